Source: an optimization exercise on an open RTL-to-GDS flow (aim: small area and a short achievable clock period). Production flows keep margins and buffers that such runs may drop.
In this exercise RTL edits were held to simulation tests only and were not proved equivalent to the original.
The runs stand in the order in which they began. Some may have run side by side, so a run need not build on the results above it, and the first need not be the original design.
Not every run is shown, and edits may drop behaviour that the tests do not exercise.
Power is estimated from default activity; no workload was simulated.

**flow/run.sh**
```bash
#!/bin/bash
# synth_recipe.tcl (not shown) runs the flow's synth.tcl, then flattens the netlist and writes it again
# the make line also repeats each setting of config.mk as NAME=value (left out here)
make -C /OpenROAD-flow-scripts/flow DESIGN_CONFIG=/design/flow/config.mk WORK_HOME=/design/flow/orfs CLKGATE_MAP_FILE= SYNTH_SCRIPT=/design/flow/synth_recipe.tcl finish
```
**flow/config.mk**
```make
export PLATFORM = sky130hd
export DESIGN_NAME = vecProcessor
export DESIGN_NICKNAME = vecProcessor
export VERILOG_FILES = /design/flow/design.v
export SDC_FILE = /design/flow/constraint.sdc
export NUM_CORES = 4
export LEC_CHECK = 0
export CAP_MARGIN = 20
export CORE_MARGIN = 2
export CORE_UTILIZATION = 40
export SLEW_MARGIN = 20
```
**flow/constraint.sdc**
```tcl
create_clock -name core_clock -period 4.7 [get_ports {clk}]
set_input_delay 0.9400 -clock core_clock [delete_from_list [all_inputs] [get_ports {clk}]]
set_output_delay 0.9400 -clock core_clock [all_outputs]
set_load 0.01 [all_outputs]
```
**flow/design.v**
```verilog
`default_nettype none
package vecProcPkg;
    typedef logic [8-1:0] laneT;
    typedef logic [4*8-1:0] vecT;
    typedef logic [15:0] instrT;
    typedef logic [$clog2(256)-1:0] pcT;
    typedef logic [3:0] regSelT;
    typedef enum logic [3:0] {
        OP_NOP = 4'd0,
        OP_ADD = 4'd1,
        OP_SUB = 4'd2,
        OP_AND = 4'd3,
        OP_OR  = 4'd4,
        OP_XOR = 4'd5,
        OP_LI  = 4'd6,
        OP_LD  = 4'd7,
        OP_ST  = 4'd8,
        OP_CMP = 4'd9,
        OP_JMP = 4'd10,
        OP_BZ  = 4'd11
    } opcodeT;
    typedef enum logic [2:0] {
        ALU_ADD  = 3'd0,
        ALU_SUB  = 3'd1,
        ALU_AND  = 3'd2,
        ALU_OR   = 3'd3,
        ALU_XOR  = 3'd4,
        ALU_PASS = 3'd5
    } aluOpT;
    typedef enum logic [1:0] {
        WB_ALU = 2'd0,
        WB_IMM = 2'd1,
        WB_MEM = 2'd2
    } wbSrcT;
    typedef struct packed {
        logic   memWrite;
        wbSrcT  wbSrc;
        regSelT rd;
        laneT   imm;
        logic   regWrite;
        logic   isBranch;
        logic   isJump;
        logic   setFlags;
        aluOpT  aluOp;
    } ctrlT;
    typedef struct packed {
        logic valid;
        ctrlT ctrl;
        vecT  op1;
        vecT  op2;
    } decExT;
    typedef struct packed {
        logic valid;
        ctrlT ctrl;
        logic pcWrite;
        vecT  result;
    } exWbT;
    typedef struct packed {
        regSelT rd;
        vecT    data;
    } retireT;
endpackage
`default_nettype wire
`timescale 1ns/1ps
`default_nettype none
module fetchStage (
    input  logic  clk,
    input  logic  arstN,
    input  logic  run,
    input  logic  imemWe,
    input  vecProcPkg::pcT    imemAddr,
    input  vecProcPkg::instrT imemData,
    input  logic  pcWrite,
    input  vecProcPkg::pcT    pcTarget,
    output vecProcPkg::instrT instr
);
    vecProcPkg::instrT imem [256];
    vecProcPkg::pcT pc;
    always_ff @(posedge clk) begin
        if (imemWe) begin
            imem[imemAddr] <= imemData;
        end
    end
    always_ff @(posedge clk or negedge arstN) begin
        if (!arstN) begin
            pc <= '0;
        end else if (run) begin
            if (pcWrite) begin
                pc <= pcTarget;
            end else begin
                pc <= pc + vecProcPkg::pcT'(1);
            end
        end
    end
    assign instr = imem[pc];
endmodule
`default_nettype wire
`timescale 1ns/1ps
`default_nettype none
module decoderStage (
    input  vecProcPkg::instrT  instr,
    output vecProcPkg::ctrlT   ctrl,
    output vecProcPkg::regSelT rs1,
    output vecProcPkg::regSelT rs2
);
    logic [3:0] opcode;
    assign opcode = instr[15:12];
    assign rs1 = instr[11:8];
    assign rs2 = instr[7:4];
    always_comb begin
        ctrl = '0;
        ctrl.aluOp = vecProcPkg::ALU_PASS;
        ctrl.wbSrc = vecProcPkg::WB_ALU;
        ctrl.imm = instr[7:0];
        ctrl.rd = instr[3:0];
        case (opcode)
            vecProcPkg::OP_ADD: begin
                ctrl.regWrite = 1'b1;
                ctrl.aluOp = vecProcPkg::ALU_ADD;
            end
            vecProcPkg::OP_SUB: begin
                ctrl.regWrite = 1'b1;
                ctrl.aluOp = vecProcPkg::ALU_SUB;
            end
            vecProcPkg::OP_AND: begin
                ctrl.regWrite = 1'b1;
                ctrl.aluOp = vecProcPkg::ALU_AND;
            end
            vecProcPkg::OP_OR: begin
                ctrl.regWrite = 1'b1;
                ctrl.aluOp = vecProcPkg::ALU_OR;
            end
            vecProcPkg::OP_XOR: begin
                ctrl.regWrite = 1'b1;
                ctrl.aluOp = vecProcPkg::ALU_XOR;
            end
            vecProcPkg::OP_LI: begin
                ctrl.regWrite = 1'b1;
                ctrl.wbSrc = vecProcPkg::WB_IMM;
                ctrl.rd = instr[11:8];
            end
            vecProcPkg::OP_LD: begin
                ctrl.regWrite = 1'b1;
                ctrl.wbSrc = vecProcPkg::WB_MEM;
                ctrl.rd = instr[11:8];
            end
            vecProcPkg::OP_ST: ctrl.memWrite = 1'b1;
            vecProcPkg::OP_CMP: begin
                ctrl.setFlags = 1'b1;
                ctrl.aluOp = vecProcPkg::ALU_SUB;
            end
            vecProcPkg::OP_JMP: ctrl.isJump = 1'b1;
            vecProcPkg::OP_BZ: ctrl.isBranch = 1'b1;
            default: ctrl.regWrite = 1'b0;
        endcase
    end
endmodule
`default_nettype wire
`timescale 1ns/1ps
`default_nettype none
module regFile (
    input  logic   clk,
    input  logic   arstN,
    input  vecProcPkg::regSelT rs1,
    input  vecProcPkg::regSelT rs2,
    output vecProcPkg::vecT    op1,
    output vecProcPkg::vecT    op2,
    input  logic   we,
    input  vecProcPkg::regSelT wsel,
    input  vecProcPkg::vecT    wdata
);
    localparam int IdxW = $clog2(4);
    vecProcPkg::laneT sReg [4];
    vecProcPkg::vecT  vReg [4];
    assign op1 = rs1[3] ? vReg[rs1[IdxW-1:0]] : vecProcPkg::vecT'(sReg[rs1[IdxW-1:0]]);
    assign op2 = rs2[3] ? vReg[rs2[IdxW-1:0]] : vecProcPkg::vecT'(sReg[rs2[IdxW-1:0]]);
    always_ff @(posedge clk) begin
        if (we && arstN) begin
            if (wsel[3]) begin
                vReg[wsel[IdxW-1:0]] <= wdata;
            end else begin
                sReg[wsel[IdxW-1:0]] <= wdata[8-1:0];
            end
        end
    end
endmodule
`default_nettype wire
`timescale 1ns/1ps
`default_nettype none
module executeStage (
    input  logic  clk,
    input  logic  arstN,
    input  logic  run,
    input  vecProcPkg::decExT dIn,
    output vecProcPkg::exWbT  eOut
);
    localparam int W = 8;
    vecProcPkg::vecT  aluRes;
    logic zFlag;
    logic takeBranch;
    vecProcPkg::exWbT eNext;
    always_comb begin
        vecProcPkg::laneT a;
        vecProcPkg::laneT b;
        aluRes = '0;
        for (int i = 0; i < 4; i++) begin
            a = dIn.op1[i*W +: W];
            b = dIn.op2[i*W +: W];
            case (dIn.ctrl.aluOp)
                vecProcPkg::ALU_ADD: aluRes[i*W +: W] = a + b;
                vecProcPkg::ALU_SUB: aluRes[i*W +: W] = a - b;
                vecProcPkg::ALU_AND: aluRes[i*W +: W] = a & b;
                vecProcPkg::ALU_OR:  aluRes[i*W +: W] = a | b;
                vecProcPkg::ALU_XOR: aluRes[i*W +: W] = a ^ b;
                default: aluRes[i*W +: W] = a;
            endcase
        end
    end
    assign takeBranch = dIn.valid && (dIn.ctrl.isJump || (dIn.ctrl.isBranch && zFlag));
    always_comb begin
        eNext = '0;
        eNext.valid = dIn.valid;
        eNext.ctrl = dIn.ctrl;
        eNext.ctrl.regWrite = dIn.ctrl.regWrite && dIn.valid;
        eNext.ctrl.memWrite = dIn.ctrl.memWrite && dIn.valid;
        eNext.pcWrite = takeBranch;
        eNext.result = aluRes;
    end
    always_ff @(posedge clk or negedge arstN) begin
        if (!arstN) begin
            zFlag <= 1'b0;
        end else if (run && dIn.valid && dIn.ctrl.setFlags) begin
            zFlag <= (aluRes[W-1:0] == '0);
        end
    end
    always_ff @(posedge clk or negedge arstN) begin
        if (!arstN) begin
            eOut <= '0;
        end else if (run) begin
            eOut <= eNext;
        end
    end
endmodule
`default_nettype wire
`timescale 1ns/1ps
`default_nettype none
module writebackStage (
    input  logic   clk,
    input  logic   arstN,
    input  logic   run,
    input  vecProcPkg::exWbT   wIn,
    output logic   we,
    output vecProcPkg::regSelT wsel,
    output vecProcPkg::vecT    wdata,
    output logic   pcWrite,
    output vecProcPkg::pcT     pcTarget,
    output logic   retireValid,
    output vecProcPkg::retireT retire
);
    localparam int W = 8;
    localparam int AddrW = $clog2(16);
    vecProcPkg::vecT dmem [16];
    logic [AddrW-1:0] dAddr;
    logic commit;
    vecProcPkg::vecT wbVal;
    assign dAddr = wIn.ctrl.imm[AddrW-1:0];
    assign commit = run && wIn.valid;
    always_ff @(posedge clk) begin
        if (arstN && commit && wIn.ctrl.memWrite) begin
            dmem[dAddr] <= wIn.result;
        end
    end
    always_comb begin
        case (wIn.ctrl.wbSrc)
            vecProcPkg::WB_IMM:  wbVal = {4{wIn.ctrl.imm}};
            vecProcPkg::WB_MEM:  wbVal = dmem[dAddr];
            default: wbVal = wIn.result;
        endcase
    end
    assign wdata = wIn.ctrl.rd[3] ? wbVal : vecProcPkg::vecT'(wbVal[W-1:0]);
    assign we = commit && wIn.ctrl.regWrite;
    assign wsel = wIn.ctrl.rd;
    assign pcWrite = commit && wIn.pcWrite;
    assign pcTarget = vecProcPkg::pcT'(wIn.ctrl.imm);
    assign retireValid = we;
    assign retire = {wIn.ctrl.rd, wdata};
endmodule
`default_nettype wire
`timescale 1ns/1ps
`default_nettype none
module vecProcessor (
    input  logic   clk,
    input  logic   arstN,
    input  logic   run,
    input  logic   imemWe,
    input  vecProcPkg::pcT     imemAddr,
    input  vecProcPkg::instrT  imemData,
    output logic   retireValid,
    output vecProcPkg::retireT retire
);
    vecProcPkg::instrT  fInstr;
    vecProcPkg::instrT  fdInstr;
    logic   fdValid;
    vecProcPkg::ctrlT   dCtrl;
    vecProcPkg::regSelT rs1;
    vecProcPkg::regSelT rs2;
    vecProcPkg::vecT    op1;
    vecProcPkg::vecT    op2;
    vecProcPkg::decExT  deReg;
    vecProcPkg::exWbT   exWb;
    logic   we;
    vecProcPkg::regSelT wsel;
    vecProcPkg::vecT    wdata;
    logic   pcWrite;
    vecProcPkg::pcT     pcTarget;
    fetchStage fetchInst (
        .clk      (clk),
        .arstN    (arstN),
        .run      (run),
        .imemWe   (imemWe),
        .imemAddr (imemAddr),
        .imemData (imemData),
        .pcWrite  (pcWrite),
        .pcTarget (pcTarget),
        .instr    (fInstr)
    );
    always_ff @(posedge clk or negedge arstN) begin
        if (!arstN) begin
            fdInstr <= '0;
            fdValid <= 1'b0;
        end else if (run) begin
            fdInstr <= fInstr;
            fdValid <= 1'b1;
        end
    end
    decoderStage decodeInst (
        .instr (fdInstr),
        .ctrl  (dCtrl),
        .rs1   (rs1),
        .rs2   (rs2)
    );
    regFile regFileInst (
        .clk   (clk),
        .arstN (arstN),
        .rs1   (rs1),
        .rs2   (rs2),
        .op1   (op1),
        .op2   (op2),
        .we    (we),
        .wsel  (wsel),
        .wdata (wdata)
    );
    always_ff @(posedge clk or negedge arstN) begin
        if (!arstN) begin
            deReg <= '0;
        end else if (run) begin
            deReg <= {fdValid, dCtrl, op1, op2};
        end
    end
    executeStage executeInst (
        .clk   (clk),
        .arstN (arstN),
        .run   (run),
        .dIn   (deReg),
        .eOut  (exWb)
    );
    writebackStage writebackInst (
        .clk         (clk),
        .arstN       (arstN),
        .run         (run),
        .wIn         (exWb),
        .we          (we),
        .wsel        (wsel),
        .wdata       (wdata),
        .pcWrite     (pcWrite),
        .pcTarget    (pcTarget),
        .retireValid (retireValid),
        .retire      (retire)
    );
endmodule
`default_nettype wire
```
==> results of run 1 <==
## cell families (layout without fill, tap and decap cells)
kind of cell / after synthesis / after routing / share of synthesized area
AND/OR/NAND/NOR: 936 / 936 / 0.0214
AO/OA/AOI/OAI: 977 / 977 / 0.0334
XOR/XNOR: 49 / 49 / 0.00223
other: 0 / 13 / 0
flip-flops: 4931 / 4931 / 0.764
adder cells (fa/ha/maj): 103 / 103 / 0.00684
buffers and inverters: 656 / 1721 / 0.0162
multiplexers: 1555 / 1555 / 0.156
## what timing repair did
| item | in CTS | in global routing |
|---|---|---|
| endpoints found under the hold margin | 1 | 0 |
| gates cloned | 2 | 0 |
| resized for setup | 55 | 9 |
| setup endpoints to repair | 32 | 4 |
| pin swaps | 0 | 0 |
| setup buffers | 15 | 0 |
| hold buffers | 1 | 0 |
## path summary, 6_finish.rpt
check	depth (start not counted)	from	slack (ps)	endpoint
worst max-delay path	8	executeInst.eOut[40]	100	retire[14]
worst min-delay path	2	arstN	340	executeInst.eOut[20]
worst max register to register	9	fetchInst.pc[0]	470	fdInstr[15]
worst min register to register	1	fdValid	460	fdValid
max in group asynchronous	4	arstN	2130	fdInstr[4]
min in group core_clock	1	imemData[4]	380	fetchInst.imem[28][4]
## flip-flops by register name (all words and copies together) (netlist names)
register            cells
deReg                  87
regFileInst.sReg       32
fetchInst.imem       4096
executeInst.zFlag       1
executeInst.eOut       50
fetchInst.pc            8
writebackInst.dmem    512
fdValid                 1
regFileInst.vReg      128
fdInstr                16
## where the power goes
part           switching, mW  internal (mW)  total [mW]
combinational           20.4           14.5        34.9
sequential              2.14           49.9        52.1
clock                   16.4           20.7        37.1
total                   39.0           85.1         124
## layout make-up
| class | instances | area, µm² | share of cell area |
|---|---|---|---|
| clock buffer | 581 | 12400 | 0.0561 |
| tap | 6400 | 8010 | 0.0363 |
| timing repair buffer | 752 | 7080 | 0.0321 |
| inverter | 112 | 420 | 0.00191 |
| sequential | 4931 | 147000 | 0.668 |
| antenna | 13 | 32.5 | 0.000148 |
| clock inverter | 276 | 2590 | 0.0117 |
| multi-input combinational | 3620 | 42700 | 0.194 |
## cell usage after synthesis, types with 65 or more instances
master,n,area share
mux2i_1,292,0.015
o22ai_1,268,0.0087
a211oi_1,83,0.0032
inv_1,108,0.0021
dfrtp_1,163,0.021
ha_1,99,0.0064
a21oi_1,129,0.0033
buf_1,70,0.0014
nor3_1,65,0.0017
o21ai_0,156,0.0040
nand3_1,88,0.0023
nor2_1,443,0.0086
edfxtp_1,4768,0.74
a22oi_1,72,0.0028
nand2_1,196,0.0038
buf_2,123,0.0032
mux2_2,110,0.0064
mux4_2,1153,0.13
o221ai_1,96,0.0044
clkbuf_1,259,0.0050
## metal layers
metal,global-route usage,up-vias
met2,0.327,4853
met4,0.0503,12
met1,0.301,52560
met3,0.0404,696
li1,-,39813
met5,0,-
==> flow_summary.ini, run 1 <==
[outcome]
status = finished clean

[drt]
dr_wl_met3_mm = 48.4
vias_per_cell = 5.87
post-route-drc-count = 0
via_count = 97934
wl_per_cell_um = 31.1
wl_met1_mm = 215
topRoutingLayerUsed = met5
wl_met2_mm = 244
wl_mm = 520
drt_iter0_drc = 13318
ant_nets = 0
firstDrtPassIters = 7

[cells_and_area]
nets = 10018
final_common_cell = edfxtp_1
fin_cells = 16685
drive_gt1_frac = 0.265
mostFrequentLayoutCells = edfxtp_1 (4,768), mux4_2 (1,153), buf_4 (592), clkbuf_16 (475), nor2_1 (405)
postLayoutCellArea_um2 = 221000
final_util = 0.460
n_fill_cell = 39654
syn2layout_area_growth_pct = 14.4

[clock_tree]
cts_tree = done
clock-sinks = 4931
numCtsBuffers = 470
clock_latency_ps = 1030
h-tree-depth = 5
cts-root-buf = clkbuf_16
clk_pin_slew_worst_paths_ps = 70
clock_path_buffers = 4

[synthesis]
synth_edf_count = 4768
syn_area_per_cell_um2 = 20.9
synth_area_um2 = 193000
synth_ff_type = edfxtp_1
ys_types = 66
synthArstFlopShare = 0.0331
synth_cells = 9207
yosys_warnings = 6
synth-seq-cells = 4931
synth_fp_nets = 9338
ys_seq_area_frac = 0.764

[floorplanning]
placementRows = 254
ioPinCount = 65
die_h_um = 698
die_area_um2 = 488000
placeableCoreArea_um2 = 479000
fp.dieW_um = 698
start_util = 0.402

[critical_path]
worst-path-buf-inv = 4
path_delay_family = multiplexers
cpPeakStageDelay_ps = 550
cp_cell_sequence = buf_12 > buf_4 > buf_4 > mux4_2 > mux4_2 > nand2_1 > a21oi_1 > clkdlybuf4s15_1
crit_required_ps = 3760
end_kind = primary output
crit_arrival_ps = 3660
cp_max_fo = 7
slowest_stage = mux4_2
cp-start-kind = flip-flop
criticalPathCategory = reg2out

[sta]
finClkSkew_ps = 76.5
fin_tns_setup_ps = 0
fin_crit_ps = 4600
slew_headroom = 0.182
worst_slack_ps = 98.7
worst_pin_slew_ps = 1230
hold_violations = 0
rsz0062_at_grt = true
setup_violations = 0
post-route-period-util = 0.979
hold_slack_ps = 339
fmaxAchievable_mhz = 217
slew_viol_final = 0

[placement]
place.detailed.hpwl_mm = 318
placed_cell_area_um2 = 205000
portBuffers = 64
gp_congestion = 0.866
dp.cells = 15794
pre_cts_ws_ps = 360

[global_route]
grt_max_degree = 137
grt_pass1_wl_mm = 733
grt_pass1_vias = 96837
grt_usage = 0.208
antenna_found_initial = 28
grt-ovfl-total = 0

[min_path]
hold_path.class = in2async

[power_and_ir_drop]
p_total_mw = 124
p_leak_nw = 70.4
powerDensity_nw_per_um2 = 563
ir_worst_vdd_mv = 0.446

[job]
max-cap-violations = 0
==> inputs of run 2 (changes only) <==
==> flow/design.v (replaced) <==
`default_nettype none
package vecProcPkg;
    typedef logic [8-1:0] laneT;
    typedef logic [4*8-1:0] vecT;
    typedef logic [15:0] instrT;
    typedef logic [$clog2(256)-1:0] pcT;
    typedef logic [3:0] regSelT;
    typedef logic [12:0] cinstrT;
    typedef struct packed {
        regSelT rd;
        vecT    data;
    } retireT;
endpackage
`default_nettype wire
`timescale 1ns/1ps
`default_nettype none
module fetchStage (
    input  logic  clk,
    input  logic  arstN,
    input  logic  run,
    input  logic  imemWe,
    input  vecProcPkg::pcT    imemAddr,
    input  vecProcPkg::instrT imemData,
    input  logic  pcWrite,
    input  vecProcPkg::pcT    pcTarget,
    output vecProcPkg::cinstrT fdInstr,
    output logic  fdValid
);
    localparam int D = 256;
    vecProcPkg::cinstrT wData;
    vecProcPkg::cinstrT fdGroup [4];
    logic [1:0] fdSel;
    vecProcPkg::pcT pc;
    logic [3:0] op;
    logic [2:0] a, b, mn, mx;
    logic le;
    assign op = imemData[15:12];
    assign a = {imemData[11], imemData[9:8]};
    assign b = {imemData[7], imemData[5:4]};
    assign le = (a <= b);
    assign mn = le ? a : b;
    assign mx = le ? b : a;
    logic isAlu, isLi, isLd, isSt, isJb, swapAB, keepAB;
    assign isLi = (op == 4'd6);
    assign isLd = (op == 4'd7);
    assign isSt = (op == 4'd8);
    assign isJb = (op == 4'd10) || (op == 4'd11);
    assign isAlu = (op >= 4'd1) && (op <= 4'd5);
    assign keepAB = (op == 4'd2) || ((op == 4'd5) && (a == b));
    assign swapAB = (op == 4'd4) || (op == 4'd5);
    always_comb begin
        wData[12] = isLi;
        if (isLi) begin
            wData[11:10] = imemData[11:10];
        end else if (keepAB) begin
            wData[11:10] = 2'd2;
        end else if (op == 4'd1 || op == 4'd5) begin
            wData[11:10] = 2'd0;
        end else if (op == 4'd3 || op == 4'd4) begin
            wData[11:10] = 2'd1;
        end else begin
            wData[11:10] = 2'd3;
        end
        if (isLi || isJb) begin
            wData[9:4] = imemData[5:0];
        end else if (isLd) begin
            wData[9:4] = {imemData[2:0], imemData[10:8]};
        end else if (isSt) begin
            wData[9:4] = {imemData[2:0], a};
        end else if (keepAB) begin
            wData[9:4] = {a, b};
        end else if (swapAB) begin
            wData[9:4] = {mx, mn};
        end else if (isAlu || op == 4'd9) begin
            wData[9:4] = {mn, mx};
        end else begin
            wData[9:4] = 6'b001000;
        end
        if (isLi) begin
            wData[3:0] = imemData[9:6];
        end else if (isAlu) begin
            wData[3:0] = imemData[3:0];
        end else if (isLd) begin
            wData[3:0] = {2'b10, imemData[11], imemData[3]};
        end else if (isSt) begin
            wData[3:0] = {3'b110, imemData[3]};
        end else if (isJb) begin
            wData[3:0] = {1'b0, op[0], imemData[7:6]};
        end else begin
            wData[3:0] = 4'hf;
        end
    end
    vecProcPkg::cinstrT imem [D];
    always_ff @(posedge clk) begin
        if (imemWe) begin
            imem[imemAddr] <= wData;
        end
    end
    always_ff @(posedge clk or negedge arstN) begin
        if (!arstN) begin
            pc <= '0;
        end else if (run) begin
            if (pcWrite) begin
                pc <= pcTarget;
            end else begin
                pc <= pc + vecProcPkg::pcT'(1);
            end
        end
    end
    always_ff @(posedge clk or negedge arstN) begin
        if (!arstN) begin
            fdValid <= 1'b0;
        end else if (run) begin
            fdValid <= 1'b1;
        end
    end
    always_ff @(posedge clk) begin
        if (run) begin
            for (int k = 0; k < 4; k++) begin
                fdGroup[k] <= imem[{pc[7:2], 2'(k)}];
            end
            fdSel <= pc[1:0];
        end
    end
    assign fdInstr = fdGroup[fdSel];
endmodule
`default_nettype wire
`timescale 1ns/1ps
`default_nettype none
module decoderStage (
    input  vecProcPkg::cinstrT instr,
    input  logic         valid,
    output logic [2:0]   rsA,
    output logic [2:0]   rsB,
    output logic         regWrite,
    output logic         memWrite,
    output logic         setFlags,
    output logic         isJump,
    output logic         isBranch,
    output logic [2:0]   kind,
    output vecProcPkg::regSelT rd,
    output vecProcPkg::laneT   imm
);
    logic isLi, misc, alu, le;
    logic isLd, isSt;
    logic [1:0] slot;
    assign rsA = instr[9:7];
    assign rsB = instr[6:4];
    assign slot = instr[11:10];
    assign isLi = instr[12];
    assign misc = !instr[12] && (slot == 2'd3);
    assign alu = !instr[12] && (slot != 2'd3);
    assign le = (rsA <= rsB);
    assign imm = {instr[1:0], instr[9:4]};
    assign isLd = misc && (instr[3:2] == 2'd2);
    assign isSt = misc && (instr[3:1] == 3'b110);
    assign regWrite = valid && (alu || isLi || isLd);
    assign memWrite = valid && isSt;
    assign setFlags = valid && misc && (instr[3:0] == 4'hf) && le;
    assign isJump = valid && misc && (instr[3:2] == 2'd0);
    assign isBranch = valid && misc && (instr[3:2] == 2'd1);
    always_comb begin
        if (isLi) begin
            kind = 3'd5;
        end else if (misc) begin
            kind = isLd ? 3'd6 : 3'd7;
        end else begin
            case (slot)
                2'd0: kind = le ? 3'd0 : 3'd4;
                2'd1: kind = le ? 3'd2 : 3'd3;
                default: kind = 3'd1;
            endcase
        end
    end
    always_comb begin
        if (isLi) begin
            rd = {instr[11:10], instr[3:2]};
        end else if (misc) begin
            rd = {imm[7], imm[2:0]};
        end else begin
            rd = instr[3:0];
        end
    end
endmodule
`default_nettype wire
`timescale 1ns/1ps
`default_nettype none
module regFile (
    input  logic   clk,
    input  logic [2:0] rsA,
    input  logic [2:0] rsB,
    output vecProcPkg::vecT    op1,
    output vecProcPkg::vecT    op2,
    input  logic   we,
    input  vecProcPkg::regSelT wsel,
    input  vecProcPkg::vecT    wdata
);
    vecProcPkg::laneT sReg [4];
    vecProcPkg::vecT  vReg [4];
    assign op1 = rsA[2] ? vReg[rsA[1:0]] : vecProcPkg::vecT'(sReg[rsA[1:0]]);
    assign op2 = rsB[2] ? vReg[rsB[1:0]] : vecProcPkg::vecT'(sReg[rsB[1:0]]);
    always_ff @(posedge clk) begin
        if (we) begin
            if (wsel[3]) begin
                vReg[wsel[1:0]] <= wdata;
            end else begin
                sReg[wsel[1:0]] <= wdata[8-1:0];
            end
        end
    end
endmodule
`default_nettype wire
`timescale 1ns/1ps
`default_nettype none
module executeStage (
    input  logic  clk,
    input  logic  arstN,
    input  logic  run,
    input  logic  regWrite,
    input  logic  memWrite,
    input  logic  setFlags,
    input  logic  isJump,
    input  logic  isBranch,
    input  logic [2:0] kind,
    input  vecProcPkg::regSelT rd,
    input  vecProcPkg::laneT   imm,
    input  vecProcPkg::vecT    op1,
    input  vecProcPkg::vecT    op2,
    output logic [3:0] dAddr,
    input  vecProcPkg::vecT    dData,
    output logic  ewRw,
    output logic  ewMw,
    output logic  ewJv,
    output logic [7:0] ewF,
    output vecProcPkg::vecT ewVal
);
    localparam int W = 8;
    logic zFlag;
    logic fwd;
    vecProcPkg::vecT aluRes, memVal, val;
    logic [7:0] fNext;
    always_comb begin
        vecProcPkg::laneT x;
        vecProcPkg::laneT y;
        for (int i = 0; i < 4; i++) begin
            x = op1[i*W +: W];
            y = op2[i*W +: W];
            case (kind)
                3'd0: aluRes[i*W +: W] = x + y;
                3'd1: aluRes[i*W +: W] = x - y;
                3'd2: aluRes[i*W +: W] = x & y;
                3'd3: aluRes[i*W +: W] = x | y;
                3'd4: aluRes[i*W +: W] = x ^ y;
                default: aluRes[i*W +: W] = y;
            endcase
        end
    end
    assign dAddr = imm[6:3];
    assign fwd = ewMw && (ewF[3:0] == dAddr);
    assign memVal = fwd ? ewVal : dData;
    always_comb begin
        case (kind)
            3'd5: val = {4{imm}};
            3'd6: val = memVal;
            default: val = aluRes;
        endcase
        if (kind != 3'd7 && !rd[3]) begin
            val[4*W-1:W] = '0;
        end
    end
    always_comb begin
        if (isJump || isBranch) begin
            fNext = imm;
        end else if (kind == 3'd7) begin
            fNext = {4'd0, imm[6:3]};
        end else begin
            fNext = {4'd0, rd};
        end
    end
    always_ff @(posedge clk or negedge arstN) begin
        if (!arstN) begin
            zFlag <= 1'b0;
        end else if (run && setFlags) begin
            zFlag <= (op1[W-1:0] == op2[W-1:0]);
        end
    end
    always_ff @(posedge clk or negedge arstN) begin
        if (!arstN) begin
            ewRw <= 1'b0;
            ewMw <= 1'b0;
            ewJv <= 1'b0;
        end else if (run) begin
            ewRw <= regWrite;
            ewMw <= memWrite;
            ewJv <= isJump || (isBranch && zFlag);
        end
    end
    always_ff @(posedge clk) begin
        if (run) begin
            ewF <= fNext;
            ewVal <= val;
        end
    end
endmodule
`default_nettype wire
`timescale 1ns/1ps
`default_nettype none
module writebackStage (
    input  logic   clk,
    input  logic   run,
    input  logic   ewRw,
    input  logic   ewMw,
    input  logic   ewJv,
    input  logic [7:0] ewF,
    input  vecProcPkg::vecT ewVal,
    input  logic [3:0] dAddr,
    output vecProcPkg::vecT dData,
    output logic   we,
    output logic   pcWrite,
    output logic   retireValid,
    output vecProcPkg::retireT retire
);
    vecProcPkg::vecT dmem [16];
    always_ff @(posedge clk) begin
        if (run && ewMw) begin
            dmem[ewF[3:0]] <= ewVal;
        end
    end
    assign dData = dmem[dAddr];
    assign we = run && ewRw;
    assign pcWrite = run && ewJv;
    assign retireValid = we;
    assign retire = {ewF[3:0], ewVal};
endmodule
`default_nettype wire
`timescale 1ns/1ps
`default_nettype none
module vecProcessor (
    input  logic   clk,
    input  logic   arstN,
    input  logic   run,
    input  logic   imemWe,
    input  vecProcPkg::pcT     imemAddr,
    input  vecProcPkg::instrT  imemData,
    output logic   retireValid,
    output vecProcPkg::retireT retire
);
    vecProcPkg::cinstrT fdInstr;
    logic   fdValid;
    logic [2:0] rsA, rsB;
    logic   dRw, dMw, dCmp, dJmp, dBz;
    logic [2:0] dKind;
    vecProcPkg::regSelT dRd;
    vecProcPkg::laneT   dImm;
    vecProcPkg::vecT    op1, op2;
    logic   deRw, deMw, deCmp, deJmp, deBz;
    logic [2:0] deKind;
    vecProcPkg::regSelT deRd;
    vecProcPkg::laneT   deImm;
    vecProcPkg::vecT    deOp1, deOp2;
    logic   ewRw, ewMw, ewJv;
    logic [7:0] ewF;
    vecProcPkg::vecT ewVal;
    logic [3:0] dAddr;
    vecProcPkg::vecT dData;
    logic   we;
    logic   pcWrite;
    fetchStage fetchInst (
        .clk      (clk),
        .arstN    (arstN),
        .run      (run),
        .imemWe   (imemWe),
        .imemAddr (imemAddr),
        .imemData (imemData),
        .pcWrite  (pcWrite),
        .pcTarget (ewF),
        .fdInstr  (fdInstr),
        .fdValid  (fdValid)
    );
    decoderStage decodeInst (
        .instr    (fdInstr),
        .valid    (fdValid),
        .rsA      (rsA),
        .rsB      (rsB),
        .regWrite (dRw),
        .memWrite (dMw),
        .setFlags (dCmp),
        .isJump   (dJmp),
        .isBranch (dBz),
        .kind     (dKind),
        .rd       (dRd),
        .imm      (dImm)
    );
    regFile regFileInst (
        .clk   (clk),
        .rsA   (rsA),
        .rsB   (rsB),
        .op1   (op1),
        .op2   (op2),
        .we    (we),
        .wsel  (ewF[3:0]),
        .wdata (ewVal)
    );
    always_ff @(posedge clk or negedge arstN) begin
        if (!arstN) begin
            deRw <= 1'b0;
            deMw <= 1'b0;
            deCmp <= 1'b0;
            deJmp <= 1'b0;
            deBz <= 1'b0;
        end else if (run) begin
            deRw <= dRw;
            deMw <= dMw;
            deCmp <= dCmp;
            deJmp <= dJmp;
            deBz <= dBz;
        end
    end
    always_ff @(posedge clk) begin
        if (run) begin
            deKind <= dKind;
            deRd <= dRd;
            deImm <= dImm;
            deOp1 <= op1;
            deOp2 <= op2;
        end
    end
    executeStage executeInst (
        .clk      (clk),
        .arstN    (arstN),
        .run      (run),
        .regWrite (deRw),
        .memWrite (deMw),
        .setFlags (deCmp),
        .isJump   (deJmp),
        .isBranch (deBz),
        .kind     (deKind),
        .rd       (deRd),
        .imm      (deImm),
        .op1      (deOp1),
        .op2      (deOp2),
        .dAddr    (dAddr),
        .dData    (dData),
        .ewRw     (ewRw),
        .ewMw     (ewMw),
        .ewJv     (ewJv),
        .ewF      (ewF),
        .ewVal    (ewVal)
    );
    writebackStage writebackInst (
        .clk         (clk),
        .run         (run),
        .ewRw        (ewRw),
        .ewMw        (ewMw),
        .ewJv        (ewJv),
        .ewF         (ewF),
        .ewVal       (ewVal),
        .dAddr       (dAddr),
        .dData       (dData),
        .we          (we),
        .pcWrite     (pcWrite),
        .retireValid (retireValid),
        .retire      (retire)
    );
endmodule
`default_nettype wire
--- a/flow/config.mk
+++ b/flow/config.mk
@@ -9,3 +9,4 @@
 export CORE_MARGIN = 2
-export CORE_UTILIZATION = 40
+export CORE_UTILIZATION = 55
+export SETUP_SLACK_MARGIN = 2.2
 export SLEW_MARGIN = 20
==> run 2 against run 1 <==
  * Clock-buffer cell count shrank 52
  * Critical path type is now reg2reg
  * Still clean
  * Sequential share of layout area shrank 3.5 points
  * Area after synthesis shrank 14%
==> flow_summary.ini, run 2 <==
[outcome]
status = finished clean

[critical_path]
path_delay_family = multiplexers
startpoint = fetchInst.pc[2]
cpPeakStageDelay_ps = 550
cp-endpoint = fetchInst.fdGroup[2][9]
cp_cell_sequence = buf_12 > buf_12 > buf_16 > buf_16 > buf_16 > mux4_2 > mux4_2 > a221o_1
cp-start-kind = flip-flop
rr_endpoint = fetchInst.fdGroup[2][9]
cp.depth = 8
crit_arrival_ps = 3810
slowest_stage = mux4_2
r2r-start = fetchInst.pc[2]
end_kind = flip-flop
crit_required_ps = 5360
cp_max_fo = 6
reg2regPathDepth = 8
worst-path-buf-inv = 5
reg2reg_slack_ps = 1550
cpMostUsedCell = buf_16
criticalPathCategory = reg2reg

[floorplanning]
ioPinCount = 65
die_area_um2 = 306000
placementRows = 201
fp.dieW_um = 553
start_util = 0.553
die_h_um = 553
placeableCoreArea_um2 = 300000

[placement]
dp.cells = 11699
placed_cell_area_um2 = 176000
place.detailed.hpwl_mm = 255
gp_congestion = 0.848
portBuffers = 64
pre_cts_ws_ps = 108

[sta]
finClkSkew_ps = 38.5
hold_slack_ps = 467
setup_violations = 0
slew_headroom = 0.295
fmaxAchievable_mhz = 317
slew_viol_final = 0
rsz0062_at_grt = true
worst_slack_ps = 1550
hold_violations = 0
worst_pin_slew_ps = 1060
fin_crit_ps = 3150
post-route-period-util = 0.671

[cells_and_area]
final_common_cell = edfxtp_1
mostFrequentLayoutCells = edfxtp_1 (4,173), mux4_2 (1,263), buf_4 (690), clkbuf_16 (476), nor2_1 (307)
syn2layout_area_growth_pct = 19.8
drive_gt1_frac = 0.375
regMostFlops = fetchInst.imem
largest_register_ffs = 3328
nets = 8804
n_fill_cell = 19334
seq_area_um2 = 126000
fin_cells = 12985
postLayoutCellArea_um2 = 199000
final_util = 0.663
multi_input_area_um2 = 39800

[global_route]
grt-ovfl-total = 0
antenna_found_initial = 30
grt_pass1_vias = 83827
grt_pass1_wl_mm = 632
grt_usage = 0.292
grt_max_degree = 114

[drt]
wl_per_cell_um = 35.3
vias_per_cell = 6.56
firstDrtPassIters = 6
via_count = 85173
drt_iter0_drc = 11668
ant_nets = 0
wl_mm = 459
post-route-drc-count = 0

[synthesis]
synth_top_area_frac = 0.755
netlist_top_cells_area = edfxtp_1 (75%), mux4_2 (17%), nor2_1 (0.80%)
synthSimpleGateAreaFrac = 0.0207
synth_edf_count = 4173
ys_types = 69
synth-seq-cells = 4195
synth_fp_nets = 7659
post-synth-top-count-cell = edfxtp_1
yosys.area.top_type = edfxtp_1
syn_area_per_cell_um2 = 22.1
synth_cells = 7524
synth_ff_type = edfxtp_1
synth_compound_area_frac = 0.0210
synth.mux.area_fraction = 0.176
ys_seq_area_frac = 0.758
yosys_warnings = 7
synth_commonest_cells = edfxtp_1 (4,173), mux4_2 (1,265), nor2_1 (356)
synth_area_um2 = 166000
synthArstFlopShare = 0.00429
synth_xor_area_frac = 0.00195
synth_comb_area_leader = multiplexers
synth_fa_ha_area_frac = 0.00829

[power_and_ir_drop]
ir_worst_vdd_mv = 0.589
powerDensity_nw_per_um2 = 595
p_leak_nw = 65.7

[clock_tree]
h-tree-depth = 5
clk_pin_slew_worst_paths_ps = 60
clock_path_buffers = 4
clock_latency_ps = 970
clock-sinks = 4195
cts-root-buf = clkbuf_16
cts_tree = done
numCtsBuffers = 424

[job]
max-cap-violations = 0

[min_path]
hold_path.class = in2async
run 2: changes by cell type after synthesis, sizes merged, moves of 48 or more:
cell / before / now
a22oi: 72 / 120
nor2: 443 / 356
a211oi: 83 / 26
buf: 285 / 181
edfxtp: 4768 / 4173
dfrtp: 163 / 18
mux4: 1153 / 1265
o22ai: 268 / 35
nand3: 88 / 38
mux2: 110 / 17
o21ai: 174 / 85
mux2i: 292 / 52
o221ai: 96 / 2
run 2: area by class of cell:
| cell class | instances | share of cell area |
|---|---|---|
| repair buffers | 1157 | 0.0722 |
| diodes | 7 | 0.0000880 |
| well taps | 3958 | 0.0249 |
| multi-input cells | 2791 | 0.200 |
| clock buffers | 529 | 0.0560 |
| flip-flops and latches | 4195 | 0.633 |
| clock inverters | 248 | 0.0122 |
| inverters | 100 | 0.00197 |
run 2: routing by layer:
metal  share of wire  GRT usage
met1            0.40      0.433
met4           0.030     0.0801
met3           0.095     0.0432
met5         0.00019          0
met2            0.48      0.460
run 2: how the worst min path moves through the flow:
stage / slack (ps) / cells past startpoint / start / endpoint
3_5_place_dp: 470 / 1 / fetchInst.fdValid / fetchInst.fdValid
4_1_cts: 410 / 3 / run / deBz
3_3_place_gp: 470 / 1 / fetchInst.fdValid / fetchInst.fdValid
5_1_grt: 470 / 1 / run / deImm[7]
2_1_floorplan: 450 / 1 / fetchInst.fdValid / fetchInst.fdValid
6_report: 470 / 1 / arstN / fetchInst.pc[2]
run 2: worst reg2reg max path: stages, from the launching register on:
cell     delay, ps
dfrtp_4        440
buf_12         170
buf_12         160
buf_16         160
buf_16         180
buf_16         170
mux4_2         550
mux4_2         550
a221o_1        490
run 2: stage by stage:
| step | total power [mW] | TNS, ps |
|---|---|---|
| after global placement | 76.1 | 0 |
| after CTS | 115 | 0 |
| after detailed placement | 76.4 | 0 |
| after floorplan | 65.6 | -8673280 |
| after global routing | 122 | 0 |
| final | 118 | 0 |
run 2: timing repair:
item,CTS,global route
setup buffers,213,158
setup endpoints to repair,4193,3017
gates cloned,74,57
resized for setup,708,292
pin swaps,125,156
hold buffers,0,0
run 2: cells by family (layout without fill, tap and decap cells):
group           after synthesis  after routing
compound gates              524            525
fa+ha+maj                   107            107
mux                        1334           1334
buf+inv                     541           2034
simple gates                786            788
xor+xnor                     37             37
flops                      4195           4195
other cells                   0              7
run 2: power breakdown:
part | leakage [nW] | switching (mW) | internal (mW)
combinational | 19.8 | 20.5 | 19.5
sequential | 39.3 | 1.35 | 44.0
clock | 6.59 | 14.1 | 18.9
==> inputs of run 3 (changes only) <==
--- a/flow/config.mk
+++ b/flow/config.mk
@@ -10,3 +10,3 @@
 export CORE_UTILIZATION = 55
-export SETUP_SLACK_MARGIN = 2.2
+export SETUP_SLACK_MARGIN = 1.7
 export SLEW_MARGIN = 20
==> run 3 against run 2 <==
  * Still clean on timing, DRC and antenna
  * Clock-buffer cell count unchanged
  * Clock skew down 7.1 ps
  * Critical path depth up 3
  * Die area unchanged
  * Sequential share of layout area up 1.7 points
  * Design area down 2.6%
  * Maximum frequency down 0.95%
  * Setup slack worse by 30 ps
  * Flip-flop and latch count unchanged
  * Critical path type unchanged
  * Largest cell class unchanged
==> flow_summary.ini, run 3 <==
[synthesis]
yosys.area.top_type = edfxtp_1
netlist_top_cells_area = edfxtp_1 (75%), mux4_2 (17%), nor2_1 (0.80%)
synth-seq-cells = 4195
syn_area_per_cell_um2 = 22.1
synth_commonest_cells = edfxtp_1 (4,173), mux4_2 (1,265), nor2_1 (356)
post-synth-top-count-cell = edfxtp_1
synth_area_um2 = 166000
synthArstFlopShare = 0.00429
synth_fp_nets = 7659
ys_seq_area_frac = 0.758
synth_ff_type = edfxtp_1
yosys_warnings = 7
synth_edf_count = 4173
synth_top_area_frac = 0.755
ys_types = 69
synth_cells = 7524

[critical_path]
cpMostUsedCell = buf_12
crit_arrival_ps = 3860
end_kind = flip-flop
cp-start-kind = flip-flop
cpPeakStageDelay_ps = 520
cp_max_fo = 7
slowest_stage = mux4_2
crit_required_ps = 5380
criticalPathCategory = reg2reg
cp_cell_sequence = buf_12 > buf_12 > buf_16 > buf_16 > buf_12 > buf_16 > buf_12 > mux4_2 > mux4_2 > a22oi_2 > nand2_2

[global_route]
grt-ovfl-total = 0
grt_pass1_vias = 82389
grt_max_degree = 114
grt_pass1_wl_mm = 613
antenna_found_initial = 22
grt_usage = 0.282

[outcome]
status = finished clean

[drt]
wl_per_cell_um = 34.1
via_count = 82615
wl_met2_mm = 211
wl_met1_mm = 177
wl_mm = 434
vias_per_cell = 6.49
dr_wl_met3_mm = 37.1
ant_nets = 0
drt_iter0_drc = 10755
post-route-drc-count = 0
firstDrtPassIters = 5
topRoutingLayerUsed = met5

[job]
max-cap-violations = 0

[placement]
place.detailed.hpwl_mm = 255
pre_cts_ws_ps = 108
gp_congestion = 0.848
portBuffers = 64

[floorplanning]
die_area_um2 = 306000
placementRows = 201
ioPinCount = 65
die_h_um = 553
placeableCoreArea_um2 = 300000
fp.dieW_um = 553
start_util = 0.553

[sta]
hold_violations = 0
fin_tns_setup_ps = 0
post-route-period-util = 0.677
slew_viol_final = 0
fin_crit_ps = 3180
rsz0062_at_grt = true
fmaxAchievable_mhz = 314
finClkSkew_ps = 31.4
worst_slack_ps = 1520
setup_violations = 0
slew_headroom = 0.303
worst_pin_slew_ps = 1050

[cells_and_area]
nets = 8548
drive_gt1_frac = 0.330
regMostFlops = fetchInst.imem
mostFrequentLayoutCells = edfxtp_1 (4,173), mux4_2 (1,263), buf_4 (594), clkbuf_16 (450), nor2_1 (334)
largest_register_ffs = 3328
syn2layout_area_growth_pct = 16.7
final_common_cell = edfxtp_1

[clock_tree]
clock-sinks = 4195
clock_path_buffers = 4
clk_pin_slew_worst_paths_ps = 60
cts-root-buf = clkbuf_16
clock_latency_ps = 960
numCtsBuffers = 424
cts_tree = done
h-tree-depth = 5

[power_and_ir_drop]
powerDensity_nw_per_um2 = 582
ir_worst_vdd_mv = 0.800
p_leak_nw = 63.2

[min_path]
hold_path.class = in2reg
[run 3: cell count changes in the layout (fill, tap and decap cells not counted), moves of 22 or more]
| cell | delta |
|---|---|
| and2_1 | +31 |
| nor2_1 | +27 |
| dlygate4sd2_1 | +26 |
| and2_4 | -32 |
| buf_16 | -49 |
| buf_4 | -96 |
| buf_12 | -29 |
| clkdlybuf4s50_1 | +22 |
| buf_6 | -59 |
| clkbuf_16 | -26 |
[run 3: critical path: cells and delay by family, from the launching register on]
kind	cells	cell delay [ps]
AOI/OAI and AO/OA	1	220
buffers and inverters	7	1020
DFF	1	500
muxes	2	970
and+or+nand+nor	1	130
[run 3: stage by stage]
stage / utilization / hold WS, ps / power, mW / cell area [µm²] / instances
CTS: 0.641 / 406 / 112 / 192000 / 12619
global placement: 0.585 / 467 / 76.1 / 176000 / 11698
global route: 0.646 / 467 / 117 / 194000 / 12724
detailed placement: 0.585 / 474 / 76.4 / 176000 / 11699
finish: 0.646 / 443 / 113 / 194000 / 12725
floorplan: - / 446 / 65.6 / 166000 / 7524
[run 3: power breakdown]
group          total (mW)  internal [mW]  switching (mW)
registers            45.4           44.0            1.40
clock network        33.0           18.9            14.1
logic                34.4           16.2            18.2
total                 113           79.0            33.7
[run 3: layout make-up]
type	count	area, µm²
antenna	3	7.51
clock buffer	529	11100
clock inverter	248	2430
fill	19849	106000
inverter	100	375
multi-input combinational	2788	38800
sequential	4195	126000
tap	3958	4950
timing repair buffer	904	10200
[run 3: per-layer routing]
metal	up-vias	global-route usage
met5	-	0
met4	16	0.0646
met3	550	0.0446
met2	3689	0.449
met1	44769	0.418
li1	33591	-
[run 3: worst paths after layout]
path	startpoint	endpoint	slack, ps	cells past startpoint
worst min-delay path	run	fetchInst.pc[6]	440	2
worst max register to register	fetchInst.pc[2]	fetchInst.fdGroup[2][8]	1520	11
max in group asynchronous	arstN	fetchInst.pc[4]	3620	1
min in group asynchronous	arstN	fetchInst.pc[2]	460	1
worst min register to register	deCmp	deCmp	490	1
worst max-delay path	fetchInst.pc[2]	fetchInst.fdGroup[2][8]	1520	11
[run 3: kinds of logic after synthesis]
kind of cell               Yosys count  share of synthesized area
DFF                               4195                      0.758
muxes                             1334                      0.176
and+or+nand+nor                    786                     0.0207
buffers and inverters              541                     0.0142
AOI/OAI and AO/OA                  524                     0.0210
adders and majority gates          107                    0.00829
xor gates and xnor gates            37                    0.00195
[run 3: timing repair]
item	CTS	global route
pin swaps	53	55
resized for setup	263	94
hold buffers	0	0
setup endpoints to repair	1503	1429
gates cloned	32	22
setup buffers	111	81
==> inputs of run 4 (changes only) <==
--- a/flow/design.v
+++ b/flow/design.v
@@ -116,2 +116,27 @@
     end
+    localparam int NCOPY = 8;
+    logic [1:0] pcGrp [NCOPY];
+    for (genvar r = 0; r < NCOPY; r++) begin : gCopy
+        always_ff @(posedge clk or negedge arstN) begin
+            if (!arstN) begin
+                pcGrp[r] <= '0;
+            end else if (run) begin
+                if (pcWrite) begin
+                    pcGrp[r] <= pcTarget[3:2];
+                end else begin
+                    pcGrp[r] <= pcGrp[r] + {1'b0, &pc[1:0]};
+                end
+            end
+        end
+    end
+    vecProcPkg::cinstrT blkGrp [16][4];
+    always_comb begin
+        for (int blk = 0; blk < 16; blk++) begin
+            for (int k = 0; k < 4; k++) begin
+                blkGrp[blk][k] = pcGrp[blk/2][1]
+                    ? (pcGrp[blk/2][0] ? imem[blk*16 + 12 + k] : imem[blk*16 + 8 + k])
+                    : (pcGrp[blk/2][0] ? imem[blk*16 + 4 + k] : imem[blk*16 + k]);
+            end
+        end
+    end
     always_ff @(posedge clk) begin
@@ -119,3 +144,3 @@
             for (int k = 0; k < 4; k++) begin
-                fdGroup[k] <= imem[{pc[7:2], 2'(k)}];
+                fdGroup[k] <= blkGrp[pc[7:4]][k];
             end
@@ -241,2 +266,4 @@
     logic [7:0] fNext;
+    logic sub;
+    assign sub = (kind == 3'd1);
     always_comb begin
@@ -248,4 +275,3 @@
             case (kind)
-                3'd0: aluRes[i*W +: W] = x + y;
-                3'd1: aluRes[i*W +: W] = x - y;
+                3'd0, 3'd1: aluRes[i*W +: W] = x + (y ^ {W{sub}}) + vecProcPkg::laneT'(sub);
                 3'd2: aluRes[i*W +: W] = x & y;
@@ -350,7 +376,5 @@
     logic [2:0] rsA, rsB;
-    logic   dRw, dMw, dCmp, dJmp, dBz;
-    logic [2:0] dKind;
-    vecProcPkg::regSelT dRd;
-    vecProcPkg::laneT   dImm;
     vecProcPkg::vecT    op1, op2;
+    logic   deValid;
+    vecProcPkg::cinstrT deInstr;
     logic   deRw, deMw, deCmp, deJmp, deBz;
@@ -379,16 +403,4 @@
     );
-    decoderStage decodeInst (
-        .instr    (fdInstr),
-        .valid    (fdValid),
-        .rsA      (rsA),
-        .rsB      (rsB),
-        .regWrite (dRw),
-        .memWrite (dMw),
-        .setFlags (dCmp),
-        .isJump   (dJmp),
-        .isBranch (dBz),
-        .kind     (dKind),
-        .rd       (dRd),
-        .imm      (dImm)
-    );
+    assign rsA = fdInstr[9:7];
+    assign rsB = fdInstr[6:4];
     regFile regFileInst (
@@ -405,13 +417,5 @@
         if (!arstN) begin
-            deRw <= 1'b0;
-            deMw <= 1'b0;
-            deCmp <= 1'b0;
-            deJmp <= 1'b0;
-            deBz <= 1'b0;
+            deValid <= 1'b0;
         end else if (run) begin
-            deRw <= dRw;
-            deMw <= dMw;
-            deCmp <= dCmp;
-            deJmp <= dJmp;
-            deBz <= dBz;
+            deValid <= fdValid;
         end
@@ -420,5 +424,3 @@
         if (run) begin
-            deKind <= dKind;
-            deRd <= dRd;
-            deImm <= dImm;
+            deInstr <= fdInstr;
             deOp1 <= op1;
@@ -427,2 +429,16 @@
     end
+    decoderStage decodeInst (
+        .instr    (deInstr),
+        .valid    (deValid),
+        .rsA      (),
+        .rsB      (),
+        .regWrite (deRw),
+        .memWrite (deMw),
+        .setFlags (deCmp),
+        .isJump   (deJmp),
+        .isBranch (deBz),
+        .kind     (deKind),
+        .rd       (deRd),
+        .imm      (deImm)
+    );
     executeStage executeInst (
--- a/flow/config.mk
+++ b/flow/config.mk
@@ -10,3 +10,3 @@
 export CORE_UTILIZATION = 55
-export SETUP_SLACK_MARGIN = 1.7
+export SETUP_SLACK_MARGIN = 2.0
 export SLEW_MARGIN = 20
==> run 4 against run 3 <==
  * Maximum frequency is 7.2% higher
  * Critical endpoint is now executeInst.ewVal[31]
  * Still clean
  * Critical path depth is 2 higher
  * Hold slack worse by 360 ps
  * Flip-flop and latch count is 10 higher
==> flow_summary.ini, run 4 <==
[clock_tree]
h-tree-depth = 5
clock_latency_ps = 960
clock-sinks = 4205
hold_buffers = 0
cts-root-buf = clkbuf_16
clock_path_buffers = 4
numCtsBuffers = 429
cts_tree = done
clk_pin_slew_worst_paths_ps = 60

[global_route]
grt_pass1_wl_mm = 695
grt_pass1_vias = 86596
grt_max_degree = 148
antenna_found_initial = 27
grt-ovfl-total = 0
grt_usage = 0.334

[synthesis]
synth_top_area_frac = 0.762
yosys_warnings = 9
synthArstFlopShare = 0.00713
synth_area_um2 = 164000
synth_ff_type = edfxtp_1
synth-seq-cells = 4205
synth_fp_nets = 7826
ys_types = 72
syn_area_per_cell_um2 = 21.4
ys_seq_area_frac = 0.767
synth_cells = 7691
post-synth-top-count-cell = edfxtp_1
synth_commonest_cells = edfxtp_1 (4,171), mux4_2 (1,067), a22oi_1 (411)
yosys.area.top_type = edfxtp_1
netlist_top_cells_area = edfxtp_1 (76%), mux4_2 (15%), a22oi_1 (1.9%)
synth_edf_count = 4171

[min_path]
hold_path.class = in2async

[placement]
pre_cts_ws_ps = 298
portBuffers = 64
place.detailed.hpwl_mm = 298
gp_congestion = 0.905

[power_and_ir_drop]
combPwrFrac = 0.331
powerDensity_nw_per_um2 = 601
p_seq_frac = 0.384
switching_share = 0.318
internal_power_mw = 80.5
p_switching_mw = 37.6
clkPwrFrac = 0.285
ir_worst_vdd_mv = 0.450
p_leak_nw = 63.7
p_total_mw = 118

[critical_path]
startpoint = deInstr[11]
end_kind = flip-flop
r2r-start = deInstr[11]
slowest_stage = edfxtp_1
crit_required_ps = 5390
cpPeakStageDelay_ps = 470
cp_cell_sequence = buf_4 > nor3b_4 > buf_6 > buf_12 > buf_4 > buf_4 > xnor2_1 > ha_2 > a2111o_1 > o221ai_2 > xnor2_1 > nand2_1 > a31oi_1
cpMostUsedCell = buf_4
criticalPathCategory = reg2reg
cp-start-kind = flip-flop
cp_max_fo = 6
crit_arrival_ps = 3660

[drt]
wl_mm = 507
drt_iter0_drc = 12612
firstDrtPassIters = 7
via_count = 87973
post-route-drc-count = 0
vias_per_cell = 6.70
wl_per_cell_um = 38.6
ant_nets = 0

[floorplanning]
die_area_um2 = 303000
placeableCoreArea_um2 = 297000
die_h_um = 551
placementRows = 200
fp.dieW_um = 551
start_util = 0.553
ioPinCount = 65

[job]
max-cap-violations = 0

[sta]
setup_violations = 0
worst_pin_slew_ps = 1170
post-route-period-util = 0.631
fin_crit_ps = 2970
fmaxAchievable_mhz = 337
hold_slack_ps = 78.8
finClkSkew_ps = 44.6
hold_violations = 0
worst_slack_ps = 1730
rsz0062_at_grt = true
fin_tns_setup_ps = 0
slew_viol_final = 0
slew_headroom = 0.221

[cells_and_area]
largest_register_ffs = 3328
syn2layout_area_growth_pct = 19.5
mostFrequentLayoutCells = edfxtp_1 (4,171), mux4_2 (1,067), buf_4 (749), clkbuf_16 (446), nor2_1 (349)
final_common_cell = edfxtp_1
nets = 8954
drive_gt1_frac = 0.352
regMostFlops = fetchInst.imem

[outcome]
status = finished clean
run 4: what timing repair did:
action,4_1_cts,5_1_grt
gates resized for setup,552,163
endpoints found under the setup margin,2833,1721
setup buffers,298,93
cloned,42,10
pin swaps,151,150
run 4: logic make-up after synthesis:
family	count (synthesis)	share of synthesized area
AOI/OAI and AO/OA	788	0.0335
xor gates and xnor gates	56	0.00298
adders and majority gates	107	0.00832
buffers and inverters	541	0.0135
DFF	4205	0.767
muxes	1121	0.150
and+or+nand+nor	873	0.0253
run 4: worst max-delay path, delay by kind of cell (launching register included):
family | cells | cell delay [ps]
AOI/OAI and AO/OA | 3 | 650
xor gates and xnor gates | 2 | 250
adders and majority gates | 1 | 360
buffers and inverters | 5 | 760
DFF | 1 | 470
and+or+nand+nor | 2 | 210
run 4: final timing paths:
| kind | endpoint | slack (ps) | cells past startpoint |
|---|---|---|---|
| min in group core_clock | fetchInst.fdValid | 480 | 1 |
| min reg2reg | fetchInst.fdValid | 480 | 1 |
| min | fetchInst.pcGrp[7][0] | 80 | 1 |
| max in group asynchronous | fetchInst.pcGrp[5][1] | 4020 | 1 |
| max | executeInst.ewVal[31] | 1730 | 13 |
| max reg2reg | executeInst.ewVal[31] | 1730 | 13 |
run 4: power groups by stage:
stage               registers (mW)  logic [mW]  clock network, mW
floorplan                     45.9        18.2                  0
global placement              47.7        28.9                  0
detailed placement            47.7        29.2                  0
CTS                           45.4        37.3               34.0
global route                  45.4        40.3               35.4
finish                        45.4        39.1               33.7
run 4: area by class of cell:
type	count	area (µm²)
diodes	10	25.0
clock buffers	525	11300
clock inverters	272	2490
fillers	19429	101000
inverters	88	335
multi-input cells	2947	38300
flip-flops and latches	4205	126000
well taps	3939	4930
repair buffers	1148	12900
run 4: stage by stage:
| stage | util | cell area [µm²] | cells |
|---|---|---|---|
| after floorplan | - | 165000 | 7691 |
| after global placement | 0.588 | 175000 | 11883 |
| after detailed placement | 0.588 | 175000 | 11884 |
| after CTS | 0.655 | 195000 | 13021 |
| after global routing | 0.661 | 196000 | 13127 |
| final | 0.661 | 196000 | 13134 |
run 4: layer usage:
layer  part of all wire  up-vias  global-route usage
li1                   -    34776                   -
met1               0.37    47255               0.455
met2               0.48     4996               0.535
met3              0.091      932              0.0545
met4              0.055       14               0.158
met5            0.00020        -                   0
==> inputs of run 5 (changes only) <==
--- a/flow/design.v
+++ b/flow/design.v
@@ -117,3 +117,3 @@
     localparam int NCOPY = 8;
-    logic [1:0] pcGrp [NCOPY];
+    logic [3:0] grpSel [NCOPY];
     for (genvar r = 0; r < NCOPY; r++) begin : gCopy
@@ -121,8 +121,8 @@
             if (!arstN) begin
-                pcGrp[r] <= '0;
+                grpSel[r] <= 4'b0001;
             end else if (run) begin
                 if (pcWrite) begin
-                    pcGrp[r] <= pcTarget[3:2];
-                end else begin
-                    pcGrp[r] <= pcGrp[r] + {1'b0, &pc[1:0]};
+                    grpSel[r] <= 4'b0001 << pcTarget[3:2];
+                end else if (&pc[1:0]) begin
+                    grpSel[r] <= {grpSel[r][2:0], grpSel[r][3]};
                 end
@@ -135,5 +135,20 @@
             for (int k = 0; k < 4; k++) begin
-                blkGrp[blk][k] = pcGrp[blk/2][1]
-                    ? (pcGrp[blk/2][0] ? imem[blk*16 + 12 + k] : imem[blk*16 + 8 + k])
-                    : (pcGrp[blk/2][0] ? imem[blk*16 + 4 + k] : imem[blk*16 + k]);
+                blkGrp[blk][k] = '0;
+                for (int g = 0; g < 4; g++) begin
+                    blkGrp[blk][k] = blkGrp[blk][k]
+                        | ({13{grpSel[blk/2][g]}} & imem[blk*16 + g*4 + k]);
+                end
+            end
+        end
+    end
+    logic [15:0] blkSel;
+    vecProcPkg::cinstrT grpWord [4];
+    always_comb begin
+        for (int blk = 0; blk < 16; blk++) begin
+            blkSel[blk] = (pc[7:4] == 4'(blk));
+        end
+        for (int k = 0; k < 4; k++) begin
+            grpWord[k] = '0;
+            for (int blk = 0; blk < 16; blk++) begin
+                grpWord[k] = grpWord[k] | ({13{blkSel[blk]}} & blkGrp[blk][k]);
             end
@@ -144,3 +159,3 @@
             for (int k = 0; k < 4; k++) begin
-                fdGroup[k] <= blkGrp[pc[7:4]][k];
+                fdGroup[k] <= grpWord[k];
             end
@@ -248,3 +263,5 @@
     input  logic  isBranch,
-    input  logic [2:0] kind,
+    input  logic [6:0] sel,
+    input  logic  sub,
+    input  logic  keepHi,
     input  vecProcPkg::regSelT rd,
@@ -264,6 +281,4 @@
     logic fwd;
-    vecProcPkg::vecT aluRes, memVal, val;
+    vecProcPkg::vecT aluRes, val;
     logic [7:0] fNext;
-    logic sub;
-    assign sub = (kind == 3'd1);
     always_comb begin
@@ -274,9 +289,8 @@
             y = op2[i*W +: W];
-            case (kind)
-                3'd0, 3'd1: aluRes[i*W +: W] = x + (y ^ {W{sub}}) + vecProcPkg::laneT'(sub);
-                3'd2: aluRes[i*W +: W] = x & y;
-                3'd3: aluRes[i*W +: W] = x | y;
-                3'd4: aluRes[i*W +: W] = x ^ y;
-                default: aluRes[i*W +: W] = y;
-            endcase
+            aluRes[i*W +: W] = ({W{sel[0]}} & (x + y + vecProcPkg::laneT'(sub)))
+                             | ({W{sel[1]}} & (x & y))
+                             | ({W{sel[2]}} & (x | y))
+                             | ({W{sel[3]}} & (x ^ y))
+                             | ({W{sel[4]}} & imm)
+                             | ({W{sel[6]}} & y);
         end
@@ -285,10 +299,6 @@
     assign fwd = ewMw && (ewF[3:0] == dAddr);
-    assign memVal = fwd ? ewVal : dData;
     always_comb begin
-        case (kind)
-            3'd5: val = {4{imm}};
-            3'd6: val = memVal;
-            default: val = aluRes;
-        endcase
-        if (kind != 3'd7 && !rd[3]) begin
+        val = aluRes | ({32{sel[5] && fwd}} & ewVal)
+                     | ({32{sel[5] && !fwd}} & dData);
+        if (!keepHi) begin
             val[4*W-1:W] = '0;
@@ -299,3 +309,3 @@
             fNext = imm;
-        end else if (kind == 3'd7) begin
+        end else if (memWrite) begin
             fNext = {4'd0, imm[6:3]};
@@ -379,4 +389,5 @@
     vecProcPkg::cinstrT deInstr;
+    logic [6:0] deSel;
+    logic   deSub, deKeepHi;
     logic   deRw, deMw, deCmp, deJmp, deBz;
-    logic [2:0] deKind;
     vecProcPkg::regSelT deRd;
@@ -405,2 +416,26 @@
     assign rsB = fdInstr[6:4];
+    logic [2:0] dKind;
+    vecProcPkg::regSelT dRd;
+    logic [6:0] dSel;
+    logic dSub, dKeepHi;
+    vecProcPkg::vecT op2x;
+    decoderStage predecodeInst (
+        .instr    (fdInstr),
+        .valid    (1'b1),
+        .rsA      (),
+        .rsB      (),
+        .regWrite (),
+        .memWrite (),
+        .setFlags (),
+        .isJump   (),
+        .isBranch (),
+        .kind     (dKind),
+        .rd       (dRd),
+        .imm      ()
+    );
+    assign dSub = (dKind == 3'd1);
+    assign dSel = {dKind == 3'd7, dKind == 3'd6, dKind == 3'd5, dKind == 3'd4,
+                   dKind == 3'd3, dKind == 3'd2, dKind <= 3'd1};
+    assign dKeepHi = dRd[3] || (dKind == 3'd7);
+    assign op2x = op2 ^ {32{dSub}};
     regFile regFileInst (
@@ -425,4 +460,7 @@
             deInstr <= fdInstr;
+            deSel <= dSel;
+            deSub <= dSub;
+            deKeepHi <= dKeepHi;
             deOp1 <= op1;
-            deOp2 <= op2;
+            deOp2 <= op2x;
         end
@@ -439,3 +477,3 @@
         .isBranch (deBz),
-        .kind     (deKind),
+        .kind     (),
         .rd       (deRd),
@@ -452,3 +490,5 @@
         .isBranch (deBz),
-        .kind     (deKind),
+        .sel      (deSel),
+        .sub      (deSub),
+        .keepHi   (deKeepHi),
         .rd       (deRd),
--- a/flow/config.mk
+++ b/flow/config.mk
@@ -10,3 +10,3 @@
 export CORE_UTILIZATION = 55
-export SETUP_SLACK_MARGIN = 2.0
+export SETUP_SLACK_MARGIN = 2.1
 export SLEW_MARGIN = 20
==> run 5 against run 4 <==
  * Clock power is essentially flat
  * Sequential share of layout area is 0.13 points higher
  * Core utilization rose by 1.7 points
  * Cell count increased by 6.8%
  * First-iteration DRC count grew 36%
  * Hold slack better by 3.2 ps
  * Critical path type unchanged
==> flow_summary.ini, run 5 <==
[global_route]
grt_pass1_wl_mm = 769
grt-ovfl-total = 0
grt_max_degree = 143
grt_usage = 0.378
antenna_found_initial = 30
grt_pass1_vias = 94472

[min_path]
hold_path.class = in2async

[critical_path]
crit_required_ps = 5430
cp-start-kind = flip-flop
rr_endpoint = fetchInst.fdGroup[2][10]
criticalPathCategory = reg2reg
reg2reg_slack_ps = 1880
r2r-start = fetchInst.grpSel[2][0]
end_kind = flip-flop
cp_max_fo = 8
reg2regPathDepth = 7
crit_arrival_ps = 3550

[floorplanning]
die_area_um2 = 297000
placementRows = 198
die_h_um = 545
start_util = 0.553
fp.dieW_um = 545
ioPinCount = 65
placeableCoreArea_um2 = 291000

[power_and_ir_drop]
internal_power_mw = 80.5
ir_worst_vdd_mv = 0.501
powerDensity_nw_per_um2 = 636
p_leak_nw = 65.1
p_seq_frac = 0.371
combPwrFrac = 0.360
switching_share = 0.359
p_switching_mw = 45.0
clkPwrFrac = 0.269

[clock_tree]
clock_latency_ps = 1030
cts_tree = done
numCtsBuffers = 424
clock_path_buffers = 4
clk_pin_slew_worst_paths_ps = 70
cts-root-buf = clkbuf_16
h-tree-depth = 5
clock-sinks = 4230

[sta]
fmaxAchievable_mhz = 355
fin_tns_setup_ps = 0
slew_headroom = 0.201
slew_viol_final = 0
finClkSkew_ps = 89.2
post-route-period-util = 0.600
rsz0062_at_grt = true
hold_slack_ps = 82.0
fin_crit_ps = 2820
hold_violations = 0
worst_pin_slew_ps = 1190
setup_violations = 0

[drt]
vias_per_cell = 7.14
firstDrtPassIters = 9
wl_met2_mm = 264
wl_mm = 577
drt_iter0_drc = 17164
dr_wl_met3_mm = 69.2
topRoutingLayerUsed = met5
ant_nets = 0
wl_met1_mm = 199
via_count = 100210
post-route-drc-count = 0
wl_per_cell_um = 41.1

[synthesis]
syn_area_per_cell_um2 = 18.4
yosys_warnings = 10
synth_cells = 8723
synth_ff_type = edfxtp_1
netlist_top_cells_area = edfxtp_1 (78%), a221oi_1 (4.7%), a22o_1 (4.6%)
synth_commonest_cells = edfxtp_1 (4,180), a221oi_1 (854), a22o_1 (846)
ys_seq_area_frac = 0.788
synth_area_um2 = 161000
yosys.area.top_type = edfxtp_1
synth-seq-cells = 4230
synthArstFlopShare = 0.0109
synth_fp_nets = 8833
ys_types = 74
post-synth-top-count-cell = edfxtp_1
synth_edf_count = 4180
synth_top_area_frac = 0.781

[job]
max-cap-violations = 0

[placement]
gp_congestion = 0.934
place.detailed.hpwl_mm = 314
portBuffers = 64

[cells_and_area]
syn2layout_area_growth_pct = 22.7
regMostFlops = fetchInst.imem
nets = 9858
mostFrequentLayoutCells = edfxtp_1 (4,180), a22o_1 (843), buf_4 (803), clkbuf_16 (442), a221oi_1 (414)
final_common_cell = edfxtp_1
drive_gt1_frac = 0.287
largest_register_ffs = 3328

[outcome]
status = finished clean
[run 5: changes by cell type after synthesis, sizes merged, moves of 270 or more]
cell    previous run  this run
clkbuf           300       570
o22ai             28       449
mux4            1067       211
a22oi            411         8
a22o               3       846
a221oi             3       855
[run 5: area by class of cell]
type | instances | area, µm²
Multi-Input combinational cell | 3743 | 37600
Tap cell | 3900 | 4880
Sequential cell | 4230 | 127000
Timing Repair Buffer | 1227 | 13500
Fill cell | 18851 | 93600
Inverter | 122 | 484
Clock buffer | 506 | 11000
Antenna cell | 19 | 47.5
Clock inverter | 282 | 2800
[run 5: routing by layer]
layer  vias to the layer above  track usage
li1                      39305            -
met1                     51810        0.492
met2                      7511        0.579
met3                      1570       0.0869
met4                        14        0.239
met5                         -            0
[run 5: critical path, stage by stage, from the launching register on]
cell and delay, ps:
dfstp_4 550, buf_12 160, buf_4 160, a22o_1 220
a221oi_1 630, o22ai_1 190, nor4_1 390, nand2_2 220
[run 5: kinds of logic after synthesis]
family	count (synthesis)	synth area share
multiplexers	319	0.0364
adder cells (fa/ha/maj)	82	0.00675
flip-flops	4230	0.788
buffers and inverters	758	0.0187
AND/OR/NAND/NOR	816	0.0234
XOR/XNOR	47	0.00256
AO/OA/AOI/OAI	2471	0.124
[run 5: power groups by stage]
stage | logic, mW | registers, mW | clock network, mW
3_3_place_gp | 29.2 | 49.9 | 0
3_5_place_dp | 29.5 | 50.1 | 0
2_1_floorplan | 18.1 | 46.6 | 0
4_1_cts | 41.2 | 46.6 | 33.9
5_1_grt | 45.6 | 46.6 | 35.3
6_report | 45.1 | 46.6 | 33.8
[run 5: how the worst max path moves through the flow]
stage	from	end	cells after the start
floorplan	imemData[5]	fetchInst.imem[0][7]	7
global placement	imemData[7]	fetchInst.imem[182][9]	11
detailed placement	imemData[7]	fetchInst.imem[182][9]	11
CTS	executeInst.ewVal[28]	retire[28]	1
global route	fetchInst.grpSel[1][2]	fetchInst.fdGroup[2][10]	7
finish	fetchInst.grpSel[2][0]	fetchInst.fdGroup[2][10]	7
[run 5: what timing repair did]
action                     in CTS  in global routing
hold buffers                    0                  0
setup buffers                 322                 78
gates resized for setup       946                342
cloned                         30                 20
setup endpoints to repair    3999               1514
pin swaps                      77                 88
[run 5: stage by stage]
| step | instance area (µm²) | utilization | power [mW] | instances | setup slack (ps) |
|---|---|---|---|---|---|
| finish | 197000 | 0.678 | 125 | 14029 | 1880 |
| global route | 197000 | 0.678 | 128 | 14011 | 1880 |
| CTS | 194000 | 0.667 | 122 | 13912 | 1880 |
| detailed placement | 171000 | 0.587 | 79.6 | 12772 | 286 |
| global placement | 171000 | 0.587 | 79.1 | 12772 | 268 |
| floorplan | 161000 | - | 64.7 | 8723 | -5470 |
==> inputs of run 6 (changes only) <==
--- a/flow/design.v
+++ b/flow/design.v
@@ -31,3 +31,3 @@
     vecProcPkg::cinstrT fdGroup [4];
-    logic [1:0] fdSel;
+    logic [3:0] fdSel;
     vecProcPkg::pcT pc;
@@ -161,6 +161,7 @@
             end
-            fdSel <= pc[1:0];
+            fdSel <= 4'b0001 << pc[1:0];
         end
     end
-    assign fdInstr = fdGroup[fdSel];
+    assign fdInstr = ({13{fdSel[0]}} & fdGroup[0]) | ({13{fdSel[1]}} & fdGroup[1])
+                   | ({13{fdSel[2]}} & fdGroup[2]) | ({13{fdSel[3]}} & fdGroup[3]);
 endmodule
--- a/flow/config.mk
+++ b/flow/config.mk
@@ -10,2 +10,4 @@
 export CORE_UTILIZATION = 55
+export CTS_CLUSTER_DIAMETER = 100
+export CTS_CLUSTER_SIZE = 30
 export SETUP_SLACK_MARGIN = 2.1
==> run 6 against run 5 <==
  * Cell count shrank 3.6%
  * Design area shrank 5.1%
  * Hold slack gained 49 ps
  * Via count shrank 3.1%
  * Global-route usage shrank 0.94 points
  * Synthesized cell count grew 1.3%
  * Clock-buffer cell count shrank 303
  * Clock skew shrank 27 ps
  * Clock power shrank 46%
  * Critical endpoint is now fetchInst.fdGroup[1][7]
  * Largest cell class unchanged
  * Largest power group unchanged
==> flow_summary.ini, run 6 <==
[floorplanning]
placementRows = 198
placeableCoreArea_um2 = 291000
die_h_um = 544
fp.dieW_um = 544
ioPinCount = 65
start_util = 0.552
die_area_um2 = 296000

[placement]
gp_congestion = 0.968
portBuffers = 64
place.detailed.hpwl_mm = 314
dp.cells = 12860
pre_cts_ws_ps = 279

[power_and_ir_drop]
clkPwrFrac = 0.170
powerDensity_nw_per_um2 = 569
combPwrFrac = 0.396
p_seq_frac = 0.433
p_switching_mw = 39.7
switching_share = 0.373
internal_power_mw = 66.7
ir_worst_vdd_mv = 0.502
p_leak_nw = 60.2

[drt]
post-route-drc-count = 0
wl_per_cell_um = 41.5
dr_wl_met3_mm = 67.7
wl_met2_mm = 254
ant_nets = 0
wl_met1_mm = 197
firstDrtPassIters = 8
via_count = 97134
topRoutingLayerUsed = met5
drt_iter0_drc = 16756
vias_per_cell = 7.18
wl_mm = 561

[synthesis]
post-synth-top-count-cell = edfxtp_1
yosys_warnings = 10
synth_edf_count = 4182
syn_area_per_cell_um2 = 18.2
synthArstFlopShare = 0.0109
yosys.area.top_type = edfxtp_1
synth_top_area_frac = 0.782
synth_fp_nets = 8948
netlist_top_cells_area = edfxtp_1 (78%), a221oi_1 (4.8%), a22o_1 (4.6%)
ys_seq_area_frac = 0.790
synth_area_um2 = 161000
synth_cells = 8838
synth-seq-cells = 4232
synth_commonest_cells = edfxtp_1 (4,182), a221oi_1 (874), a22o_1 (840)
ys_types = 65
synth_ff_type = edfxtp_1

[cells_and_area]
n_fill_cell = 19892
syn2layout_area_growth_pct = 16.6
largest_register_ffs = 3328
mostFrequentLayoutCells = edfxtp_1 (4,182), a22o_1 (838), buf_4 (769), a221oi_1 (438), o22ai_1 (367)
regMostFlops = fetchInst.imem
fin_cells = 13522
drive_gt1_frac = 0.250
final_common_cell = edfxtp_1
nets = 9659

[critical_path]
end_kind = flip-flop
r2r-start = fetchInst.grpSel[3][1]
criticalPathCategory = reg2reg
reg2regPathDepth = 7
reg2reg_slack_ps = 1960
cp-start-kind = flip-flop
crit_required_ps = 5360
cp_max_fo = 6
rr_endpoint = fetchInst.fdGroup[1][7]
crit_arrival_ps = 3410

[sta]
worst_pin_slew_ps = 1100
setup_violations = 0
rsz0062_at_grt = true
slew_viol_final = 0
fmaxAchievable_mhz = 364
fin_tns_setup_ps = 0
finClkSkew_ps = 62.4
slew_headroom = 0.264
hold_violations = 0
worst_slack_ps = 1960
post-route-period-util = 0.584
fin_crit_ps = 2740

[min_path]
hold_path.class = in2async

[global_route]
grt-ovfl-total = 0
grt_max_degree = 133
grt_usage = 0.369
grt_pass1_wl_mm = 747
grt_pass1_vias = 90638
antenna_found_initial = 33

[clock_tree]
clk_pin_slew_worst_paths_ps = 120
clock_path_buffers = 4
clock_latency_ps = 950
cts_tree = done
clock-sinks = 4232
numCtsBuffers = 165
h-tree-depth = 4
cts-root-buf = clkbuf_16

[job]
max-cap-violations = 0

[outcome]
status = finished clean
[run 6: cell types whose count changed in the layout (fill, tap and decap cells not counted), sizes merged, moves of 17 or more]
| cell | previous run | this run |
|---|---|---|
| clkbuf | 523 | 226 |
| clkinv | 212 | 14 |
| nand2 | 184 | 303 |
| buf | 1178 | 1109 |
| mux2i | 90 | 21 |
| nor2 | 325 | 366 |
| bufinv | 43 | 4 |
| o21ai | 73 | 105 |
| xnor2 | 10 | 41 |
| a22oi | 8 | 31 |
| xor2 | 37 | 16 |
| a221oi | 855 | 875 |
| nand3 | 54 | 72 |
| clkinvlp | 18 | 1 |
[run 6: final cells by class]
type	instances	area [µm²]	share of cell area
well taps	3900	4880	0.0261
diodes	19	47.5	0.000254
multi-input cells	3849	37200	0.199
repair buffers	1169	12900	0.0690
inverters	132	524	0.00280
clock inverters	18	262	0.00140
clock buffers	203	4390	0.0234
flip-flops and latches	4232	127000	0.678
[run 6: power by group through the flow]
stage	combinational (mW)	sequential (mW)	clock, mW
after floorplan	16.8	46.6	0
after global placement	27.5	49.5	0
after detailed placement	27.8	49.6	0
after CTS	38.5	46.2	18.2
after global routing	42.8	46.2	19.3
final	42.2	46.1	18.1
[run 6: timing repair]
item	in CTS	in global routing
pin swaps	82	96
endpoints found under the setup margin	3853	2224
setup buffers	298	76
hold buffers	0	0
resized for setup	911	346
cloned	26	22
[run 6: cells by family after synthesis]
| group | share of synthesized area |
|---|---|
| xor gates and xnor gates | 0.00311 |
| adders and majority gates | 0.00676 |
| and+or+nand+nor | 0.0273 |
| DFF | 0.790 |
| buffers and inverters | 0.0186 |
| AOI/OAI and AO/OA | 0.123 |
| muxes | 0.0317 |
[run 6: routing by layer]
metal  up-vias  GRT usage
li1      38472          -
met1     50571      0.489
met2      6813      0.561
met3      1262     0.0859
met4        16      0.215
met5         -          0
[run 6: critical path, stage by stage (launching register included)]
cell      delay, ps
dfrtp_4         660
buf_8           200
buf_6           120
a22o_4          250
a221oi_4        420
o22ai_2         210
nor4_4          390
nand2_2         170
[run 6: worst max-delay path by stage]
stage / startpoint / endpoint / cells after the start
2_1_floorplan: imemData[8] / fetchInst.imem[0][7] / 7
3_3_place_gp: imemData[11] / fetchInst.imem[11][9] / 9
3_5_place_dp: imemData[8] / fetchInst.imem[111][9] / 10
4_1_cts: executeInst.ewVal[11] / retire[11] / 1
5_1_grt: imemAddr[6] / fetchInst.imem[121][0] / 7
6_report: fetchInst.grpSel[3][1] / fetchInst.fdGroup[1][7] / 7
[run 6: stage by stage]
stage / hold WS (ps) / power (mW) / cell area [µm²] / util
after floorplan: 431 / 63.4 / 161000 / -
final: 131 / 106 / 187000 / 0.644
after global routing: 149 / 108 / 187000 / 0.644
after detailed placement: 473 / 77.5 / 170000 / 0.587
after CTS: 96.1 / 103 / 184000 / 0.633
after global placement: 449 / 77.1 / 170000 / 0.587
==> inputs of run 7 (changes only) <==
--- a/flow/design.v
+++ b/flow/design.v
@@ -30,8 +30,7 @@
     vecProcPkg::cinstrT wData;
-    vecProcPkg::cinstrT fdGroup [4];
-    logic [3:0] fdSel;
+    vecProcPkg::cinstrT fdGroup [8];
+    logic [7:0] fdSel;
     vecProcPkg::pcT pc;
     logic [3:0] op;
-    logic [2:0] a, b, mn, mx;
-    logic le;
+    logic [2:0] a, b;
     assign op = imemData[15:12];
@@ -39,6 +38,4 @@
     assign b = {imemData[7], imemData[5:4]};
-    assign le = (a <= b);
-    assign mn = le ? a : b;
-    assign mx = le ? b : a;
-    logic isAlu, isLi, isLd, isSt, isJb, swapAB, keepAB;
+    logic isLi, isLd, isSt, isJb, isNop, isAlu;
+    logic minFirst, maxFirst, inOrder, slot1, slot2, gt, lt, swap;
     assign isLi = (op == 4'd6);
@@ -47,47 +44,27 @@
     assign isJb = (op == 4'd10) || (op == 4'd11);
+    assign isNop = (op == 4'd0) || (op >= 4'd12);
     assign isAlu = (op >= 4'd1) && (op <= 4'd5);
-    assign keepAB = (op == 4'd2) || ((op == 4'd5) && (a == b));
-    assign swapAB = (op == 4'd4) || (op == 4'd5);
-    always_comb begin
-        wData[12] = isLi;
-        if (isLi) begin
-            wData[11:10] = imemData[11:10];
-        end else if (keepAB) begin
-            wData[11:10] = 2'd2;
-        end else if (op == 4'd1 || op == 4'd5) begin
-            wData[11:10] = 2'd0;
-        end else if (op == 4'd3 || op == 4'd4) begin
-            wData[11:10] = 2'd1;
-        end else begin
-            wData[11:10] = 2'd3;
-        end
-        if (isLi || isJb) begin
-            wData[9:4] = imemData[5:0];
-        end else if (isLd) begin
-            wData[9:4] = {imemData[2:0], imemData[10:8]};
-        end else if (isSt) begin
-            wData[9:4] = {imemData[2:0], a};
-        end else if (keepAB) begin
-            wData[9:4] = {a, b};
-        end else if (swapAB) begin
-            wData[9:4] = {mx, mn};
-        end else if (isAlu || op == 4'd9) begin
-            wData[9:4] = {mn, mx};
-        end else begin
-            wData[9:4] = 6'b001000;
-        end
-        if (isLi) begin
-            wData[3:0] = imemData[9:6];
-        end else if (isAlu) begin
-            wData[3:0] = imemData[3:0];
-        end else if (isLd) begin
-            wData[3:0] = {2'b10, imemData[11], imemData[3]};
-        end else if (isSt) begin
-            wData[3:0] = {3'b110, imemData[3]};
-        end else if (isJb) begin
-            wData[3:0] = {1'b0, op[0], imemData[7:6]};
-        end else begin
-            wData[3:0] = 4'hf;
-        end
-    end
+    assign minFirst = (op == 4'd1) || (op == 4'd3) || (op == 4'd9);
+    assign maxFirst = (op == 4'd4) || (op == 4'd5);
+    assign inOrder = (op == 4'd2);
+    assign gt = (a > b);
+    assign lt = (a < b);
+    assign swap = (minFirst && gt) || (maxFirst && lt);
+    assign slot1 = (op == 4'd3) || (op == 4'd4);
+    assign slot2 = inOrder || ((op == 4'd5) && !gt && !lt);
+    assign wData[12] = isLi;
+    assign wData[11:10] = ({2{isLi}} & imemData[11:10]) | ({2{slot2}} & 2'd2)
+                        | ({2{slot1}} & 2'd1) | ({2{!isLi && !isAlu}} & 2'd3);
+    assign wData[9:4] = ({6{(minFirst || maxFirst || inOrder) && !swap}} & {a, b})
+                      | ({6{swap}} & {b, a})
+                      | ({6{isLi || isJb}} & imemData[5:0])
+                      | ({6{isLd}} & {imemData[2:0], imemData[10:8]})
+                      | ({6{isSt}} & {imemData[2:0], a})
+                      | ({6{isNop}} & 6'b001000);
+    assign wData[3:0] = ({4{isLi}} & imemData[9:6])
+                      | ({4{isAlu}} & imemData[3:0])
+                      | ({4{isLd}} & {2'b10, imemData[11], imemData[3]})
+                      | ({4{isSt}} & {3'b110, imemData[3]})
+                      | ({4{isJb}} & {1'b0, op[0], imemData[7:6]})
+                      | ({4{isNop || op == 4'd9}} & 4'hf);
     vecProcPkg::cinstrT imem [D];
@@ -116,26 +93,12 @@
     end
-    localparam int NCOPY = 8;
-    logic [3:0] grpSel [NCOPY];
-    for (genvar r = 0; r < NCOPY; r++) begin : gCopy
-        always_ff @(posedge clk or negedge arstN) begin
-            if (!arstN) begin
-                grpSel[r] <= 4'b0001;
-            end else if (run) begin
-                if (pcWrite) begin
-                    grpSel[r] <= 4'b0001 << pcTarget[3:2];
-                end else if (&pc[1:0]) begin
-                    grpSel[r] <= {grpSel[r][2:0], grpSel[r][3]};
-                end
-            end
-        end
-    end
-    vecProcPkg::cinstrT blkGrp [16][4];
-    always_comb begin
-        for (int blk = 0; blk < 16; blk++) begin
-            for (int k = 0; k < 4; k++) begin
-                blkGrp[blk][k] = '0;
-                for (int g = 0; g < 4; g++) begin
-                    blkGrp[blk][k] = blkGrp[blk][k]
-                        | ({13{grpSel[blk/2][g]}} & imem[blk*16 + g*4 + k]);
-                end
+    localparam int NG = D / 8;
+    logic [NG-1:0] grpSel;
+    always_ff @(posedge clk or negedge arstN) begin
+        if (!arstN) begin
+            grpSel <= NG'(1);
+        end else if (run) begin
+            if (pcWrite) begin
+                grpSel <= NG'(1) << pcTarget[7:3];
+            end else if (&pc[2:0]) begin
+                grpSel <= {grpSel[NG-2:0], grpSel[NG-1]};
             end
@@ -143,12 +106,8 @@
     end
-    logic [15:0] blkSel;
-    vecProcPkg::cinstrT grpWord [4];
+    vecProcPkg::cinstrT grpWord [8];
     always_comb begin
-        for (int blk = 0; blk < 16; blk++) begin
-            blkSel[blk] = (pc[7:4] == 4'(blk));
-        end
-        for (int k = 0; k < 4; k++) begin
+        for (int k = 0; k < 8; k++) begin
             grpWord[k] = '0;
-            for (int blk = 0; blk < 16; blk++) begin
-                grpWord[k] = grpWord[k] | ({13{blkSel[blk]}} & blkGrp[blk][k]);
+            for (int g = 0; g < NG; g++) begin
+                grpWord[k] = grpWord[k] | ({13{grpSel[g]}} & imem[g*8 + k]);
             end
@@ -158,10 +117,14 @@
         if (run) begin
-            for (int k = 0; k < 4; k++) begin
+            for (int k = 0; k < 8; k++) begin
                 fdGroup[k] <= grpWord[k];
             end
-            fdSel <= 4'b0001 << pc[1:0];
+            fdSel <= 8'b00000001 << pc[2:0];
+        end
+    end
+    always_comb begin
+        fdInstr = '0;
+        for (int k = 0; k < 8; k++) begin
+            fdInstr = fdInstr | ({13{fdSel[k]}} & fdGroup[k]);
         end
     end
-    assign fdInstr = ({13{fdSel[0]}} & fdGroup[0]) | ({13{fdSel[1]}} & fdGroup[1])
-                   | ({13{fdSel[2]}} & fdGroup[2]) | ({13{fdSel[3]}} & fdGroup[3]);
 endmodule
--- a/flow/config.mk
+++ b/flow/config.mk
@@ -10,5 +10,5 @@
 export CORE_UTILIZATION = 55
-export CTS_CLUSTER_DIAMETER = 100
-export CTS_CLUSTER_SIZE = 30
-export SETUP_SLACK_MARGIN = 2.1
+export CTS_CLUSTER_DIAMETER = 90
+export CTS_CLUSTER_SIZE = 25
+export SETUP_SLACK_MARGIN = 2.2
 export SLEW_MARGIN = 20
==> run 7 against run 6 <==
  * Clock-buffer cell count grew 25
  * Cell count grew 0.98%
  * Combinational power shrank 32%
  * Synthesized cell count shrank 0.21%
  * Die area is essentially flat
  * Sequential power grew 2%
  * Clock skew grew 7.8 ps
  * Area after synthesis is essentially flat
  * Design area shrank 0.42%
  * Critical path depth grew 6
  * Setup slack lost 72 ps
  * Flip-flop and latch count grew 51
==> flow_summary.ini, run 7 <==
[outcome]
status = finished clean

[floorplanning]
die_h_um = 544
placeableCoreArea_um2 = 291000
ioPinCount = 65
placementRows = 198
fp.dieW_um = 544
start_util = 0.552
die_area_um2 = 296000

[cells_and_area]
drive_gt1_frac = 0.215
largest_register_ffs = 3328
final_common_cell = edfxtp_1
regMostFlops = fetchInst.imem
nets = 9800
mostFrequentLayoutCells = edfxtp_1 (4,238), a22oi_1 (1,311), buf_4 (715), nor2_1 (303), nand2_1 (254)
syn2layout_area_growth_pct = 16.2
fin_cells = 13654

[synthesis]
ys_types = 69
synth-seq-cells = 4283
yosys_warnings = 8
synth_top_area_frac = 0.793
synth_commonest_cells = edfxtp_1 (4,238), a22oi_1 (1,339), clkbuf_1 (415)
synth_fp_nets = 8933
post-synth-top-count-cell = edfxtp_1
ys_seq_area_frac = 0.800
yosys.area.top_type = edfxtp_1
synth_area_um2 = 160000
synth_edf_count = 4238
netlist_top_cells_area = edfxtp_1 (79%), a22oi_1 (6.3%), mux4_2 (2.1%)
synth_ff_type = edfxtp_1
synth_cells = 8819
synthArstFlopShare = 0.00957
syn_area_per_cell_um2 = 18.2

[critical_path]
criticalPathCategory = in2reg
end_kind = flip-flop
reg2regPathDepth = 9
crit_arrival_ps = 3500
cp_max_fo = 9
cp-start-kind = input pin
reg2reg_slack_ps = 1950
crit_required_ps = 5390

[drt]
wl_per_cell_um = 43.3
vias_per_cell = 7.29
ant_nets = 0
wl_met1_mm = 201
dr_wl_met3_mm = 82.8
via_count = 99560
firstDrtPassIters = 12
wl_met2_mm = 268
post-route-drc-count = 0
wl_mm = 592
topRoutingLayerUsed = met5
drt_iter0_drc = 17779

[sta]
rsz0062_at_grt = true
slew_headroom = 0.298
setup_violations = 0
fin_crit_ps = 2820
post-route-period-util = 0.599
slew_viol_final = 0
fmaxAchievable_mhz = 355
finClkSkew_ps = 70.2
hold_violations = 0
worst_pin_slew_ps = 1050

[clock_tree]
clock-sinks = 4283
clock_latency_ps = 950
numCtsBuffers = 196
cts-root-buf = clkbuf_16
h-tree-depth = 4
hold_buffers = 0
clock_path_buffers = 4
cts_tree = done
clk_pin_slew_worst_paths_ps = 110

[power_and_ir_drop]
p_leak_nw = 60.4
ir_worst_vdd_mv = 0.611
p_total_mw = 94.9
powerDensity_nw_per_um2 = 509

[global_route]
grt_usage = 0.387
grt_pass1_wl_mm = 774
antenna_found_initial = 42
grt-ovfl-total = 0
grt_max_degree = 134
grt_pass1_vias = 92237

[job]
max-cap-violations = 0

[placement]
dp.cells = 12825
gp_congestion = 0.899
place.detailed.hpwl_mm = 308
portBuffers = 64

[min_path]
hold_path.class = in2async
## run 7: through the flow
| step | setup TNS (ps) | cell area [µm²] | setup WS (ps) | util | hold slack (ps) |
|---|---|---|---|---|---|
| 3_3_place_gp | 0 | 170000 | 124 | 0.584 | 452 |
| 6_report | 0 | 186000 | 1880 | 0.641 | 18.7 |
| 4_1_cts | 0 | 183000 | 1990 | 0.630 | 174 |
| 3_5_place_dp | 0 | 170000 | 247 | 0.584 | 450 |
| 5_1_grt | 0 | 186000 | 1870 | 0.641 | 43.2 |
| 2_1_floorplan | -6951230 | 161000 | -4940 | - | 431 |
## run 7: worst max-delay path: stages
cell	delay, ps
buf_12	110
inv_8	40
ha_4	190
nor2b_1	120
o21a_1	200
o211ai_1	230
nand3_2	110
a311o_1	310
buf_4	150
a221o_4	550
buf_12	240
buf_12	150
buf_16	120
## run 7: cells by family (layout without fill, tap and decap cells)
| logic type | count (synthesis) | after routing | share of synthesized area |
|---|---|---|---|
| buffers and inverters | 674 | 1586 | 0.0169 |
| multiplexers | 282 | 282 | 0.0308 |
| AO/OA/AOI/OAI | 2094 | 2094 | 0.101 |
| other | 0 | 20 | 0 |
| adder cells (fa/ha/maj) | 86 | 86 | 0.00708 |
| XOR/XNOR | 53 | 53 | 0.00289 |
| flip-flops | 4283 | 4283 | 0.800 |
| AND/OR/NAND/NOR | 1347 | 1350 | 0.0415 |
## run 7: power breakdown
group | leakage (nW) | switching [mW] | internal, mW
registers | 38.9 | 1.63 | 45.2
logic | 18.9 | 17.0 | 11.6
clock network | 2.61 | 11.6 | 7.88
## run 7: metal layers
| metal | vias up | global-route usage |
|---|---|---|
| li1 | 38133 | - |
| met1 | 51467 | 0.513 |
| met2 | 8295 | 0.596 |
| met3 | 1627 | 0.0962 |
| met4 | 38 | 0.200 |
| met5 | - | 0 |
## run 7: final timing paths
kind                                         startpoint                     end
worst max-delay path                        imemData[5]  fetchInst.imem[209][5]
worst min-delay path                              arstN       executeInst.zFlag
worst max register to register  fetchInst.fdGroup[0][5]                deOp2[3]
worst min register to register        fetchInst.fdValid       fetchInst.fdValid
max in group asynchronous                         arstN     fetchInst.grpSel[9]
min in group core_clock                             run   executeInst.ewVal[24]
## run 7: area by class of cell
cell class                      count  area [µm²]
Inverter                          105         435
Timing Repair Buffer             1235       15500
Fill cell                       19918      104000
Clock inverter                     18         214
Sequential cell                  4283      129000
Antenna cell                       20        50.0
Clock buffer                      228        5130
Multi-Input combinational cell   3865       31600
Tap cell                         3900        4880
## run 7: timing repair
item,CTS,global route
setup buffers,352,66
gates resized for setup,707,295
endpoints found under the setup margin,5016,3691
cloned,85,60
pin swaps,83,160
==> inputs of run 8 (changes only) <==
--- a/flow/design.v
+++ b/flow/design.v
@@ -30,4 +30,4 @@
     vecProcPkg::cinstrT wData;
-    vecProcPkg::cinstrT fdGroup [8];
-    logic [7:0] fdSel;
+    vecProcPkg::cinstrT fdGroup [4];
+    logic [3:0] fdSel;
     vecProcPkg::pcT pc;
@@ -93,12 +93,26 @@
     end
-    localparam int NG = D / 8;
-    logic [NG-1:0] grpSel;
-    always_ff @(posedge clk or negedge arstN) begin
-        if (!arstN) begin
-            grpSel <= NG'(1);
-        end else if (run) begin
-            if (pcWrite) begin
-                grpSel <= NG'(1) << pcTarget[7:3];
-            end else if (&pc[2:0]) begin
-                grpSel <= {grpSel[NG-2:0], grpSel[NG-1]};
+    localparam int NCOPY = 8;
+    logic [3:0] grpSel [NCOPY];
+    for (genvar r = 0; r < NCOPY; r++) begin : gCopy
+        always_ff @(posedge clk or negedge arstN) begin
+            if (!arstN) begin
+                grpSel[r] <= 4'b0001;
+            end else if (run) begin
+                if (pcWrite) begin
+                    grpSel[r] <= 4'b0001 << pcTarget[3:2];
+                end else if (&pc[1:0]) begin
+                    grpSel[r] <= {grpSel[r][2:0], grpSel[r][3]};
+                end
+            end
+        end
+    end
+    vecProcPkg::cinstrT blkGrp [16][4];
+    always_comb begin
+        for (int blk = 0; blk < 16; blk++) begin
+            for (int k = 0; k < 4; k++) begin
+                blkGrp[blk][k] = '0;
+                for (int g = 0; g < 4; g++) begin
+                    blkGrp[blk][k] = blkGrp[blk][k]
+                        | ({13{grpSel[blk/2][g]}} & imem[blk*16 + g*4 + k]);
+                end
             end
@@ -106,8 +120,12 @@
     end
-    vecProcPkg::cinstrT grpWord [8];
+    logic [15:0] blkSel;
+    vecProcPkg::cinstrT grpWord [4];
     always_comb begin
-        for (int k = 0; k < 8; k++) begin
+        for (int blk = 0; blk < 16; blk++) begin
+            blkSel[blk] = (pc[7:4] == 4'(blk));
+        end
+        for (int k = 0; k < 4; k++) begin
             grpWord[k] = '0;
-            for (int g = 0; g < NG; g++) begin
-                grpWord[k] = grpWord[k] | ({13{grpSel[g]}} & imem[g*8 + k]);
+            for (int blk = 0; blk < 16; blk++) begin
+                grpWord[k] = grpWord[k] | ({13{blkSel[blk]}} & blkGrp[blk][k]);
             end
@@ -117,14 +135,10 @@
         if (run) begin
-            for (int k = 0; k < 8; k++) begin
+            for (int k = 0; k < 4; k++) begin
                 fdGroup[k] <= grpWord[k];
             end
-            fdSel <= 8'b00000001 << pc[2:0];
-        end
-    end
-    always_comb begin
-        fdInstr = '0;
-        for (int k = 0; k < 8; k++) begin
-            fdInstr = fdInstr | ({13{fdSel[k]}} & fdGroup[k]);
+            fdSel <= 4'b0001 << pc[1:0];
         end
     end
+    assign fdInstr = ({13{fdSel[0]}} & fdGroup[0]) | ({13{fdSel[1]}} & fdGroup[1])
+                   | ({13{fdSel[2]}} & fdGroup[2]) | ({13{fdSel[3]}} & fdGroup[3]);
 endmodule
--- a/flow/config.mk
+++ b/flow/config.mk
@@ -7,5 +7,5 @@
 export LEC_CHECK = 0
-export CAP_MARGIN = 20
+export CAP_MARGIN = 10
 export CORE_MARGIN = 2
-export CORE_UTILIZATION = 55
+export CORE_UTILIZATION = 65
 export CTS_CLUSTER_DIAMETER = 90
@@ -13,2 +13,2 @@
 export SETUP_SLACK_MARGIN = 2.2
-export SLEW_MARGIN = 20
+export SLEW_MARGIN = 10
==> run 8 against run 7 <==
  * Still clean on timing, DRC and antenna
  * Setup slack worse by 190 ps
  * Total power up 20%
  * Area after synthesis about the same
  * Combinational power up 72%
  * Cell count down 2.7%
  * Die area down 15%
  * Clock-buffer cell count down 7
  * Non-clock buffer count up 384
  * Critical path depth down 6
  * Maximum frequency down 6.3%
  * Flip-flop and latch count down 51
  * Sequential share of layout area down 5.2 points
  * Critical endpoint is now fetchInst.fdGroup[1][7]
  * Largest cell class unchanged
==> flow_summary.ini, run 8 <==
[synthesis]
synth_fp_nets = 8910
ys_seq_area_frac = 0.790
yosys_warnings = 10
synth_cells = 8800
ys_types = 64
synth-seq-cells = 4232
synthArstFlopShare = 0.0109
synth_area_um2 = 161000
synth_ff_type = edfxtp_1
syn_area_per_cell_um2 = 18.2
synth_commonest_cells = edfxtp_1 (4,182), a221oi_1 (871), a22o_1 (843)
yosys.area.top_type = edfxtp_1
synth_top_area_frac = 0.782
netlist_top_cells_area = edfxtp_1 (78%), a221oi_1 (4.8%), a22o_1 (4.6%)
post-synth-top-count-cell = edfxtp_1
synth_edf_count = 4182

[critical_path]
cp_max_fo = 26
crit_required_ps = 5340
crit_arrival_ps = 3640
cp-start-kind = flip-flop
startpoint = fetchInst.grpSel[0][0]
reg2regPathDepth = 7
end_kind = flip-flop
criticalPathCategory = reg2reg
r2r-start = fetchInst.grpSel[0][0]

[clock_tree]
clock_latency_ps = 940
numCtsBuffers = 188
clock-sinks = 4232
cts_tree = done
cts-root-buf = clkbuf_16
clock_path_buffers = 3
clk_pin_slew_worst_paths_ps = 110
h-tree-depth = 4

[sta]
fin_crit_ps = 3000
fmaxAchievable_mhz = 333
rsz0062_at_grt = true
setup_violations = 0
slew_headroom = 0.207
hold_violations = 0
post-route-period-util = 0.639
finClkSkew_ps = 36.1
worst_pin_slew_ps = 1180
fin_tns_setup_ps = 0
slew_viol_final = 0
worst_slack_ps = 1700
hold_slack_ps = 48.7

[placement]
placed_cell_area_um2 = 169000
pre_cts_ws_ps = 255
gp_congestion = 0.936
dp.cells = 12127
portBuffers = 64
place.detailed.hpwl_mm = 293

[floorplanning]
placeableCoreArea_um2 = 246000
placementRows = 182
die_h_um = 501
fp.dieW_um = 501
start_util = 0.653
die_area_um2 = 251000
ioPinCount = 65

[power_and_ir_drop]
p_switching_mw = 43.0
powerDensity_nw_per_um2 = 573
ir_worst_vdd_mv = 0.521
p_seq_frac = 0.402
clkPwrFrac = 0.166
internal_power_mw = 71.1
p_leak_nw = 65.6
combPwrFrac = 0.432
switching_share = 0.377
p_total_mw = 114

[cells_and_area]
syn2layout_area_growth_pct = 24.1
regMostFlops = fetchInst.imem
postLayoutCellArea_um2 = 199000
final_common_cell = edfxtp_1
drive_gt1_frac = 0.318
final_util = 0.811
mostFrequentLayoutCells = edfxtp_1 (4,182), a22o_1 (832), buf_4 (824), a221oi_2 (387), nor2_1 (341)
fin_cells = 13292
largest_register_ffs = 3328
nets = 10097

[drt]
wl_mm = 614
ant_nets = 0
wl_per_cell_um = 46.2
post-route-drc-count = 0
firstDrtPassIters = 9
vias_per_cell = 7.96
drt_iter0_drc = 21814
via_count = 105826

[job]
max-cap-violations = 0

[outcome]
status = finished clean

[global_route]
antenna_found_initial = 42
grt-ovfl-total = 0
grt_usage = 0.462
grt_pass1_vias = 96056
grt_pass1_wl_mm = 785
grt_max_degree = 137

[min_path]
hold_path.class = in2async
-- run 8: cell count changes in the layout (fill, tap and decap cells not counted), moves of 104 or more --
cell / previous run / this run
a221oi_1: 142 / 300
buf_16: 103 / 207
o22ai_2: 0 / 176
a221oi_4: 10 / 185
a22oi_1: 1311 / 21
nand3_1: 236 / 41
buf_12: 166 / 289
o22ai_1: 0 / 247
nand4_1: 225 / 12
a221oi_2: 94 / 387
a22o_1: 217 / 832
buf_4: 715 / 824
-- run 8: worst max-delay path, stage by stage, from the launching register on --
cell and delay (ps):
dfstp_4 510, buf_4 150, buf_16 220, a22o_1 250, a221oi_1 380, o22ai_1 390
nor4_2 520, nand2_1 250
-- run 8: layout make-up --
cell class	count	area, µm²
sequential	4232	127000
fill	11746	46500
multi-input combinational	3820	40100
timing repair buffer	1619	22300
clock buffer	221	4970
tap	3220	4030
inverter	126	505
clock inverter	15	215
antenna	39	97.6
-- run 8: kinds of logic (layout without fill, tap and decap cells) --
| kind of cell | after synthesis | in the layout | share of synthesized area |
|---|---|---|---|
| muxes | 246 | 246 | 0.0318 |
| DFF | 4232 | 4232 | 0.790 |
| xor gates and xnor gates | 56 | 56 | 0.00306 |
| adders and majority gates | 82 | 82 | 0.00677 |
| and+or+nand+nor | 966 | 976 | 0.0267 |
| buffers and inverters | 758 | 1981 | 0.0190 |
| other | 0 | 39 | 0 |
| AOI/OAI and AO/OA | 2460 | 2460 | 0.123 |
-- run 8: power groups by stage --
| stage | registers, mW | clock network [mW] | logic [mW] |
|---|---|---|---|
| finish | 45.9 | 19.0 | 49.3 |
| global route | 45.9 | 19.9 | 49.1 |
| CTS | 45.9 | 18.7 | 41.4 |
| detailed placement | 49.0 | 0 | 26.5 |
| global placement | 48.9 | 0 | 26.1 |
| floorplan | 46.4 | 0 | 16.5 |
-- run 8: worst paths after layout --
path                                      endpoint  slack [ps]
setup / recovery           fetchInst.fdGroup[1][7]        1700
hold / removal              fetchInst.grpSel[3][1]          50
setup reg to reg           fetchInst.fdGroup[1][7]        1700
hold reg to reg                  fetchInst.fdValid         480
max in group asynchronous          fetchInst.pc[7]        4090
min in group core_clock      executeInst.ewVal[29]         410
-- run 8: repair_timing --
action	in CTS	in global routing
gates cloned	179	59
endpoints found under the setup margin	5929	2520
setup buffers	479	173
resized for setup	1517	656
hold buffers	0	0
pin swaps	151	197
-- run 8: layer usage --
layer | vias up | GRT usage | wire length [µm]
met4 | 33 | 0.330 | 60600
met2 | 10848 | 0.672 | 265000
met3 | 2589 | 0.159 | 101000
met1 | 52916 | 0.584 | 187000
li1 | 39440 | - | -
met5 | - | 0.00270 | 459
==> inputs of run 9 (changes only) <==
==> flow/design.v: back to that of run 6 <==
--- a/flow/config.mk
+++ b/flow/config.mk
@@ -7,8 +7,9 @@
 export LEC_CHECK = 0
-export CAP_MARGIN = 10
+export CAP_MARGIN = 20
 export CORE_MARGIN = 2
-export CORE_UTILIZATION = 65
+export CORE_UTILIZATION = 55
 export CTS_CLUSTER_DIAMETER = 90
 export CTS_CLUSTER_SIZE = 25
-export SETUP_SLACK_MARGIN = 2.2
-export SLEW_MARGIN = 10
+export SETUP_SLACK_MARGIN = 2.1
+export SLEW_MARGIN = 20
+export TNS_END_PERCENT = 5
==> run 9 against run 8 <==
  * First-iteration DRC count decreased by 25%
  * Sequential power increased by 0.9%
  * Die area increased by 18%
  * Cell count increased by 1.0%
  * Synthesized cell count increased by 0.43%
  * Global-route usage decreased by 9.7 points
  * Highest routed layer unchanged
  * Design area decreased by 7.9%
  * Area after synthesis about the same
  * Clock power about the same
==> flow_summary.ini, run 9 <==
[clock_tree]
numCtsBuffers = 193
clk_pin_slew_worst_paths_ps = 100
clock-sinks = 4232
clock_latency_ps = 970
hold_buffers = 0
h-tree-depth = 4
cts-root-buf = clkbuf_16
clock_path_buffers = 4
cts_tree = done

[drt]
drt_iter0_drc = 16448
ant_nets = 0
wl_met1_mm = 193
post-route-drc-count = 0
via_count = 96362
firstDrtPassIters = 8
topRoutingLayerUsed = met5
wl_met2_mm = 249
dr_wl_met3_mm = 66.5
wl_mm = 550
wl_per_cell_um = 40.9
vias_per_cell = 7.17

[critical_path]
end_kind = flip-flop
slowest_stage = dfrtp_4
worst-path-buf-inv = 1
cpPeakStageDelay_ps = 670
cp_cell_sequence = buf_4 > a22o_1 > a221oi_1 > o22ai_1 > nor4_1 > nand2_1
path_delay_family = compound AO/OA/AOI/OAI gates
cp-start-kind = flip-flop
cp_max_fo = 22
rr_endpoint = fetchInst.fdGroup[0][2]
criticalPathCategory = reg2reg
reg2reg_slack_ps = 1700
reg2regPathDepth = 6
crit_arrival_ps = 3680
crit_required_ps = 5390
r2r-start = fetchInst.grpSel[4][1]

[sta]
finClkSkew_ps = 51.3
slew_headroom = 0.151
post-route-period-util = 0.638
rsz0062_at_grt = true
setup_violations = 0
fmaxAchievable_mhz = 334
fin_tns_setup_ps = 0
slew_viol_final = 0
worst_pin_slew_ps = 1270
fin_crit_ps = 3000
hold_violations = 0

[cells_and_area]
regMostFlops = fetchInst.imem
largest_register_ffs = 3328
seq_area_um2 = 127000
multi_input_area_um2 = 34900
final_util = 0.631
drive_gt1_frac = 0.215
n_fill_cell = 20281
final_common_cell = edfxtp_1
syn2layout_area_growth_pct = 14.3
nets = 9568
mostFrequentLayoutCells = edfxtp_1 (4,182), a22o_1 (840), buf_4 (741), a221oi_1 (563), o22ai_1 (406)

[floorplanning]
die_h_um = 544
ioPinCount = 65
die_area_um2 = 296000
fp.dieW_um = 544
placeableCoreArea_um2 = 291000
placementRows = 198
start_util = 0.552

[power_and_ir_drop]
p_leak_nw = 58.9
powerDensity_nw_per_um2 = 569
p_switching_mw = 38.6
clkPwrFrac = 0.183
internal_power_mw = 65.9
p_total_mw = 104
switching_share = 0.370
p_seq_frac = 0.444
ir_worst_vdd_mv = 0.496
combPwrFrac = 0.373

[synthesis]
synth-seq-cells = 4232
yosys.area.top_type = edfxtp_1
syn_area_per_cell_um2 = 18.2
yosys_warnings = 10
synth_top_area_frac = 0.782
synth_commonest_cells = edfxtp_1 (4,182), a221oi_1 (874), a22o_1 (840)
post-synth-top-count-cell = edfxtp_1
ys_types = 65
synthArstFlopShare = 0.0109
synth_edf_count = 4182
netlist_top_cells_area = edfxtp_1 (78%), a221oi_1 (4.8%), a22o_1 (4.6%)
ys_seq_area_frac = 0.790
synth_area_um2 = 161000
synth_cells = 8838
synth_fp_nets = 8948
synth_ff_type = edfxtp_1

[outcome]
status = finished clean

[global_route]
grt_usage = 0.365
grt_max_degree = 133
grt_pass1_vias = 90422
antenna_found_initial = 31
grt_pass1_wl_mm = 741
grt-ovfl-total = 0

[placement]
gp_congestion = 0.968
portBuffers = 64
place.detailed.hpwl_mm = 314

[job]
max-cap-violations = 0

[min_path]
hold_path.class = in2async
[run 9: kinds of logic after synthesis]
| kind of cell | count (synthesis) | synth area share |
|---|---|---|
| AO/OA/AOI/OAI | 2470 | 0.123 |
| XOR/XNOR | 57 | 0.00311 |
| adder cells (fa/ha/maj) | 82 | 0.00676 |
| buffers and inverters | 765 | 0.0186 |
| flip-flops | 4232 | 0.790 |
| multiplexers | 249 | 0.0317 |
| AND/OR/NAND/NOR | 983 | 0.0273 |
[run 9: worst register-to-register path, delay by kind of cell, from the launching register on]
kind,cells,cell delay [ps]
AOI/OAI and AO/OA,3,1070
buffers and inverters,1,320
DFF,1,670
and+or+nand+nor,2,670
[run 9: cell type report]
cell class                 count  area share
antenna                       15    0.000205
clock buffer                 234      0.0277
clock inverter                19    0.000921
inverter                     132     0.00280
multi-input combinational   3847       0.190
sequential                  4232       0.692
tap                         3900      0.0266
timing repair buffer        1052      0.0595
[run 9: timing repair]
action / in CTS / in global routing
setup buffers: 255 / 31
gates resized for setup: 659 / 116
pin swaps: 51 / 15
cloned: 15 / 2
endpoints found under the setup margin: 3829 / 3363
[run 9: worst max-delay path by stage]
stage	endpoint	cells after the start	start	slack [ps]
CTS	executeInst.ewVal[13]	6	flip-flop	1740
floorplan	fetchInst.imem[0][7]	7	imemData[8]	-5400
finish	fetchInst.fdGroup[0][2]	6	fetchInst.grpSel[4][1]	1700
detailed placement	fetchInst.imem[111][9]	10	imemData[8]	280
global route	fetchInst.imem[14][0]	7	imemAddr[3]	1810
global placement	fetchInst.imem[11][9]	9	imemData[11]	270
[run 9: power groups by stage]
stage                     logic [mW]  clock network (mW)  registers [mW]
after floorplan                 16.8                   0            46.6
after global placement          27.5                   0            49.5
after detailed placement        27.8                   0            49.6
after CTS                       36.7                19.2            46.4
after global routing            39.7                20.4            46.4
final                           39.0                19.1            46.3
[run 9: stage by stage]
| step | setup slack [ps] | hold WS (ps) | cell area (µm²) | cells |
|---|---|---|---|---|
| finish | 1700 | 129 | 183000 | 13431 |
| global route | 1810 | 136 | 183000 | 13423 |
| CTS | 1740 | 73.7 | 182000 | 13383 |
| detailed placement | 279 | 473 | 170000 | 12860 |
| global placement | 272 | 449 | 170000 | 12859 |
| floorplan | -5400 | 431 | 161000 | 8838 |
[run 9: routing by layer]
metal | up-vias | global-route usage
li1 | 38212 | -
met3 | 1235 | 0.0899
met1 | 50139 | 0.481
met2 | 6760 | 0.556
met5 | - | 0
met4 | 16 | 0.213
==> inputs of run 10 (changes only) <==
==> flow/design.v: back to that of run 8 <==
--- a/flow/config.mk
+++ b/flow/config.mk
@@ -9,3 +9,3 @@
 export CORE_MARGIN = 2
-export CORE_UTILIZATION = 55
+export CORE_UTILIZATION = 50
 export CTS_CLUSTER_DIAMETER = 90
@@ -14,2 +14 @@
 export SLEW_MARGIN = 20
-export TNS_END_PERCENT = 5
==> run 10 against run 9 <==
  * Total power increased by 0.86%
  * Highest routed layer unchanged
  * Via count increased by 0.90%
  * Wire length increased by 0.64%
  * Area after synthesis about the same
  * Clock skew increased by 44 ps
  * Global-route usage decreased by 3.9 points
  * Largest power group unchanged
  * Clock-buffer cell count increased by 14
  * Cell count increased by 3.8%
  * Sequential share of layout area decreased by 1.7 points
  * Core utilization decreased by 4.4 points
  * Combinational power increased by 3%
==> flow_summary.ini, run 10 <==
[power_and_ir_drop]
ir_worst_vdd_mv = 0.524
powerDensity_nw_per_um2 = 560
p_total_mw = 105
p_leak_nw = 60.7

[critical_path]
criticalPathCategory = in2reg
reg2regPathDepth = 7
end_kind = flip-flop
cp-start-kind = input pin
cp_max_fo = 25
crit_required_ps = 5380
crit_arrival_ps = 3480

[drt]
ant_nets = 0
vias_per_cell = 6.97
drt_iter0_drc = 16240
wl_mm = 553
firstDrtPassIters = 6
post-route-drc-count = 0
via_count = 97227
wl_per_cell_um = 39.7

[clock_tree]
h-tree-depth = 4
hold_buffers = 0
clk_pin_slew_worst_paths_ps = 100
clock-sinks = 4232
cts_tree = done
clock_latency_ps = 990
numCtsBuffers = 195
clock_path_buffers = 4
cts-root-buf = clkbuf_16

[sta]
fin_tns_setup_ps = 0
rsz0062_at_grt = true
setup_violations = 0
fin_crit_ps = 2800
hold_slack_ps = 82.1
worst_slack_ps = 1900
fmaxAchievable_mhz = 357
slew_viol_final = 0
finClkSkew_ps = 95.4
worst_pin_slew_ps = 1230
slew_headroom = 0.175
hold_violations = 0
post-route-period-util = 0.596

[floorplanning]
die_h_um = 571
die_area_um2 = 326000
ioPinCount = 65
start_util = 0.501
placeableCoreArea_um2 = 320000
fp.dieW_um = 571
placementRows = 208

[cells_and_area]
postLayoutCellArea_um2 = 188000
final_util = 0.587
fin_cells = 13948
mostFrequentLayoutCells = edfxtp_1 (4,182), a22o_1 (843), buf_4 (770), a221oi_1 (470), o22ai_1 (365)
syn2layout_area_growth_pct = 17.2
largest_register_ffs = 3328
regMostFlops = fetchInst.imem
nets = 9670
drive_gt1_frac = 0.246
final_common_cell = edfxtp_1

[outcome]
status = finished clean

[synthesis]
synth_cells = 8800
synth_area_um2 = 161000
synth_top_area_frac = 0.782
yosys_warnings = 10
yosys.area.top_type = edfxtp_1
syn_area_per_cell_um2 = 18.2
netlist_top_cells_area = edfxtp_1 (78%), a221oi_1 (4.8%), a22o_1 (4.6%)
synth_edf_count = 4182
synth_commonest_cells = edfxtp_1 (4,182), a221oi_1 (871), a22o_1 (843)
synthArstFlopShare = 0.0109
post-synth-top-count-cell = edfxtp_1
synth_ff_type = edfxtp_1
ys_types = 64
ys_seq_area_frac = 0.790
synth_fp_nets = 8910
synth-seq-cells = 4232

[placement]
dp.cells = 13239
pre_cts_ws_ps = 258
place.detailed.hpwl_mm = 302
portBuffers = 64
placed_cell_area_um2 = 171000
gp_congestion = 0.907

[job]
max-cap-violations = 0

[global_route]
grt_pass1_vias = 90623
grt-ovfl-total = 0
grt_usage = 0.326
grt_pass1_wl_mm = 735
grt_max_degree = 141
antenna_found_initial = 34

[min_path]
hold_path.class = in2async
## run 10: cell count changes after synthesis, moves of 13 or more
| cell | previous run | this run |
|---|---|---|
| a21oi_1 | 92 | 74 |
| clkinv_1 | 7 | 22 |
| inv_1 | 119 | 104 |
| mux4_1 | 1 | 14 |
| mux4_2 | 204 | 191 |
| nand2_1 | 296 | 282 |
| nand3_1 | 71 | 53 |
| nor2_1 | 365 | 386 |
| o21ai_0 | 73 | 97 |
| o21ai_1 | 32 | 9 |
| o22ai_1 | 453 | 439 |
## run 10: critical path, cell delays in order
cell,delay [ps]
buf_2,140
inv_2,80
ha_4,290
nand3_4,120
and3_4,210
o21ai_4,70
nand3_4,120
a311o_1,380
a221o_4,530
buf_12,190
clkbuf_16,180
buf_12,170
## run 10: repair_timing
item,4_1_cts,5_1_grt
resized for setup,830,361
setup buffers,293,56
gates cloned,13,67
pin swaps,65,102
setup endpoints to repair,3240,2352
## run 10: kinds of logic after synthesis
| group | Yosys count | synth area share |
|---|---|---|
| muxes | 246 | 0.0318 |
| DFF | 4232 | 0.790 |
| xor gates and xnor gates | 56 | 0.00306 |
| buffers and inverters | 758 | 0.0190 |
| AOI/OAI and AO/OA | 2460 | 0.123 |
| adders and majority gates | 82 | 0.00677 |
| and+or+nand+nor | 966 | 0.0267 |
## run 10: final cells by class
type,count,area (µm²)
Clock buffer,248,5220
Multi-Input combinational cell,3816,36300
Antenna cell,15,37.5
Tap cell,4305,5390
Sequential cell,4232,127000
Fill cell,23225,132000
Clock inverter,17,215
Timing Repair Buffer,1189,13400
Inverter,126,505
## run 10: per-layer routing
metal | vias up | global-route usage | part of all wire
li1 | 38463 | - | -
met1 | 50839 | 0.436 | 0.36
met2 | 6717 | 0.507 | 0.46
met3 | 1198 | 0.0708 | 0.12
met4 | 10 | 0.165 | 0.066
met5 | - | 0 | 0.00013
## run 10: power breakdown
group	switching (mW)	leakage, nW	total (mW)	internal [mW]
sequential	1.55	38.6	46.0	44.4
combinational	25.4	19.4	40.0	14.6
clock	11.5	2.64	19.5	7.95
## run 10: path summary, 6_finish.rpt
kind                                         from  slack, ps                  endpoint
setup / recovery                      imemData[7]       1900     fetchInst.imem[51][4]
hold / removal                              arstN         80    fetchInst.grpSel[5][2]
setup reg to reg           fetchInst.grpSel[7][3]       1980  fetchInst.fdGroup[0][10]
hold reg to reg                 fetchInst.fdValid        510         fetchInst.fdValid
max in group asynchronous                   arstN       3940           fetchInst.pc[6]
min in group core_clock                       run        390               deInstr[10]
==> inputs of run 11 (changes only) <==
--- a/flow/config.mk
+++ b/flow/config.mk
@@ -9,5 +9,5 @@
 export CORE_MARGIN = 2
-export CORE_UTILIZATION = 50
-export CTS_CLUSTER_DIAMETER = 90
-export CTS_CLUSTER_SIZE = 25
+export CORE_UTILIZATION = 55
+export CTS_CLUSTER_DIAMETER = 100
+export CTS_CLUSTER_SIZE = 30
 export SETUP_SLACK_MARGIN = 2.1
==> run 11 against run 10 <==
  * Sequential share of layout area rose by 0.53 points
  * Combinational power fell by 1%
  * Highest routed layer unchanged
  * Register-to-register slack barely moved
  * Design area fell by 0.78%
  * Setup slack improved by 71 ps
  * Cell count fell by 3.6%
  * Clock-buffer cell count fell by 54
  * Maximum frequency rose by 2.6%
  * Die area fell by 9.0%
  * Sequential power barely moved
  * Non-clock buffer count fell by 41
==> flow_summary.ini, run 11 <==
[synthesis]
ys_types = 64
synth_top_area_frac = 0.782
ys_seq_area_frac = 0.790
synth_area_um2 = 161000
yosys.area.top_type = edfxtp_1
post-synth-top-count-cell = edfxtp_1
synth_fp_nets = 8910
synth-seq-cells = 4232
yosys_warnings = 10
netlist_top_cells_area = edfxtp_1 (78%), a221oi_1 (4.8%), a22o_1 (4.6%)
synth_cells = 8800
synth_commonest_cells = edfxtp_1 (4,182), a221oi_1 (871), a22o_1 (843)
syn_area_per_cell_um2 = 18.2
synth_edf_count = 4182
synth_ff_type = edfxtp_1
synthArstFlopShare = 0.0109

[global_route]
grt_usage = 0.360
grt_max_degree = 127
antenna_found_initial = 34
grt_pass1_wl_mm = 733
grt-ovfl-total = 0
grt_pass1_vias = 91184

[clock_tree]
numCtsBuffers = 165
clock_latency_ps = 950
cts_tree = done
clk_pin_slew_worst_paths_ps = 120
clock_path_buffers = 4
clock-sinks = 4232
hold_buffers = 0
h-tree-depth = 4
cts-root-buf = clkbuf_16

[drt]
via_count = 96714
vias_per_cell = 7.19
ant_nets = 0
wl_per_cell_um = 40.8
post-route-drc-count = 0
drt_iter0_drc = 16393
wl_mm = 549
firstDrtPassIters = 9

[power_and_ir_drop]
powerDensity_nw_per_um2 = 555
ir_worst_vdd_mv = 0.653
p_leak_nw = 60.1

[floorplanning]
die_h_um = 544
placeableCoreArea_um2 = 291000
ioPinCount = 65
start_util = 0.552
placementRows = 198
die_area_um2 = 296000
fp.dieW_um = 544

[sta]
fmaxAchievable_mhz = 366
setup_violations = 0
worst_slack_ps = 1970
fin_crit_ps = 2730
slew_viol_final = 0
rsz0062_at_grt = true
slew_headroom = 0.184
fin_tns_setup_ps = 0
hold_slack_ps = 185
finClkSkew_ps = 43.8
hold_violations = 0
post-route-period-util = 0.581
worst_pin_slew_ps = 1220

[cells_and_area]
regMostFlops = fetchInst.imem
largest_register_ffs = 3328
final_util = 0.642
syn2layout_area_growth_pct = 16.3
drive_gt1_frac = 0.242
mostFrequentLayoutCells = edfxtp_1 (4,182), a22o_1 (843), buf_4 (745), a221oi_1 (454), nor2_1 (360)
postLayoutCellArea_um2 = 187000
nets = 9603
n_fill_cell = 19731
final_common_cell = edfxtp_1

[placement]
pre_cts_ws_ps = 241
placed_cell_area_um2 = 170000
gp_congestion = 0.933
place.detailed.hpwl_mm = 298
portBuffers = 64

[critical_path]
crit_required_ps = 5340
end_kind = flip-flop
cp_max_fo = 38
crit_arrival_ps = 3370
criticalPathCategory = reg2reg
cp-start-kind = flip-flop

[min_path]
hold_path.class = in2async

[outcome]
status = finished clean

[job]
max-cap-violations = 0
-- run 11: metal layers --
metal / share of wire / track usage / vias to the layer above
met3: 0.12 / 0.0746 / 1205
met4: 0.067 / 0.186 / 20
met2: 0.46 / 0.568 / 6829
li1: - / - / 38283
met5: 0.00059 / 0 / -
met1: 0.35 / 0.476 / 50377
-- run 11: logic make-up after synthesis --
kind of cell,after synthesis,synth area share
flops,4232,0.790
compound gates,2460,0.123
simple gates,966,0.0267
buf+inv,758,0.0190
mux,246,0.0318
fa+ha+maj,82,0.00677
xor+xnor,56,0.00306
-- run 11: report_power, final --
part / switching [mW] / internal, mW / total (mW)
Sequential: 1.63 / 44.4 / 46.1
Combinational: 25.0 / 14.7 / 39.6
Clock: 11.1 / 6.77 / 17.9
Total: 37.7 / 65.9 / 104
-- run 11: cell type report --
cell class	instances	area, µm²	area share
Sequential cell	4232	127000	0.680
Inverter	126	504	0.00270
Clock buffer	194	4370	0.0234
Timing Repair Buffer	1148	13100	0.0703
Clock inverter	14	150	0.000805
Antenna cell	17	42.5	0.000228
Multi-Input combinational cell	3820	36600	0.196
Tap cell	3900	4880	0.0261
-- run 11: final timing paths --
kind	end	slack, ps	depth (start not counted)	startpoint
worst max-delay path	fetchInst.fdGroup[1][1]	1970	6	fetchInst.grpSel[6][0]
worst min-delay path	fetchInst.grpSel[7][3]	190	2	arstN
worst max register to register	fetchInst.fdGroup[1][1]	1970	6	fetchInst.grpSel[6][0]
worst min register to register	fetchInst.fdValid	470	1	fetchInst.fdValid
max in group asynchronous	fetchInst.grpSel[0][1]	3850	2	arstN
min in group core_clock	deOp1[23]	430	1	run
-- run 11: critical path, stage by stage, from the launching register on --
cell and delay [ps]:
dfstp_4 570, buf_6 250, a22o_1 270, a221oi_1 280, o22ai_1 260, nor4_2 490, nand2_1 260
-- run 11: what timing repair did --
action                                  4_1_cts  5_1_grt
cloned                                       35       39
endpoints found under the setup margin     4762     2574
gates resized for setup                     957      269
pin swaps                                    91       88
setup buffers                               300       55
-- run 11: per-stage QoR --
| step | std cells | power, mW |
|---|---|---|
| 2_1_floorplan | 8800 | 62.8 |
| 3_3_place_gp | 12796 | 75.3 |
| 3_5_place_dp | 12796 | 75.7 |
| 4_1_cts | 13339 | 101 |
| 5_1_grt | 13436 | 106 |
| 6_report | 13451 | 104 |
==> inputs of run 12 (changes only) <==
==> flow/design.v: back to that of run 6 <==
--- a/flow/config.mk
+++ b/flow/config.mk
@@ -11,4 +11,4 @@
 export CTS_CLUSTER_DIAMETER = 100
-export CTS_CLUSTER_SIZE = 30
-export SETUP_SLACK_MARGIN = 2.1
+export CTS_CLUSTER_SIZE = 28
+export SETUP_SLACK_MARGIN = 2.0
 export SLEW_MARGIN = 20
==> run 12 against run 11 <==
  * Maximum frequency down 5.1%
  * Hold slack worse by 43 ps
  * Critical path type unchanged
  * Clock power about the same
  * Register-to-register slack worse by 150 ps
  * Combinational power down 1%
  * Total power about the same
  * Cell count down 0.19%
  * Critical endpoint is now fetchInst.fdGroup[1][3]
  * Clock-buffer cell count up 12
  * First-iteration DRC count up 2.5%
  * Clock skew up 18 ps
  * Core utilization down 1.0 points
==> flow_summary.ini, run 12 <==
[outcome]
status = finished clean

[cells_and_area]
final_common_cell = edfxtp_1
multi_input_area_um2 = 35100
largest_register_ffs = 3328
syn2layout_area_growth_pct = 14.4
regMostFlops = fetchInst.imem
fin_cells = 13425
final_util = 0.632
nets = 9580
postLayoutCellArea_um2 = 184000
mostFrequentLayoutCells = edfxtp_1 (4,182), a22o_1 (840), buf_4 (765), a221oi_1 (552), o22ai_1 (412)
n_fill_cell = 20266
seq_area_um2 = 127000
drive_gt1_frac = 0.219

[global_route]
grt_pass1_vias = 90234
antenna_found_initial = 26
grt_usage = 0.364
grt_max_degree = 133
grt_pass1_wl_mm = 739
grt-ovfl-total = 0

[synthesis]
yosys.area.top_type = edfxtp_1
synth_ff_type = edfxtp_1
synthArstFlopShare = 0.0109
netlist_top_cells_area = edfxtp_1 (78%), a221oi_1 (4.8%), a22o_1 (4.6%)
synth-seq-cells = 4232
yosys_warnings = 10
ys_seq_area_frac = 0.790
synth_fp_nets = 8948
synth_top_area_frac = 0.782
synth_edf_count = 4182
synth_area_um2 = 161000
syn_area_per_cell_um2 = 18.2
ys_types = 65
synth_commonest_cells = edfxtp_1 (4,182), a221oi_1 (874), a22o_1 (840)
synth_cells = 8838
post-synth-top-count-cell = edfxtp_1

[drt]
drt_iter0_drc = 16810
wl_mm = 549
firstDrtPassIters = 9
post-route-drc-count = 0
vias_per_cell = 7.15
ant_nets = 0
via_count = 96037
wl_per_cell_um = 40.9

[critical_path]
cp_max_fo = 7
end_kind = flip-flop
criticalPathCategory = reg2reg
reg2regPathDepth = 6
crit_arrival_ps = 3510
cp-start-kind = flip-flop
crit_required_ps = 5330
reg2reg_slack_ps = 1820

[floorplanning]
placeableCoreArea_um2 = 291000
placementRows = 198
fp.dieW_um = 544
die_h_um = 544
ioPinCount = 65
start_util = 0.552
die_area_um2 = 296000

[clock_tree]
cts-root-buf = clkbuf_16
clock-sinks = 4232
clk_pin_slew_worst_paths_ps = 110
numCtsBuffers = 174
hold_buffers = 0
clock_path_buffers = 4
h-tree-depth = 4
cts_tree = done
clock_latency_ps = 950

[placement]
place.detailed.hpwl_mm = 314
dp.cells = 12860
portBuffers = 64
placed_cell_area_um2 = 170000
pre_cts_ws_ps = 279
gp_congestion = 0.968

[sta]
slew_headroom = 0.139
fin_tns_setup_ps = 0
finClkSkew_ps = 62.0
post-route-period-util = 0.612
hold_slack_ps = 142
fmaxAchievable_mhz = 348
rsz0062_at_grt = true
worst_slack_ps = 1820
setup_violations = 0
slew_viol_final = 0
worst_pin_slew_ps = 1280
fin_crit_ps = 2880
hold_violations = 0

[job]
max-cap-violations = 0

[power_and_ir_drop]
p_leak_nw = 59.0
p_total_mw = 104
powerDensity_nw_per_um2 = 565
ir_worst_vdd_mv = 0.508

[min_path]
hold_path.class = in2async
[run 12: report_power, final]
group	switching [mW]	internal, mW
Combinational	25.4	13.8
Sequential	1.77	44.6
Clock	11.1	7.02
[run 12: logic make-up (layout without fill, tap and decap cells)]
| logic type | Yosys count | after routing | share of synthesized area |
|---|---|---|---|
| other | 0 | 13 | 0 |
| buffers and inverters | 765 | 1435 | 0.0186 |
| adders and majority gates | 82 | 82 | 0.00676 |
| DFF | 4232 | 4232 | 0.790 |
| AOI/OAI and AO/OA | 2470 | 2470 | 0.123 |
| and+or+nand+nor | 983 | 987 | 0.0273 |
| xor gates and xnor gates | 57 | 57 | 0.00311 |
| muxes | 249 | 249 | 0.0317 |
[run 12: final timing paths]
check | startpoint | endpoint
min in group core_clock | run | deSub
worst max-delay path | fetchInst.grpSel[2][1] | fetchInst.fdGroup[1][3]
worst min-delay path | arstN | deValid
max in group asynchronous | arstN | fetchInst.grpSel[5][3]
worst max register to register | fetchInst.grpSel[2][1] | fetchInst.fdGroup[1][3]
worst min register to register | fetchInst.fdValid | fetchInst.fdValid
[run 12: cell type report]
type                    instances  share of cell area
diodes                         13            0.000177
clock buffers                 206              0.0251
clock inverters                12            0.000491
inverters                     132             0.00278
multi-input cells            3845               0.191
flip-flops and latches       4232               0.691
well taps                    3900              0.0266
repair buffers               1085              0.0622
[run 12: critical path, cell delays in order (launching register included)]
cell      delay, ps
dfrtp_4         610
buf_4           250
a22o_1          230
a221oi_1        800
o22ai_1         160
nor4_1          300
nand2_1         250
[run 12: timing repair]
| item | in CTS | in global routing |
|---|---|---|
| setup buffers | 254 | 51 |
| resized for setup | 600 | 213 |
| setup endpoints to repair | 3018 | 2096 |
| endpoints found under the hold margin | 0 | 0 |
| pin swaps | 37 | 46 |
| gates cloned | 16 | 12 |
[run 12: layer usage]
| layer | vias to the layer above | track usage | share of wire |
|---|---|---|---|
| li1 | 38249 | - | - |
| met1 | 49962 | 0.480 | 0.35 |
| met2 | 6672 | 0.561 | 0.46 |
| met3 | 1144 | 0.0836 | 0.12 |
| met4 | 10 | 0.203 | 0.066 |
| met5 | - | 0.00763 | 0.00058 |
==> inputs of run 13 (changes only) <==
==> flow/design.v: back to that of run 8 <==
--- a/flow/config.mk
+++ b/flow/config.mk
@@ -12,3 +12,4 @@
 export CTS_CLUSTER_SIZE = 28
-export SETUP_SLACK_MARGIN = 2.0
+export PLACE_DENSITY = 0.7
+export SETUP_SLACK_MARGIN = 2.1
 export SLEW_MARGIN = 20
==> run 13 against run 12 <==
  * Still clean on timing, DRC and antenna
  * Clock power is essentially flat
  * Hold slack worse by 32 ps
  * Combinational power is 5% lower
  * Critical path depth rose by 8
  * Sequential share of layout area decreased by 1.0 points
  * Die area barely moved
  * Clock-buffer cell count increased by 12
  * Sequential power about the same
  * Design area rose by 1.5%
  * Clock skew is 43 ps higher
  * Global-route usage down 1.3 points
  * Largest power group unchanged
==> flow_summary.ini, run 13 <==
[sta]
fin_tns_setup_ps = 0
setup_violations = 0
fin_crit_ps = 2890
worst_pin_slew_ps = 1120
hold_violations = 0
slew_headroom = 0.251
fmaxAchievable_mhz = 346
post-route-period-util = 0.614
finClkSkew_ps = 105
worst_slack_ps = 1810
slew_viol_final = 0
rsz0062_at_grt = true

[drt]
wl_per_cell_um = 39.8
post-route-drc-count = 0
wl_mm = 537
vias_per_cell = 7.35
via_count = 99248
ant_nets = 0
drt_iter0_drc = 19110
firstDrtPassIters = 7

[synthesis]
yosys.area.top_type = edfxtp_1
netlist_top_cells_area = edfxtp_1 (78%), a221oi_1 (4.8%), a22o_1 (4.6%)
synthArstFlopShare = 0.0109
synth_commonest_cells = edfxtp_1 (4,182), a221oi_1 (871), a22o_1 (843)
post-synth-top-count-cell = edfxtp_1
syn_area_per_cell_um2 = 18.2
synth_edf_count = 4182
ys_types = 64
synth_area_um2 = 161000
synth_cells = 8800
synth-seq-cells = 4232
synth_ff_type = edfxtp_1
synth_fp_nets = 8910
ys_seq_area_frac = 0.790
synth_top_area_frac = 0.782
yosys_warnings = 10

[cells_and_area]
nets = 9653
syn2layout_area_growth_pct = 16.1
regMostFlops = fetchInst.imem
drive_gt1_frac = 0.226
largest_register_ffs = 3328
final_common_cell = edfxtp_1
n_fill_cell = 18984
mostFrequentLayoutCells = edfxtp_1 (4,182), a22o_1 (843), buf_4 (721), a221oi_1 (569), o22ai_1 (401)

[clock_tree]
hold_buffers = 0
clk_pin_slew_worst_paths_ps = 120
clock_latency_ps = 990
cts_tree = done
cts-root-buf = clkbuf_16
numCtsBuffers = 180
h-tree-depth = 4
clock-sinks = 4232
clock_path_buffers = 4

[min_path]
hold_path.class = in2async

[floorplanning]
start_util = 0.552
fp.dieW_um = 544
die_h_um = 544
die_area_um2 = 296000
placementRows = 198
placeableCoreArea_um2 = 291000
ioPinCount = 65

[placement]
place.detailed.hpwl_mm = 288
gp_congestion = 0.959
pre_cts_ws_ps = 155
portBuffers = 64

[global_route]
grt_usage = 0.350
grt_pass1_vias = 92690
grt_max_degree = 128
grt_pass1_wl_mm = 722
grt-ovfl-total = 0
antenna_found_initial = 21

[critical_path]
criticalPathCategory = in2reg
cp-start-kind = input pin
crit_required_ps = 5390
crit_arrival_ps = 3570
cp_max_fo = 15
end_kind = flip-flop

[power_and_ir_drop]
p_leak_nw = 60.3
ir_worst_vdd_mv = 0.486
powerDensity_nw_per_um2 = 548

[outcome]
status = finished clean

[job]
max-cap-violations = 0
run 13: changes by cell type in the layout (fill, tap and decap cells not counted), moves of 17 or more:
cell / delta
nand3_1: -21
o21ai_0: +25
clkbuf_16: +19
buf_16: +72
buf_4: -44
buf_8: +18
buf_6: +33
inv_1: -17
a221oi_1: +17
o21ai_1: -22
run 13: critical path: stages:
cell     delay, ps
buf_8          100
inv_4           50
ha_4           190
nor2b_4        130
o21a_4         220
or4_4          450
nand3_4        100
buf_6          120
nor2_4          50
buf_4          140
buf_6          130
a221o_4        480
buf_16         250
buf_16         190
run 13: logic make-up (layout without fill, tap and decap cells):
group,Yosys count,count (layout),synth area share
AOI/OAI and AO/OA,2460,2467,0.123
xor gates and xnor gates,56,56,0.00306
adders and majority gates,82,82,0.00677
buffers and inverters,758,1537,0.0190
DFF,4232,4232,0.790
muxes,246,246,0.0318
other,0,15,0
and+or+nand+nor,966,972,0.0267
run 13: per-layer routing:
layer  GRT usage  routed length [µm]  up-vias
met5           0                  68        -
met3       0.106               84200     1736
met2       0.528              238000     9060
met4       0.210               42000       12
li1            -                   -    38377
met1       0.450              173000    50063
run 13: layout make-up:
type / instances / area [µm²] / share of cell area
clock buffers: 218 / 4660 / 0.0250
flip-flops and latches: 4232 / 127000 / 0.681
clock inverters: 13 / 256 / 0.00138
multi-input cells: 3823 / 34900 / 0.187
diodes: 15 / 37.5 / 0.000201
well taps: 3900 / 4880 / 0.0262
inverters: 126 / 480 / 0.00258
repair buffers: 1180 / 14200 / 0.0763
run 13: worst paths after layout:
kind	startpoint	end	slack, ps	cells after the start
min reg2reg	fetchInst.fdValid	fetchInst.fdValid	490	1
max reg2reg	fetchInst.grpSel[6][1]	fetchInst.fdGroup[0][12]	1880	7
max in group asynchronous	arstN	fetchInst.pc[6]	3870	2
min	arstN	fetchInst.grpSel[3][1]	110	2
max	imemData[5]	fetchInst.imem[131][9]	1810	14
min in group core_clock	run	executeInst.ewVal[30]	410	1
run 13: through the flow:
stage	cells	hold slack, ps	util	power (mW)	cell area (µm²)
2_1_floorplan	8800	431	-	62.8	161000
3_3_place_gp	12771	445	0.584	74.0	170000
3_5_place_dp	12771	459	0.584	74.7	170000
4_1_cts	13387	116	0.630	98.5	183000
5_1_grt	13493	145	0.641	104	186000
6_report	13507	111	0.641	102	186000
run 13: power breakdown:
group	leakage [nW]	internal (mW)	total (mW)	switching, mW
Clock	2.38	7.29	18.5	11.2
Sequential	38.6	44.4	46.3	1.88
Combinational	19.3	13.6	37.4	23.8
Total	60.3	65.3	102	36.8
run 13: repair_timing:
item | CTS | global route
gates cloned | 77 | 41
gates resized for setup | 684 | 333
endpoints found under the setup margin | 3215 | 3552
pin swaps | 41 | 66
setup buffers | 308 | 64
==> inputs of run 14 (changes only) <==
--- a/flow/config.mk
+++ b/flow/config.mk
@@ -10,5 +10,4 @@
 export CORE_UTILIZATION = 55
-export CTS_CLUSTER_DIAMETER = 100
-export CTS_CLUSTER_SIZE = 28
-export PLACE_DENSITY = 0.7
+export CTS_CLUSTER_DIAMETER = 85
+export CTS_CLUSTER_SIZE = 26
 export SETUP_SLACK_MARGIN = 2.1
==> run 14 against run 13 <==
  * First-iteration DRC count decreased by 8.3%
  * Hold slack improved by 33 ps
  * Global-route usage increased by 2.2 points
  * Non-clock buffer count increased by 161
  * Critical path depth decreased by 1
  * Cell count increased by 1.4%
  * Total power increased by 4.7%
  * Register-to-register slack improved by 90 ps
  * Core utilization increased by 1.9 points
  * Design area increased by 2.9%
  * Area after synthesis unchanged
  * Largest power group unchanged
==> flow_summary.ini, run 14 <==
[outcome]
status = finished clean

[drt]
vias_per_cell = 7.23
drt_iter0_drc = 17524
wl_mm = 573
ant_nets = 0
wl_per_cell_um = 41.9
post-route-drc-count = 0
firstDrtPassIters = 6
via_count = 99083

[synthesis]
synth_area_um2 = 161000
synth_ff_type = edfxtp_1
synthArstFlopShare = 0.0109
netlist_top_cells_area = edfxtp_1 (78%), a221oi_1 (4.8%), a22o_1 (4.6%)
synth_fp_nets = 8910
synth_cells = 8800
synth-seq-cells = 4232
yosys_warnings = 10
synth_top_area_frac = 0.782
post-synth-top-count-cell = edfxtp_1
ys_seq_area_frac = 0.790
synth_edf_count = 4182
syn_area_per_cell_um2 = 18.2
yosys.area.top_type = edfxtp_1
synth_commonest_cells = edfxtp_1 (4,182), a221oi_1 (871), a22o_1 (843)
ys_types = 64

[cells_and_area]
final_util = 0.660
syn2layout_area_growth_pct = 19.5
nets = 9823
multi_input_area_um2 = 36700
regMostFlops = fetchInst.imem
n_fill_cell = 19110
seq_area_um2 = 127000
largest_register_ffs = 3328
mostFrequentLayoutCells = edfxtp_1 (4,182), a22o_1 (842), buf_4 (741), a221oi_1 (438), nor2_1 (359)
drive_gt1_frac = 0.261
postLayoutCellArea_um2 = 192000
final_common_cell = edfxtp_1

[sta]
finClkSkew_ps = 62.4
hold_violations = 0
slew_viol_final = 0
post-route-period-util = 0.620
fmaxAchievable_mhz = 343
worst_pin_slew_ps = 1200
setup_violations = 0
fin_crit_ps = 2910
slew_headroom = 0.200
worst_slack_ps = 1790
rsz0062_at_grt = true

[clock_tree]
numCtsBuffers = 191
clk_pin_slew_worst_paths_ps = 110
clock_latency_ps = 970
h-tree-depth = 4
hold_buffers = 0
clock-sinks = 4232
cts-root-buf = clkbuf_16
clock_path_buffers = 4
cts_tree = done

[power_and_ir_drop]
combPwrFrac = 0.388
ir_worst_vdd_mv = 0.641
p_leak_nw = 62.5
switching_share = 0.365
powerDensity_nw_per_um2 = 558
p_switching_mw = 39.1
p_seq_frac = 0.430
internal_power_mw = 67.9
clkPwrFrac = 0.182

[job]
max-cap-violations = 0

[global_route]
grt_usage = 0.373
grt_pass1_vias = 92514
grt-ovfl-total = 0
grt_pass1_wl_mm = 754
antenna_found_initial = 34
grt_max_degree = 127

[critical_path]
cp_max_fo = 11
crit_arrival_ps = 3590
cpMostUsedCell = buf_12
end_kind = flip-flop
cp_cell_sequence = buf_12 > ha_4 > nor2b_4 > o21a_4 > buf_6 > o2111ai_4 > nand3_4 > a311o_2 > buf_6 > a221o_4 > buf_12 > buf_12 > buf_16
cpPeakStageDelay_ps = 400
slowest_stage = a221o_4
criticalPathCategory = in2reg
cp-start-kind = input pin
reg2regPathDepth = 6
crit_required_ps = 5370

[floorplanning]
fp.dieW_um = 544
placeableCoreArea_um2 = 291000
die_h_um = 544
die_area_um2 = 296000
placementRows = 198
start_util = 0.552
ioPinCount = 65

[placement]
placed_cell_area_um2 = 170000
pre_cts_ws_ps = 241
gp_congestion = 0.933
place.detailed.hpwl_mm = 298
portBuffers = 64

[min_path]
hold_path.class = in2async
## run 14: cell counts after synthesis
No cell type changed its count.
## run 14: final cells by class
cell class,count,share of cell area
antenna,20,0.000261
clock buffer,230,0.0264
clock inverter,31,0.00185
inverter,126,0.00263
multi-input combinational,3821,0.191
sequential,4232,0.662
tap,3900,0.0254
timing repair buffer,1341,0.0900
## run 14: logic make-up after synthesis
kind of cell | share of synthesized area
mux | 0.0318
buf+inv | 0.0190
compound gates | 0.123
flops | 0.790
simple gates | 0.0267
fa+ha+maj | 0.00677
xor+xnor | 0.00306
## run 14: through the flow
| step | hold WS [ps] | setup TNS (ps) | total power, mW | std cells |
|---|---|---|---|---|
| finish | 144 | 0 | 107 | 13701 |
| global route | 200 | 0 | 109 | 13682 |
| CTS | 144 | 0 | 103 | 13525 |
| detailed placement | 452 | 0 | 75.7 | 12796 |
| global placement | 445 | 0 | 75.3 | 12796 |
| floorplan | 431 | -7937530 | 62.8 | 8800 |
## run 14: path summary, 6_finish.rpt
check	from	endpoint	slack, ps
setup / recovery	imemData[9]	fetchInst.imem[35][4]	1790
hold / removal	arstN	fetchInst.grpSel[7][3]	140
setup reg to reg	fetchInst.grpSel[6][0]	fetchInst.fdGroup[1][1]	1970
hold reg to reg	fetchInst.fdValid	fetchInst.fdValid	470
max in group asynchronous	arstN	fetchInst.grpSel[0][3]	3830
min in group core_clock	run	flip-flop	350
## run 14: what timing repair did
action | 4_1_cts | 5_1_grt
endpoints found under the setup margin | 4756 | 3096
cloned | 96 | 83
pin swaps | 85 | 98
gates resized for setup | 1046 | 401
setup buffers | 372 | 72
## run 14: power groups by stage
stage / Combinational, mW / Clock, mW / Sequential (mW)
after CTS: 37.5 / 19.5 / 46.0
final: 41.5 / 19.5 / 46.0
after floorplan: 16.5 / 0 / 46.4
after detailed placement: 26.5 / 0 / 49.2
after global placement: 26.2 / 0 / 49.1
after global routing: 42.1 / 20.7 / 46.0
## run 14: worst max-delay path: cells and delay by family
family	cells	cell delay (ps)
and+or+nand+nor	2	270
AOI/OAI and AO/OA	4	1220
adders and majority gates	1	230
buffers and inverters	6	900
## run 14: layer usage
| layer | up-vias | part of all wire | track usage | routed length [µm] |
|---|---|---|---|---|
| li1 | 38832 | - | - | - |
| met1 | 51429 | 0.34 | 0.484 | 198000 |
| met2 | 7371 | 0.46 | 0.579 | 263000 |
| met3 | 1435 | 0.12 | 0.0907 | 70800 |
| met4 | 16 | 0.073 | 0.212 | 41600 |
| met5 | - | 0.00070 | 0 | 399 |
==> inputs of run 15 (changes only) <==
--- a/flow/config.mk
+++ b/flow/config.mk
@@ -10,5 +10,5 @@
 export CORE_UTILIZATION = 55
-export CTS_CLUSTER_DIAMETER = 85
-export CTS_CLUSTER_SIZE = 26
-export SETUP_SLACK_MARGIN = 2.1
+export CTS_CLUSTER_DIAMETER = 95
+export CTS_CLUSTER_SIZE = 30
+export SETUP_SLACK_MARGIN = 2.2
 export SLEW_MARGIN = 20
==> run 15 against run 14 <==
  * Core utilization grew 2.0 points
  * Cell count increased by 0.88%
  * Non-clock buffer count increased by 175
  * Setup slack lost 87 ps
  * Design area is 3.0% higher
  * Still clean on timing, DRC and antenna
==> flow_summary.ini, run 15 <==
[sta]
rsz0062_at_grt = true
fin_crit_ps = 3000
post-route-period-util = 0.638
fmaxAchievable_mhz = 333
finClkSkew_ps = 45.3
slew_headroom = 0.187
slew_viol_final = 0
worst_pin_slew_ps = 1220
hold_violations = 0
setup_violations = 0

[power_and_ir_drop]
p_leak_nw = 64.5
p_seq_frac = 0.416
clkPwrFrac = 0.165
combPwrFrac = 0.419
p_switching_mw = 40.7
switching_share = 0.370
p_total_mw = 110
internal_power_mw = 69.3
powerDensity_nw_per_um2 = 557
ir_worst_vdd_mv = 0.526

[cells_and_area]
final_common_cell = edfxtp_1
drive_gt1_frac = 0.299
fin_cells = 13821
syn2layout_area_growth_pct = 23.1
mostFrequentLayoutCells = edfxtp_1 (4,182), a22o_1 (834), buf_4 (720), a221oi_2 (366), nor2_1 (353)
regMostFlops = fetchInst.imem
nets = 9973
largest_register_ffs = 3328

[clock_tree]
clock_latency_ps = 950
h-tree-depth = 4
numCtsBuffers = 166
cts-root-buf = clkbuf_16
cts_tree = done
clk_pin_slew_worst_paths_ps = 120
clock_path_buffers = 4
clock-sinks = 4232

[critical_path]
cp-start-kind = input pin
crit_required_ps = 5410
cp_max_fo = 6
criticalPathCategory = in2reg
end_kind = flip-flop
crit_arrival_ps = 3710
reg2regPathDepth = 6

[outcome]
status = finished clean

[floorplanning]
placeableCoreArea_um2 = 291000
placementRows = 198
die_h_um = 544
ioPinCount = 65
start_util = 0.552
die_area_um2 = 296000
fp.dieW_um = 544

[global_route]
grt_pass1_wl_mm = 774
antenna_found_initial = 32
grt_usage = 0.384
grt_pass1_vias = 94294
grt_max_degree = 127
grt-ovfl-total = 0

[synthesis]
ys_seq_area_frac = 0.790
yosys_warnings = 10
synth_area_um2 = 161000
yosys.area.top_type = edfxtp_1
synth-seq-cells = 4232
synth_edf_count = 4182
syn_area_per_cell_um2 = 18.2
synthArstFlopShare = 0.0109
synth_fp_nets = 8910
synth_cells = 8800
ys_types = 64
synth_commonest_cells = edfxtp_1 (4,182), a221oi_1 (871), a22o_1 (843)
netlist_top_cells_area = edfxtp_1 (78%), a221oi_1 (4.8%), a22o_1 (4.6%)
synth_ff_type = edfxtp_1
synth_top_area_frac = 0.782
post-synth-top-count-cell = edfxtp_1

[placement]
place.detailed.hpwl_mm = 298
portBuffers = 64
gp_congestion = 0.933
dp.cells = 12796

[drt]
via_count = 101033
post-route-drc-count = 0
ant_nets = 0
vias_per_cell = 7.31
wl_per_cell_um = 43.0
firstDrtPassIters = 8
drt_iter0_drc = 18011
wl_mm = 594

[min_path]
hold_path.class = in2async

[job]
max-cap-violations = 0
run 15: cell counts after synthesis:
Identical to the previous run, type by type.
run 15: layer usage:
layer / global-route usage / up-vias / routed length, µm
met5: 0 / - / 72
met4: 0.240 / 12 / 47300
met3: 0.0947 / 1598 / 79100
met2: 0.587 / 8074 / 269000
met1: 0.497 / 52217 / 199000
li1: - / 39132 / -
run 15: critical path, stage by stage:
cell and delay (ps):
buf_12 110, ha_4 230, nor2b_4 120, o21a_4 230, or4_4 450, nand3_4 130, nor2_4 50, buf_6 130
buf_6 110, buf_6 110, a221o_4 410, buf_12 180, buf_16 200, buf_12 150, buf_16 120
run 15: final cells by class:
type                    instances  area [µm²]
multi-input cells            3821       39400
clock buffers                 196        4370
well taps                    3900        4880
clock inverters                17         223
repair buffers               1516       21200
diodes                         13        32.5
flip-flops and latches       4232      127000
inverters                     126         504
fillers                     18367       93000
run 15: final timing paths:
path	startpoint	to	slack (ps)
worst min-delay path	arstN	fetchInst.grpSel[7][3]	190
worst min register to register	fetchInst.fdValid	fetchInst.fdValid	470
max in group asynchronous	arstN	fetchInst.grpSel[4][2]	3840
worst max-delay path	imemData[9]	fetchInst.imem[40][4]	1700
min in group core_clock	run	executeInst.ewVal[31]	420
worst max register to register	fetchInst.grpSel[2][2]	fetchInst.fdGroup[0][2]	2050
run 15: power by group through the flow:
| stage | sequential (mW) | combinational [mW] | clock [mW] |
|---|---|---|---|
| CTS | 45.8 | 41.0 | 18.1 |
| global placement | 49.1 | 26.2 | 0 |
| floorplan | 46.4 | 16.5 | 0 |
| finish | 45.8 | 46.1 | 18.1 |
| detailed placement | 49.2 | 26.5 | 0 |
| global route | 45.8 | 46.6 | 19.2 |
run 15: kinds of logic after synthesis:
family	synth area share
buffers and inverters	0.0190
flip-flops	0.790
multiplexers	0.0318
AO/OA/AOI/OAI	0.123
XOR/XNOR	0.00306
adder cells (fa/ha/maj)	0.00677
AND/OR/NAND/NOR	0.0267
run 15: per-stage QoR:
stage,setup slack (ps),hold slack [ps],utilization,TNS (ps),area [µm²]
floorplan,-4900,431,-,-7937530,161000
global placement,193,445,0.585,0,170000
detailed placement,241,452,0.585,0,170000
CTS,1760,166,0.662,0,192000
global route,1710,232,0.680,0,198000
finish,1700,185,0.680,0,198000
run 15: timing repair:
item                        CTS  global route
hold buffers                  0             0
cloned                      182            55
resized for setup          1589           474
setup buffers               457           104
pin swaps                   166           163
setup endpoints to repair  5549          2528
==> inputs of run 16 (changes only) <==
--- a/flow/config.mk
+++ b/flow/config.mk
@@ -10,5 +10,5 @@
 export CORE_UTILIZATION = 55
-export CTS_CLUSTER_DIAMETER = 95
-export CTS_CLUSTER_SIZE = 30
-export SETUP_SLACK_MARGIN = 2.2
+export CTS_CLUSTER_DIAMETER = 90
+export CTS_CLUSTER_SIZE = 25
+export SETUP_SLACK_MARGIN = 2.1
 export SLEW_MARGIN = 20
==> run 16 against run 15 <==
  * Cell count fell by 1.9%
  * First-iteration DRC count fell by 6.3%
  * Combinational power is 13% lower
  * Register-to-register slack got worse by 90 ps
  * Area after synthesis stayed put
  * Critical endpoint is now fetchInst.imem[3][5]
  * Setup slack gained 180 ps
  * Critical path type unchanged
  * Highest routed layer unchanged
  * Design area fell by 4.4%
  * Maximum frequency grew 6.5%
  * Total power shrank 4.2%
  * Sequential share of layout area increased by 2.9 points
==> flow_summary.ini, run 16 <==
[critical_path]
path_delay_family = compound AO/OA/AOI/OAI gates
cp_cell_sequence = buf_12 > ha_4 > nor2b_4 > o21a_4 > o2111ai_4 > nand3_4 > a311o_2 > buf_6 > a221o_4 > buf_16 > buf_16 > clkbuf_16
cpMostUsedCell = buf_16
crit_arrival_ps = 3510
slowest_stage = a311o_2
cpPeakStageDelay_ps = 380
end_kind = flip-flop
crit_required_ps = 5390
cp_max_fo = 11
criticalPathCategory = in2reg
worst-path-buf-inv = 5
cp-start-kind = input pin

[drt]
drt_iter0_drc = 16881
firstDrtPassIters = 9
wl_mm = 558
post-route-drc-count = 0
vias_per_cell = 7.20
wl_per_cell_um = 41.1
ant_nets = 0
via_count = 97565

[sta]
post-route-period-util = 0.599
hold_violations = 0
fin_crit_ps = 2820
worst_slack_ps = 1880
rsz0062_at_grt = true
hold_slack_ps = 155
worst_pin_slew_ps = 1450
fmaxAchievable_mhz = 355
slew_headroom = 0.0358
setup_violations = 0
slew_viol_final = 0
finClkSkew_ps = 49.3

[synthesis]
synth_ff_type = edfxtp_1
synth_cells = 8800
yosys.area.top_type = edfxtp_1
ys_seq_area_frac = 0.790
synth_fp_nets = 8910
synthArstFlopShare = 0.0109
netlist_top_cells_area = edfxtp_1 (78%), a221oi_1 (4.8%), a22o_1 (4.6%)
post-synth-top-count-cell = edfxtp_1
synth_top_area_frac = 0.782
synth_edf_count = 4182
yosys_warnings = 10
ys_types = 64
syn_area_per_cell_um2 = 18.2
synth-seq-cells = 4232
synth_commonest_cells = edfxtp_1 (4,182), a221oi_1 (871), a22o_1 (843)
synth_area_um2 = 161000

[cells_and_area]
syn2layout_area_growth_pct = 17.7
final_util = 0.650
mostFrequentLayoutCells = edfxtp_1 (4,182), a22o_1 (843), buf_4 (732), a221oi_1 (447), o22ai_1 (363)
multi_input_area_um2 = 36500
largest_register_ffs = 3328
n_fill_cell = 19520
regMostFlops = fetchInst.imem
drive_gt1_frac = 0.247
nets = 9691
final_common_cell = edfxtp_1
seq_area_um2 = 127000

[floorplanning]
placementRows = 198
fp.dieW_um = 544
ioPinCount = 65
die_h_um = 544
die_area_um2 = 296000
placeableCoreArea_um2 = 291000
start_util = 0.552

[clock_tree]
cts-root-buf = clkbuf_16
clock_latency_ps = 960
clock_path_buffers = 4
h-tree-depth = 4
clock-sinks = 4232
numCtsBuffers = 194
hold_buffers = 0
clk_pin_slew_worst_paths_ps = 110
cts_tree = done

[placement]
place.detailed.hpwl_mm = 298
pre_cts_ws_ps = 241
portBuffers = 64
gp_congestion = 0.933

[power_and_ir_drop]
powerDensity_nw_per_um2 = 558
p_total_mw = 105
ir_worst_vdd_mv = 0.734
p_leak_nw = 61.3

[global_route]
antenna_found_initial = 34
grt_max_degree = 127
grt_usage = 0.360
grt_pass1_wl_mm = 733
grt-ovfl-total = 0
grt_pass1_vias = 91193

[outcome]
status = finished clean

[job]
max-cap-violations = 0

[min_path]
hold_path.class = in2async
==> run 16: cell counts after synthesis <==
No cell type changed its count.
==> run 16: final timing paths <==
path / to / start / slack, ps / cells after the start
max in group asynchronous: fetchInst.grpSel[0][3] / arstN / 3870 / 2
min in group core_clock: deOp1[23] / run / 420 / 1
max reg2reg: fetchInst.fdGroup[1][9] / fetchInst.grpSel[0][2] / 1960 / 5
min reg2reg: fetchInst.fdValid / fetchInst.fdValid / 470 / 1
min: fetchInst.grpSel[7][3] / arstN / 160 / 2
max: fetchInst.imem[3][5] / imemData[9] / 1880 / 12
==> run 16: layer usage <==
layer	share of wire	vias to the layer above	routed length, µm	GRT usage
li1	-	38501	-	-
met1	0.35	50929	195000	0.477
met2	0.46	6846	258000	0.564
met3	0.12	1277	66400	0.0756
met4	0.069	12	38300	0.194
met5	0.00013	-	73	0
==> run 16: worst register-to-register path, cell delays in order, from the launching register on <==
cell      delay, ps
dfrtp_4         690
buf_12          280
a221oi_1        530
o22ai_1         250
nor4_2          470
nand2_1         230
==> run 16: power breakdown <==
group	leakage (nW)	switching [mW]	total, mW	internal (mW)
Sequential	38.6	1.58	46.0	44.4
Combinational	20.1	25.2	40.0	14.8
Clock	2.61	11.5	19.4	7.89
Total	61.3	38.3	105	67.1
==> run 16: cell type report <==
| type | instances | share of cell area |
|---|---|---|
| Antenna cell | 10 | 0.000132 |
| Clock buffer | 245 | 0.0274 |
| Clock inverter | 17 | 0.00108 |
| Inverter | 126 | 0.00269 |
| Multi-Input combinational cell | 3819 | 0.193 |
| Sequential cell | 4232 | 0.672 |
| Tap cell | 3900 | 0.0258 |
| Timing Repair Buffer | 1208 | 0.0781 |
==> run 16: timing repair <==
action | in CTS | in global routing
setup endpoints to repair | 4721 | 2563
cloned | 44 | 83
resized for setup | 961 | 299
pin swaps | 76 | 84
setup buffers | 298 | 64
==> run 16: metrics by stage <==
stage                     TNS [ps]  cell area, µm²  cells
final                            0          189000  13557
after global routing             0          189000  13550
after CTS                        0          185000  13400
after detailed placement         0          170000  12796
after global placement           0          170000  12796
after floorplan           -7937530          161000   8800
==> run 16: cells by family after synthesis <==
logic type / after synthesis / synth area share
DFF: 4232 / 0.790
xor gates and xnor gates: 56 / 0.00306
buffers and inverters: 758 / 0.0190
AOI/OAI and AO/OA: 2460 / 0.123
adders and majority gates: 82 / 0.00677
muxes: 246 / 0.0318
and+or+nand+nor: 966 / 0.0267
==> inputs of run 17 (changes only) <==
--- a/flow/config.mk
+++ b/flow/config.mk
@@ -9,5 +9,5 @@
 export CORE_MARGIN = 2
-export CORE_UTILIZATION = 55
+export CORE_UTILIZATION = 60
 export CTS_CLUSTER_DIAMETER = 90
-export CTS_CLUSTER_SIZE = 25
+export CTS_CLUSTER_SIZE = 26
 export SETUP_SLACK_MARGIN = 2.1
==> run 17 against run 16 <==
  * Cell count decreased by 1.9%
  * Sequential power hardly changed
  * Total power increased by 1.3%
  * Clock-buffer cell count down 30
  * Register-to-register slack got worse by 100 ps
==> flow_summary.ini, run 17 <==
[floorplanning]
ioPinCount = 65
die_area_um2 = 272000
placeableCoreArea_um2 = 266000
die_h_um = 521
start_util = 0.604
placementRows = 189
fp.dieW_um = 521

[sta]
slew_headroom = 0.305
fin_tns_setup_ps = 0
fmaxAchievable_mhz = 345
fin_crit_ps = 2900
rsz0062_at_grt = true
finClkSkew_ps = 31.0
worst_pin_slew_ps = 1040
post-route-period-util = 0.617
hold_slack_ps = 164
slew_viol_final = 0
hold_violations = 0
setup_violations = 0

[synthesis]
synth_top_area_frac = 0.782
ys_seq_area_frac = 0.790
synth_ff_type = edfxtp_1
syn_area_per_cell_um2 = 18.2
netlist_top_cells_area = edfxtp_1 (78%), a221oi_1 (4.8%), a22o_1 (4.6%)
synth_area_um2 = 161000
synth_edf_count = 4182
post-synth-top-count-cell = edfxtp_1
yosys_warnings = 10
synthArstFlopShare = 0.0109
synth-seq-cells = 4232
ys_types = 64
yosys.area.top_type = edfxtp_1
synth_fp_nets = 8910
synth_commonest_cells = edfxtp_1 (4,182), a221oi_1 (871), a22o_1 (843)
synth_cells = 8800

[cells_and_area]
regMostFlops = fetchInst.imem
largest_register_ffs = 3328
n_fill_cell = 16037
mostFrequentLayoutCells = edfxtp_1 (4,182), a22o_1 (843), buf_4 (771), a221oi_1 (442), o22ai_1 (352)
fin_cells = 13306
postLayoutCellArea_um2 = 191000
nets = 9820
final_common_cell = edfxtp_1
syn2layout_area_growth_pct = 18.7
drive_gt1_frac = 0.263

[drt]
via_count = 99473
firstDrtPassIters = 8
ant_nets = 0
wl_per_cell_um = 42.7
wl_mm = 568
vias_per_cell = 7.48
drt_iter0_drc = 18125
post-route-drc-count = 0

[power_and_ir_drop]
ir_worst_vdd_mv = 0.531
p_total_mw = 107
powerDensity_nw_per_um2 = 560
p_leak_nw = 62.2

[min_path]
hold_path.class = in2async

[placement]
portBuffers = 64
gp_congestion = 0.937
dp.cells = 12477
placed_cell_area_um2 = 170000
place.detailed.hpwl_mm = 300

[global_route]
grt_pass1_wl_mm = 748
antenna_found_initial = 29
grt_usage = 0.402
grt_pass1_vias = 92227
grt_max_degree = 129
grt-ovfl-total = 0

[clock_tree]
clock_path_buffers = 3
clock_latency_ps = 930
cts_tree = done
numCtsBuffers = 182
clock-sinks = 4232
h-tree-depth = 4
clk_pin_slew_worst_paths_ps = 110
cts-root-buf = clkbuf_16

[job]
max-cap-violations = 0

[critical_path]
crit_required_ps = 5380
end_kind = flip-flop
cp-start-kind = input pin
cp_max_fo = 7
crit_arrival_ps = 3570
criticalPathCategory = in2reg

[outcome]
status = finished clean
==> run 17: cell families (layout without fill, tap and decap cells) <==
family / count (synthesis) / after routing / share of synthesized area
and+or+nand+nor: 966 / 972 / 0.0267
xor gates and xnor gates: 56 / 56 / 0.00306
DFF: 4232 / 4232 / 0.790
other: 0 / 14 / 0
adders and majority gates: 82 / 82 / 0.00677
muxes: 246 / 246 / 0.0318
buffers and inverters: 758 / 1707 / 0.0190
AOI/OAI and AO/OA: 2460 / 2464 / 0.123
==> run 17: area by class of cell <==
| type | count | area [µm²] | share of cell area |
|---|---|---|---|
| flip-flops and latches | 4232 | 127000 | 0.666 |
| multi-input cells | 3820 | 36900 | 0.193 |
| clock buffers | 215 | 4800 | 0.0252 |
| clock inverters | 18 | 263 | 0.00138 |
| well taps | 3533 | 4420 | 0.0232 |
| repair buffers | 1348 | 16800 | 0.0879 |
| diodes | 14 | 35.0 | 0.000184 |
| inverters | 126 | 490 | 0.00257 |
==> run 17: per-layer routing <==
layer	vias to the layer above	GRT usage	wire length [µm]
met5	-	0.000176	149
met4	18	0.230	42500
met3	1447	0.0950	77500
met2	7935	0.611	256000
met1	51303	0.540	192000
li1	38770	-	-
==> run 17: final timing paths <==
| check | start | to | slack [ps] | cells past startpoint |
|---|---|---|---|---|
| worst max-delay path | imemData[5] | fetchInst.imem[102][5] | 1800 | 14 |
| worst min-delay path | arstN | fetchInst.fdValid | 160 | 2 |
| worst max register to register | fetchInst.grpSel[1][1] | fetchInst.fdGroup[3][1] | 1860 | 7 |
| worst min register to register | fetchInst.fdValid | fetchInst.fdValid | 480 | 1 |
| max in group asynchronous | arstN | fetchInst.grpSel[7][2] | 3900 | 2 |
| min in group core_clock | run | deOp1[2] | 390 | 1 |
==> run 17: what timing repair did <==
action,in CTS,in global routing
gates resized for setup,957,442
hold buffers,0,0
endpoints found under the setup margin,4110,2911
setup buffers,322,110
gates cloned,81,69
hold endpoints to repair,0,0
pin swaps,72,111
==> run 17: per-stage QoR <==
| stage | setup slack, ps | utilization |
|---|---|---|
| final | 1800 | 0.718 |
| after floorplan | -4900 | - |
| after CTS | 1840 | 0.698 |
| after global routing | 1800 | 0.718 |
| after detailed placement | 329 | 0.640 |
| after global placement | 305 | 0.640 |
==> run 17: worst max-delay path, stage by stage <==
cell	delay, ps
buf_8	100
inv_4	50
ha_4	190
nor2b_4	130
o21a_4	220
o2111ai_4	210
nand3_4	110
a311o_2	350
buf_6	120
a221o_4	430
buf_12	150
buf_16	170
buf_16	180
buf_16	170
==> run 17: power by group <==
group | total, mW | switching (mW) | internal (mW)
sequential | 46.0 | 1.61 | 44.4
clock | 18.7 | 11.3 | 7.35
combinational | 42.1 | 26.3 | 15.9
total | 107 | 39.2 | 67.6

==> re-timing with driven ports <==
In the flow no input, the clock included, has a driving cell. The finished layouts below were timed again as built, in two steps.
Step 1: set_driving_cell puts a clkbuf_16 on clk and a buf_2 on each other input, an assumption about the parent block.
Step 2 also shifts input and output timing later by t, the mid clock arrival at the registers, as if the neighbouring blocks saw the same clock.
Three values: no drivers, after step 1, after step 2; two values: the first two.
run | t, ns | setup WS [ns] | hold WS [ns] | worst setup path at the end
run 1 | 1.124 | 0.099 / -0.017 / 0.128 | 0.339 / 0.267 / 0.465 | input to register
run 2 | 1.048 | 1.548 / 1.548 / 1.075 | 0.467 / 0.470 / 0.486 | input to register
run 3 | 1.046 | 1.518 / 1.518 / 0.744 | 0.443 / 0.446 / 0.486 | input to register
run 4 | 1.042 | 1.732 / 1.732 / 0.956 | 0.079 / 0.107 / 0.484 | input to register
run 5 | 1.093 | 1.880 / 1.880 / 0.966 | 0.082 / -0.001 / 0.465 | input to register
run 6 | 1.024 | 1.956 / 1.956 / 0.948 | 0.131 / 0.059 / 0.504 | input to register
run 7 | 1.018 | 1.884 / 1.922 / 0.904 | 0.019 / -0.024 / 0.473 | input to register
run 8 | 1.024 | 1.695 / 1.695 / 0.809 | 0.049 / 0.173 / 0.479 | input to register
run 9 | 1.049 | 1.702 / 1.702 / 0.685 | 0.129 / 0.042 / 0.502 | input to register
run 10 | 1.046 | 1.901 / 1.972 / 0.926 | 0.082 / 0.158 / 0.509 | input to register
run 11 | 1.034 | 1.971 / 1.956 / 1.045 | 0.185 / 0.091 / 0.475 | input to register
run 12 | 1.030 | 1.825 / 1.825 / 0.841 | 0.142 / 0.052 / 0.503 | input to register
run 13 | 1.023 | 1.813 / 1.857 / 0.834 | 0.111 / 0.045 / 0.489 | input to register
run 14 | 1.030 | 1.787 / 1.825 / 0.795 | 0.144 / 0.068 / 0.471 | input to register
run 15 | 1.025 | 1.700 / 1.747 / 0.722 | 0.185 / 0.103 / 0.474 | input to register
run 16 | 1.031 | 1.883 / 1.922 / 0.891 | 0.155 / 0.078 / 0.471 | input to register
run 17 | 1.027 | 1.801 / 1.860 / 0.842 | 0.164 / 0.077 / 0.482 | input to register
After both steps every run listed still meets setup and hold. The setup slack of run 9, which loses most, moves by 0.000 ns with the drivers and by -1.017 ns with both steps.
